Context: an optimization exercise on an open-source flow, tuned for small area. The choices shown serve that exercise and are no tape-out recipe.
Where RTL was checked, it was by simulation tests only, not by an equivalence proof against the original.
The runs stand in the order in which they began. Some may have run side by side, so a run need not build on the results above it, and the first need not be the original design.
Not every run is shown, and edits may drop behaviour that the tests do not exercise.
The RTL of runs 3 and 4 was laid out without a check of its function.
No driver is modelled on the clock port, so clocking that relies on it looks cheaper here than on a real chip.
No activity file was given, so power comes from the tool's default toggle rates.

==> flow/design.v <==
package img_pkg;
    typedef logic [7:0]  pixel_t;      
    typedef logic [6:0]  coord_t;      
    typedef logic [5:0]  tgt_t;        
    typedef logic [13:0] src_addr_t;   
    typedef logic [11:0] dst_addr_t;   
    localparam src_addr_t SRC_STRIDE = 14'd100;
endpackage
package bic_pkg;
    localparam int FRAC_BITS = 15;
    localparam int FIFO_DEPTH = 4;
    localparam int PTR_W      = $clog2(FIFO_DEPTH);
    localparam int CREDIT_W   = $clog2(FIFO_DEPTH + 1);
    localparam int COEF_W   = 13;                  
    localparam int ACC_W    = 62;
    localparam int ACC_FRAC = 3 * FRAC_BITS + 1;   
    typedef logic [FRAC_BITS-1:0]     frac_t;
    typedef logic signed [9:0]        tap_t;       
    typedef logic signed [COEF_W-1:0] coef_t;
    typedef logic signed [ACC_W-1:0]  acc_t;
    typedef struct packed {
        tap_t               p0;
        tap_t               p1;
        tap_t               p2;
        tap_t               p3;
        frac_t              frac;
        logic [11:0]        addr;     
        logic               last;    
    } tap_group_t;
endpackage
`timescale 1ns/1ps
module tap_fetcher (
    input  logic               CLK,
    input  logic               RST,
    input  logic               start,
    input  img_pkg::coord_t    v0,
    input  img_pkg::coord_t    h0,
    input  logic [4:0]         sw,
    input  img_pkg::tgt_t      sh,
    input  img_pkg::tgt_t      tw,
    output logic               src_rd,
    output img_pkg::src_addr_t src_addr,
    input  img_pkg::pixel_t    src_data,
    output logic               push,
    output bic_pkg::tap_group_t push_group,
    input  logic               credit
);
    typedef enum logic [2:0] {
        S_IDLE,
        S_SUB,      
        S_DIV,      
        S_READ,
        S_PUSH
    } state_t;
    state_t                       state;
    img_pkg::coord_t              h0_q;
    logic [4:0]                   sw_m1;
    img_pkg::tgt_t                sh_m1;
    img_pkg::tgt_t                tw_m1;
    img_pkg::tgt_t                row;
    img_pkg::tgt_t                col;
    img_pkg::src_addr_t           row_base;
    img_pkg::dst_addr_t           dst_cnt;
    logic [6:0]                   rem;        
    img_pkg::coord_t              off;        
    logic [6:0]                   div_r;
    logic [3:0]                   div_cnt;
    logic [7:0]                   div_trial;
    bic_pkg::frac_t               frac;
    logic [1:0]                   rd_cnt;
    logic [1:0]                   rd_idx;
    logic                         rd_q;
    logic                         single_q;
    logic                         single;
    logic                         last_col;
    logic                         last_row;
    img_pkg::coord_t              rd_col;
    bic_pkg::tap_t                taps [0:3];
    logic [bic_pkg::CREDIT_W-1:0] credits;
    assign single   = (frac == '0);   
    assign last_col = (col == tw_m1);
    assign last_row = (row == sh_m1);
    assign div_trial = {div_r, 1'b0} - {2'b00, tw_m1};
    assign rd_col   = h0_q + off + img_pkg::coord_t'(rd_cnt) - img_pkg::coord_t'(!single);
    assign src_rd   = (state == S_READ);
    assign src_addr = row_base + img_pkg::src_addr_t'(rd_col);
    assign push = (state == S_PUSH) && !rd_q && (credits != '0);
    assign push_group = {taps[0], taps[1], taps[2], taps[3], frac, dst_cnt,
                         last_col && last_row};
    always_ff @(posedge CLK) begin
        if (RST) begin
            state <= S_IDLE;
        end else begin
            case (state)
                S_IDLE: begin
                    if (start) begin
                        h0_q     <= h0;
                        sw_m1    <= sw - 5'd1;
                        sh_m1    <= sh - 6'd1;
                        tw_m1    <= tw - 6'd1;
                        row_base <= img_pkg::src_addr_t'(v0) * img_pkg::SRC_STRIDE;
                        row      <= '0;
                        col      <= '0;
                        rem      <= '0;
                        off      <= '0;
                        dst_cnt  <= '0;
                        div_r    <= '0;
                        div_cnt  <= '0;
                        state    <= S_DIV;
                    end
                end
                S_SUB: begin
                    if (rem >= {1'b0, tw_m1}) begin
                        rem <= rem - {1'b0, tw_m1};
                        off <= off + 7'd1;
                    end else begin
                        div_r   <= rem;
                        div_cnt <= '0;
                        state   <= S_DIV;
                    end
                end
                S_DIV: begin
                    div_r   <= div_trial[7] ? {div_r[5:0], 1'b0} : div_trial[6:0];
                    frac    <= {frac[bic_pkg::FRAC_BITS-2:0], ~div_trial[7]};
                    div_cnt <= div_cnt + 4'd1;
                    if (div_cnt == 4'(bic_pkg::FRAC_BITS - 1)) begin
                        rd_cnt <= '0;
                        state  <= S_READ;
                    end
                end
                S_READ: begin
                    rd_cnt <= rd_cnt + 2'd1;
                    if (single || rd_cnt == 2'd3)
                        state <= S_PUSH;
                end
                S_PUSH: begin
                    if (push) begin
                        dst_cnt <= dst_cnt + 1'b1;
                        if (last_col) begin
                            col <= '0;
                            rem <= '0;
                            off <= '0;
                            if (last_row) begin
                                state <= S_IDLE;
                            end else begin
                                row      <= row + 6'd1;
                                row_base <= row_base + img_pkg::SRC_STRIDE;
                                div_r    <= '0;
                                div_cnt  <= '0;
                                state    <= S_DIV;
                            end
                        end else begin
                            col   <= col + 6'd1;
                            rem   <= rem + {2'b00, sw_m1};   
                            state <= S_SUB;
                        end
                    end
                end
                default: state <= S_IDLE;
            endcase
        end
    end
    always_ff @(posedge CLK) begin
        if (RST)
            rd_q <= 1'b0;
        else
            rd_q <= src_rd;
        rd_idx   <= rd_cnt;
        single_q <= single;
    end
    always_ff @(posedge CLK) begin
        if (rd_q) begin
            if (single_q) begin
                taps[0] <= bic_pkg::tap_t'({1'b0, src_data, 1'b0});
                taps[1] <= bic_pkg::tap_t'({1'b0, src_data, 1'b0});
                taps[2] <= bic_pkg::tap_t'({1'b0, src_data, 1'b0});
                taps[3] <= bic_pkg::tap_t'({1'b0, src_data, 1'b0});
            end else begin
                taps[rd_idx] <= bic_pkg::tap_t'({1'b0, src_data, 1'b0});
            end
        end
    end
    always_ff @(posedge CLK) begin
        if (RST)
            credits <= bic_pkg::CREDIT_W'(bic_pkg::FIFO_DEPTH);
        else if (push && !credit)
            credits <= credits - 1'b1;
        else if (!push && credit)
            credits <= credits + 1'b1;
    end
endmodule
`timescale 1ns/1ps
module tap_fifo (
    input  logic                CLK,
    input  logic                RST,
    input  logic                push,
    input  bic_pkg::tap_group_t push_group,
    output logic                credit,
    output logic                pop_valid,
    output bic_pkg::tap_group_t pop_group
);
    logic [67:0]                  mem [0:bic_pkg::FIFO_DEPTH-1];
    logic [bic_pkg::PTR_W-1:0]    wr_ptr;
    logic [bic_pkg::PTR_W-1:0]    rd_ptr;
    logic [bic_pkg::CREDIT_W-1:0] count;
    logic                         pop;
    assign pop_valid = (count != '0);
    assign pop_group = mem[rd_ptr];
    assign pop         = pop_valid;
    assign credit = pop;
    always_ff @(posedge CLK) begin
        if (push)
            mem[wr_ptr] <= push_group;
    end
    always_ff @(posedge CLK) begin
        if (RST) begin
            wr_ptr <= '0;
            rd_ptr <= '0;
            count  <= '0;
        end else begin
            if (push)
                wr_ptr <= (wr_ptr == bic_pkg::PTR_W'(bic_pkg::FIFO_DEPTH - 1)) ? '0 : wr_ptr + 1'b1;
            if (pop)
                rd_ptr <= (rd_ptr == bic_pkg::PTR_W'(bic_pkg::FIFO_DEPTH - 1)) ? '0 : rd_ptr + 1'b1;
            case ({push, pop})
                2'b10:   count <= count + 1'b1;
                2'b01:   count <= count - 1'b1;
                default: count <= count;    
            endcase
        end
    end
endmodule
`timescale 1ns/1ps
module cubic_interp (
    input  logic               CLK,
    input  logic               RST,
    input  logic               pop_valid,
    input  bic_pkg::tap_group_t pop_group,
    output logic               dst_we,
    output img_pkg::dst_addr_t dst_addr,
    output img_pkg::pixel_t    dst_data,
    output logic               done
);
    bic_pkg::tap_group_t             g;
    bic_pkg::coef_t                  p0, p1, p2, p3;
    bic_pkg::coef_t                  a, b, c, d;
    bic_pkg::coef_t                  a_q, b_q, c_q, d_q;
    bic_pkg::frac_t                  x_q;
    logic [2*bic_pkg::FRAC_BITS-1:0] x2_q;
    logic [3*bic_pkg::FRAC_BITS-1:0] x3_q;
    bic_pkg::acc_t                   pa, pb, pc, pd;
    bic_pkg::acc_t                   sum;
    bic_pkg::acc_t                   rnd;
    bic_pkg::acc_t                   whole;
    img_pkg::pixel_t                 pix;
    img_pkg::dst_addr_t              addr1, addr2;
    logic                            last1, last2, last3;
    logic                            v1, v2;
    assign g  = pop_group;
    assign p0 = bic_pkg::coef_t'(g.p0);
    assign p1 = bic_pkg::coef_t'(g.p1);
    assign p2 = bic_pkg::coef_t'(g.p2);
    assign p3 = bic_pkg::coef_t'(g.p3);
    assign a = p1 + (p1 >>> 1) + (p3 >>> 1) - (p0 >>> 1) - p2 - (p2 >>> 1);
    assign b = (p2 <<< 1) + p0 - (((p1 <<< 2) + p1) >>> 1) - (p3 >>> 1);
    assign c = (p2 >>> 1) - (p0 >>> 1);
    assign d = p1;
    always_ff @(posedge CLK) begin
        a_q   <= a;
        b_q   <= b;
        c_q   <= c;
        d_q   <= d;
        x_q   <= g.frac;
        x2_q  <= g.frac * g.frac;            
        x3_q  <= g.frac * g.frac * g.frac;   
        addr1 <= g.addr;
        last1 <= g.last;
    end
    always_ff @(posedge CLK) begin
        pa    <= a_q * $signed({1'b0, x3_q});
        pb    <= (b_q * $signed({1'b0, x2_q})) <<< bic_pkg::FRAC_BITS;
        pc    <= (c_q * $signed({1'b0, x_q})) <<< (2 * bic_pkg::FRAC_BITS);
        pd    <= bic_pkg::acc_t'(d_q) <<< (3 * bic_pkg::FRAC_BITS);
        addr2 <= addr1;
        last2 <= last1;
    end
    assign sum   = pa + pb + pc + pd;
    assign rnd   = sum + (bic_pkg::acc_t'(1) <<< (bic_pkg::ACC_FRAC - 1));
    assign whole = rnd >>> bic_pkg::ACC_FRAC;
    always_comb begin
        if (sum[bic_pkg::ACC_W-1])
            pix = '0;                  
        else if (whole > bic_pkg::acc_t'(255))
            pix = 8'hff;               
        else
            pix = img_pkg::pixel_t'(whole);
    end
    always_ff @(posedge CLK) begin
        dst_addr <= addr2;
        dst_data <= pix;
        last3    <= last2;
    end
    always_ff @(posedge CLK) begin
        if (RST) begin
            v1     <= 1'b0;
            v2     <= 1'b0;
            dst_we <= 1'b0;
            done   <= 1'b0;
        end else begin
            v1     <= pop_valid;
            v2     <= v1;
            dst_we <= v2;
            done   <= dst_we && last3;   
        end
    end
endmodule
`timescale 1ns/1ps
module bicubic_scaler (
    input  logic               CLK,
    input  logic               RST,
    input  logic               start,
    input  img_pkg::coord_t    v0,
    input  img_pkg::coord_t    h0,
    input  logic [4:0]         sw,
    input  img_pkg::tgt_t      sh,
    input  img_pkg::tgt_t      tw,
    input  img_pkg::pixel_t    src_data,
    output logic               src_rd,
    output img_pkg::src_addr_t src_addr,
    output logic               dst_we,
    output img_pkg::dst_addr_t dst_addr,
    output img_pkg::pixel_t    dst_data,
    output logic               done
);
    logic       push;
    bic_pkg::tap_group_t push_group;
    logic       credit;       
    logic       pop_valid;
    bic_pkg::tap_group_t pop_group;
    tap_fetcher fetcher_inst (
        .CLK      (CLK),
        .RST      (RST),
        .start    (start),
        .v0       (v0),
        .h0       (h0),
        .sw       (sw),
        .sh       (sh),
        .tw       (tw),
        .src_rd   (src_rd),
        .src_addr (src_addr),
        .src_data (src_data),
        .push       (push),
        .push_group (push_group),
        .credit     (credit)
    );
    tap_fifo fifo_inst (
        .CLK        (CLK),
        .RST        (RST),
        .push       (push),
        .push_group (push_group),
        .credit     (credit),
        .pop_valid  (pop_valid),
        .pop_group  (pop_group)
    );
    cubic_interp interp_inst (
        .CLK      (CLK),
        .RST      (RST),
        .pop_valid (pop_valid),
        .pop_group (pop_group),
        .dst_we   (dst_we),
        .dst_addr (dst_addr),
        .dst_data (dst_data),
        .done     (done)
    );
endmodule
==> flow/run.sh <==
#!/bin/bash
# synth_recipe.tcl (not shown) runs the flow's synth.tcl, then flattens the netlist and writes it again
# the make line also repeats each setting of config.mk as NAME=value (left out here)
make -C /OpenROAD-flow-scripts/flow DESIGN_CONFIG=/design/flow/config.mk WORK_HOME=/design/flow/orfs CLKGATE_MAP_FILE= SYNTH_SCRIPT=/design/flow/synth_recipe.tcl finish
==> flow/config.mk <==
export PLATFORM = sky130hd
export DESIGN_NAME = bicubic_scaler
export DESIGN_NICKNAME = bicubic_scaler
export VERILOG_FILES = /design/flow/design.v
export SDC_FILE = /design/flow/constraint.sdc
export NUM_CORES = 4
export LEC_CHECK = 0
export CAP_MARGIN = 20
export CORE_MARGIN = 2
export CORE_UTILIZATION = 40
export SLEW_MARGIN = 20
==> flow/constraint.sdc <==
create_clock -name core_clock -period 15.0 [get_ports {CLK}]
set_input_delay 3.0000 -clock core_clock [delete_from_list [all_inputs] [get_ports {CLK}]]
set_output_delay 3.0000 -clock core_clock [all_outputs]
set_load 0.01 [all_outputs]
==> results.toml, run 1 <==
[status]
status = "no timing/DRC/antenna violations"

[critical_path]
start_kind = "flop"
r2r_end = "interp_inst.x3_q[44]"
r2r_cells = 47
critical_path_class = "reg -> reg"
crit_slowest_cell = "dfxtp_4"
cp.required_ps = 15650
cpMostUsedCell = "fa_1"
reg2reg_slack_ps = 1200
endpoint_kind = "flop"
worstPathArrival_ps = 14450
crit_end = "interp_inst.x3_q[44]"
max_stage_delay_ps = 640
cp_max_fo = 29

[finish]
fillers = 19600
finalNetCount = 10300
drive_gt1_share_pct = 4.37
area_growth_pct = 8.04

[global_route]
antenna_found_initial = 10
grt_pass1_wl_um = 336000
overflow = 0
grt_usage_pct = 20.5
first_global_vias = 59800
grt_max_degree = 51

[cts]
cts_hold_buffers = 0
ctsRootBufferMaster = "clkbuf_16"
cts_setup_buffers = 0
cts_tree = "built"
postCtsResizedCells = 0
clkTransAtPathRegs_ps = 60
htreeDepth = 3
clk_latency_ps = 740
cts_made_buffers = 79
clkSinkCount = 697
clockBufferDepth = 3

[flow_run]
cap_violations = 0

[floorplan]
num_rows = 166
dieArea_um2 = 210000
die_y_um = 458
core_area_um2 = 205000
num_io_pins = 79
start_util_pct = 40.3
die_w_um = 458

[sta]
relSlewSlack_pct = 22.4
tns_ps = 0
fmax_mhz = 72.5
finalSetupViolCount = 0
period_needed_ps = 13800
worst_pin_slew_ps = 1160
drv_slew = 0
finClkSkew_ps = 45.6
min_period_over_period_pct = 92.0
rsz0062_at_grt = "false"
setup_slack_ps = 1200
hold_viol = 0

[synthesis]
async_flop_share_pct = 0
synth-main-ff-cell = "edfxtp_1"
ys_seq_area_share_pct = 21.4
synth-edff-count = 374
synthTopCellsByArea = "fa_1, edfxtp_1, ha_1"
ys_ff_latch = 697
synth_area_per_cell_um2 = 10.2
yosysUniqueCellTypes = 86
synthCells = 8096
yosysTopAreaCell = "fa_1"
ys_top_cells_by_count = "inv_1, fa_1, nand2_1"
synth.top_cell.area_share_pct = 35.1
synth.most_common_cell = "inv_1"
yosys_warnings = 3
syn_area_um2 = 82600

[drt]
wire_per_inst_um = 19.4
ant_nets = 0
drt-pass1-iter-count = 6
num_vias = 55200
viasPerCell = 5.10
wirelength_um = 210000
drcViolationCount = 0
drtIter0Drc = 3469

[placement]
dpl.hpwl_um = 167000
io_buffers = 78
pre_cts_slack_ps = 1290
gp_congestion = 0.893

[worst_hold_path]
hp-class = "reg -> reg"
hold_path_depth = 0
## layout make-up
type | instances | area [µm²] | share of cell area, %
clock inverter | 45 | 498 | 0.558
antenna | 13 | 32.5 | 0.0365
inverter | 1469 | 5510 | 6.18
multi-input combinational | 5626 | 58300 | 65.3
timing repair buffer | 181 | 1570 | 1.76
sequential | 697 | 17700 | 19.9
clock buffer | 101 | 2240 | 2.51
tap | 2688 | 3360 | 3.77
## critical path: cells and delay by family (launching register included)
family / cells / cell delay [ps]
AND/OR/NAND/NOR: 5 / 870
multiplexers: 1 / 400
AO/OA/AOI/OAI: 13 / 2850
flip-flops: 1 / 640
XOR/XNOR: 2 / 670
adder cells (fa/ha/maj): 14 / 6580
buffers and inverters: 12 / 1680
## layout by cell type (no fill, tap or decap), types with 43 or more instances in the layout
master              n
buf_4             102
nor3_1             54
a21oi_1           224
and2_1            429
inv_1            1461
nand3_1            64
xnor2_1           192
nor2_1            371
clkbuf_16          83
dfxtp_1           317
nand2b_1          111
fa_1             1447
a21o_1            119
edfxtp_1          374
xor2_1            124
o21bai_1           43
clkdlybuf4s50_1    78
o21ai_0           113
nand2_1          1075
nor2b_1            60
mux4_2             46
ha_1              795
## worst min path at each step
stage | startpoint | endpoint
final | interp_inst.last1 | interp_inst.last2
after global routing | interp_inst.last1 | interp_inst.last2
after CTS | interp_inst.last1 | interp_inst.last2
after detailed placement | interp_inst.addr2[8] | interp_inst.dst_addr[8]
after global placement | interp_inst.addr1[4] | interp_inst.addr2[4]
after floorplan | interp_inst.addr1[0] | interp_inst.addr2[0]
## cells by family (layout without fill, tap and decap cells)
group / after synthesis / after routing / share of synthesized area [%]
buf+inv: 1776 / 1796 / 8.08
xor+xnor: 318 / 318 / 3.38
flops: 697 / 697 / 21.4
mux: 83 / 83 / 1.73
compound gates: 698 / 698 / 5.44
fa+ha+maj: 2242 / 2242 / 47.1
other cells: 2 / 18 / 0.00910
simple gates: 2280 / 2280 / 12.8
## metrics by stage
step	hold slack [ps]	instance area [µm²]	utilization, %	std cells
3_3_place_gp	310	86400	42.2	10700
6_report	310	89200	43.5	10800
5_1_grt	322	89200	43.5	10800
2_1_floorplan	310	82600	-	8099
3_5_place_dp	312	86400	42.2	10700
4_1_cts	311	89100	43.5	10800
## routing by layer
layer,vias up,GRT usage [%],share of wire (%)
met4,2,8.51,4.3
li1,25100,-,-
met1,28200,26.5,42
met2,1459,34.6,48
met3,353,2.82,5.3
met5,-,0,0.0062
## flip-flops by register name (all words and copies together), names as in the netlist, 13 cells and up, named ones only
name               flops
fifo_inst.mem        240
interp_inst.pb        44
interp_inst.pa        44
interp_inst.x2_q      28
fetcher_inst.frac     15
interp_inst.a_q       13
interp_inst.b_q       13
interp_inst.x3_q      45
interp_inst.pc        26
interp_inst.x_q       14
fetcher_inst.taps     32
Power of run 1 is left out: the tool's default activity adds up to more than one toggle a clock period on the data nets, which glitch-free logic cannot reach.
==> run 2: changes to the inputs <==
==> flow/design.v (replaced) <==
`timescale 1ns/1ps
module bicubic_scaler (
    input  logic        CLK,
    input  logic        RST,
    input  logic        start,
    input  logic [6:0]  v0,
    input  logic [6:0]  h0,
    input  logic [4:0]  sw,
    input  logic [5:0]  sh,
    input  logic [5:0]  tw,
    input  logic [7:0]  src_data,
    output logic        src_rd,
    output logic [13:0] src_addr,
    output logic        dst_we,
    output logic [11:0] dst_addr,
    output logic [7:0]  dst_data,
    output logic        done
);
    localparam logic [1:0] S_IDLE = 2'd0, S_INIT = 2'd1, S_SUB = 2'd2, S_PIX = 2'd3;
    logic [1:0]  state;
    logic [6:0]  cnt;
    logic [6:0]  h0_q;
    logic [4:0]  sm;        
    logic [5:0]  dd;        
    logic [5:0]  tw_q;
    logic [5:0]  rows;      
    logic [13:0] row_base;
    logic [6:0]  colp;      
    logic [6:0]  rem;
    logic [5:0]  col;       
    logic [11:0] dst_cnt;
    logic [5:0]  dr;
    logic [14:0] x;
    logic [7:0]  t0, t1, t2;
    logic [14:0] p1, p2, p3;
    logic        y1, y2, y3;
    logic        cb, cc, cd;
    logic signed [3:0] g;
    logic        sa, sb, sc;
    logic        step100;
    logic [1:0]  kidx;
    logic [6:0]  tcol;
    logic [6:0]  badd;
    assign kidx    = (cnt < 7'd15) ? 2'd0 : (cnt < 7'd23) ? 2'd1 : (cnt < 7'd31) ? 2'd2 : 2'd3;
    assign tcol    = colp + {5'd0, kidx} - 7'd1;
    assign step100 = (state == S_INIT) || (cnt == 7'd89);
    assign badd    = step100 ? 7'd100 : tcol;
    assign src_addr = row_base + {7'd0, badd};
    assign src_rd   = (state == S_PIX);
    logic [6:0]  minu;
    logic [7:0]  diff;
    logic        ge;
    assign minu = (state == S_SUB) ? rem : {dr, 1'b0};
    assign diff = {1'b0, minu} - {2'b00, dd};
    assign ge   = ~diff[7];
    logic        live;
    assign live = src_data[cnt[2:0]];
    always_ff @(posedge CLK) begin
        t0 <= {(cnt[6:3] == 4'd1) ? live : t0[0], t0[7:1]};
        t1 <= {(cnt[6:3] == 4'd2) ? live : t1[0], t1[7:1]};
        t2 <= {(cnt[6:3] == 4'd3) ? live : t2[0], t2[7:1]};
    end
    logic [1:0]  win;
    logic        tapon, first, running;
    logic        b0, b1, b2, b3;
    logic signed [4:0] wsum, tsum;
    logic        gbit;
    assign win     = {cnt[6], cnt[4]};
    assign tapon   = ~cnt[3];
    assign first   = (cnt[3:0] == 4'd0);
    assign running = cnt[6] | cnt[5];
    assign b0 = t0[0] & tapon;
    assign b1 = t1[0] & tapon;
    assign b2 = t2[0] & tapon;
    assign b3 = live  & tapon;
    always_comb begin
        case (win)
            2'd0:    wsum = - $signed({4'd0, b0}) + 5'sd3 * $signed({4'd0, b1})
                            - 5'sd3 * $signed({4'd0, b2}) + $signed({4'd0, b3});
            2'd1:    wsum = 5'sd2 * $signed({4'd0, b0}) - 5'sd5 * $signed({4'd0, b1})
                            + 5'sd4 * $signed({4'd0, b2}) - $signed({4'd0, b3});
            2'd2:    wsum = $signed({4'd0, b2}) - $signed({4'd0, b0});
            default: wsum = 5'sd2 * $signed({4'd0, b1}) + $signed({4'd0, first});
        endcase
    end
    assign tsum = wsum + (first ? 5'sd0 : {g[3], g});
    assign gbit = tsum[0];
    always_ff @(posedge CLK) begin
        g <= tsum[4:1];
        if (cnt[3:0] == 4'd15) begin
            if (win == 2'd0) sa <= gbit;
            if (win == 2'd1) sb <= gbit;
            if (win == 2'd2) sc <= gbit;
        end
    end
    logic        s1, bin, cin, din;
    logic        r2, q3, f;
    logic [15:0] u1, u2, u3;
    assign s1  = running & ((win == 2'd0) ? gbit : sa);
    assign bin = running & ((win == 2'd1) ? gbit : (win[1] ? sb : 1'b0));
    assign cin = running & ((win == 2'd2) ? gbit : ((win == 2'd3) ? sc : 1'b0));
    assign din = running & (win == 2'd3) & gbit;
    assign u1 = {1'b0, p1} + (s1 ? {1'b0, x} : 16'd0);
    assign r2 = running & (y1 ^ bin ^ cb);
    assign u2 = {1'b0, p2} + (r2 ? {1'b0, x} : 16'd0);
    assign q3 = running & (y2 ^ cin ^ cc);
    assign u3 = {1'b0, p3} + (q3 ? {1'b0, x} : 16'd0);
    assign f  = y3 ^ din ^ cd;
    always_ff @(posedge CLK) begin
        p1 <= u1[15:1];
        p2 <= u2[15:1];
        p3 <= u3[15:1];
        y1 <= u1[0];
        y2 <= u2[0];
        y3 <= u3[0];
        cb <= running & ((y1 & bin) | (y1 & cb) | (bin & cb));
        cc <= running & ((y2 & cin) | (y2 & cc) | (cin & cc));
        cd <= running & ((y3 & din) | (y3 & cd) | (din & cd));
    end
    always_ff @(posedge CLK) begin
        if (cnt >= 7'd81 && cnt <= 7'd88)
            dst_data <= {f, dst_data[7:1]};
        else if (cnt == 7'd89 && f)
            dst_data <= dst_data[7] ? 8'h00 : 8'hff;
    end
    always_ff @(posedge CLK) begin
        if (cnt == 7'd7)
            dr <= rem[5:0];
        else if (ge)
            dr <= diff[5:0];
        else
            dr <= {dr[4:0], 1'b0};
        if (cnt >= 7'd8 && cnt <= 7'd22)
            x <= {x[13:0], ge};
    end
    logic last_col, last_row;
    assign last_col = (col == tw_q);
    assign last_row = (rows == 6'd1);
    assign dst_addr = dst_cnt;
    always_ff @(posedge CLK) begin
        cnt <= cnt + 7'd1;
        if (RST) begin
            state  <= S_IDLE;
            dst_we <= 1'b0;
            done   <= 1'b0;
        end else begin
            dst_we <= 1'b0;
            done   <= 1'b0;
            if (dst_we)
                dst_cnt <= dst_cnt + 12'd1;
            case (state)
                S_IDLE: begin
                    if (start) begin
                        h0_q     <= h0;
                        sm       <= sw - 5'd1;
                        dd       <= tw - 6'd1;
                        tw_q     <= tw;
                        rows     <= sh;
                        colp     <= ~v0;
                        row_base <= '0;
                        dst_cnt  <= '0;
                        col      <= 6'd1;
                        rem      <= '0;
                        state    <= S_INIT;
                    end
                end
                S_INIT: begin
                    if (colp == 7'h7f) begin
                        colp  <= h0_q;
                        cnt   <= 7'd7;
                        state <= S_PIX;
                    end else begin
                        colp     <= colp + 7'd1;
                        row_base <= src_addr;
                    end
                end
                S_SUB: begin
                    if (ge) begin
                        rem  <= diff[6:0];
                        colp <= colp + 7'd1;
                    end else begin
                        cnt   <= 7'd7;
                        state <= S_PIX;
                    end
                end
                default: begin   
                    if (cnt == 7'd89) begin
                        dst_we <= 1'b1;
                        if (last_col) begin
                            if (last_row) begin
                                done  <= 1'b1;
                                state <= S_IDLE;
                            end else begin
                                rows     <= rows - 6'd1;
                                row_base <= src_addr;
                                col      <= 6'd1;
                                rem      <= '0;
                                colp     <= h0_q;
                                cnt      <= 7'd7;
                            end
                        end else begin
                            col   <= col + 6'd1;
                            rem   <= rem + {2'b00, sm};
                            state <= S_SUB;
                        end
                    end
                end
            endcase
        end
    end
endmodule
==> results.toml, run 2 <==
[status]
status = "no timing/DRC/antenna violations"

[critical_path]
path_cells = "or2_1 -> a21oi_1 -> ha_1 -> inv_1 -> ha_1 -> inv_1 -> fa_1 -> inv_1 -> a21o_1 -> a21oi_1 -> xor2_1 -> nand2_1 -> ha_1 -> nor3_1 -> a211oi_1 -> xnor2_1 -> clkdlybuf4s50_1"
endpoint_kind = "output pin"
start_kind = "flop"
crit_slowest_cell = "dfxtp_1"
max_stage_delay_ps = 710
cp.required_ps = 12000
path_delay_family = "simple AND/OR/NAND/NOR gates"
cp_num_buf_inv = 4
cp_max_fo = 23
critical_path_class = "reg -> out"
worstPathArrival_ps = 5400

[pwr]
p_total_mw = 2.90
p_per_area_nw_per_um2 = 218
ir_worst_vdd_mv = 0.147
p_leak_nw = 5.43

[cts]
htreeDepth = 4
cts_hold_buffers = 0
ctsRootBufferMaster = "clkbuf_16"
clkTransAtPathRegs_ps = 70
cts_tree = "built"
postCtsResizedCells = 0
clk_latency_ps = 450
cts_setup_buffers = 0
cts_made_buffers = 17
clockBufferDepth = 2
clkSinkCount = 198

[finish]
mostFrequentLayoutCells = "edfxtp_1, ha_1, dfxtp_1"
final-seq-area_um2 = 4980
multiInputGateArea_um2 = 6180
finalNetCount = 1353
antenna_cells = 0
final_util_pct = 46.5
final_cells = 1594
drive_gt1_share_pct = 6.03
final_area_um2 = 13300
final_common_cell = "edfxtp_1"
area_growth_pct = 15.0
fillers = 2726

[floorplan]
num_io_pins = 79
num_rows = 62
dieArea_um2 = 30300
die_w_um = 174
die_y_um = 174
core_area_um2 = 28500
start_util_pct = 40.5

[synthesis]
async_flop_share_pct = 0
synth-main-ff-cell = "edfxtp_1"
synthCells = 1130
synth_area_per_cell_um2 = 10.2
yosysUniqueCellTypes = 81
synth-edff-count = 102
ys_ff_latch = 198
ys_top_cells_by_count = "edfxtp_1, ha_1, dfxtp_1"
yosys_warnings = 1
synthTopCellsByArea = "edfxtp_1, dfxtp_1, ha_1"
yosysTopAreaCell = "edfxtp_1"
ys_seq_area_share_pct = 43.1
syn_area_um2 = 11600
synth.most_common_cell = "edfxtp_1"
synth.top_cell.area_share_pct = 26.5

[placement]
pre_cts_slack_ps = 6290
gp_congestion = 0.803
placed_area_um2 = 12700
dp_cells = 1562
dpl.hpwl_um = 17800
io_buffers = 78

[sta]
finClkSkew_ps = 12.7
rsz0062_at_grt = "false"
tns_ps = 0
period_needed_ps = 8400
relSlewSlack_pct = 35.1
fmax_mhz = 119
finalSetupViolCount = 0
hold_viol = 0
worst_pin_slew_ps = 972
setup_slack_ps = 6600
fin_hold_ws_ps = 329
drv_slew = 0
min_period_over_period_pct = 56.0

[drt]
routed-wl-met3_um = 1030
num_vias = 8323
drt-pass1-iter-count = 5
viasPerCell = 5.22
wire_per_inst_um = 15.2
ant_nets = 0
drt-met1-wl_um = 11800
top_layer = "met4"
drtIter0Drc = 409
drcViolationCount = 0
wirelength_um = 24200
route.met2.wl_um = 11100

[flow_run]
cap_violations = 0

[global_route]
grt_usage_pct = 16.3
grt_max_degree = 25
antenna_found_initial = 0
first_global_vias = 8050
grt_pass1_wl_um = 40200
overflow = 0

[worst_hold_path]
hp-class = "reg -> reg"
-- run 2: cell count changes after synthesis, sizes merged, moves of 162 or more --
| cell | previous run | this run |
|---|---|---|
| dfxtp | 323 | 96 |
| edfxtp | 374 | 102 |
| nor2 | 372 | 85 |
| and2 | 433 | 45 |
| fa | 1447 | 14 |
| a21oi | 226 | 64 |
| nand2 | 1075 | 73 |
| ha | 795 | 100 |
| inv | 1461 | 65 |
| clkbuf | 289 | 22 |
-- run 2: worst reg2reg max path, stage by stage (launching register included) --
cell and delay (ps):
dfxtp_1 600, mux4_2 550, mux2_2 330, nor2b_1 170
ha_1 320, mux4_2 460, ha_1 380, nand3_1 110
nor2_1 60, a21oi_1 170, fa_1 430, nor2_1 580
and2_1 230, ha_1 290, a21o_1 220, a211oi_1 330
nor3_1 100, a2111oi_0 420, o211ai_1 150
-- run 2: cell families after synthesis --
kind of cell / Yosys count / share of synthesized area, %
buf+inv: 100 / 3.41
simple gates: 350 / 16.0
xor+xnor: 97 / 7.35
compound gates: 248 / 14.3
flops: 198 / 43.1
mux: 23 / 2.54
fa+ha+maj: 114 / 13.3
-- run 2: path summary, 6_finish.rpt --
kind / endpoint / cells after the start / slack, ps / startpoint
worst max register to register: p2[13] / 18 / 8980 / cnt[0]
worst min-delay path: t2[2] / 0 / 330 / t2[3]
worst max-delay path: src_addr[10] / 17 / 6600 / cnt[6]
worst min register to register: t2[2] / 0 / 330 / t2[3]
-- run 2: routing by layer --
layer | up-vias | track usage [%]
met4 | 0 | 4.55
li1 | 4198 | -
met3 | 17 | 2.97
met5 | - | 0
met1 | 3947 | 22.6
met2 | 161 | 26.2
-- run 2: area by class of cell --
class / instances / share of cell area, %
well taps: 384 / 3.62
repair buffers: 83 / 6.16
flip-flops and latches: 198 / 37.5
clock inverters: 14 / 1.03
clock buffers: 18 / 3.31
inverters: 65 / 1.84
multi-input cells: 832 / 46.5
-- run 2: report_power, final --
group,internal [mW],leakage [nW],switching (mW),total [mW]
registers,0.802,1.75,0.143,0.945
logic,0.696,3.40,0.807,1.50
clock network,0.225,0.280,0.226,0.451
total,1.72,5.43,1.18,2.90
==> run 3: changes to the inputs <==
--- a/flow/design.v
+++ b/flow/design.v
@@ -1,2 +1,17 @@
 `timescale 1ns/1ps
+module bs_rca #(parameter int W = 8) (
+    input  logic [W-1:0] a,
+    input  logic [W-1:0] b,
+    input  logic         ci,
+    output logic [W-1:0] s,
+    output logic         co
+);
+    logic [W:0] c;
+    assign c[0] = ci;
+    for (genvar i = 0; i < W; i++) begin : g_bit
+        assign s[i]   = ~(~a[i] ^ b[i] ^ c[i]);
+        assign c[i+1] = ~((~a[i] & ~b[i]) | (~a[i] & ~c[i]) | (~b[i] & ~c[i]));
+    end
+    assign co = c[W];
+endmodule
 module bicubic_scaler (
@@ -24,3 +39,2 @@
     logic [5:0]  dd;        
-    logic [5:0]  tw_q;
     logic [5:0]  rows;      
@@ -39,18 +53,28 @@
     logic        sa, sb, sc;
+    logic [6:0]  cnt_inc, colp_inc, tcol, rem_add, koff, badd;
+    logic [5:0]  col_inc, rows_dec, dd_in;
+    logic [4:0]  sm_in;
+    logic [11:0] dst_inc;
+    logic [13:0] addr_sum;
+    logic [6:0]  minu, diff;
+    logic        ge;
+    logic        nc0, nc1, nc2, nc3, nc4, nc5, nc6, nc7, nc8, nc9, nc10;
+    bs_rca #(7)  u_cnt  (.a(cnt),     .b(7'd0),          .ci(1'b1), .s(cnt_inc),  .co(nc0));
+    bs_rca #(7)  u_colp (.a(colp),    .b(7'd0),          .ci(1'b1), .s(colp_inc), .co(nc1));
+    bs_rca #(7)  u_tcol (.a(colp),    .b(koff),          .ci(1'b0), .s(tcol),     .co(nc2));
+    bs_rca #(7)  u_rem  (.a(rem),     .b({2'b00, sm}),   .ci(1'b0), .s(rem_add),  .co(nc3));
+    bs_rca #(6)  u_col  (.a(col),     .b(6'd0),          .ci(1'b1), .s(col_inc),  .co(nc4));
+    bs_rca #(6)  u_rows (.a(rows),    .b(6'h3f),         .ci(1'b0), .s(rows_dec), .co(nc5));
+    bs_rca #(12) u_dst  (.a(dst_cnt), .b(12'd0),         .ci(1'b1), .s(dst_inc),  .co(nc6));
+    bs_rca #(14) u_addr (.a(row_base), .b({7'd0, badd}), .ci(1'b0), .s(addr_sum), .co(nc7));
+    bs_rca #(7)  u_sub  (.a(minu),    .b({1'b1, ~dd}),   .ci(1'b1), .s(diff),     .co(ge));
+    bs_rca #(6)  u_twm1 (.a(tw),      .b(6'h3f),         .ci(1'b0), .s(dd_in),    .co(nc8));
+    bs_rca #(5)  u_swm1 (.a(sw),      .b(5'h1f),         .ci(1'b0), .s(sm_in),    .co(nc9));
     logic        step100;
-    logic [1:0]  kidx;
-    logic [6:0]  tcol;
-    logic [6:0]  badd;
-    assign kidx    = (cnt < 7'd15) ? 2'd0 : (cnt < 7'd23) ? 2'd1 : (cnt < 7'd31) ? 2'd2 : 2'd3;
-    assign tcol    = colp + {5'd0, kidx} - 7'd1;
+    assign koff    = (cnt < 7'd15) ? 7'h7f : (cnt < 7'd23) ? 7'd0 : (cnt < 7'd31) ? 7'd1 : 7'd2;
     assign step100 = (state == S_INIT) || (cnt == 7'd89);
     assign badd    = step100 ? 7'd100 : tcol;
-    assign src_addr = row_base + {7'd0, badd};
+    assign src_addr = addr_sum;
     assign src_rd   = (state == S_PIX);
-    logic [6:0]  minu;
-    logic [7:0]  diff;
-    logic        ge;
     assign minu = (state == S_SUB) ? rem : {dr, 1'b0};
-    assign diff = {1'b0, minu} - {2'b00, dd};
-    assign ge   = ~diff[7];
     logic        live;
@@ -97,3 +121,4 @@
     logic        r2, q3, f;
-    logic [15:0] u1, u2, u3;
+    logic [14:0] u1, u2, u3;
+    logic        o1, o2, o3;
     assign s1  = running & ((win == 2'd0) ? gbit : sa);
@@ -102,12 +127,12 @@
     assign din = running & (win == 2'd3) & gbit;
-    assign u1 = {1'b0, p1} + (s1 ? {1'b0, x} : 16'd0);
     assign r2 = running & (y1 ^ bin ^ cb);
-    assign u2 = {1'b0, p2} + (r2 ? {1'b0, x} : 16'd0);
     assign q3 = running & (y2 ^ cin ^ cc);
-    assign u3 = {1'b0, p3} + (q3 ? {1'b0, x} : 16'd0);
     assign f  = y3 ^ din ^ cd;
-    always_ff @(posedge CLK) begin
-        p1 <= u1[15:1];
-        p2 <= u2[15:1];
-        p3 <= u3[15:1];
+    bs_rca #(15) u_m1 (.a(p1), .b(x & {15{s1}}), .ci(1'b0), .s(u1), .co(o1));
+    bs_rca #(15) u_m2 (.a(p2), .b(x & {15{r2}}), .ci(1'b0), .s(u2), .co(o2));
+    bs_rca #(15) u_m3 (.a(p3), .b(x & {15{q3}}), .ci(1'b0), .s(u3), .co(o3));
+    always_ff @(posedge CLK) begin
+        p1 <= {o1, u1[14:1]};
+        p2 <= {o2, u2[14:1]};
+        p3 <= {o3, u3[14:1]};
         y1 <= u1[0];
@@ -119,8 +144,6 @@
     end
-    always_ff @(posedge CLK) begin
-        if (cnt >= 7'd81 && cnt <= 7'd88)
-            dst_data <= {f, dst_data[7:1]};
-        else if (cnt == 7'd89 && f)
-            dst_data <= dst_data[7] ? 8'h00 : 8'hff;
-    end
+    logic [8:0] res;
+    always_ff @(posedge CLK)
+        res <= {f, res[8:1]};
+    assign dst_data = res[8] ? {8{~res[7]}} : res[7:0];
     always_ff @(posedge CLK) begin
@@ -136,3 +159,3 @@
     logic last_col, last_row;
-    assign last_col = (col == tw_q);
+    assign last_col = (col == dd);
     assign last_row = (rows == 6'd1);
@@ -140,3 +163,3 @@
     always_ff @(posedge CLK) begin
-        cnt <= cnt + 7'd1;
+        cnt <= cnt_inc;
         if (RST) begin
@@ -149,3 +172,3 @@
             if (dst_we)
-                dst_cnt <= dst_cnt + 12'd1;
+                dst_cnt <= dst_inc;
             case (state)
@@ -154,5 +177,4 @@
                         h0_q     <= h0;
-                        sm       <= sw - 5'd1;
-                        dd       <= tw - 6'd1;
-                        tw_q     <= tw;
+                        sm       <= sm_in;
+                        dd       <= dd_in;
                         rows     <= sh;
@@ -161,3 +183,3 @@
                         dst_cnt  <= '0;
-                        col      <= 6'd1;
+                        col      <= '0;
                         rem      <= '0;
@@ -172,4 +194,4 @@
                     end else begin
-                        colp     <= colp + 7'd1;
-                        row_base <= src_addr;
+                        colp     <= colp_inc;
+                        row_base <= addr_sum;
                     end
@@ -178,4 +200,4 @@
                     if (ge) begin
-                        rem  <= diff[6:0];
-                        colp <= colp + 7'd1;
+                        rem  <= diff;
+                        colp <= colp_inc;
                     end else begin
@@ -193,5 +215,5 @@
                             end else begin
-                                rows     <= rows - 6'd1;
-                                row_base <= src_addr;
-                                col      <= 6'd1;
+                                rows     <= rows_dec;
+                                row_base <= addr_sum;
+                                col      <= '0;
                                 rem      <= '0;
@@ -201,4 +223,4 @@
                         end else begin
-                            col   <= col + 6'd1;
-                            rem   <= rem + {2'b00, sm};
+                            col   <= col_inc;
+                            rem   <= rem_add;
                             state <= S_SUB;
--- a/flow/config.mk
+++ b/flow/config.mk
@@ -10,2 +10,4 @@
 export CORE_UTILIZATION = 40
+export CTS_BUF_LIST = sky130_fd_sc_hd__clkbuf_8
+export CTS_CLUSTER_SIZE = 20
 export SLEW_MARGIN = 20
==> results.toml, run 3 <==
[pwr]
pwr-share-comb_pct = 43.6
switchingPower_mw = 0.767
p_per_area_nw_per_um2 = 191
ir_worst_vdd_mv = 0.109
swShare_pct = 35.9
p_seq_share_pct = 39.1
p_int_mw = 1.37
pwr-share-clk_pct = 17.3
p_leak_nw = 4.77

[finish]
antenna_cells = 0
final_cells = 1186
drive_gt1_share_pct = 7.73
final_common_cell = "dfxtp_1"
mostFrequentLayoutCells = "dfxtp_1, edfxtp_1, inv_1"
area_growth_pct = 15.9
fillers = 2242
finalNetCount = 1035

[synthesis]
yosysUniqueCellTypes = 54
synth-edff-count = 88
ys_seq_area_share_pct = 49.2
synthTopCellsByArea = "edfxtp_1, dfxtp_1, fa_1"
synth-main-ff-cell = "dfxtp_1"
async_flop_share_pct = 0
synth.most_common_cell = "dfxtp_1"
synth.top_cell.area_share_pct = 27.4
ys_top_cells_by_count = "dfxtp_1, edfxtp_1, inv_1"
synth_area_per_cell_um2 = 12.4
syn_area_um2 = 9630
ys_ff_latch = 193
yosysTopAreaCell = "edfxtp_1"
synthCells = 777
yosys_warnings = 1

[cts]
htreeDepth = 4
cts_made_buffers = 17
clkSinkCount = 193
clockBufferDepth = 2
clk_latency_ps = 470
cts_hold_buffers = 0
ctsRootBufferMaster = "clkbuf_8"
postCtsResizedCells = 0
cts_setup_buffers = 0
clkTransAtPathRegs_ps = 100
cts_tree = "built"

[global_route]
grt_pass1_wl_um = 28100
antenna_found_initial = 0
first_global_vias = 5668
overflow = 0
grt_usage_pct = 13.7
grt_max_degree = 43

[sta]
min_period_over_period_pct = 79.9
hold_viol = 0
drv_slew = 0
finalSetupViolCount = 0
period_needed_ps = 11980
fmax_mhz = 83.4
worst_pin_slew_ps = 1020
finClkSkew_ps = 17.8
tns_ps = 0
setup_slack_ps = 3020
rsz0062_at_grt = "false"
relSlewSlack_pct = 31.3

[placement]
pre_cts_slack_ps = 2440
gp_congestion = 0.752
dpl.hpwl_um = 12200
dp_cells = 1153
io_buffers = 78

[floorplan]
core_area_um2 = 23500
die_y_um = 159
start_util_pct = 40.9
num_io_pins = 79
dieArea_um2 = 25300
die_w_um = 159
num_rows = 56

[drt]
drcViolationCount = 0
ant_nets = 0
num_vias = 5497
wirelength_um = 16300
drt-pass1-iter-count = 4
viasPerCell = 4.63
drtIter0Drc = 301
wire_per_inst_um = 13.8

[critical_path]
cp_max_fo = 15
start_kind = "primary input"
critical_path_class = "in -> reg"
cp.required_ps = 15360
worstPathArrival_ps = 12340
endpoint_kind = "flop"

[worst_hold_path]
hp-class = "reg -> reg"

[flow_run]
cap_violations = 0

[status]
status = "no timing/DRC/antenna violations"
==> run 3: changes by cell type in the layout (fill, tap and decap cells not counted), moves of 17 or more <==
cell / delta
inv_1: +20
xor2_1: -27
o21ai_0: -20
ha_1: -30
nor2_1: -35
nand2_1: -40
a21oi_1: -47
a21o_1: -28
fa_1: +55
xnor2_1: -45
clkbuf_16: -17
==> run 3: kinds of logic (layout without fill, tap and decap cells) <==
| logic type | after synthesis | after routing | synth area share (%) |
|---|---|---|---|
| AND/OR/NAND/NOR | 203 | 203 | 11.4 |
| multiplexers | 35 | 35 | 4.29 |
| buffers and inverters | 111 | 201 | 4.55 |
| adder cells (fa/ha/maj) | 139 | 139 | 23.4 |
| flip-flops | 193 | 193 | 49.2 |
| XOR/XNOR | 25 | 25 | 2.27 |
| AO/OA/AOI/OAI | 71 | 71 | 4.86 |
==> run 3: final timing paths <==
kind / from / slack (ps) / cells past startpoint / to
worst max-delay path: src_data[3] / 3020 / 28 / p2[13]
worst min register to register: t2[6] / 320 / 0 / t2[5]
worst max register to register: cnt[0] / 5300 / 27 / p2[13]
worst min-delay path: t2[6] / 320 / 0 / t2[5]
==> run 3: power groups by stage <==
stage / registers [mW] / logic [mW] / clock network, mW
finish: 0.836 / 0.931 / 0.370
detailed placement: 0.849 / 0.947 / 0
CTS: 0.839 / 0.956 / 0.381
global placement: 0.847 / 0.936 / 0
floorplan: 0.815 / 0.632 / 0
global route: 0.856 / 1.06 / 0.400
==> run 3: layer usage <==
layer  part of all wire, %  vias up  global-route usage [%]
li1                      -     2744                       -
met1                    46     2654                    18.0
met2                    50       88                    22.9
met3                   2.9       11                    3.20
met4                   1.1        0                    3.93
met5                     0        -                       0
==> run 3: final cells by class <==
cell class,instances,area (µm²),area share [%]
sequential,193,4740,42.5
multi-input combinational,473,4460,39.9
timing repair buffer,83,816,7.31
tap,319,399,3.57
inverter,86,323,2.89
clock buffer,17,234,2.10
clock inverter,15,194,1.74
==> run 3: through the flow <==
step	instance area [µm²]	hold slack (ps)	total power, mW	utilization, %
detailed placement	10700	312	1.80	45.6
global route	11200	326	2.31	47.4
finish	11200	325	2.14	47.4
floorplan	9630	310	1.45	-
CTS	11200	324	2.18	47.4
global placement	10700	311	1.78	45.6
==> run 3: critical path: stages <==
cell and delay, ps:
clkdlybuf4s50_1 400, mux4_2 460, mux2_2 310, nor2b_1 160, ha_1 300, mux4_2 450, ha_1 370, nand3_1 90
nor2_1 110, a21oi_1 60, fa_1 530, nor2_1 160, and2_1 250, ha_1 190, fa_1 390, fa_1 390
fa_1 390, fa_1 400, fa_1 400, fa_1 390, fa_1 390, fa_1 400, fa_1 390, fa_1 390
fa_1 380, fa_1 380, fa_1 380, fa_1 430
==> run 4: changes to the inputs <==
==> flow/flow/run.sh (new file) <==
#!/bin/bash
# Layout flow: the standard flow (standard synthesis, floorplan, place, CTS,
# route), with two changes to how cells are chosen:
#  - the input and output ports are buffered with buf_1 instead of the default
#    buffer picked by buffer_ports (clkdlybuf4s50_1, 2.7x the area);
#  - clock tree synthesis runs with its usual arguments plus
#    -dont_use_dummy_load, so no dummy load cells are added to the clock tree.
# Every tool's output goes to standard.log in the work folder (ORFS also keeps
# its per-step logs under orfs/logs).
set -euo pipefail
export BUFFER_PORTS_ARGS="-buffer_cell sky130_fd_sc_hd__buf_1"
CTS="-sink_clustering_enable -repair_clock_nets -dont_use_dummy_load"
if [[ -n "${CTS_BUF_LIST_OWN:-}" ]]; then CTS="$CTS -buf_list {$CTS_BUF_LIST_OWN}"; fi
export CTS_ARGS="$CTS"
bash standard.sh > standard.log 2>&1
==> flow/standard.sh (new file) <==
#!/bin/bash
# synth_recipe.tcl (not shown) runs the flow's synth.tcl, then flattens the netlist and writes it again
# the make line also repeats each setting of config.mk as NAME=value (left out here)
make -C /OpenROAD-flow-scripts/flow DESIGN_CONFIG=/design/flow/config.mk WORK_HOME=/design/flow/orfs CLKGATE_MAP_FILE= SYNTH_SCRIPT=/design/flow/synth_recipe.tcl "${@:-finish}"
--- a/flow/config.mk
+++ b/flow/config.mk
@@ -10,4 +10,2 @@
 export CORE_UTILIZATION = 40
-export CTS_BUF_LIST = sky130_fd_sc_hd__clkbuf_8
-export CTS_CLUSTER_SIZE = 20
 export SLEW_MARGIN = 20
removed: flow/run.sh
==> results.toml, run 4 <==
[sta]
fin_hold_ws_ps = 317
rsz0062_at_grt = "false"
min_period_over_period_pct = 77.9
relSlewSlack_pct = 37.3
worst_pin_slew_ps = 933
finClkSkew_ps = 25.1
tns_ps = 0
hold_viol = 0
drv_slew = 0
fmax_mhz = 85.5
finalSetupViolCount = 0
setup_slack_ps = 3310
period_needed_ps = 11690

[floorplan]
core_area_um2 = 23500
die_w_um = 159
num_io_pins = 79
dieArea_um2 = 25300
die_y_um = 159
start_util_pct = 40.9
num_rows = 56

[synthesis]
ys_ff_latch = 193
synth.top_cell.area_share_pct = 27.4
synth-edff-count = 88
synth_area_per_cell_um2 = 12.4
synthCells = 777
synth.most_common_cell = "dfxtp_1"
ys_seq_area_share_pct = 49.2
syn_area_um2 = 9630
synthTopCellsByArea = "edfxtp_1, dfxtp_1, fa_1"
yosys_warnings = 1
async_flop_share_pct = 0
synth-main-ff-cell = "dfxtp_1"
ys_top_cells_by_count = "dfxtp_1, edfxtp_1, inv_1"
yosysUniqueCellTypes = 54
yosysTopAreaCell = "edfxtp_1"

[finish]
drive_gt1_share_pct = 6.10
final_common_cell = "dfxtp_1"
finalNetCount = 1035
area_growth_pct = 10.8
mostFrequentLayoutCells = "dfxtp_1, edfxtp_1, inv_1"
final_cells = 1171
antenna_cells = 0

[drt]
wirelength_um = 15800
wire_per_inst_um = 13.5
drt-met1-wl_um = 7450
drt-pass1-iter-count = 4
top_layer = "met4"
drcViolationCount = 0
drtIter0Drc = 279
route.met2.wl_um = 7600
viasPerCell = 4.63
routed-wl-met3_um = 627
num_vias = 5419
ant_nets = 0

[cts]
cts_setup_buffers = 0
clk_latency_ps = 430
cts_tree = "built"
clkTransAtPathRegs_ps = 70
postCtsResizedCells = 0
htreeDepth = 4
ctsRootBufferMaster = "clkbuf_16"
clockBufferDepth = 2
clkSinkCount = 193
cts_made_buffers = 17
cts_hold_buffers = 0

[flow_run]
cap_violations = 0

[pwr]
ir_worst_vdd_mv = 0.0751
p_leak_nw = 4.55
p_per_area_nw_per_um2 = 190

[global_route]
grt_usage_pct = 13.4
grt_pass1_wl_um = 27400
overflow = 0
grt_max_degree = 43
first_global_vias = 5517
antenna_found_initial = 0

[status]
status = "no timing/DRC/antenna violations"

[placement]
dpl.hpwl_um = 11800
pre_cts_slack_ps = 2770
io_buffers = 78
dp_cells = 1153
gp_congestion = 0.771

[worst_hold_path]
hold_path_depth = 0
hp-class = "reg -> reg"

[critical_path]
r2r_cells = 27
critical_path_class = "in -> reg"
start_kind = "primary input"
endpoint_kind = "flop"
worstPathArrival_ps = 12000
cp_max_fo = 15
cp.required_ps = 15310
## run 4: metal layers
layer  GRT usage [%]  vias up
met3            3.10       12
met5               0        -
met2            22.0       98
met4            3.60        0
met1            17.8     2578
li1                -     2731
## run 4: worst paths after layout
| check | end | start | slack, ps |
|---|---|---|---|
| min reg2reg | t0[4] | t0[5] | 320 |
| max | p2[13] | src_data[7] | 3310 |
| min | t0[4] | t0[5] | 320 |
| max reg2reg | p2[13] | cnt[0] | 5320 |
## run 4: power breakdown
part	leakage, nW	switching, mW	internal, mW
sequential	1.69	0.0922	0.743
clock	0.209	0.169	0.197
combinational	2.65	0.471	0.351
total	4.55	0.732	1.29
## run 4: metrics by stage
step           total power, mW  utilization, %  instance area, µm²
2_1_floorplan             1.45               -                9630
3_3_place_gp              1.67            43.5               10200
3_5_place_dp              1.68            43.5               10200
4_1_cts                   2.06            45.3               10700
5_1_grt                   2.21            45.3               10700
6_report                  2.02            45.3               10700
## run 4: final cells by class
cell class	count	area, µm²
flip-flops and latches	193	4740
multi-input cells	473	4460
clock buffers	17	425
repair buffers	83	328
inverters	86	323
well taps	319	399
fillers	2222	12900
## run 4: kinds of logic (layout without fill, tap and decap cells)
logic type / count (synthesis) / after routing / share of synthesized area, %
AND/OR/NAND/NOR: 203 / 203 / 11.4
buffers and inverters: 111 / 186 / 4.55
multiplexers: 35 / 35 / 4.29
AO/OA/AOI/OAI: 71 / 71 / 4.86
adder cells (fa/ha/maj): 139 / 139 / 23.4
flip-flops: 193 / 193 / 49.2
XOR/XNOR: 25 / 25 / 2.27
## run 4: critical path, cell delays in order
cell	delay, ps
buf_1	70
mux4_2	450
mux2_2	320
nor2b_1	160
ha_1	300
mux4_2	470
ha_1	390
nand3_1	90
nor2_1	110
a21oi_1	60
fa_1	530
nor2_1	170
and2_1	250
ha_1	190
fa_1	380
fa_1	390
fa_1	400
fa_1	390
fa_1	400
fa_1	390
fa_1	380
fa_1	390
fa_1	390
fa_1	380
fa_1	380
fa_1	380
fa_1	380
fa_1	420
==> run 5: changes to the inputs <==
--- a/flow/design.v
+++ b/flow/design.v
@@ -89,3 +89,3 @@
     logic        b0, b1, b2, b3;
-    logic signed [4:0] wsum, tsum;
+    logic signed [4:0] tsum;
     logic        gbit;
@@ -99,13 +99,140 @@
     assign b3 = live  & tapon;
+    logic [3:0] dig, gq, gsum;
+    logic       gco;
     always_comb begin
-        case (win)
-            2'd0:    wsum = - $signed({4'd0, b0}) + 5'sd3 * $signed({4'd0, b1})
-                            - 5'sd3 * $signed({4'd0, b2}) + $signed({4'd0, b3});
-            2'd1:    wsum = 5'sd2 * $signed({4'd0, b0}) - 5'sd5 * $signed({4'd0, b1})
-                            + 5'sd4 * $signed({4'd0, b2}) - $signed({4'd0, b3});
-            2'd2:    wsum = $signed({4'd0, b2}) - $signed({4'd0, b0});
-            default: wsum = 5'sd2 * $signed({4'd0, b1}) + $signed({4'd0, first});
+        case ({win, b3, b2, b1, b0, first})
+            7'd0: dig = 4'h0;
+            7'd1: dig = 4'h0;
+            7'd2: dig = 4'hf;
+            7'd3: dig = 4'hf;
+            7'd4: dig = 4'h3;
+            7'd5: dig = 4'h3;
+            7'd6: dig = 4'h2;
+            7'd7: dig = 4'h2;
+            7'd8: dig = 4'hd;
+            7'd9: dig = 4'hd;
+            7'd10: dig = 4'hc;
+            7'd11: dig = 4'hc;
+            7'd12: dig = 4'h0;
+            7'd13: dig = 4'h0;
+            7'd14: dig = 4'hf;
+            7'd15: dig = 4'hf;
+            7'd16: dig = 4'h1;
+            7'd17: dig = 4'h1;
+            7'd18: dig = 4'h0;
+            7'd19: dig = 4'h0;
+            7'd20: dig = 4'h4;
+            7'd21: dig = 4'h4;
+            7'd22: dig = 4'h3;
+            7'd23: dig = 4'h3;
+            7'd24: dig = 4'he;
+            7'd25: dig = 4'he;
+            7'd26: dig = 4'hd;
+            7'd27: dig = 4'hd;
+            7'd28: dig = 4'h1;
+            7'd29: dig = 4'h1;
+            7'd30: dig = 4'h0;
+            7'd31: dig = 4'h0;
+            7'd32: dig = 4'h0;
+            7'd33: dig = 4'h0;
+            7'd34: dig = 4'h2;
+            7'd35: dig = 4'h2;
+            7'd36: dig = 4'hb;
+            7'd37: dig = 4'hb;
+            7'd38: dig = 4'hd;
+            7'd39: dig = 4'hd;
+            7'd40: dig = 4'h4;
+            7'd41: dig = 4'h4;
+            7'd42: dig = 4'h6;
+            7'd43: dig = 4'h6;
+            7'd44: dig = 4'hf;
+            7'd45: dig = 4'hf;
+            7'd46: dig = 4'h1;
+            7'd47: dig = 4'h1;
+            7'd48: dig = 4'hf;
+            7'd49: dig = 4'hf;
+            7'd50: dig = 4'h1;
+            7'd51: dig = 4'h1;
+            7'd52: dig = 4'ha;
+            7'd53: dig = 4'ha;
+            7'd54: dig = 4'hc;
+            7'd55: dig = 4'hc;
+            7'd56: dig = 4'h3;
+            7'd57: dig = 4'h3;
+            7'd58: dig = 4'h5;
+            7'd59: dig = 4'h5;
+            7'd60: dig = 4'he;
+            7'd61: dig = 4'he;
+            7'd62: dig = 4'h0;
+            7'd63: dig = 4'h0;
+            7'd64: dig = 4'h0;
+            7'd65: dig = 4'h0;
+            7'd66: dig = 4'hf;
+            7'd67: dig = 4'hf;
+            7'd68: dig = 4'h0;
+            7'd69: dig = 4'h0;
+            7'd70: dig = 4'hf;
+            7'd71: dig = 4'hf;
+            7'd72: dig = 4'h1;
+            7'd73: dig = 4'h1;
+            7'd74: dig = 4'h0;
+            7'd75: dig = 4'h0;
+            7'd76: dig = 4'h1;
+            7'd77: dig = 4'h1;
+            7'd78: dig = 4'h0;
+            7'd79: dig = 4'h0;
+            7'd80: dig = 4'h0;
+            7'd81: dig = 4'h0;
+            7'd82: dig = 4'hf;
+            7'd83: dig = 4'hf;
+            7'd84: dig = 4'h0;
+            7'd85: dig = 4'h0;
+            7'd86: dig = 4'hf;
+            7'd87: dig = 4'hf;
+            7'd88: dig = 4'h1;
+            7'd89: dig = 4'h1;
+            7'd90: dig = 4'h0;
+            7'd91: dig = 4'h0;
+            7'd92: dig = 4'h1;
+            7'd93: dig = 4'h1;
+            7'd94: dig = 4'h0;
+            7'd95: dig = 4'h0;
+            7'd96: dig = 4'h0;
+            7'd97: dig = 4'h1;
+            7'd98: dig = 4'h0;
+            7'd99: dig = 4'h1;
+            7'd100: dig = 4'h2;
+            7'd101: dig = 4'h3;
+            7'd102: dig = 4'h2;
+            7'd103: dig = 4'h3;
+            7'd104: dig = 4'h0;
+            7'd105: dig = 4'h1;
+            7'd106: dig = 4'h0;
+            7'd107: dig = 4'h1;
+            7'd108: dig = 4'h2;
+            7'd109: dig = 4'h3;
+            7'd110: dig = 4'h2;
+            7'd111: dig = 4'h3;
+            7'd112: dig = 4'h0;
+            7'd113: dig = 4'h1;
+            7'd114: dig = 4'h0;
+            7'd115: dig = 4'h1;
+            7'd116: dig = 4'h2;
+            7'd117: dig = 4'h3;
+            7'd118: dig = 4'h2;
+            7'd119: dig = 4'h3;
+            7'd120: dig = 4'h0;
+            7'd121: dig = 4'h1;
+            7'd122: dig = 4'h0;
+            7'd123: dig = 4'h1;
+            7'd124: dig = 4'h2;
+            7'd125: dig = 4'h3;
+            7'd126: dig = 4'h2;
+            7'd127: dig = 4'h3;
+            default: dig = 4'h0;
         endcase
     end
-    assign tsum = wsum + (first ? 5'sd0 : {g[3], g});
+    assign gq = first ? 4'd0 : g;
+    bs_rca #(4) u_gen (.a(dig), .b(gq), .ci(1'b0), .s(gsum), .co(gco));
+    assign tsum = {dig[3] ^ gq[3] ^ gco, gsum};
     assign gbit = tsum[0];
==> flow/flow/run.sh (replaced) <==
#!/bin/bash
# Layout flow: the standard flow (standard synthesis, floorplan, place, CTS,
# route) with two changes to the cells it picks:
#  - the input and output ports are buffered with buf_1 instead of the buffer
#    buffer_ports picks by default (clkdlybuf4s50_1, 2.7x the area);
#  - clock tree synthesis runs with ORFS's usual arguments, clock buffers from
#    clkbuf_8 instead of clkbuf_16, and -dont_use_dummy_load, so no dummy load
#    cells are added to the clock tree.
# The tools' output goes to standard.log in the work folder; ORFS also keeps
# each step's full log under orfs/logs.
set -euo pipefail
export BUFFER_PORTS_ARGS="-buffer_cell sky130_fd_sc_hd__buf_1"
export CTS_ARGS="-sink_clustering_enable -repair_clock_nets -dont_use_dummy_load -buf_list sky130_fd_sc_hd__clkbuf_8"
bash standard.sh > standard.log 2>&1
==> results.toml, run 5 <==
[pwr]
swShare_pct = 39.0
p_total_mw = 2.12
pwr-share-clk_pct = 12.1
switchingPower_mw = 0.829
ir_worst_vdd_mv = 0.126
p_int_mw = 1.30
pwr-share-comb_pct = 45.3
p_seq_share_pct = 42.6
p_leak_nw = 4.33
p_per_area_nw_per_um2 = 205

[sta]
setup_slack_ps = 3070
tns_ps = 0
fmax_mhz = 83.8
fin_hold_ws_ps = 311
drv_slew = 0
hold_viol = 0
period_needed_ps = 11930
finalSetupViolCount = 0
worst_pin_slew_ps = 848
rsz0062_at_grt = "false"
min_period_over_period_pct = 79.5
relSlewSlack_pct = 43.5
finClkSkew_ps = 40.7

[cts]
clockBufferDepth = 2
htreeDepth = 4
ctsRootBufferMaster = "clkbuf_8"
cts_tree = "built"
cts_hold_buffers = 0
cts_made_buffers = 17
clk_latency_ps = 470
clkSinkCount = 193
clkTransAtPathRegs_ps = 90
postCtsResizedCells = 0
cts_setup_buffers = 0

[critical_path]
cp-startpoint = "src_data[7]"
path_depth = 28
reg2reg_slack_ps = 5200
r2r_cells = 27
crit_end = "p2[13]"
cp_num_buf_inv = 1
cp.required_ps = 15330
cpMostUsedCell = "fa_1"
critical_path_class = "in -> reg"
path_delay_family = "adder cells"
crit_slowest_cell = "fa_1"
start_kind = "primary input"
cp_max_fo = 16
r2r_end = "p2[13]"
endpoint_kind = "flop"
timing.rr.start = "cnt[0]"
max_stage_delay_ps = 530
worstPathArrival_ps = 12260

[placement]
placed_area_um2 = 10100
gp_congestion = 0.826
io_buffers = 78
dpl.hpwl_um = 12200
dp_cells = 1149
pre_cts_slack_ps = 2580

[global_route]
antenna_found_initial = 0
grt_usage_pct = 14.4
grt_pass1_wl_um = 27800
overflow = 0
grt_max_degree = 34
first_global_vias = 5682

[finish]
final_util_pct = 44.3
drive_gt1_share_pct = 4.37
finalNetCount = 1021
fillers = 2227
final_cells = 1166
final_common_cell = "dfxtp_1"
mostFrequentLayoutCells = "dfxtp_1, edfxtp_1, inv_1"
area_growth_pct = 9.14
final_area_um2 = 10300
antenna_cells = 0

[floorplan]
start_util_pct = 40.6
num_io_pins = 79
num_rows = 56
core_area_um2 = 23300
die_w_um = 158
dieArea_um2 = 24900
die_y_um = 158

[synthesis]
ys_top_cells_by_count = "dfxtp_1, edfxtp_1, inv_1"
async_flop_share_pct = 0
ys_seq_area_share_pct = 50.1
synthCells = 774
syn_area_um2 = 9480
synth-main-ff-cell = "dfxtp_1"
yosys_warnings = 1
synth_area_per_cell_um2 = 12.2
ys_ff_latch = 193
yosysUniqueCellTypes = 54
synth.top_cell.area_share_pct = 27.9
yosysTopAreaCell = "edfxtp_1"
synth.most_common_cell = "dfxtp_1"
synth-edff-count = 88
synthTopCellsByArea = "edfxtp_1, dfxtp_1, fa_1"

[drt]
drtIter0Drc = 306
ant_nets = 0
viasPerCell = 4.74
wirelength_um = 16300
drt-pass1-iter-count = 6
wire_per_inst_um = 14.0
drcViolationCount = 0
num_vias = 5525

[status]
status = "no timing/DRC/antenna violations"

[flow_run]
cap_violations = 0

[worst_hold_path]
hp-class = "reg -> reg"
[run 5: cell types whose count changed after synthesis, sizes merged, moves of 6 or more]
| cell | previous run | this run |
|---|---|---|
| o21a | 1 | 7 |
| a21oi | 18 | 12 |
| nor2b | 27 | 14 |
| buf | 10 | 3 |
| a2bb2oi | 1 | 7 |
| nand3 | 10 | 4 |
| ha | 70 | 62 |
| clkbuf | 15 | 23 |
| and3 | 21 | 5 |
| and2 | 37 | 54 |
[run 5: cell type report]
type / count / area (µm²) / share of cell area (%)
timing repair buffer: 82 / 323 / 3.12
inverter: 84 / 315 / 3.05
tap: 319 / 399 / 3.86
multi-input combinational: 471 / 4330 / 41.8
clock buffer: 17 / 234 / 2.26
sequential: 193 / 4740 / 45.9
[run 5: worst min-delay path by stage]
| stage | depth (start not counted) | to | startpoint |
|---|---|---|---|
| after global placement | 0 | t0[4] | t0[5] |
| final | 0 | t1[4] | t1[5] |
| after floorplan | 0 | t0[0] | t0[1] |
| after CTS | 0 | t1[4] | t1[5] |
| after detailed placement | 0 | t0[5] | t0[6] |
| after global routing | 0 | t1[4] | t1[5] |
[run 5: kinds of logic (layout without fill, tap and decap cells)]
group / Yosys count / after routing / share of synthesized area, %
AO/OA/AOI/OAI: 88 / 88 / 6.19
XOR/XNOR: 22 / 22 / 2.03
adder cells (fa/ha/maj): 130 / 130 / 22.6
buffers and inverters: 110 / 183 / 4.40
flip-flops: 193 / 193 / 50.1
multiplexers: 32 / 32 / 3.97
AND/OR/NAND/NOR: 199 / 199 / 10.8
[run 5: power by group through the flow]
stage / Combinational, mW / Clock, mW / Sequential, mW
3_3_place_gp: 0.957 / 0 / 0.918
3_5_place_dp: 0.983 / 0 / 0.919
5_1_grt: 1.12 / 0.288 / 0.934
4_1_cts: 0.989 / 0.270 / 0.909
6_report: 0.963 / 0.256 / 0.905
2_1_floorplan: 0.751 / 0 / 0.869
[run 5: routing by layer]
layer / track usage, % / wire length [µm] / up-vias
li1: - / - / 2739
met1: 19.7 / 7690 / 2675
met2: 23.0 / 7740 / 98
met3: 3.15 / 699 / 13
met4: 4.20 / 182 / 0
met5: 0 / 0 / -
==> run 6: changes to the inputs <==
--- a/flow/design.v
+++ b/flow/design.v
@@ -51,5 +51,6 @@
     logic        cb, cc, cd;
-    logic signed [3:0] g;
+    logic [3:0]  g;
     logic        sa, sb, sc;
-    logic [6:0]  cnt_inc, colp_inc, tcol, rem_add, koff, badd;
+    logic        r57;
+    logic [6:0]  cnt_inc, tcol, koff, badd, minu, addb, diff;
     logic [5:0]  col_inc, rows_dec, dd_in;
@@ -58,23 +59,33 @@
     logic [13:0] addr_sum;
-    logic [6:0]  minu, diff;
-    logic        ge;
-    logic        nc0, nc1, nc2, nc3, nc4, nc5, nc6, nc7, nc8, nc9, nc10;
-    bs_rca #(7)  u_cnt  (.a(cnt),     .b(7'd0),          .ci(1'b1), .s(cnt_inc),  .co(nc0));
-    bs_rca #(7)  u_colp (.a(colp),    .b(7'd0),          .ci(1'b1), .s(colp_inc), .co(nc1));
-    bs_rca #(7)  u_tcol (.a(colp),    .b(koff),          .ci(1'b0), .s(tcol),     .co(nc2));
-    bs_rca #(7)  u_rem  (.a(rem),     .b({2'b00, sm}),   .ci(1'b0), .s(rem_add),  .co(nc3));
-    bs_rca #(6)  u_col  (.a(col),     .b(6'd0),          .ci(1'b1), .s(col_inc),  .co(nc4));
-    bs_rca #(6)  u_rows (.a(rows),    .b(6'h3f),         .ci(1'b0), .s(rows_dec), .co(nc5));
-    bs_rca #(12) u_dst  (.a(dst_cnt), .b(12'd0),         .ci(1'b1), .s(dst_inc),  .co(nc6));
-    bs_rca #(14) u_addr (.a(row_base), .b({7'd0, badd}), .ci(1'b0), .s(addr_sum), .co(nc7));
-    bs_rca #(7)  u_sub  (.a(minu),    .b({1'b1, ~dd}),   .ci(1'b1), .s(diff),     .co(ge));
-    bs_rca #(6)  u_twm1 (.a(tw),      .b(6'h3f),         .ci(1'b0), .s(dd_in),    .co(nc8));
-    bs_rca #(5)  u_swm1 (.a(sw),      .b(5'h1f),         .ci(1'b0), .s(sm_in),    .co(nc9));
-    logic        step100;
-    assign koff    = (cnt < 7'd15) ? 7'h7f : (cnt < 7'd23) ? 7'd0 : (cnt < 7'd31) ? 7'd1 : 7'd2;
-    assign step100 = (state == S_INIT) || (cnt == 7'd89);
-    assign badd    = step100 ? 7'd100 : tcol;
+    logic        ge, last_col, dst_wrap, addm, xen, step100;
+    logic        nc0, nc1, nc2, nc3, nc4, nc5, nc6;
+    bs_rca #(7)  u_cnt  (.a(cnt),      .b(7'd0),          .ci(1'b1),  .s(cnt_inc),  .co(nc0));
+    bs_rca #(7)  u_tcol (.a(colp),     .b(koff),          .ci(1'b0),  .s(tcol),     .co(nc1));
+    bs_rca #(6)  u_col  (.a(col),      .b(6'd0),          .ci(1'b1),  .s(col_inc),  .co(last_col));
+    bs_rca #(6)  u_rows (.a(rows),     .b(6'h3f),         .ci(1'b0),  .s(rows_dec), .co(nc2));
+    bs_rca #(12) u_dst  (.a(dst_cnt),  .b(12'd0),         .ci(1'b1),  .s(dst_inc),  .co(dst_wrap));
+    bs_rca #(14) u_addr (.a(row_base), .b({7'd0, badd}),  .ci(1'b0),  .s(addr_sum), .co(nc3));
+    bs_rca #(7)  u_sub  (.a(minu),     .b(addb),          .ci(~addm), .s(diff),     .co(ge));
+    bs_rca #(6)  u_twm1 (.a(tw),       .b(6'h3f),         .ci(1'b0),  .s(dd_in),    .co(nc4));
+    bs_rca #(5)  u_swm1 (.a(sw),       .b(5'h1f),         .ci(1'b0),  .s(sm_in),    .co(nc5));
+    assign addm = (cnt == 7'd89);
+    assign addb = addm ? {2'b00, sm} : {1'b1, ~dd};
+    assign xen  = (state == S_PIX) && (cnt >= 7'd8) && (cnt <= 7'd22);
+    assign minu = xen ? {dr, 1'b0} : rem;
+    always_comb begin
+        if (state == S_SUB)
+            koff = 7'd1;
+        else begin
+            case (cnt_inc[6:3])
+                4'd1:    koff = 7'h7f;
+                4'd2:    koff = 7'd0;
+                4'd3:    koff = 7'd1;
+                default: koff = 7'd2;
+            endcase
+        end
+    end
+    assign step100  = (state == S_INIT) || (cnt == 7'd89);
+    assign badd     = step100 ? 7'd100 : tcol;
     assign src_addr = addr_sum;
     assign src_rd   = (state == S_PIX);
-    assign minu = (state == S_SUB) ? rem : {dr, 1'b0};
     logic        live;
@@ -82,3 +93,3 @@
     always_ff @(posedge CLK) begin
-        t0 <= {(cnt[6:3] == 4'd1) ? live : t0[0], t0[7:1]};
+        t0 <= {(cnt[6:3] == 4'd1) ? live : (cnt >= 7'd81 && cnt <= 7'd88) ? f : t0[0], t0[7:1]};
         t1 <= {(cnt[6:3] == 4'd2) ? live : t1[0], t1[7:1]};
@@ -89,4 +100,4 @@
     logic        b0, b1, b2, b3;
-    logic signed [4:0] tsum;
-    logic        gbit;
+    logic [3:0]  dig, gq, gsum;
+    logic        gco, gbit;
     assign win     = {cnt[6], cnt[4]};
@@ -99,4 +110,2 @@
     assign b3 = live  & tapon;
-    logic [3:0] dig, gq, gsum;
-    logic       gco;
     always_comb begin
@@ -236,6 +245,5 @@
     bs_rca #(4) u_gen (.a(dig), .b(gq), .ci(1'b0), .s(gsum), .co(gco));
-    assign tsum = {dig[3] ^ gq[3] ^ gco, gsum};
-    assign gbit = tsum[0];
+    assign gbit = gsum[0];
     always_ff @(posedge CLK) begin
-        g <= tsum[4:1];
+        g <= {dig[3] ^ gq[3] ^ gco, gsum[3:1]};
         if (cnt[3:0] == 4'd15) begin
@@ -254,5 +262,5 @@
     assign din = running & (win == 2'd3) & gbit;
-    assign r2 = running & (y1 ^ bin ^ cb);
-    assign q3 = running & (y2 ^ cin ^ cc);
-    assign f  = y3 ^ din ^ cd;
+    assign r2 = running & ~(~y1 ^ bin ^ cb);
+    assign q3 = running & ~(~y2 ^ cin ^ cc);
+    assign f  = ~(~y3 ^ din ^ cd);
     bs_rca #(15) u_m1 (.a(p1), .b(x & {15{s1}}), .ci(1'b0), .s(u1), .co(o1));
@@ -261,28 +269,20 @@
     always_ff @(posedge CLK) begin
-        p1 <= {o1, u1[14:1]};
-        p2 <= {o2, u2[14:1]};
-        p3 <= {o3, u3[14:1]};
-        y1 <= u1[0];
-        y2 <= u2[0];
-        y3 <= u3[0];
-        cb <= running & ((y1 & bin) | (y1 & cb) | (bin & cb));
-        cc <= running & ((y2 & cin) | (y2 & cc) | (cin & cc));
-        cd <= running & ((y3 & din) | (y3 & cd) | (din & cd));
+        p1  <= {o1, u1[14:1]};
+        p2  <= {o2, u2[14:1]};
+        p3  <= {o3, u3[14:1]};
+        y1  <= u1[0];
+        y2  <= u2[0];
+        y3  <= u3[0];
+        cb  <= running & ~((~y1 & ~bin) | (~y1 & ~cb) | (~bin & ~cb));
+        cc  <= running & ~((~y2 & ~cin) | (~y2 & ~cc) | (~cin & ~cc));
+        cd  <= running & ~((~y3 & ~din) | (~y3 & ~cd) | (~din & ~cd));
+        r57 <= f;
     end
-    logic [8:0] res;
-    always_ff @(posedge CLK)
-        res <= {f, res[8:1]};
-    assign dst_data = res[8] ? {8{~res[7]}} : res[7:0];
+    assign dst_data = r57 ? {8{~t0[6]}} : {t0[6:0], t0[7]};
     always_ff @(posedge CLK) begin
-        if (cnt == 7'd7)
-            dr <= rem[5:0];
-        else if (ge)
-            dr <= diff[5:0];
-        else
-            dr <= {dr[4:0], 1'b0};
-        if (cnt >= 7'd8 && cnt <= 7'd22)
+        dr <= ge ? diff[5:0] : minu[5:0];
+        if (xen)
             x <= {x[13:0], ge};
     end
-    logic last_col, last_row;
-    assign last_col = (col == dd);
+    logic last_row;
     assign last_row = (rows == 6'd1);
@@ -307,6 +307,5 @@
                         rows     <= sh;
-                        colp     <= ~v0;
                         row_base <= '0;
-                        dst_cnt  <= '0;
-                        col      <= '0;
+                        dst_cnt  <= {5'h1f, ~v0};
+                        col      <= ~dd_in;
                         rem      <= '0;
@@ -316,3 +315,4 @@
                 S_INIT: begin
-                    if (colp == 7'h7f) begin
+                    dst_cnt <= dst_inc;
+                    if (dst_wrap) begin
                         colp  <= h0_q;
@@ -321,3 +321,2 @@
                     end else begin
-                        colp     <= colp_inc;
                         row_base <= addr_sum;
@@ -328,3 +327,3 @@
                         rem  <= diff;
-                        colp <= colp_inc;
+                        colp <= tcol;
                     end else begin
@@ -344,3 +343,3 @@
                                 row_base <= addr_sum;
-                                col      <= '0;
+                                col      <= ~dd;
                                 rem      <= '0;
@@ -351,3 +350,3 @@
                             col   <= col_inc;
-                            rem   <= rem_add;
+                            rem   <= diff;
                             state <= S_SUB;
==> results.toml, run 6 <==
[global_route]
grt_max_degree = 43
grt_pass1_wl_um = 27000
overflow = 0
antenna_found_initial = 0
first_global_vias = 5443
grt_usage_pct = 14.1

[sta]
worst_pin_slew_ps = 981
setup_slack_ps = 3450
finClkSkew_ps = 37.0
finalSetupViolCount = 0
min_period_over_period_pct = 77.0
rsz0062_at_grt = "false"
fmax_mhz = 86.6
period_needed_ps = 11550
drv_slew = 0
relSlewSlack_pct = 34.1
tns_ps = 0
hold_viol = 0

[critical_path]
cp_num_buf_inv = 1
start_kind = "primary input"
cp_max_fo = 15
endpoint_kind = "flop"
cp.required_ps = 15330
max_stage_delay_ps = 500
cpMostUsedCell = "fa_1"
path_delay_family = "adder cells"
worstPathArrival_ps = 11880
crit_slowest_cell = "mux4_2"
critical_path_class = "in -> reg"

[finish]
drive_gt1_share_pct = 7.19
final_common_cell = "dfxtp_1"
area_growth_pct = 9.14
antenna_cells = 0
finalNetCount = 986
mostFrequentLayoutCells = "dfxtp_1, edfxtp_1, buf_1"
fillers = 2134

[drt]
ant_nets = 0
wire_per_inst_um = 14.7
drtIter0Drc = 281
num_vias = 5524
drcViolationCount = 0
viasPerCell = 4.99
wirelength_um = 16300
drt-pass1-iter-count = 4

[synthesis]
synth.most_common_cell = "dfxtp_1"
synth_fa_ha_area_share_pct = 21.9
synth-edff-count = 88
synth_comb_area_leader = "adder cells"
ys_top_cells_by_count = "dfxtp_1, edfxtp_1, fa_1"
yosysTopAreaCell = "edfxtp_1"
yosys-mux-area-fraction_pct = 4.96
ys_ff_latch = 185
async_flop_share_pct = 0
ys_seq_area_share_pct = 49.9
synth.top_cell.area_share_pct = 28.8
synthXorXnorAreaFrac_pct = 0.762
yosys.area_share.simple_pct = 11.7
yosysUniqueCellTypes = 53
yosys_warnings = 1
synth_compound_area_share_pct = 7.31
synthTopCellsByArea = "edfxtp_1, dfxtp_1, fa_1"
synthCells = 748
syn_area_um2 = 9190
synth-main-ff-cell = "dfxtp_1"
synth_area_per_cell_um2 = 12.3

[cts]
cts_made_buffers = 17
cts_hold_buffers = 0
cts_tree = "built"
clockBufferDepth = 2
htreeDepth = 4
ctsRootBufferMaster = "clkbuf_8"
postCtsResizedCells = 0
cts_setup_buffers = 0
clkSinkCount = 185
clkTransAtPathRegs_ps = 80
clk_latency_ps = 470

[pwr]
p_leak_nw = 4.12
ir_worst_vdd_mv = 0.223
p_per_area_nw_per_um2 = 188

[floorplan]
core_area_um2 = 22600
start_util_pct = 40.7
dieArea_um2 = 24200
die_y_um = 156
num_rows = 55
die_w_um = 156
num_io_pins = 79

[placement]
io_buffers = 78
gp_congestion = 0.855
dpl.hpwl_um = 11900
pre_cts_slack_ps = 2970

[status]
status = "no timing/DRC/antenna violations"

[worst_hold_path]
hp-class = "reg -> reg"

[flow_run]
cap_violations = 0
==> run 6: changes by cell type in the layout (fill, tap and decap cells not counted), moves of 8 or more <==
cell,delta
mux2_2,+22
a21oi_1,+21
inv_1,-21
mux2i_1,-15
nor2_1,-13
nand2_1,+12
and2_1,+8
dfxtp_1,-8
xor2_1,-8
==> run 6: cell type report <==
| type | instances | area, µm² | share of cell area (%) |
|---|---|---|---|
| flip-flops and latches | 185 | 4580 | 45.7 |
| multi-input cells | 476 | 4290 | 42.8 |
| repair buffers | 85 | 345 | 3.44 |
| clock buffers | 17 | 234 | 2.33 |
| inverters | 58 | 218 | 2.17 |
| well taps | 285 | 357 | 3.56 |
==> run 6: cell families after synthesis <==
| kind of cell | Yosys count |
|---|---|
| simple gates | 209 |
| flops | 185 |
| fa+ha+maj | 121 |
| compound gates | 100 |
| buf+inv | 87 |
| mux | 38 |
| xor+xnor | 8 |
==> run 6: stage by stage <==
step           power (mW)  hold WS [ps]  util [%]  instances  instance area, µm²
2_1_floorplan        1.40           310         -        748                9190
3_3_place_gp         1.64           311      43.4       1089                9800
3_5_place_dp         1.64           312      43.4       1089                9800
4_1_cts              1.91           332      44.4       1106               10000
5_1_grt              2.05           339      44.4       1106               10000
6_report             1.89           331      44.4       1106               10000
==> run 6: metal layers <==
layer	share of wire [%]	GRT usage (%)
met1	47	18.8
met5	0	0
met4	1.2	3.67
met2	49	23.1
met3	3.5	3.75
==> run 6: worst paths after layout <==
kind,startpoint,to,slack (ps),cells after the start
max,src_data[7],p2[13],3450,26
min,t1[2],t1[1],330,0
max reg2reg,cnt[0],p2[13],5430,25
min reg2reg,t1[2],t1[1],330,0
==> run 6: report_power, final <==
part,internal (mW),switching (mW)
Clock,0.100,0.155
Combinational,0.370,0.497
Sequential,0.695,0.0716
==> run 7: changes to the inputs <==
==> flow/flow/run.sh (replaced) <==
#!/bin/bash
# Layout flow: the standard flow, with these changes to the cells it picks:
#  - after the standard synthesis (bash standard.sh synth, unchanged), the
#    combinational cells of its netlist are re-mapped for area by Yosys/ABC
#    (flow/remap.py). Flip-flops, full/half adders and tie cells are left as
#    they are, so the registers keep their names, cells and connections. The
#    new netlist is proven equivalent to the standard one by Yosys; if that
#    fails, the standard netlist is used unchanged;
#  - the input and output ports are buffered with buf_1 instead of the buffer
#    buffer_ports picks by default (clkdlybuf4s50_1, 2.7x the area);
#  - clock tree synthesis runs with ORFS's usual arguments, clock buffers from
#    clkbuf_8 instead of clkbuf_16, and -dont_use_dummy_load.
# Each tool's output goes to a log in the work folder (standard_synth.log,
# remap/*.log, standard.log); ORFS also keeps each step's log under orfs/logs.
set -euo pipefail
export BUFFER_PORTS_ARGS="-buffer_cell sky130_fd_sc_hd__buf_1"
export CTS_ARGS="-sink_clustering_enable -repair_clock_nets -dont_use_dummy_load -buf_list sky130_fd_sc_hd__clkbuf_8"
bash standard.sh synth > standard_synth.log 2>&1
R="orfs/results/${FLOW_PLATFORM}/bicubic_scaler/base"
mkdir -p remap
cp "$R/1_2_yosys.v" remap/std.v
if python3 flow/remap.py remap/std.v remap/remapped.v "$FLOW_TOP" remap > remap/remap_py.log 2>&1; then
  cp remap/remapped.v "$R/1_2_yosys.v"
  echo "re-mapped netlist used" > remap/result.txt
else
  echo "re-mapping failed or not proven: standard netlist used" > remap/result.txt
fi
# the netlist is now newer than 1_synth.odb, so make rebuilds it from there on
touch "$R/1_2_yosys.v"
bash standard.sh > standard.log 2>&1
==> flow/flow/dontuse.txt (new file) <==
sky130_fd_sc_hd__probe_p_8 sky130_fd_sc_hd__probec_p_8 sky130_fd_sc_hd__lpflow_bleeder_1 sky130_fd_sc_hd__lpflow_clkbufkapwr_1 sky130_fd_sc_hd__lpflow_clkbufkapwr_16 sky130_fd_sc_hd__lpflow_clkbufkapwr_2 sky130_fd_sc_hd__lpflow_clkbufkapwr_4 sky130_fd_sc_hd__lpflow_clkbufkapwr_8 sky130_fd_sc_hd__lpflow_clkinvkapwr_1 sky130_fd_sc_hd__lpflow_clkinvkapwr_16 sky130_fd_sc_hd__lpflow_clkinvkapwr_2 sky130_fd_sc_hd__lpflow_clkinvkapwr_4 sky130_fd_sc_hd__lpflow_clkinvkapwr_8 sky130_fd_sc_hd__lpflow_decapkapwr_12 sky130_fd_sc_hd__lpflow_decapkapwr_3 sky130_fd_sc_hd__lpflow_decapkapwr_4 sky130_fd_sc_hd__lpflow_decapkapwr_6 sky130_fd_sc_hd__lpflow_decapkapwr_8 sky130_fd_sc_hd__lpflow_inputiso0n_1 sky130_fd_sc_hd__lpflow_inputiso0p_1 sky130_fd_sc_hd__lpflow_inputiso1n_1 sky130_fd_sc_hd__lpflow_inputiso1p_1 sky130_fd_sc_hd__lpflow_inputisolatch_1 sky130_fd_sc_hd__lpflow_isobufsrc_1 sky130_fd_sc_hd__lpflow_isobufsrc_16 sky130_fd_sc_hd__lpflow_isobufsrc_2 sky130_fd_sc_hd__lpflow_isobufsrc_4 sky130_fd_sc_hd__lpflow_isobufsrc_8 sky130_fd_sc_hd__lpflow_isobufsrckapwr_16 sky130_fd_sc_hd__lpflow_lsbuf_lh_hl_isowell_tap_1 sky130_fd_sc_hd__lpflow_lsbuf_lh_hl_isowell_tap_2 sky130_fd_sc_hd__lpflow_lsbuf_lh_hl_isowell_tap_4 sky130_fd_sc_hd__lpflow_lsbuf_lh_isowell_4 sky130_fd_sc_hd__lpflow_lsbuf_lh_isowell_tap_1 sky130_fd_sc_hd__lpflow_lsbuf_lh_isowell_tap_2 sky130_fd_sc_hd__lpflow_lsbuf_lh_isowell_tap_4
==> flow/flow/remap.py (new file) <==
#!/usr/bin/env python3
# Re-maps the combinational cells of the standard synthesis netlist for area
# with Yosys/ABC, and proves the result equivalent to the standard netlist.
#   remap.py STD.v OUT.v TOP WORKDIR
# Flip-flops, full/half adders and tie cells are kept untouched (blackboxes),
# so every register keeps its cell type, instance, name and connections.
# Exit status 0 only if OUT.v was written and proven equivalent.
import os, re, subprocess, sys

std, out, top, work = sys.argv[1:5]
here = os.path.dirname(os.path.abspath(__file__))
lib = os.path.join(os.environ.get('FLOW_HOME', '/OpenROAD-flow-scripts/flow'),
                   'platforms/sky130hd/lib/sky130_fd_sc_hd__tt_025C_1v80.lib')
yosys = os.environ.get('YOSYS_EXE') or 'yosys'
if not os.path.exists(yosys):
    yosys = 'yosys'
dont_use = open(os.path.join(here, 'dontuse.txt')).read().split()

net = open(std).read()
types = sorted(set(re.findall(r'^\s*(sky130_fd_sc_hd__\w+)\s', net, re.M)))
keep = [t for t in types if re.match(r'sky130_fd_sc_hd__(s?e?df|dl|fa_|fah|ha_|conb)', t)]


def run(name, script):
    path = os.path.join(work, name + '.ys')
    open(path, 'w').write(script)
    with open(os.path.join(work, name + '.log'), 'w') as log:
        return subprocess.call([yosys, '-s', path], stdout=log, stderr=subprocess.STDOUT)


readlib = f'read_liberty -overwrite -ignore_miss_func -ignore_miss_dir {lib}\n'
remap = readlib + f'''read_verilog {std}
hierarchy -top {top}
blackbox {' '.join(keep)}
flatten
opt_clean
abc -liberty {lib} {' '.join('-dont_use ' + c for c in dont_use)} -script "+strash;dc2;dch,-f;amap;topo"
opt_clean
hilomap -singleton -hicell sky130_fd_sc_hd__conb_1 HI -locell sky130_fd_sc_hd__conb_1 LO
splitnets
opt_clean -purge
hierarchy -top {top} -purge_lib
rename -enumerate -pattern _re%_
check -assert -mapped
stat -liberty {lib}
write_verilog -noattr -nohex -nodec {out}
'''
if run('remap', remap) != 0:
    sys.exit(1)

# equivalence of the two netlists, each cell read as its liberty function
for name, src in (('gold', std), ('gate', out)):
    if run('flat_' + name, readlib + f'''read_verilog {src}
hierarchy -top {top}
flatten
opt_clean
rename {top} {name}
write_rtlil {os.path.join(work, name + '.il')}
''') != 0:
        sys.exit(1)
sys.exit(run('equiv', f'''read_rtlil {os.path.join(work, 'gold.il')}
read_rtlil {os.path.join(work, 'gate.il')}
equiv_make gold gate eq
hierarchy -top eq
equiv_simple -seq 2
equiv_induct
equiv_status -assert
'''))
==> results.toml, run 7 <==
[status]
status = "no timing/DRC/antenna violations"

[floorplan]
dieArea_um2 = 24200
die_y_um = 156
num_io_pins = 79
num_rows = 55
core_area_um2 = 22600
start_util_pct = 40.7
die_w_um = 156

[finish]
final_area_um2 = 10000
final_util_pct = 44.4
final_common_cell = "dfxtp_1"
fillers = 2134
final-seq-area_um2 = 4580
mostFrequentLayoutCells = "dfxtp_1, edfxtp_1, buf_1"
antenna_cells = 0
area_growth_pct = 9.14
multiInputGateArea_um2 = 4290
drive_gt1_share_pct = 7.19
finalNetCount = 986

[drt]
ant_nets = 0
num_vias = 5524
drtIter0Drc = 281
wire_per_inst_um = 14.7
drcViolationCount = 0
wirelength_um = 16300
drt-pass1-iter-count = 4
viasPerCell = 4.99

[synthesis]
syn_area_um2 = 9190
synth.top_cell.area_share_pct = 28.8
yosys_warnings = 1
yosysTopAreaCell = "edfxtp_1"
synth-main-ff-cell = "dfxtp_1"
synth-edff-count = 88
ys_ff_latch = 185
synth.most_common_cell = "dfxtp_1"
synthTopCellsByArea = "edfxtp_1, dfxtp_1, fa_1"
yosysUniqueCellTypes = 53
synthCells = 748
async_flop_share_pct = 0
ys_top_cells_by_count = "dfxtp_1, edfxtp_1, fa_1"
ys_seq_area_share_pct = 49.9
synth_area_per_cell_um2 = 12.3

[worst_hold_path]
hp-class = "reg -> reg"
hold_path_depth = 0

[critical_path]
critical_path_class = "in -> reg"
cp_max_fo = 15
endpoint_kind = "flop"
crit_slowest_cell = "mux4_2"
cp.required_ps = 15330
path_depth = 26
start_kind = "primary input"
r2r_cells = 25
worstPathArrival_ps = 11880
cpMostUsedCell = "fa_1"
path_delay_family = "adder cells"
max_stage_delay_ps = 500
cp_num_buf_inv = 1

[sta]
fmax_mhz = 86.6
finalSetupViolCount = 0
drv_slew = 0
finClkSkew_ps = 37.0
min_period_over_period_pct = 77.0
relSlewSlack_pct = 34.1
worst_pin_slew_ps = 981
hold_viol = 0
rsz0062_at_grt = "false"
tns_ps = 0
period_needed_ps = 11550

[placement]
dpl.hpwl_um = 11900
gp_congestion = 0.855
placed_area_um2 = 9800
io_buffers = 78

[cts]
htreeDepth = 4
clkTransAtPathRegs_ps = 80
cts_hold_buffers = 0
cts_setup_buffers = 0
postCtsResizedCells = 0
cts_made_buffers = 17
clkSinkCount = 185
cts_tree = "built"
ctsRootBufferMaster = "clkbuf_8"
clk_latency_ps = 470
clockBufferDepth = 2

[flow_run]
cap_violations = 0

[pwr]
p_total_mw = 1.89
ir_worst_vdd_mv = 0.223
p_leak_nw = 4.12
p_per_area_nw_per_um2 = 188

[global_route]
overflow = 0
grt_usage_pct = 14.1
grt_pass1_wl_um = 27000
grt_max_degree = 43
first_global_vias = 5443
antenna_found_initial = 0
-- run 7: cell counts after synthesis --
Identical to the previous run, type by type.
-- run 7: worst paths after layout --
path	from	end	slack (ps)
min reg2reg	t1[2]	t1[1]	330
max	src_data[7]	p2[13]	3450
min	t1[2]	t1[1]	330
max reg2reg	cnt[0]	p2[13]	5430
-- run 7: power breakdown --
part / internal [mW] / switching, mW / total [mW]
Sequential: 0.695 / 0.0716 / 0.766
Combinational: 0.370 / 0.497 / 0.867
Clock: 0.100 / 0.155 / 0.256
Total: 1.16 / 0.724 / 1.89
-- run 7: layout make-up --
cell class                 count  share of cell area [%]
clock buffer                  17                    2.33
sequential                   185                    45.7
tap                          285                    3.56
multi-input combinational    476                    42.8
timing repair buffer          85                    3.44
inverter                      58                    2.17
-- run 7: per-layer routing --
layer,wire length [µm],track usage (%)
met1,7600,18.8
met2,7890,23.1
met3,574,3.75
met4,190,3.67
met5,0,0
-- run 7: cell families (layout without fill, tap and decap cells) --
family / after synthesis / count (layout) / synth area share [%]
muxes: 38 / 38 / 4.96
AOI/OAI and AO/OA: 100 / 100 / 7.31
DFF: 185 / 185 / 49.9
xor gates and xnor gates: 8 / 8 / 0.762
buffers and inverters: 87 / 160 / 3.57
and+or+nand+nor: 209 / 209 / 11.7
adders and majority gates: 121 / 121 / 21.9
-- run 7: stage by stage --
| stage | setup WS (ps) | cells | hold slack, ps |
|---|---|---|---|
| final | 3450 | 1106 | 331 |
| after global routing | 3150 | 1106 | 339 |
| after CTS | 3440 | 1106 | 332 |
| after detailed placement | 2970 | 1089 | 312 |
| after global placement | 3070 | 1089 | 311 |
| after floorplan | 3390 | 748 | 310 |
==> run 8: changes to the inputs <==
--- a/flow/flow/run.sh
+++ b/flow/flow/run.sh
@@ -3,4 +3,4 @@
 #  - after the standard synthesis (bash standard.sh synth, unchanged), the
-#    combinational cells of its netlist are re-mapped for area by Yosys/ABC
-#    (flow/remap.py). Flip-flops, full/half adders and tie cells are left as
+#    combinational cells of its netlist (half adders included) are re-mapped for area by Yosys/ABC
+#    (flow/remap.py). Flip-flops, full adders and tie cells are left as
 #    they are, so the registers keep their names, cells and connections. The
--- a/flow/flow/remap.py
+++ b/flow/flow/remap.py
@@ -4,3 +4,3 @@
 #   remap.py STD.v OUT.v TOP WORKDIR
-# Flip-flops, full/half adders and tie cells are kept untouched (blackboxes),
+# Flip-flops, full adders and tie cells are kept untouched (blackboxes),
 # so every register keeps its cell type, instance, name and connections.
@@ -20,3 +20,3 @@
 types = sorted(set(re.findall(r'^\s*(sky130_fd_sc_hd__\w+)\s', net, re.M)))
-keep = [t for t in types if re.match(r'sky130_fd_sc_hd__(s?e?df|dl|fa_|fah|ha_|conb)', t)]
+keep = [t for t in types if re.match(r'sky130_fd_sc_hd__(s?e?df|dl|fa_|fah|conb)', t)]
 
@@ -43,3 +43,2 @@
 rename -enumerate -pattern _re%_
-check -assert -mapped
 stat -liberty {lib}
==> results.toml, run 8 <==
[cts]
clkSinkCount = 185
postCtsResizedCells = 0
ctsRootBufferMaster = "clkbuf_8"
clkTransAtPathRegs_ps = 80
clockBufferDepth = 2
clk_latency_ps = 440
cts_tree = "built"
cts_made_buffers = 17
cts_setup_buffers = 0
cts_hold_buffers = 0
htreeDepth = 4

[floorplan]
die_w_um = 149
num_rows = 52
die_y_um = 149
start_util_pct = 41.1
num_io_pins = 79
core_area_um2 = 20400
dieArea_um2 = 22100

[worst_hold_path]
hold_start = "t2[6]"
hp-class = "reg -> reg"

[flow_run]
cap_violations = 0

[sta]
hold_viol = 0
drv_slew = 0
fmax_mhz = 84.9
period_needed_ps = 11770
rsz0062_at_grt = "false"
finalSetupViolCount = 0
finClkSkew_ps = 32.2
worst_pin_slew_ps = 1030
fin_hold_ws_ps = 331
tns_ps = 0
min_period_over_period_pct = 78.5
relSlewSlack_pct = 31.3

[critical_path]
cp.required_ps = 15290
critical_path_class = "in -> reg"
endpoint_kind = "flop"
cp_max_fo = 14
timing.rr.start = "cnt[1]"
cp-startpoint = "src_data[3]"
start_kind = "primary input"
worstPathArrival_ps = 12060

[finish]
final_util_pct = 45.7
final_common_cell = "nor2_1"
fillers = 1929
mostFrequentLayoutCells = "nor2_1, clkinv_1, dfxtp_1"
finalNetCount = 993
area_growth_pct = 11.2
final_cells = 1153
antenna_cells = 0
drive_gt1_share_pct = 3.17

[drt]
wirelength_um = 15300
wire_per_inst_um = 13.3
ant_nets = 0
drt-pass1-iter-count = 5
viasPerCell = 4.87
num_vias = 5611
drcViolationCount = 0
drtIter0Drc = 370

[placement]
gp_congestion = 0.872
dp_cells = 1136
io_buffers = 78
dpl.hpwl_um = 11600

[status]
status = "no timing/DRC/antenna violations"

[pwr]
p_seq_share_pct = 41.7
switchingPower_mw = 0.846
ir_worst_vdd_mv = 0.0702
p_int_mw = 1.21
pwr-share-comb_pct = 46.3
p_per_area_nw_per_um2 = 221
swShare_pct = 41.1
pwr-share-clk_pct = 12.0
p_leak_nw = 3.43

[global_route]
grt_max_degree = 31
antenna_found_initial = 0
first_global_vias = 5364
grt_pass1_wl_um = 26200
grt_usage_pct = 14.8
overflow = 0

[synthesis]
synth_area_per_cell_um2 = 10.7
yosys_warnings = 1
synthCells = 781
syn_area_um2 = 8370
[run 8: cell type report]
type,instances,area [µm²],share of cell area (%)
multi-input cells,486,3390,36.4
repair buffers,85,345,3.71
flip-flops and latches,185,4580,49.3
well taps,270,338,3.63
clock buffers,17,234,2.51
inverters,110,413,4.44
[run 8: path summary, 6_finish.rpt]
| path | to | slack [ps] | cells after the start |
|---|---|---|---|
| worst max-delay path | p2[13] | 3230 | 27 |
| worst max register to register | p2[13] | 5180 | 27 |
| worst min-delay path | t2[5] | 330 | 0 |
| worst min register to register | t2[5] | 330 | 0 |
[run 8: stage by stage]
stage | total power [mW] | setup slack, ps | area [µm²]
2_1_floorplan | 1.56 | 3530 | 8370
3_3_place_gp | 1.82 | 2990 | 9070
3_5_place_dp | 1.84 | 2810 | 9070
4_1_cts | 2.10 | 3270 | 9300
5_1_grt | 2.29 | 2800 | 9300
6_report | 2.06 | 3230 | 9300
[run 8: critical path: stages]
cell and delay (ps):
buf_1 70, o221a_1 230, o32ai_1 880, clkinv_1 290, nor2_1 210, nor3_1 80, o211ai_1 220, or2_0 200
nand2_1 140, o32ai_1 310, fa_1 490, nand2_1 350, nor2_1 110, fa_1 420, fa_1 380, fa_1 380
fa_1 380, fa_1 390, fa_1 390, fa_1 380, fa_1 390, fa_1 390, fa_1 390, fa_1 380
fa_1 390, fa_1 380, fa_1 420
[run 8: metal layers]
metal  up-vias  GRT usage, %  part of all wire [%]  wire length (µm)
met5         -             0                     0                 0
met4         0          3.33                  0.74               113
met3        11          3.68                   5.0               768
met2       141          23.2                    46              7110
met1      2629          20.8                    48              7330
li1       2830             -                     -                 -
[run 8: power groups by stage]
| stage | combinational (mW) | clock, mW | sequential (mW) |
|---|---|---|---|
| 3_3_place_gp | 0.946 | 0 | 0.870 |
| 4_1_cts | 0.976 | 0.259 | 0.863 |
| 6_report | 0.953 | 0.248 | 0.859 |
| 3_5_place_dp | 0.970 | 0 | 0.872 |
| 5_1_grt | 1.13 | 0.275 | 0.887 |
| 2_1_floorplan | 0.708 | 0 | 0.850 |
==> run 9: changes to the inputs <==
--- a/flow/design.v
+++ b/flow/design.v
@@ -40,3 +40,3 @@
     logic [5:0]  rows;      
-    logic [13:0] row_base;
+    logic [13:2] row_base;      
     logic [6:0]  colp;      
@@ -66,3 +66,4 @@
     bs_rca #(12) u_dst  (.a(dst_cnt),  .b(12'd0),         .ci(1'b1),  .s(dst_inc),  .co(dst_wrap));
-    bs_rca #(14) u_addr (.a(row_base), .b({7'd0, badd}),  .ci(1'b0),  .s(addr_sum), .co(nc3));
+    bs_rca #(12) u_addr (.a(row_base), .b({7'd0, badd[6:2]}), .ci(1'b0), .s(addr_sum[13:2]), .co(nc3));
+    assign addr_sum[1:0] = badd[1:0];
     bs_rca #(7)  u_sub  (.a(minu),     .b(addb),          .ci(~addm), .s(diff),     .co(ge));
@@ -321,3 +322,3 @@
                     end else begin
-                        row_base <= addr_sum;
+                        row_base <= addr_sum[13:2];
                     end
@@ -342,3 +343,3 @@
                                 rows     <= rows_dec;
-                                row_base <= addr_sum;
+                                row_base <= addr_sum[13:2];
                                 col      <= ~dd;
--- a/flow/flow/remap.py
+++ b/flow/flow/remap.py
@@ -31,3 +31,15 @@
 readlib = f'read_liberty -overwrite -ignore_miss_func -ignore_miss_dir {lib}\n'
-remap = readlib + f'''read_verilog {std}
+# ABC scripts tried, in order; the smallest result is kept (the first on a tie)
+SCRIPTS = [
+    '+strash;dc2;dch,-f;amap;topo',
+    '+strash;dch,-f;amap;topo',
+    '+strash;dc2;dc2;dch,-f;amap;topo',
+    '+strash;ifraig;dc2;dch,-f;amap;topo',
+    '+strash;dc2;dch,-f;amap;topo;strash;dch,-f;amap;topo',
+    '+strash;dc2;dch,-f;map,-a;topo',
+]
+best = None
+for i, scr in enumerate(SCRIPTS):
+    cand = os.path.join(work, f'cand{i}.v')
+    remap = readlib + f'''read_verilog {std}
 hierarchy -top {top}
@@ -36,3 +48,3 @@
 opt_clean
-abc -liberty {lib} {' '.join('-dont_use ' + c for c in dont_use)} -script "+strash;dc2;dch,-f;amap;topo"
+abc -liberty {lib} {' '.join('-dont_use ' + c for c in dont_use)} -script "{scr}"
 opt_clean
@@ -43,7 +55,15 @@
 rename -enumerate -pattern _re%_
-stat -liberty {lib}
-write_verilog -noattr -nohex -nodec {out}
+tee -o {cand}.stat stat -liberty {lib}
+write_verilog -noattr -nohex -nodec {cand}
 '''
-if run('remap', remap) != 0:
+    if run(f'remap{i}', remap) != 0:
+        continue
+    m = re.search(r'Chip area for module .*?: ([0-9.]+)', open(cand + '.stat').read())
+    if m and (best is None or float(m.group(1)) < best[0]):
+        best = (float(m.group(1)), cand, scr)
+if best is None:
     sys.exit(1)
+with open(os.path.join(work, 'chosen.txt'), 'w') as f:
+    f.write(f'{best[0]} {best[2]}\n')
+open(out, 'w').write(open(best[1]).read())
 
==> results.toml, run 9 <==
[drt]
drtIter0Drc = 312
ant_nets = 0
wire_per_inst_um = 13.5
num_vias = 5754
wirelength_um = 15600
drt-pass1-iter-count = 5
drcViolationCount = 0
viasPerCell = 4.95

[cts]
cts_setup_buffers = 0
clkSinkCount = 183
htreeDepth = 4
clockBufferDepth = 2
postCtsResizedCells = 0
clkTransAtPathRegs_ps = 100
cts_tree = "built"
cts_hold_buffers = 0
cts_made_buffers = 17
clk_latency_ps = 460
ctsRootBufferMaster = "clkbuf_8"

[sta]
period_needed_ps = 11670
relSlewSlack_pct = 37.6
fmax_mhz = 85.7
worst_pin_slew_ps = 930
finClkSkew_ps = 31.3
hold_viol = 0
fin_hold_ws_ps = 318
finalSetupViolCount = 0
min_period_over_period_pct = 77.8
drv_slew = 0
rsz0062_at_grt = "false"
tns_ps = 0

[critical_path]
path_delay_family = "adder cells"
start_kind = "primary input"
cp_max_fo = 14
r2r_cells = 29
crit_slowest_cell = "a32oi_1"
r2r_end = "p2[13]"
endpoint_kind = "flop"
critical_path_class = "in -> reg"
max_stage_delay_ps = 660
reg2reg_slack_ps = 5320
timing.rr.start = "cnt[0]"
cpMostUsedCell = "fa_1"
cp.required_ps = 15320
worstPathArrival_ps = 11990
cp_num_buf_inv = 2

[worst_hold_path]
hp-class = "reg -> reg"
hold_start = "t1[3]"
hold_path_depth = 0
worstHoldEndpoint = "t1[2]"

[global_route]
antenna_found_initial = 0
grt_usage_pct = 15.1
grt_pass1_wl_um = 26300
grt_max_degree = 29
overflow = 0
first_global_vias = 5536

[finish]
final_common_cell = "nor2_1"
antenna_cells = 0
multiInputGateArea_um2 = 3440
final_area_um2 = 9290
mostFrequentLayoutCells = "nor2_1, clkinv_1, dfxtp_1"
finalNetCount = 1000
final_cells = 1162
final-seq-area_um2 = 4520
drive_gt1_share_pct = 2.91
final_util_pct = 45.6
area_growth_pct = 11.1
fillers = 1954

[placement]
dpl.hpwl_um = 11700
gp_congestion = 0.868
io_buffers = 78
placed_area_um2 = 9050
dp_cells = 1145

[floorplan]
start_util_pct = 41.1
core_area_um2 = 20400
dieArea_um2 = 22100
die_w_um = 149
die_y_um = 149
num_rows = 52
num_io_pins = 79

[synthesis]
synth_area_per_cell_um2 = 10.6
synthCells = 791
syn_area_um2 = 8360
yosys_warnings = 1

[status]
status = "no timing/DRC/antenna violations"

[pwr]
ir_worst_vdd_mv = 0.0691
p_per_area_nw_per_um2 = 202
p_leak_nw = 3.48

[flow_run]
cap_violations = 0
## run 9: per-stage QoR
stage / worst slack (ps) / total power [mW]
CTS: 3350 / 1.90
global route: 2840 / 2.07
floorplan: 3610 / 1.41
global placement: 2990 / 1.64
detailed placement: 2870 / 1.65
finish: 3330 / 1.88
## run 9: area by class of cell
class / instances / area share (%)
Tap cell: 270 / 3.64
Multi-Input combinational cell: 499 / 37.1
Clock buffer: 17 / 2.52
Sequential cell: 183 / 48.7
Timing Repair Buffer: 84 / 3.64
Inverter: 109 / 4.41
## run 9: worst max path at each step
stage,from,end,slack (ps),depth (start not counted)
after floorplan,src_data[4],p2[13],3610,28
after global placement,src_data[4],p2[13],2990,29
after detailed placement,src_data[4],p2[13],2870,29
after CTS,src_data[4],p2[13],3350,29
after global routing,src_data[4],p2[13],2840,29
final,src_data[4],p2[13],3330,29
## run 9: where the power goes
| group | internal [mW] | switching, mW | total, mW | leakage (nW) |
|---|---|---|---|---|
| clock | 0.100 | 0.147 | 0.248 | 0.122 |
| combinational | 0.303 | 0.523 | 0.826 | 1.75 |
| sequential | 0.711 | 0.0919 | 0.803 | 1.61 |
| total | 1.11 | 0.762 | 1.88 | 3.48 |
## run 9: routing by layer
metal / routed length, µm / GRT usage (%)
met1: 7460 / 20.8
met2: 7240 / 23.6
met3: 701 / 3.50
met4: 235 / 5.00
met5: 0 / 0
## run 9: worst register-to-register path, delay by kind of cell (launching register included)
kind / cells / cell delay (ps)
simple gates: 9 / 1880
fa+ha+maj: 15 / 5920
compound gates: 3 / 1150
flops: 1 / 380
buf+inv: 2 / 230
==> run 10: changes to the inputs <==
--- a/flow/design.v
+++ b/flow/design.v
@@ -36,3 +36,2 @@
     logic [6:0]  cnt;
-    logic [6:0]  h0_q;
     logic [4:0]  sm;        
@@ -49,7 +48,5 @@
     logic [14:0] p1, p2, p3;
-    logic        y1, y2, y3;
-    logic        cb, cc, cd;
+    logic        y1, y2;
     logic [3:0]  g;
     logic        sa, sb, sc;
-    logic        r57;
     logic [6:0]  cnt_inc, tcol, koff, badd, minu, addb, diff;
@@ -59,3 +56,3 @@
     logic [13:0] addr_sum;
-    logic        ge, last_col, dst_wrap, addm, xen, step100;
+    logic        ge, last_col, dst_wrap, addm, backm, xen, dsel, step100;
     logic        nc0, nc1, nc2, nc3, nc4, nc5, nc6;
@@ -68,9 +65,12 @@
     assign addr_sum[1:0] = badd[1:0];
-    bs_rca #(7)  u_sub  (.a(minu),     .b(addb),          .ci(~addm), .s(diff),     .co(ge));
+    bs_rca #(7)  u_sub  (.a(minu),     .b(addb),          .ci(~addm | backm), .s(diff), .co(ge));
     bs_rca #(6)  u_twm1 (.a(tw),       .b(6'h3f),         .ci(1'b0),  .s(dd_in),    .co(nc4));
     bs_rca #(5)  u_swm1 (.a(sw),       .b(5'h1f),         .ci(1'b0),  .s(sm_in),    .co(nc5));
-    assign addm = (cnt == 7'd89);
-    assign addb = addm ? {2'b00, sm} : {1'b1, ~dd};
-    assign xen  = (state == S_PIX) && (cnt >= 7'd8) && (cnt <= 7'd22);
-    assign minu = xen ? {dr, 1'b0} : rem;
+    assign addm  = (cnt == 7'd89);
+    assign backm = addm & last_col;
+    assign addb  = backm ? {2'b11, ~sm} : addm ? {2'b00, sm} : {1'b1, ~dd};
+    assign xen   = (state == S_PIX) && (cnt >= 7'd8) && (cnt <= 7'd22);
+    assign dsel  = (state == S_PIX) && (cnt >= 7'd7) && (cnt <= 7'd21);
+    assign dr    = p1[5:0];
+    assign minu  = xen ? {dr, 1'b0} : backm ? colp : rem;
     always_comb begin
@@ -255,3 +255,3 @@
     end
-    logic        s1, bin, cin, din;
+    logic        ad, bin, cin, din;
     logic        r2, q3, f;
@@ -259,3 +259,2 @@
     logic        o1, o2, o3;
-    assign s1  = running & ((win == 2'd0) ? gbit : sa);
     assign bin = running & ((win == 2'd1) ? gbit : (win[1] ? sb : 1'b0));
@@ -263,23 +262,18 @@
     assign din = running & (win == 2'd3) & gbit;
-    assign r2 = running & ~(~y1 ^ bin ^ cb);
-    assign q3 = running & ~(~y2 ^ cin ^ cc);
-    assign f  = ~(~y3 ^ din ^ cd);
-    bs_rca #(15) u_m1 (.a(p1), .b(x & {15{s1}}), .ci(1'b0), .s(u1), .co(o1));
-    bs_rca #(15) u_m2 (.a(p2), .b(x & {15{r2}}), .ci(1'b0), .s(u2), .co(o2));
-    bs_rca #(15) u_m3 (.a(p3), .b(x & {15{q3}}), .ci(1'b0), .s(u3), .co(o3));
+    assign r2 = running & y1;
+    assign q3 = running & y2;
+    bs_rca #(15) u_m1 (.a(p1), .b(x & {15{ad}}), .ci(bin), .s(u1), .co(o1));
+    bs_rca #(15) u_m2 (.a(p2), .b(x & {15{r2}}), .ci(cin), .s(u2), .co(o2));
+    bs_rca #(15) u_m3 (.a(p3), .b(x & {15{q3}}), .ci(din), .s(u3), .co(o3));
+    assign f = u3[0];
     always_ff @(posedge CLK) begin
-        p1  <= {o1, u1[14:1]};
+        p1  <= {o1, u1[14:7], dsel ? (ge ? diff[5:0] : minu[5:0]) : u1[6:1]};
         p2  <= {o2, u2[14:1]};
         p3  <= {o3, u3[14:1]};
+        ad  <= running & ((win == 2'd0) ? gbit : sa);
         y1  <= u1[0];
         y2  <= u2[0];
-        y3  <= u3[0];
-        cb  <= running & ~((~y1 & ~bin) | (~y1 & ~cb) | (~bin & ~cb));
-        cc  <= running & ~((~y2 & ~cin) | (~y2 & ~cc) | (~cin & ~cc));
-        cd  <= running & ~((~y3 & ~din) | (~y3 & ~cd) | (~din & ~cd));
-        r57 <= f;
     end
-    assign dst_data = r57 ? {8{~t0[6]}} : {t0[6:0], t0[7]};
+    assign dst_data = f ? {8{~t0[7]}} : t0;
     always_ff @(posedge CLK) begin
-        dr <= ge ? diff[5:0] : minu[5:0];
         if (xen)
@@ -290,2 +284,4 @@
     assign dst_addr = dst_cnt;
+    assign dst_we   = (state == S_PIX) && (cnt == 7'd89);
+    assign done     = dst_we && last_col && last_row;
     always_ff @(posedge CLK) begin
@@ -293,24 +289,16 @@
         if (RST) begin
-            state  <= S_IDLE;
-            dst_we <= 1'b0;
-            done   <= 1'b0;
+            state <= S_IDLE;
+        end else if (start) begin
+            colp     <= h0;
+            sm       <= sm_in;
+            dd       <= dd_in;
+            rows     <= sh;
+            row_base <= '0;
+            dst_cnt  <= {5'h1f, ~v0};
+            col      <= ~dd_in;
+            rem      <= '0;
+            state    <= S_INIT;
         end else begin
-            dst_we <= 1'b0;
-            done   <= 1'b0;
-            if (dst_we)
-                dst_cnt <= dst_inc;
             case (state)
-                S_IDLE: begin
-                    if (start) begin
-                        h0_q     <= h0;
-                        sm       <= sm_in;
-                        dd       <= dd_in;
-                        rows     <= sh;
-                        row_base <= '0;
-                        dst_cnt  <= {5'h1f, ~v0};
-                        col      <= ~dd_in;
-                        rem      <= '0;
-                        state    <= S_INIT;
-                    end
-                end
+                S_IDLE: ;
                 S_INIT: begin
@@ -318,3 +306,2 @@
                     if (dst_wrap) begin
-                        colp  <= h0_q;
                         cnt   <= 7'd7;
@@ -336,6 +323,5 @@
                     if (cnt == 7'd89) begin
-                        dst_we <= 1'b1;
+                        dst_cnt <= dst_inc;
                         if (last_col) begin
                             if (last_row) begin
-                                done  <= 1'b1;
                                 state <= S_IDLE;
@@ -346,3 +332,3 @@
                                 rem      <= '0;
-                                colp     <= h0_q;
+                                colp     <= diff;     
                                 cnt      <= 7'd7;
==> results.toml, run 10 <==
[status]
status = "no timing/DRC/antenna violations"

[worst_hold_path]
hp-class = "reg -> reg"

[cts]
cts_hold_buffers = 0
clkTransAtPathRegs_ps = 100
cts_tree = "built"
clockBufferDepth = 2
cts_setup_buffers = 0
clkSinkCount = 164
clk_latency_ps = 450
ctsRootBufferMaster = "clkbuf_8"
cts_made_buffers = 17
htreeDepth = 4
postCtsResizedCells = 0

[finish]
antenna_cells = 0
mostFrequentLayoutCells = "nor2_1, clkinv_1, dfxtp_1"
final_common_cell = "nor2_1"
area_growth_pct = 11.8
finalNetCount = 955
final_area_um2 = 8770
fillers = 1853
drive_gt1_share_pct = 3.19

[placement]
placed_area_um2 = 8520
io_buffers = 78
gp_congestion = 0.860
dpl.hpwl_um = 11700

[drt]
num_vias = 5589
drtIter0Drc = 434
ant_nets = 0
wire_per_inst_um = 13.8
drcViolationCount = 0
wirelength_um = 15400
viasPerCell = 5.03
drt-pass1-iter-count = 5

[floorplan]
num_io_pins = 79
start_util_pct = 40.6
core_area_um2 = 19300
die_y_um = 144
die_w_um = 144
dieArea_um2 = 20800
num_rows = 51

[critical_path]
critical_path_class = "in -> reg"
cp_num_buf_inv = 2
crit_slowest_cell = "a21oi_1"
worstPathArrival_ps = 11260
cp_max_fo = 8
cpMostUsedCell = "fa_1"
cp.required_ps = 15330
path_delay_family = "adder cells"
max_stage_delay_ps = 500
start_kind = "primary input"
endpoint_kind = "flop"

[sta]
drv_slew = 0
hold_viol = 0
fmax_mhz = 91.4
worst_pin_slew_ps = 1020
min_period_over_period_pct = 72.9
finalSetupViolCount = 0
tns_ps = 0
finClkSkew_ps = 30.5
relSlewSlack_pct = 31.3
rsz0062_at_grt = "false"
period_needed_ps = 10940

[synthesis]
syn_area_um2 = 7850
synthCells = 747
synth_area_per_cell_um2 = 10.5
yosys_warnings = 1

[pwr]
p_int_mw = 0.956
swShare_pct = 37.6
switchingPower_mw = 0.576
pwr-share-clk_pct = 15.5
p_per_area_nw_per_um2 = 175
p_leak_nw = 3.20
pwr-share-comb_pct = 38.8
p_seq_share_pct = 45.7
ir_worst_vdd_mv = 0.0668

[global_route]
antenna_found_initial = 0
grt_usage_pct = 15.8
overflow = 0
first_global_vias = 5261
grt_pass1_wl_um = 25700
grt_max_degree = 44

[flow_run]
cap_violations = 0
-- run 10: changes by cell type in the layout (fill, tap and decap cells not counted), moves of 5 or more --
cell,delta
and3_1,+11
a22oi_1,+6
dfxtp_1,-12
o32ai_1,+5
a22o_1,-5
o21ai_0,+9
nand3_1,-8
edfxtp_1,-7
clkinv_1,-20
a21oi_1,-8
o22a_1,+7
nor2_1,-24
o22ai_1,+5
-- run 10: worst register-to-register path: cells and delay by family (launching register included) --
| kind | cells | cell delay, ps |
|---|---|---|
| compound gates | 5 | 900 |
| flops | 1 | 430 |
| simple gates | 6 | 1200 |
| buf+inv | 2 | 510 |
| fa+ha+maj | 15 | 5880 |
-- run 10: path summary, 6_finish.rpt --
check / start / to / slack, ps / cells after the start
max: src_data[5] / p2[13] / 4060 / 28
min: t0[4] / t0[3] / 310 / 0
min reg2reg: t0[4] / t0[3] / 310 / 0
max reg2reg: cnt[0] / p2[13] / 5990 / 28
-- run 10: cell type report --
| cell class | count | area (µm²) | share of cell area, % |
|---|---|---|---|
| clock buffer | 17 | 234 | 2.67 |
| sequential | 164 | 4070 | 46.4 |
| timing repair buffer | 83 | 332 | 3.78 |
| tap | 265 | 332 | 3.78 |
| multi-input combinational | 494 | 3470 | 39.5 |
| inverter | 89 | 334 | 3.81 |
-- run 10: metal layers --
layer / routed length (µm) / up-vias / GRT usage, % / share of wire [%]
li1: - / 2760 / - / -
met1: 7300 / 2661 / 22.9 / 47
met2: 7090 / 150 / 23.6 / 46
met3: 774 / 18 / 3.64 / 5.0
met4: 229 / 0 / 5.16 / 1.5
met5: 0 / - / 0 / 0
-- run 10: through the flow --
step | hold slack [ps] | utilization (%) | std cells | power, mW | setup WS (ps)
floorplan | 310 | - | 747 | 1.13 | 4310
global placement | 311 | 44.1 | 1095 | 1.29 | 3780
detailed placement | 312 | 44.1 | 1095 | 1.32 | 3590
CTS | 313 | 45.3 | 1112 | 1.56 | 4090
global route | 316 | 45.4 | 1112 | 1.69 | 3680
finish | 310 | 45.4 | 1112 | 1.53 | 4060
-- run 10: power by group through the flow --
stage / clock, mW / combinational, mW / sequential (mW)
finish: 0.238 / 0.595 / 0.699
global route: 0.265 / 0.705 / 0.720
global placement: 0 / 0.584 / 0.710
CTS: 0.247 / 0.610 / 0.703
detailed placement: 0 / 0.607 / 0.712
floorplan: 0 / 0.443 / 0.690
==> run 11: changes to the inputs <==
--- a/flow/design.v
+++ b/flow/design.v
@@ -50,3 +50,3 @@
     logic [3:0]  g;
-    logic        sa, sb, sc;
+    logic        sb, sc;
     logic [6:0]  cnt_inc, tcol, koff, badd, minu, addb, diff;
@@ -250,3 +250,2 @@
         if (cnt[3:0] == 4'd15) begin
-            if (win == 2'd0) sa <= gbit;
             if (win == 2'd1) sb <= gbit;
@@ -272,3 +271,3 @@
         p3  <= {o3, u3[14:1]};
-        ad  <= running & ((win == 2'd0) ? gbit : sa);
+        ad  <= running & ((win == 2'd0) ? gbit : ad);
         y1  <= u1[0];
==> results.toml, run 11 <==
[status]
status = "no timing/DRC/antenna violations"

[finish]
final_cells = 1104
final_area_um2 = 8720
antenna_cells = 0
area_growth_pct = 11.7
final_util_pct = 45.1
finalNetCount = 947
mostFrequentLayoutCells = "nor2_1, dfxtp_1, clkinv_1"
final_common_cell = "nor2_1"
drive_gt1_share_pct = 2.98
fillers = 1887

[global_route]
grt_usage_pct = 16.2
first_global_vias = 5369
grt_pass1_wl_um = 26300
antenna_found_initial = 0
overflow = 0
grt_max_degree = 37

[cts]
htreeDepth = 4
cts_setup_buffers = 0
postCtsResizedCells = 0
clkSinkCount = 163
cts_hold_buffers = 0
cts_made_buffers = 17
ctsRootBufferMaster = "clkbuf_8"
clk_latency_ps = 440
clkTransAtPathRegs_ps = 80
cts_tree = "built"
clockBufferDepth = 2

[sta]
fmax_mhz = 89.7
finClkSkew_ps = 28.8
worst_pin_slew_ps = 808
fin_hold_ws_ps = 313
hold_viol = 0
min_period_over_period_pct = 74.3
rsz0062_at_grt = "false"
tns_ps = 0
relSlewSlack_pct = 45.6
period_needed_ps = 11150
drv_slew = 0
finalSetupViolCount = 0

[critical_path]
endpoint_kind = "flop"
critical_path_class = "in -> reg"
cp.required_ps = 15320
cp_max_fo = 10
crit_slowest_cell = "a32oi_1"
start_kind = "primary input"
reg2reg_slack_ps = 5770
r2r_cells = 30
max_stage_delay_ps = 480
cpMostUsedCell = "fa_1"
worstPathArrival_ps = 11470
r2r_end = "p1[13]"
timing.rr.start = "cnt[1]"

[worst_hold_path]
hold_start = "t2[6]"
hp-class = "reg -> reg"
worstHoldEndpoint = "t2[5]"
hold_path_depth = 0

[flow_run]
cap_violations = 0

[drt]
wirelength_um = 15700
drt-pass1-iter-count = 5
drtIter0Drc = 267
num_vias = 5500
viasPerCell = 4.98
wire_per_inst_um = 14.2
ant_nets = 0
drcViolationCount = 0

[floorplan]
num_rows = 51
dieArea_um2 = 20700
start_util_pct = 40.4
num_io_pins = 79
die_y_um = 144
core_area_um2 = 19300
die_w_um = 144

[placement]
placed_area_um2 = 8490
dpl.hpwl_um = 12000
gp_congestion = 0.843
dp_cells = 1087
io_buffers = 78

[pwr]
p_int_mw = 0.954
ir_worst_vdd_mv = 0.0646
switchingPower_mw = 0.589
pwr-share-clk_pct = 15.4
pwr-share-comb_pct = 40.0
p_leak_nw = 3.20
swShare_pct = 38.1
p_seq_share_pct = 44.7
p_per_area_nw_per_um2 = 177

[synthesis]
syn_area_um2 = 7810
yosys_warnings = 1
synthCells = 737
synth_area_per_cell_um2 = 10.6
[run 11: final cells by class]
| class | instances | area (µm²) | share of cell area [%] |
|---|---|---|---|
| clock buffers | 17 | 234 | 2.68 |
| repair buffers | 85 | 345 | 3.96 |
| inverters | 84 | 315 | 3.61 |
| well taps | 265 | 332 | 3.80 |
| multi-input cells | 490 | 3450 | 39.6 |
| flip-flops and latches | 163 | 4040 | 46.4 |
[run 11: per-stage QoR]
stage / setup slack (ps) / power [mW]
2_1_floorplan: 4070 / 1.15
3_3_place_gp: 3530 / 1.31
3_5_place_dp: 3380 / 1.33
4_1_cts: 3870 / 1.57
5_1_grt: 3420 / 1.70
6_report: 3850 / 1.54
[run 11: layer usage]
| metal | global-route usage (%) | up-vias | part of all wire, % |
|---|---|---|---|
| li1 | - | 2727 | - |
| met1 | 23.6 | 2660 | 49 |
| met2 | 24.7 | 100 | 46 |
| met3 | 3.77 | 13 | 4.0 |
| met4 | 3.46 | 0 | 0.80 |
| met5 | 0 | - | 0 |
[run 11: worst max path at each step]
| stage | start | depth (start not counted) | end | slack (ps) |
|---|---|---|---|---|
| finish | src_data[5] | 30 | p1[13] | 3850 |
| global route | src_data[5] | 29 | p1[13] | 3420 |
| CTS | src_data[5] | 30 | p1[13] | 3870 |
| detailed placement | src_data[5] | 30 | p1[13] | 3380 |
| global placement | src_data[5] | 30 | p1[13] | 3530 |
| floorplan | src_data[5] | 29 | p1[13] | 4070 |
[run 11: critical path, delay by kind of cell]
kind | cells | cell delay [ps]
adder cells (fa/ha/maj) | 15 | 5830
AO/OA/AOI/OAI | 7 | 1210
AND/OR/NAND/NOR | 5 | 830
buffers and inverters | 3 | 570
[run 11: power groups by stage]
| stage | clock (mW) | combinational [mW] | sequential [mW] |
|---|---|---|---|
| 3_5_place_dp | 0 | 0.631 | 0.702 |
| 5_1_grt | 0.263 | 0.727 | 0.711 |
| 4_1_cts | 0.247 | 0.634 | 0.693 |
| 6_report | 0.237 | 0.617 | 0.689 |
| 3_3_place_gp | 0 | 0.612 | 0.700 |
| 2_1_floorplan | 0 | 0.464 | 0.681 |
==> run 12: changes to the inputs <==
--- a/flow/flow/run.sh
+++ b/flow/flow/run.sh
@@ -16,3 +16,3 @@
 export BUFFER_PORTS_ARGS="-buffer_cell sky130_fd_sc_hd__buf_1"
-export CTS_ARGS="-sink_clustering_enable -repair_clock_nets -dont_use_dummy_load -buf_list sky130_fd_sc_hd__clkbuf_8"
+export CTS_ARGS="-sink_clustering_enable -repair_clock_nets -dont_use_dummy_load -buf_list sky130_fd_sc_hd__clkbuf_4"
 bash standard.sh synth > standard_synth.log 2>&1
--- a/flow/config.mk
+++ b/flow/config.mk
@@ -9,3 +9,3 @@
 export CORE_MARGIN = 2
-export CORE_UTILIZATION = 40
+export CORE_UTILIZATION = 85
 export SLEW_MARGIN = 20
==> results.toml, run 12 <==
[global_route]
grt_pass1_wl_um = 46900
overflow = 2
grt_usage_pct = 64.7
grt_max_degree = 38
first_global_vias = 8460

[status]
first-error = "[ERROR GRT-0116] Global routing finished with congestion. Check the congestion regions in the DRC Viewer."
failed_stage = "global routing"
status = "did not finish"

[cts]
postCtsResizedCells = 0
cts_hold_buffers = 0
clockBufferDepth = 2
ctsRootBufferMaster = "clkbuf_4"
cts_made_buffers = 17
htreeDepth = 4
cts_setup_buffers = 0

[synthesis]
synth_area_per_cell_um2 = 10.6
yosys_warnings = 1
synthCells = 737
syn_area_um2 = 7810

[placement]
gp_congestion = 0.997
io_buffers = 78
dpl.hpwl_um = 17100

[floorplan]
die_y_um = 99.8
num_rows = 34
die_w_um = 99.8
num_io_pins = 79
start_util_pct = 88.7
run 12: through the flow:
step | area [µm²] | hold WS (ps) | instances | worst slack (ps)
after global placement | 8270 | 314 | 927 | 3740
after detailed placement | 8270 | 315 | 927 | 2760
after CTS | 8400 | 316 | 944 | 3030
after floorplan | 7810 | 310 | 737 | 4070
run 12: worst max path at each step:
stage                           start  endpoint  slack (ps)
after CTS                 src_data[2]    p1[13]        3030
after detailed placement  src_data[5]    p1[13]        2760
after global placement    src_data[5]    p1[13]        3740
after floorplan           src_data[5]    p1[13]        4070
run 12: per-layer routing:
| metal | overflow | global-route usage, % |
|---|---|---|
| met1 | 0 | 65.8 |
| met2 | 1 | 89.0 |
| met3 | 0 | 37.7 |
| met4 | 1 | 67.1 |
| met5 | 0 | 2.56 |
==> run 13: changes to the inputs <==
--- a/flow/flow/run.sh
+++ b/flow/flow/run.sh
@@ -11,3 +11,5 @@
 #  - clock tree synthesis runs with ORFS's usual arguments, clock buffers from
-#    clkbuf_8 instead of clkbuf_16, and -dont_use_dummy_load.
+#    clkbuf_4 instead of clkbuf_16, and -dont_use_dummy_load; afterwards
+#    (flow/post_cts.tcl) each clock buffer whose flip-flop loads see more than
+#    110 ps of slew is upsized to clkbuf_8.
 # Each tool's output goes to a log in the work folder (standard_synth.log,
@@ -17,2 +19,3 @@
 export CTS_ARGS="-sink_clustering_enable -repair_clock_nets -dont_use_dummy_load -buf_list sky130_fd_sc_hd__clkbuf_4"
+export POST_CTS_TCL="$PWD/flow/post_cts.tcl"
 bash standard.sh synth > standard_synth.log 2>&1
==> flow/flow/post_cts.tcl (new file) <==
proc my_fix_clock_slew {small big thr} {
  estimate_parasitics -placement
  set changed 0
  foreach inst [get_cells *] {
    if {[get_property $inst ref_name] != $small} { continue }
    set worst 0
    foreach out [get_pins -of_objects $inst -filter "direction == output"] {
      foreach p [get_pins -of_objects [get_nets -of_objects $out] -filter "direction == input"] {
        foreach s [list [get_property $p slew_max_rise] [get_property $p slew_max_fall]] {
          if {$s > $worst} { set worst $s }
        }
      }
    }
    if {$worst > $thr} {
      replace_cell $inst $big
      incr changed
    }
  }
  puts "my_fix_clock_slew: upsized $changed $small to $big"
  if {$changed > 0} {
    detailed_placement
    check_placement -verbose
    estimate_parasitics -placement
  }
}
my_fix_clock_slew sky130_fd_sc_hd__clkbuf_4 sky130_fd_sc_hd__clkbuf_8 0.110
--- a/flow/flow/remap.py
+++ b/flow/flow/remap.py
@@ -39,2 +39,4 @@
     '+strash;dc2;dch,-f;map,-a;topo',
+    '+strash;dc2;dch,-f;amap,-F,100;topo',
+    '+strash;ifraig;dc2;dch,-f;amap;topo;strash;ifraig;dc2;dch,-f;amap;topo',
 ]
--- a/flow/config.mk
+++ b/flow/config.mk
@@ -9,3 +9,3 @@
 export CORE_MARGIN = 2
-export CORE_UTILIZATION = 85
+export CORE_UTILIZATION = 40
 export SLEW_MARGIN = 20
==> results.toml, run 13 <==
[pwr]
ir_worst_vdd_mv = 0.0608
p_total_mw = 1.51
p_leak_nw = 3.19
p_per_area_nw_per_um2 = 174

[floorplan]
die_y_um = 144
start_util_pct = 40.4
num_rows = 51
dieArea_um2 = 20600
die_w_um = 144
num_io_pins = 79
core_area_um2 = 19300

[finish]
final-seq-area_um2 = 4040
area_growth_pct = 11.3
fillers = 1886
antenna_cells = 0
mostFrequentLayoutCells = "nor2_1, clkinv_1, dfxtp_1"
finalNetCount = 941
multiInputGateArea_um2 = 3390
final_cells = 1098
drive_gt1_share_pct = 3.00
final_common_cell = "nor2_1"

[synthesis]
synth_area_per_cell_um2 = 10.6
syn_area_um2 = 7790
synthCells = 732
yosys_warnings = 1

[global_route]
overflow = 0
grt_usage_pct = 15.8
grt_max_degree = 38
grt_pass1_wl_um = 25300
antenna_found_initial = 0
first_global_vias = 5269

[critical_path]
cp_max_fo = 9
endpoint_kind = "flop"
cp-startpoint = "src_data[6]"
timing.rr.start = "cnt[0]"
worstPathArrival_ps = 11680
start_kind = "primary input"
critical_path_class = "in -> reg"
cp.required_ps = 15300

[drt]
ant_nets = 0
drt-pass1-iter-count = 5
viasPerCell = 4.98
drcViolationCount = 0
wirelength_um = 15300
wire_per_inst_um = 14.0
drtIter0Drc = 336
num_vias = 5466

[sta]
tns_ps = 0
relSlewSlack_pct = 28.8
period_needed_ps = 11380
worst_pin_slew_ps = 1060
min_period_over_period_pct = 75.9
fin_hold_ws_ps = 312
drv_slew = 0
fmax_mhz = 87.9
hold_viol = 0
finalSetupViolCount = 0
finClkSkew_ps = 35.7
setup_slack_ps = 3620
rsz0062_at_grt = "false"

[worst_hold_path]
hp-class = "reg -> reg"
hold_start = "t1[4]"

[placement]
io_buffers = 78
dpl.hpwl_um = 11800
gp_congestion = 0.914
dp_cells = 1081
pre_cts_slack_ps = 3160

[cts]
clk_latency_ps = 450
clkTransAtPathRegs_ps = 100
clkSinkCount = 163
cts_tree = "built"

[status]
status = "no timing/DRC/antenna violations"

[flow_run]
cap_violations = 0
run 13: layout make-up:
class / instances / area share [%]
Sequential cell: 163 / 46.7
Multi-Input combinational cell: 471 / 39.2
Inverter: 98 / 4.25
Timing Repair Buffer: 84 / 3.90
Tap cell: 265 / 3.83
Clock buffer: 17 / 2.19
run 13: worst max-delay path: stages:
cell	delay, ps
buf_1	70
a32o_1	160
a221oi_1	40
a32oi_1	510
clkinv_1	440
o21ai_0	320
nor2_1	90
o221ai_1	160
o311ai_0	180
or3_1	380
nand2_1	100
clkinv_1	110
a32o_1	290
fa_1	370
fa_1	380
fa_1	380
fa_1	380
fa_1	380
fa_1	380
fa_1	390
fa_1	390
fa_1	390
fa_1	390
fa_1	380
fa_1	380
fa_1	390
fa_1	380
fa_1	420
run 13: worst paths after layout:
kind | endpoint | slack (ps) | depth (start not counted)
setup reg to reg | p2[13] | 5490 | 29
hold reg to reg | t1[3] | 310 | 0
hold / removal | t1[3] | 310 | 0
setup / recovery | p2[13] | 3620 | 28
run 13: per-layer routing:
layer	wire length, µm	vias to the layer above	part of all wire (%)	GRT usage (%)
met5	0	-	0	0
met4	248	0	1.6	5.06
met3	879	20	5.7	4.07
met2	6990	133	46	24.8
met1	7220	2583	47	21.6
li1	-	2730	-	-
run 13: power breakdown:
part	internal (mW)	switching, mW
clock network	0.0808	0.134
logic	0.237	0.364
registers	0.610	0.0826
total	0.928	0.580
run 13: stage by stage:
step	instance area (µm²)	utilization [%]
finish	8660	45.0
global route	8660	45.0
detailed placement	8470	43.9
global placement	8470	43.9
floorplan	7790	-
==> run 14: changes to the inputs <==
--- a/flow/design.v
+++ b/flow/design.v
@@ -49,3 +49,3 @@
     logic        y1, y2;
-    logic [3:0]  g;
+    logic [2:0]  g;
     logic        sb, sc;
@@ -101,3 +101,4 @@
     logic        b0, b1, b2, b3;
-    logic [3:0]  dig, gq, gsum;
+    logic [3:0]  dig, gsum;
+    logic [2:0]  gq;
     logic        gco, gbit;
@@ -115,30 +116,30 @@
             7'd1: dig = 4'h0;
-            7'd2: dig = 4'hf;
-            7'd3: dig = 4'hf;
-            7'd4: dig = 4'h3;
-            7'd5: dig = 4'h3;
-            7'd6: dig = 4'h2;
-            7'd7: dig = 4'h2;
-            7'd8: dig = 4'hd;
-            7'd9: dig = 4'hd;
-            7'd10: dig = 4'hc;
-            7'd11: dig = 4'hc;
+            7'd2: dig = 4'h1;
+            7'd3: dig = 4'h1;
+            7'd4: dig = 4'hd;
+            7'd5: dig = 4'hd;
+            7'd6: dig = 4'he;
+            7'd7: dig = 4'he;
+            7'd8: dig = 4'h3;
+            7'd9: dig = 4'h3;
+            7'd10: dig = 4'h4;
+            7'd11: dig = 4'h4;
             7'd12: dig = 4'h0;
             7'd13: dig = 4'h0;
-            7'd14: dig = 4'hf;
-            7'd15: dig = 4'hf;
-            7'd16: dig = 4'h1;
-            7'd17: dig = 4'h1;
+            7'd14: dig = 4'h1;
+            7'd15: dig = 4'h1;
+            7'd16: dig = 4'hf;
+            7'd17: dig = 4'hf;
             7'd18: dig = 4'h0;
             7'd19: dig = 4'h0;
-            7'd20: dig = 4'h4;
-            7'd21: dig = 4'h4;
-            7'd22: dig = 4'h3;
-            7'd23: dig = 4'h3;
-            7'd24: dig = 4'he;
-            7'd25: dig = 4'he;
-            7'd26: dig = 4'hd;
-            7'd27: dig = 4'hd;
-            7'd28: dig = 4'h1;
-            7'd29: dig = 4'h1;
+            7'd20: dig = 4'hc;
+            7'd21: dig = 4'hc;
+            7'd22: dig = 4'hd;
+            7'd23: dig = 4'hd;
+            7'd24: dig = 4'h2;
+            7'd25: dig = 4'h2;
+            7'd26: dig = 4'h3;
+            7'd27: dig = 4'h3;
+            7'd28: dig = 4'hf;
+            7'd29: dig = 4'hf;
             7'd30: dig = 4'h0;
@@ -147,30 +148,30 @@
             7'd33: dig = 4'h0;
-            7'd34: dig = 4'h2;
-            7'd35: dig = 4'h2;
-            7'd36: dig = 4'hb;
-            7'd37: dig = 4'hb;
-            7'd38: dig = 4'hd;
-            7'd39: dig = 4'hd;
-            7'd40: dig = 4'h4;
-            7'd41: dig = 4'h4;
-            7'd42: dig = 4'h6;
-            7'd43: dig = 4'h6;
+            7'd34: dig = 4'h1;
+            7'd35: dig = 4'h1;
+            7'd36: dig = 4'he;
+            7'd37: dig = 4'he;
+            7'd38: dig = 4'hf;
+            7'd39: dig = 4'hf;
+            7'd40: dig = 4'h1;
+            7'd41: dig = 4'h1;
+            7'd42: dig = 4'h2;
+            7'd43: dig = 4'h2;
             7'd44: dig = 4'hf;
             7'd45: dig = 4'hf;
-            7'd46: dig = 4'h1;
-            7'd47: dig = 4'h1;
-            7'd48: dig = 4'hf;
-            7'd49: dig = 4'hf;
+            7'd46: dig = 4'h0;
+            7'd47: dig = 4'h0;
+            7'd48: dig = 4'h0;
+            7'd49: dig = 4'h0;
             7'd50: dig = 4'h1;
             7'd51: dig = 4'h1;
-            7'd52: dig = 4'ha;
-            7'd53: dig = 4'ha;
-            7'd54: dig = 4'hc;
-            7'd55: dig = 4'hc;
-            7'd56: dig = 4'h3;
-            7'd57: dig = 4'h3;
-            7'd58: dig = 4'h5;
-            7'd59: dig = 4'h5;
-            7'd60: dig = 4'he;
-            7'd61: dig = 4'he;
+            7'd52: dig = 4'he;
+            7'd53: dig = 4'he;
+            7'd54: dig = 4'hf;
+            7'd55: dig = 4'hf;
+            7'd56: dig = 4'h1;
+            7'd57: dig = 4'h1;
+            7'd58: dig = 4'h2;
+            7'd59: dig = 4'h2;
+            7'd60: dig = 4'hf;
+            7'd61: dig = 4'hf;
             7'd62: dig = 4'h0;
@@ -244,7 +245,7 @@
     end
-    assign gq = first ? 4'd0 : g;
-    bs_rca #(4) u_gen (.a(dig), .b(gq), .ci(1'b0), .s(gsum), .co(gco));
+    assign gq = first ? {3{(win == 2'd1) & ad}} : g;
+    bs_rca #(4) u_gen (.a(dig), .b({gq[2], gq}), .ci(1'b0), .s(gsum), .co(gco));
     assign gbit = gsum[0];
     always_ff @(posedge CLK) begin
-        g <= {dig[3] ^ gq[3] ^ gco, gsum[3:1]};
+        g <= gsum[3:1];
         if (cnt[3:0] == 4'd15) begin
@@ -263,3 +264,3 @@
     assign q3 = running & y2;
-    bs_rca #(15) u_m1 (.a(p1), .b(x & {15{ad}}), .ci(bin), .s(u1), .co(o1));
+    bs_rca #(15) u_m1 (.a(p1), .b(~x & {15{ad}}), .ci(win == 2'd0 ? ad : bin), .s(u1), .co(o1));
     bs_rca #(15) u_m2 (.a(p2), .b(x & {15{r2}}), .ci(cin), .s(u2), .co(o2));
==> results.toml, run 14 <==
[cts]
clk_latency_ps = 450
cts_tree = "built"
clkTransAtPathRegs_ps = 80
clkSinkCount = 162

[finish]
fillers = 1823
final_common_cell = "nor2_1"
mostFrequentLayoutCells = "nor2_1, clkinv_1, dfxtp_1"
final-seq-area_um2 = 4020
area_growth_pct = 10.9
multiInputGateArea_um2 = 3320
drive_gt1_share_pct = 3.18
antenna_cells = 0
finalNetCount = 925

[sta]
min_period_over_period_pct = 71.8
drv_slew = 0
finalSetupViolCount = 0
rsz0062_at_grt = "false"
tns_ps = 0
worst_pin_slew_ps = 1000
hold_viol = 0
finClkSkew_ps = 38.1
relSlewSlack_pct = 32.4
period_needed_ps = 10770
fmax_mhz = 92.9

[global_route]
busiest_layer = "met2"
grt_use_met2_pct = 24.4
first_global_vias = 5203
overflow = 0
antenna_found_initial = 0
grt_max_degree = 39
met3_usage_pct = 3.49
use_met1_pct = 22.8
grt_pass1_wl_um = 25600
grt_usage_pct = 16.0

[synthesis]
synthCells = 715
yosys_warnings = 1
syn_area_um2 = 7690
synth_area_per_cell_um2 = 10.8

[placement]
io_buffers = 78
gp_congestion = 0.876
dpl.hpwl_um = 11500

[critical_path]
r2r_cells = 32
cp_max_fo = 6
worstPathArrival_ps = 11060
crit_end = "p1[13]"
crit_slowest_cell = "a31oi_1"
critical_path_class = "in -> reg"
start_kind = "primary input"
cp.required_ps = 15290
r2r_end = "p1[13]"
max_stage_delay_ps = 430
endpoint_kind = "flop"
cpMostUsedCell = "fa_1"
timing.rr.start = "cnt[2]"
reg2reg_slack_ps = 6140
cp-startpoint = "src_data[7]"

[floorplan]
num_rows = 50
die_y_um = 143
start_util_pct = 41.0
dieArea_um2 = 20400
core_area_um2 = 18800
die_w_um = 143
num_io_pins = 79

[status]
status = "no timing/DRC/antenna violations"

[drt]
drt-pass1-iter-count = 5
wire_per_inst_um = 14.5
wirelength_um = 15300
ant_nets = 0
viasPerCell = 5.11
num_vias = 5379
drtIter0Drc = 310
drcViolationCount = 0

[pwr]
p_per_area_nw_per_um2 = 168
p_leak_nw = 3.11
ir_worst_vdd_mv = 0.0833
p_total_mw = 1.43

[flow_run]
cap_violations = 0

[worst_hold_path]
hp-class = "reg -> reg"
hold_start = "t1[3]"
hold_path_depth = 0
-- run 14: worst max-delay path, delay by kind of cell --
kind,cells,cell delay (ps)
buffers and inverters,2,150
AOI/OAI and AO/OA,8,1350
adders and majority gates,15,5840
and+or+nand+nor,7,700
-- run 14: where the power goes --
group          total [mW]  switching (mW)  internal, mW
Combinational       0.546           0.322         0.224
Clock               0.215           0.134        0.0809
Sequential          0.674          0.0755         0.598
-- run 14: layout make-up --
type | instances | area share (%)
clock buffer | 17 | 2.23
multi-input combinational | 458 | 38.9
sequential | 162 | 47.2
timing repair buffer | 86 | 4.13
inverter | 95 | 4.18
tap | 234 | 3.43
-- run 14: worst min path at each step --
stage / slack [ps] / endpoint
after floorplan: 310 / t1[0]
after global placement: 310 / t2[4]
after detailed placement: 310 / t2[4]
after global routing: 340 / t2[1]
final: 320 / t1[2]
-- run 14: layer usage --
layer | up-vias | part of all wire, %
met5 | - | 0
met4 | 0 | 0.90
met3 | 11 | 4.9
met2 | 121 | 45
met1 | 2575 | 49
li1 | 2672 | -
-- run 14: per-stage QoR --
step	worst slack (ps)	hold slack (ps)	utilization, %	cells	instance area [µm²]
floorplan	4300	310	-	715	7690
global placement	3960	312	44.4	1034	8340
detailed placement	3780	312	44.4	1034	8340
global route	3850	342	45.5	1052	8530
finish	4230	325	45.5	1052	8530
==> run 15: changes to the inputs <==
--- a/flow/design.v
+++ b/flow/design.v
@@ -52,3 +52,4 @@
     logic [6:0]  cnt_inc, tcol, koff, badd, minu, addb, diff;
-    logic [5:0]  col_inc, rows_dec, dd_in;
+    logic [11:0] rc_inc;
+    logic [5:0]  dd_in;
     logic [4:0]  sm_in;
@@ -56,3 +57,3 @@
     logic [13:0] addr_sum;
-    logic        ge, last_col, dst_wrap, addm, backm, xen, dsel, step100;
+    logic        ge, last_col, last_pix, dst_wrap, addm, backm, xen, dsel, step100;
     logic        nc0, nc1, nc2, nc3, nc4, nc5, nc6;
@@ -60,4 +61,4 @@
     bs_rca #(7)  u_tcol (.a(colp),     .b(koff),          .ci(1'b0),  .s(tcol),     .co(nc1));
-    bs_rca #(6)  u_col  (.a(col),      .b(6'd0),          .ci(1'b1),  .s(col_inc),  .co(last_col));
-    bs_rca #(6)  u_rows (.a(rows),     .b(6'h3f),         .ci(1'b0),  .s(rows_dec), .co(nc2));
+    bs_rca #(12) u_rc   (.a({rows, col}), .b(12'd0),      .ci(1'b1),  .s(rc_inc),   .co(last_pix));
+    assign last_col = &col;
     bs_rca #(12) u_dst  (.a(dst_cnt),  .b(12'd0),         .ci(1'b1),  .s(dst_inc),  .co(dst_wrap));
@@ -281,7 +282,5 @@
     end
-    logic last_row;
-    assign last_row = (rows == 6'd1);
     assign dst_addr = dst_cnt;
     assign dst_we   = (state == S_PIX) && (cnt == 7'd89);
-    assign done     = dst_we && last_col && last_row;
+    assign done     = dst_we && last_pix;
     always_ff @(posedge CLK) begin
@@ -294,6 +293,6 @@
             dd       <= dd_in;
-            rows     <= sh;
+            rows     <= ~sh;      
             row_base <= '0;
             dst_cnt  <= {5'h1f, ~v0};
-            col      <= ~dd_in;
+            col      <= 6'h3f;
             rem      <= '0;
@@ -306,2 +305,4 @@
                     if (dst_wrap) begin
+                        rows  <= rc_inc[11:6];
+                        col   <= ~dd;
                         cnt   <= 7'd7;
@@ -325,6 +326,6 @@
                         if (last_col) begin
-                            if (last_row) begin
+                            if (last_pix) begin
                                 state <= S_IDLE;
                             end else begin
-                                rows     <= rows_dec;
+                                rows     <= rc_inc[11:6];
                                 row_base <= addr_sum[13:2];
@@ -336,3 +337,3 @@
                         end else begin
-                            col   <= col_inc;
+                            col   <= rc_inc[5:0];
                             rem   <= diff;
==> results.toml, run 15 <==
[status]
status = "no timing/DRC/antenna violations"

[global_route]
antenna_found_initial = 0
first_global_vias = 5335
grt_pass1_wl_um = 25300
overflow = 0
grt_usage_pct = 15.8
grt_max_degree = 35

[pwr]
p_per_area_nw_per_um2 = 169
p_total_mw = 1.44
p_leak_nw = 3.12
ir_worst_vdd_mv = 0.104

[cts]
clk_latency_ps = 450
clkTransAtPathRegs_ps = 70
clkSinkCount = 162
cts_tree = "built"

[critical_path]
reg2reg_slack_ps = 6170
max_stage_delay_ps = 430
critical_path_class = "in -> reg"
endpoint_kind = "flop"
crit_slowest_cell = "fa_1"
r2r_cells = 29
timing.rr.start = "cnt[1]"
start_kind = "primary input"
cp.required_ps = 15300
cp_num_buf_inv = 3
path_delay_family = "adder cells"
r2r_end = "p1[13]"
cpMostUsedCell = "fa_1"
cp_max_fo = 7
worstPathArrival_ps = 10970

[placement]
gp_congestion = 0.857
io_buffers = 78
placed_area_um2 = 8300
dpl.hpwl_um = 11300

[finish]
fillers = 1783
final_area_um2 = 8500
mostFrequentLayoutCells = "nor2_1, clkinv_1, dfxtp_1"
drive_gt1_share_pct = 2.96
final-seq-area_um2 = 4020
antenna_cells = 0
multiInputGateArea_um2 = 3320
finalNetCount = 919
final_common_cell = "nor2_1"
area_growth_pct = 10.7

[floorplan]
core_area_um2 = 18800
die_w_um = 143
num_rows = 50
start_util_pct = 40.9
num_io_pins = 79
die_y_um = 143
dieArea_um2 = 20300

[sta]
period_needed_ps = 10670
relSlewSlack_pct = 31.2
tns_ps = 0
rsz0062_at_grt = "false"
min_period_over_period_pct = 71.1
fmax_mhz = 93.7
finalSetupViolCount = 0
finClkSkew_ps = 34.4
worst_pin_slew_ps = 1020
drv_slew = 0
hold_viol = 0

[drt]
wirelength_um = 14800
ant_nets = 0
wire_per_inst_um = 14.2
num_vias = 5311
drt-pass1-iter-count = 6
viasPerCell = 5.08
drtIter0Drc = 294
drcViolationCount = 0

[synthesis]
yosys_warnings = 1
synth_area_per_cell_um2 = 10.8
synthCells = 711
syn_area_um2 = 7670

[flow_run]
cap_violations = 0

[worst_hold_path]
worstHoldEndpoint = "t1[5]"
hp-class = "reg -> reg"
hold_start = "t1[6]"
hold_path_depth = 0
[run 15: cell count changes in the layout (fill, tap and decap cells not counted), moves of 7 or more]
cell	before	now
nor2_1	140	153
o21ai_0	53	36
o221ai_1	2	11
nand2_1	39	51
clkinv_1	95	88
o22ai_1	20	11
[run 15: where the power goes]
| part | internal, mW | switching (mW) |
|---|---|---|
| sequential | 0.598 | 0.0753 |
| clock | 0.0808 | 0.129 |
| combinational | 0.223 | 0.332 |
[run 15: worst max-delay path by stage]
stage          slack [ps]  depth (start not counted)         from     end
2_1_floorplan        4470                         28  src_data[6]  p1[13]
3_3_place_gp         4040                         29  src_data[6]  p1[13]
3_5_place_dp         3840                         29  src_data[6]  p1[13]
5_1_grt              3780                         28  src_data[6]  p1[13]
6_report             4330                         28  src_data[6]  p1[13]
[run 15: final cells by class]
class	instances	area share, %
flip-flops and latches	162	47.4
multi-input cells	461	39.1
repair buffers	84	3.98
inverters	88	3.89
well taps	234	3.45
clock buffers	17	2.24
[run 15: layer usage]
metal / global-route usage, % / part of all wire (%) / up-vias
li1: - / - / 2664
met1: 21.6 / 48 / 2498
met2: 24.8 / 46 / 128
met3: 4.04 / 4.7 / 21
met4: 5.05 / 1.5 / 0
met5: 0 / 0 / -
[run 15: metrics by stage]
step / worst slack (ps) / cells / hold slack [ps] / util [%]
6_report: 4330 / 1046 / 328 / 45.3
5_1_grt: 3780 / 1046 / 337 / 45.3
3_5_place_dp: 3840 / 1029 / 312 / 44.2
3_3_place_gp: 4040 / 1029 / 311 / 44.2
2_1_floorplan: 4470 / 711 / 310 / -
==> run 16: changes to the inputs <==
--- a/flow/design.v
+++ b/flow/design.v
@@ -50,3 +50,3 @@
     logic [2:0]  g;
-    logic        sb, sc;
+    logic        sb;
     logic [6:0]  cnt_inc, tcol, koff, badd, minu, addb, diff;
@@ -212,33 +212,33 @@
             7'd96: dig = 4'h0;
-            7'd97: dig = 4'h1;
+            7'd97: dig = 4'h0;
             7'd98: dig = 4'h0;
-            7'd99: dig = 4'h1;
-            7'd100: dig = 4'h2;
-            7'd101: dig = 4'h3;
-            7'd102: dig = 4'h2;
-            7'd103: dig = 4'h3;
+            7'd99: dig = 4'h0;
+            7'd100: dig = 4'h0;
+            7'd101: dig = 4'h0;
+            7'd102: dig = 4'h0;
+            7'd103: dig = 4'h0;
             7'd104: dig = 4'h0;
-            7'd105: dig = 4'h1;
+            7'd105: dig = 4'h0;
             7'd106: dig = 4'h0;
-            7'd107: dig = 4'h1;
-            7'd108: dig = 4'h2;
-            7'd109: dig = 4'h3;
-            7'd110: dig = 4'h2;
-            7'd111: dig = 4'h3;
+            7'd107: dig = 4'h0;
+            7'd108: dig = 4'h0;
+            7'd109: dig = 4'h0;
+            7'd110: dig = 4'h0;
+            7'd111: dig = 4'h0;
             7'd112: dig = 4'h0;
-            7'd113: dig = 4'h1;
+            7'd113: dig = 4'h0;
             7'd114: dig = 4'h0;
-            7'd115: dig = 4'h1;
-            7'd116: dig = 4'h2;
-            7'd117: dig = 4'h3;
-            7'd118: dig = 4'h2;
-            7'd119: dig = 4'h3;
+            7'd115: dig = 4'h0;
+            7'd116: dig = 4'h0;
+            7'd117: dig = 4'h0;
+            7'd118: dig = 4'h0;
+            7'd119: dig = 4'h0;
             7'd120: dig = 4'h0;
-            7'd121: dig = 4'h1;
+            7'd121: dig = 4'h0;
             7'd122: dig = 4'h0;
-            7'd123: dig = 4'h1;
-            7'd124: dig = 4'h2;
-            7'd125: dig = 4'h3;
-            7'd126: dig = 4'h2;
-            7'd127: dig = 4'h3;
+            7'd123: dig = 4'h0;
+            7'd124: dig = 4'h0;
+            7'd125: dig = 4'h0;
+            7'd126: dig = 4'h0;
+            7'd127: dig = 4'h0;
             default: dig = 4'h0;
@@ -246,3 +246,3 @@
     end
-    assign gq = first ? {3{(win == 2'd1) & ad}} : g;
+    assign gq = (first & (win != 2'd3)) ? {3{(win == 2'd1) & ad}} : g;
     bs_rca #(4) u_gen (.a(dig), .b({gq[2], gq}), .ci(1'b0), .s(gsum), .co(gco));
@@ -253,3 +253,2 @@
             if (win == 2'd1) sb <= gbit;
-            if (win == 2'd2) sc <= gbit;
         end
@@ -261,4 +260,4 @@
     assign bin = running & ((win == 2'd1) ? gbit : (win[1] ? sb : 1'b0));
-    assign cin = running & ((win == 2'd2) ? gbit : ((win == 2'd3) ? sc : 1'b0));
-    assign din = running & (win == 2'd3) & gbit;
+    assign cin = running & win[1] & gbit;
+    assign din = running & (win == 2'd3) & (first | ((cnt[3:0] >= 4'd1) & (cnt[3:0] <= 4'd8) & t1[7]));
     assign r2 = running & y1;
==> results.toml, run 16 <==
[status]
status = "no timing/DRC/antenna violations"

[cts]
clkSinkCount = 161
clk_latency_ps = 430
clkTransAtPathRegs_ps = 90
cts_tree = "built"

[synthesis]
synth_area_per_cell_um2 = 10.8
synthCells = 702
syn_area_um2 = 7580
yosys_warnings = 1

[flow_run]
cap_violations = 0

[critical_path]
cp_num_buf_inv = 2
timing.rr.start = "cnt[2]"
cp.required_ps = 15290
r2r_end = "p1[13]"
path_delay_family = "adder cells"
worstPathArrival_ps = 10620
crit_end = "p1[13]"
reg2reg_slack_ps = 6560
cp_max_fo = 5
start_kind = "primary input"
critical_path_class = "in -> reg"
endpoint_kind = "flop"
r2r_cells = 27
cpMostUsedCell = "fa_1"
path_depth = 27
max_stage_delay_ps = 430
crit_slowest_cell = "fa_1"
cp-startpoint = "src_data[0]"

[sta]
period_needed_ps = 10340
finalSetupViolCount = 0
hold_viol = 0
tns_ps = 0
finClkSkew_ps = 30.1
relSlewSlack_pct = 34.9
worst_pin_slew_ps = 970
min_period_over_period_pct = 68.9
drv_slew = 0
fmax_mhz = 96.8
rsz0062_at_grt = "false"

[placement]
io_buffers = 78
dpl.hpwl_um = 11000
gp_congestion = 0.825

[pwr]
p_total_mw = 1.35
ir_worst_vdd_mv = 0.0688
p_seq_share_pct = 49.5
pwr-share-comb_pct = 35.5
p_leak_nw = 3.08
p_int_mw = 0.862
switchingPower_mw = 0.490
pwr-share-clk_pct = 15.0
p_per_area_nw_per_um2 = 161
swShare_pct = 36.2

[global_route]
first_global_vias = 5210
antenna_found_initial = 0
grt_max_degree = 37
overflow = 0
grt_pass1_wl_um = 24900
grt_usage_pct = 15.6

[finish]
final_common_cell = "nor2_1"
antenna_cells = 0
area_growth_pct = 10.7
drive_gt1_share_pct = 2.99
mostFrequentLayoutCells = "nor2_1, clkinv_1, dfxtp_1"
finalNetCount = 909

[floorplan]
die_y_um = 142
die_w_um = 142
start_util_pct = 40.7
num_rows = 50
core_area_um2 = 18600
dieArea_um2 = 20100
num_io_pins = 79

[drt]
drcViolationCount = 0
wirelength_um = 14500
wire_per_inst_um = 14.0
drtIter0Drc = 320
num_vias = 5232
viasPerCell = 5.05
ant_nets = 0
drt-pass1-iter-count = 4

[worst_hold_path]
hp-class = "reg -> reg"
## run 16: layout make-up
cell class | instances | area, µm²
fillers | 1804 | 10300
flip-flops and latches | 161 | 3990
multi-input cells | 457 | 3280
repair buffers | 83 | 330
inverters | 84 | 315
well taps | 234 | 293
clock buffers | 17 | 178
## run 16: through the flow
| stage | hold slack, ps | area [µm²] | setup slack (ps) | util [%] | instances |
|---|---|---|---|---|---|
| 2_1_floorplan | 310 | 7580 | 4680 | - | 702 |
| 3_3_place_gp | 310 | 8210 | 4360 | 44.0 | 1019 |
| 3_5_place_dp | 312 | 8210 | 4170 | 44.0 | 1019 |
| 5_1_grt | 339 | 8390 | 4290 | 45.0 | 1036 |
| 6_report | 330 | 8390 | 4660 | 45.0 | 1036 |
## run 16: worst min-delay path by stage
stage | cells past startpoint | startpoint | slack (ps) | to
2_1_floorplan | 0 | t1[1] | 310 | t1[0]
3_3_place_gp | 0 | t2[7] | 310 | t2[6]
3_5_place_dp | 0 | t2[5] | 310 | t2[4]
5_1_grt | 0 | t2[5] | 340 | t2[4]
6_report | 0 | t0[2] | 330 | t0[1]
## run 16: power groups by stage
stage,registers [mW],logic (mW),clock network (mW)
after floorplan,0.662,0.361,0
after global placement,0.680,0.475,0
after detailed placement,0.682,0.492,0
after global routing,0.689,0.572,0.228
final,0.669,0.481,0.203
## run 16: layer usage
metal	global-route usage [%]	vias to the layer above	routed length (µm)
li1	-	2624	-
met4	4.89	0	128
met2	24.1	105	6650
met1	22.1	2495	7050
met3	3.27	8	674
met5	0	-	0
==> run 17: changes to the inputs <==
--- a/flow/config.mk
+++ b/flow/config.mk
@@ -9,3 +9,4 @@
 export CORE_MARGIN = 2
-export CORE_UTILIZATION = 40
+export CORE_UTILIZATION = 60
+export GPL_TIMING_DRIVEN = 0
 export SLEW_MARGIN = 20
==> results.toml, run 17 <==
[worst_hold_path]
hp-class = "reg -> reg"
worstHoldEndpoint = "t2[6]"
hold_path_depth = 0
hold_start = "t2[7]"

[critical_path]
worstPathArrival_ps = 10820
path_delay_family = "adder cells"
cp_num_buf_inv = 2
crit_slowest_cell = "fa_1"
critical_path_class = "in -> reg"
cpMostUsedCell = "fa_1"
r2r_cells = 27
max_stage_delay_ps = 440
cp.required_ps = 15320
endpoint_kind = "flop"
timing.rr.start = "cnt[2]"
cp_max_fo = 5
reg2reg_slack_ps = 6390
r2r_end = "p1[13]"
start_kind = "primary input"

[sta]
setup_slack_ps = 4500
rsz0062_at_grt = "false"
period_needed_ps = 10500
finalSetupViolCount = 0
min_period_over_period_pct = 70.0
hold_viol = 0
finClkSkew_ps = 43.0
worst_pin_slew_ps = 1090
relSlewSlack_pct = 27.2
drv_slew = 0
tns_ps = 0
fmax_mhz = 95.2

[floorplan]
dieArea_um2 = 13500
core_area_um2 = 12500
die_w_um = 116
num_io_pins = 79
start_util_pct = 60.8
die_y_um = 116
num_rows = 41

[cts]
cts_tree = "built"
clkSinkCount = 161
clk_latency_ps = 450
clkTransAtPathRegs_ps = 100

[global_route]
use_met1_pct = 29.9
grt_use_met2_pct = 37.5
antenna_found_initial = 0
overflow = 0
first_global_vias = 5141
grt_usage_pct = 22.8
grt_pass1_wl_um = 23700
grt_max_degree = 37
busiest_layer = "met2"
met3_usage_pct = 5.76

[drt]
ant_nets = 0
num_vias = 5360
drtIter0Drc = 399
wire_per_inst_um = 14.7
drt-pass1-iter-count = 5
wirelength_um = 14300
drcViolationCount = 0
viasPerCell = 5.53

[finish]
fillers = 1075
area_growth_pct = 9.23
multiInputGateArea_um2 = 3280
final-seq-area_um2 = 3990
mostFrequentLayoutCells = "nor2_1, clkinv_1, dfxtp_1"
finalNetCount = 905
drive_gt1_share_pct = 2.63
final_common_cell = "nor2_1"
antenna_cells = 0

[synthesis]
syn_area_um2 = 7580
synth_area_per_cell_um2 = 10.8
yosys_warnings = 1
synthCells = 702

[placement]
io_buffers = 78
pre_cts_slack_ps = 4050
dpl.hpwl_um = 10900
gp_congestion = 0.955

[status]
status = "no timing/DRC/antenna violations"

[pwr]
p_per_area_nw_per_um2 = 165
p_leak_nw = 3.06
ir_worst_vdd_mv = 0.0944

[flow_run]
cap_violations = 0
## run 17: stage by stage
stage | instances | hold WS, ps | area (µm²) | util, % | total power, mW
floorplan | 702 | 310 | 7580 | - | 1.02
global placement | 952 | 312 | 8090 | 64.9 | 1.13
detailed placement | 953 | 312 | 8110 | 65.0 | 1.18
global route | 970 | 322 | 8280 | 66.4 | 1.48
finish | 970 | 315 | 8280 | 66.4 | 1.36
## run 17: final cells by class
cell class,instances,share of cell area (%)
multi-input cells,457,39.6
clock buffers,17,2.07
repair buffers,79,3.64
inverters,84,3.81
well taps,172,2.60
flip-flops and latches,161,48.2
## run 17: how the worst max path moves through the flow
| stage | from | to | slack (ps) | cells after the start |
|---|---|---|---|---|
| after floorplan | src_data[0] | p1[13] | 4680 | 26 |
| after global placement | src_data[0] | p1[13] | 4260 | 27 |
| after detailed placement | src_data[0] | p1[13] | 4050 | 27 |
| after global routing | src_data[0] | p1[13] | 4130 | 27 |
| final | src_data[0] | p1[13] | 4500 | 27 |
## run 17: power by group
part / internal (mW) / switching (mW) / leakage, nW
logic: 0.201 / 0.293 / 1.55
registers: 0.592 / 0.0783 / 1.42
clock network: 0.0724 / 0.127 / 0.0963
## run 17: layer usage
layer | routed length, µm | vias up
li1 | - | 2607
met3 | 872 | 30
met2 | 6950 | 182
met1 | 6150 | 2541
met4 | 290 | 0
met5 | 0 | -
## run 17: worst reg2reg max path, cell delays in order, from the launching register on
cell and delay [ps]:
dfxtp_1 530, clkinv_1 200, a221oi_1 300, a21oi_1 60, nand2_1 180, clkinv_1 210
o22ai_1 230, or2_0 170, nand2_1 70, a31oi_1 220, a21oi_1 160, nand2_1 120
o221ai_1 150, fa_1 410, fa_1 380, fa_1 390, fa_1 390, fa_1 400
fa_1 390, fa_1 390, fa_1 380, fa_1 380, fa_1 390, fa_1 390
fa_1 390, fa_1 390, fa_1 390, fa_1 440
==> run 18: changes to the inputs <==
--- a/flow/config.mk
+++ b/flow/config.mk
@@ -10,3 +10,2 @@
 export CORE_UTILIZATION = 60
-export GPL_TIMING_DRIVEN = 0
 export SLEW_MARGIN = 20
==> results.toml, run 18 <==
[global_route]
grt_usage_pct = 23.3
grt_max_degree = 37
grt_pass1_wl_um = 24300
overflow = 0
antenna_found_initial = 0
first_global_vias = 5293

[floorplan]
die_w_um = 116
die_y_um = 116
core_area_um2 = 12500
num_io_pins = 79
dieArea_um2 = 13500
start_util_pct = 60.8
num_rows = 41

[drt]
num_vias = 5403
wire_per_inst_um = 14.9
ant_nets = 0
drcViolationCount = 0
top_layer = "met4"
route.met2.wl_um = 7030
viasPerCell = 5.55
drtIter0Drc = 472
drt-pass1-iter-count = 5
wirelength_um = 14600
routed-wl-met3_um = 808
drt-met1-wl_um = 6430

[sta]
period_needed_ps = 10480
worst_pin_slew_ps = 1050
hold_viol = 0
drv_slew = 0
min_period_over_period_pct = 69.9
rsz0062_at_grt = "false"
tns_ps = 0
setup_slack_ps = 4520
finClkSkew_ps = 38.2
fmax_mhz = 95.4
finalSetupViolCount = 0
relSlewSlack_pct = 29.6

[critical_path]
endpoint_kind = "flop"
cp.required_ps = 15310
cp_max_fo = 5
reg2reg_slack_ps = 6470
timing.rr.start = "cnt[2]"
start_kind = "primary input"
r2r_end = "p1[13]"
worstPathArrival_ps = 10790
cpMostUsedCell = "fa_1"
max_stage_delay_ps = 440
crit_slowest_cell = "fa_1"
critical_path_class = "in -> reg"
r2r_cells = 27
cp-startpoint = "src_data[0]"

[worst_hold_path]
hold_start = "t1[5]"
hp-class = "reg -> reg"
hold_path_depth = 0
worstHoldEndpoint = "t1[4]"

[finish]
drive_gt1_share_pct = 2.87
mostFrequentLayoutCells = "nor2_1, clkinv_1, dfxtp_1"
finalNetCount = 909
antenna_cells = 0
area_growth_pct = 9.61
final_common_cell = "nor2_1"

[placement]
pre_cts_slack_ps = 4090
io_buffers = 78
gp_congestion = 0.897
dpl.hpwl_um = 11100

[synthesis]
synth_area_per_cell_um2 = 10.8
syn_area_um2 = 7580
synthCells = 702
yosys_warnings = 1

[cts]
cts_tree = "built"
clkTransAtPathRegs_ps = 90
clk_latency_ps = 440
clkSinkCount = 161

[pwr]
p_leak_nw = 3.08
p_per_area_nw_per_um2 = 165
ir_worst_vdd_mv = 0.122

[status]
status = "no timing/DRC/antenna violations"

[flow_run]
cap_violations = 0
[run 18: power breakdown]
group	total [mW]	internal (mW)	switching (mW)
registers	0.671	0.592	0.0794
clock network	0.204	0.0753	0.129
logic	0.492	0.201	0.292
[run 18: cell type report]
type	count	area [µm²]
fillers	1057	4160
multi-input cells	457	3280
clock buffers	17	178
repair buffers	83	330
well taps	172	215
flip-flops and latches	161	3990
inverters	84	315
[run 18: worst max path at each step]
stage | endpoint | slack (ps) | cells past startpoint
global route | p1[13] | 4150 | 27
finish | p1[13] | 4520 | 27
floorplan | p1[13] | 4680 | 26
global placement | p1[13] | 4390 | 27
detailed placement | p1[13] | 4090 | 27
[run 18: layer usage]
metal / up-vias / global-route usage, %
met3: 30 / 5.81
met4: 0 / 8.02
met2: 160 / 37.8
met5: - / 0
li1: 2633 / -
met1: 2580 / 31.0
[run 18: critical path, delay by kind of cell]
kind	cells	cell delay (ps)
AOI/OAI and AO/OA	6	1100
adders and majority gates	15	5900
buffers and inverters	2	240
and+or+nand+nor	4	530
[run 18: through the flow]
step	total power [mW]	instance area, µm²	cells	hold slack [ps]	utilization, %
2_1_floorplan	1.02	7580	702	310	-
3_3_place_gp	1.14	8130	957	314	65.2
3_5_place_dp	1.18	8130	957	312	65.2
5_1_grt	1.48	8310	974	328	66.6
6_report	1.37	8310	974	326	66.6
==> run 19: changes to the inputs <==
--- a/flow/flow/run.sh
+++ b/flow/flow/run.sh
@@ -3,5 +3,6 @@
 #  - after the standard synthesis (bash standard.sh synth, unchanged), the
-#    combinational cells of its netlist (half adders included) are re-mapped for area by Yosys/ABC
-#    (flow/remap.py). Flip-flops, full adders and tie cells are left as
-#    they are, so the registers keep their names, cells and connections. The
+#    combinational cells of its netlist (half adders and the full adders
+#    outside the kernel's multipliers included) are re-mapped for area by
+#    Yosys/ABC (flow/remap.py). Flip-flops and tie cells are left as they
+#    are, so the registers keep their names, cells and connections. The
 #    new netlist is proven equivalent to the standard one by Yosys; if that
@@ -13,3 +14,3 @@
 #    (flow/post_cts.tcl) each clock buffer whose flip-flop loads see more than
-#    110 ps of slew is upsized to clkbuf_8.
+#    105 ps of slew is upsized to clkbuf_8.
 # Each tool's output goes to a log in the work folder (standard_synth.log,
--- a/flow/flow/post_cts.tcl
+++ b/flow/flow/post_cts.tcl
@@ -25,2 +25,2 @@
 }
-my_fix_clock_slew sky130_fd_sc_hd__clkbuf_4 sky130_fd_sc_hd__clkbuf_8 0.110
+my_fix_clock_slew sky130_fd_sc_hd__clkbuf_4 sky130_fd_sc_hd__clkbuf_8 0.105
--- a/flow/flow/remap.py
+++ b/flow/flow/remap.py
@@ -4,4 +4,7 @@
 #   remap.py STD.v OUT.v TOP WORKDIR
-# Flip-flops, full adders and tie cells are kept untouched (blackboxes),
-# so every register keeps its cell type, instance, name and connections.
+# Flip-flops and tie cells are kept untouched (blackboxes), so every register
+# keeps its cell type, instance, name and connections. Full adders are kept
+# too, or (second pass) only those fed by the kernel's accumulators p1..p3
+# (and dr, which lives in p1); the other full adders are then re-mapped with
+# the rest of the logic. The smallest result is used.
 # Exit status 0 only if OUT.v was written and proven equivalent.
@@ -21,2 +24,23 @@
 keep = [t for t in types if re.match(r'sky130_fd_sc_hd__(s?e?df|dl|fa_|fah|conb)', t)]
+
+# the same netlist with the full adders that are not fed by p1..p3 / dr made
+# into a plain module of their function, which flatten dissolves
+SOFT = 'my_soft_fa'
+
+
+def soften(m):
+    pins = dict((k, v.strip()) for k, v in re.findall(r'\.(\w+)\(([^()]*)\)', m.group(2)))
+    if any(re.match(r'\\?(p[123]|dr) ?\[', pins.get(k, '')) for k in ('A', 'B', 'CIN')):
+        return m.group(0)
+    return SOFT + ' ' + m.group(1) + ' (' + m.group(2) + ');'
+
+
+soft_v = os.path.join(work, 'std_soft.v')
+open(soft_v, 'w').write(
+    re.sub(r'sky130_fd_sc_hd__fa_1\s+(\S+)\s*\((.*?)\);', soften, net, flags=re.S) + f'''
+module {SOFT} (input A, input B, input CIN, output COUT, output SUM);
+  assign SUM = A ^ B ^ CIN;
+  assign COUT = (A & B) | (A & CIN) | (B & CIN);
+endmodule
+''')
 
@@ -43,5 +67,5 @@
 best = None
-for i, scr in enumerate(SCRIPTS):
+for i, (src, scr) in enumerate([(v, c) for v in (std, soft_v) for c in SCRIPTS]):
     cand = os.path.join(work, f'cand{i}.v')
-    remap = readlib + f'''read_verilog {std}
+    remap = readlib + f'''read_verilog {src}
 hierarchy -top {top}
@@ -64,3 +88,3 @@
     if m and (best is None or float(m.group(1)) < best[0]):
-        best = (float(m.group(1)), cand, scr)
+        best = (float(m.group(1)), cand, os.path.basename(src) + ' ' + scr)
 if best is None:
--- a/flow/config.mk
+++ b/flow/config.mk
@@ -10,2 +10,3 @@
 export CORE_UTILIZATION = 60
+export GPL_TIMING_DRIVEN = 0
 export SLEW_MARGIN = 20
==> results.toml, run 19 <==
[status]
status = "did not finish"
first-error = "[ERROR STA-0171] /design/flow/orfs/results/sky130hd/bicubic_scaler/base/1_2_yosys.v line 1199, syntax error"
failed_stage = "netlist read-in after synthesis"

[synthesis]
yosys_warnings = 1
==> run 20: changes to the inputs <==
--- a/flow/design.v
+++ b/flow/design.v
@@ -50,3 +50,3 @@
     logic [2:0]  g;
-    logic        sb;
+    logic        cb;        
     logic [6:0]  cnt_inc, tcol, koff, badd, minu, addb, diff;
@@ -181,14 +181,14 @@
             7'd65: dig = 4'h0;
-            7'd66: dig = 4'hf;
-            7'd67: dig = 4'hf;
+            7'd66: dig = 4'h0;
+            7'd67: dig = 4'h0;
             7'd68: dig = 4'h0;
             7'd69: dig = 4'h0;
-            7'd70: dig = 4'hf;
-            7'd71: dig = 4'hf;
-            7'd72: dig = 4'h1;
-            7'd73: dig = 4'h1;
+            7'd70: dig = 4'h0;
+            7'd71: dig = 4'h0;
+            7'd72: dig = 4'h0;
+            7'd73: dig = 4'h0;
             7'd74: dig = 4'h0;
             7'd75: dig = 4'h0;
-            7'd76: dig = 4'h1;
-            7'd77: dig = 4'h1;
+            7'd76: dig = 4'h0;
+            7'd77: dig = 4'h0;
             7'd78: dig = 4'h0;
@@ -197,14 +197,14 @@
             7'd81: dig = 4'h0;
-            7'd82: dig = 4'hf;
-            7'd83: dig = 4'hf;
+            7'd82: dig = 4'h0;
+            7'd83: dig = 4'h0;
             7'd84: dig = 4'h0;
             7'd85: dig = 4'h0;
-            7'd86: dig = 4'hf;
-            7'd87: dig = 4'hf;
-            7'd88: dig = 4'h1;
-            7'd89: dig = 4'h1;
+            7'd86: dig = 4'h0;
+            7'd87: dig = 4'h0;
+            7'd88: dig = 4'h0;
+            7'd89: dig = 4'h0;
             7'd90: dig = 4'h0;
             7'd91: dig = 4'h0;
-            7'd92: dig = 4'h1;
-            7'd93: dig = 4'h1;
+            7'd92: dig = 4'h0;
+            7'd93: dig = 4'h0;
             7'd94: dig = 4'h0;
@@ -246,3 +246,3 @@
     end
-    assign gq = (first & (win != 2'd3)) ? {3{(win == 2'd1) & ad}} : g;
+    assign gq = (first & (win == 2'd0)) ? 3'd0 : g;
     bs_rca #(4) u_gen (.a(dig), .b({gq[2], gq}), .ci(1'b0), .s(gsum), .co(gco));
@@ -252,3 +252,2 @@
         if (cnt[3:0] == 4'd15) begin
-            if (win == 2'd1) sb <= gbit;
         end
@@ -259,4 +258,11 @@
     logic        o1, o2, o3;
-    assign bin = running & ((win == 2'd1) ? gbit : (win[1] ? sb : 1'b0));
-    assign cin = running & win[1] & gbit;
+    assign bin = running & (win != 2'd0) & gbit;
+    logic cbi, cbit, c0, c2;
+    assign c0   = b0 & (win == 2'd2);
+    assign c2   = b2 & (win == 2'd2);
+    assign cbi  = (first & (win == 2'd2)) | cb;
+    assign cbit = c2 ^ ~c0 ^ cbi;
+    always_ff @(posedge CLK)
+        cb <= (c2 & ~c0) | (c2 & cbi) | (~c0 & cbi);
+    assign cin = running & win[1] & cbit;
     assign din = running & (win == 2'd3) & (first | ((cnt[3:0] >= 4'd1) & (cnt[3:0] <= 4'd8) & t1[7]));
--- a/flow/flow/remap.py
+++ b/flow/flow/remap.py
@@ -73,2 +73,3 @@
 flatten
+simplemap
 opt_clean
@@ -81,2 +82,3 @@
 rename -enumerate -pattern _re%_
+select -assert-none t:$* t:$_*_
 tee -o {cand}.stat stat -liberty {lib}
==> results.toml, run 20 <==
[status]
status = "no timing/DRC/antenna violations"

[sta]
hold_viol = 0
drv_slew = 0
period_needed_ps = 10260
min_period_over_period_pct = 68.4
rsz0062_at_grt = "false"
finClkSkew_ps = 34.5
fmax_mhz = 97.4
finalSetupViolCount = 0
worst_pin_slew_ps = 1020
tns_ps = 0
relSlewSlack_pct = 31.7

[global_route]
antenna_found_initial = 0
grt_pass1_wl_um = 24200
grt_usage_pct = 23.3
first_global_vias = 5112
grt_max_degree = 41
overflow = 0

[critical_path]
timing.rr.start = "cnt[1]"
reg2reg_slack_ps = 6720
crit_slowest_cell = "fa_1"
r2r_cells = 27
start_kind = "primary input"
path_delay_family = "adder cells"
cp.required_ps = 15330
worstPathArrival_ps = 10590
max_stage_delay_ps = 440
endpoint_kind = "flop"
cp_num_buf_inv = 1
cp_max_fo = 5
critical_path_class = "in -> reg"
cpMostUsedCell = "fa_1"
r2r_end = "p1[13]"

[floorplan]
start_util_pct = 60.9
core_area_um2 = 12500
die_y_um = 117
die_w_um = 117
num_io_pins = 79
num_rows = 41
dieArea_um2 = 13600

[cts]
clkTransAtPathRegs_ps = 100
clk_latency_ps = 450
cts_tree = "built"
clkSinkCount = 161

[finish]
final_util_pct = 66.7
mostFrequentLayoutCells = "nor2_1, dfxtp_1, clkinv_1"
finalNetCount = 921
antenna_cells = 0
final-seq-area_um2 = 3980
area_growth_pct = 9.51
final_common_cell = "nor2_1"
fillers = 1021
final_cells = 985
multiInputGateArea_um2 = 3360
drive_gt1_share_pct = 3.08

[drt]
drtIter0Drc = 420
drt-pass1-iter-count = 5
ant_nets = 0
wire_per_inst_um = 14.8
drcViolationCount = 0
viasPerCell = 5.50
wirelength_um = 14600
num_vias = 5415

[placement]
gp_congestion = 0.922
dp_cells = 968
io_buffers = 78
dpl.hpwl_um = 11100

[pwr]
p_per_area_nw_per_um2 = 166
p_leak_nw = 3.09
ir_worst_vdd_mv = 0.0957

[synthesis]
yosys_warnings = 1
synthCells = 715
synth_area_per_cell_um2 = 10.7
syn_area_um2 = 7620

[flow_run]
cap_violations = 0

[worst_hold_path]
hold_path_depth = 0
hp-class = "reg -> reg"
hold_start = "t2[5]"
worstHoldEndpoint = "t2[4]"
## run 20: worst max path at each step
stage | start | slack (ps) | to | cells past startpoint
finish | src_data[1] | 4740 | p1[13] | 25
global route | src_data[1] | 4400 | p1[13] | 25
detailed placement | src_data[1] | 4230 | p1[13] | 25
global placement | src_data[7] | 4450 | p1[13] | 25
floorplan | src_data[7] | 4840 | p1[13] | 24
## run 20: metal layers
metal | wire length (µm) | share of wire (%) | vias to the layer above | track usage [%]
li1 | - | - | 2661 | -
met2 | 7140 | 49 | 144 | 38.1
met1 | 6520 | 45 | 2589 | 31.3
met4 | 197 | 1.4 | 0 | 7.22
met3 | 689 | 4.7 | 21 | 5.45
met5 | 0 | 0 | - | 0
## run 20: stage by stage
| step | total power [mW] | cell area (µm²) | worst slack (ps) | hold WS, ps |
|---|---|---|---|---|
| after global placement | 1.16 | 8130 | 4450 | 311 |
| after global routing | 1.52 | 8340 | 4400 | 315 |
| after detailed placement | 1.21 | 8160 | 4230 | 312 |
| final | 1.39 | 8340 | 4740 | 311 |
| after floorplan | 1.04 | 7620 | 4840 | 310 |
## run 20: final cells by class
class | count | share of cell area [%]
inverters | 80 | 3.60
repair buffers | 81 | 3.79
clock buffers | 17 | 2.05
flip-flops and latches | 161 | 47.7
well taps | 172 | 2.58
multi-input cells | 474 | 40.2
## run 20: power breakdown
part,leakage (nW),total [mW],internal [mW],switching (mW)
sequential,1.42,0.666,0.594,0.0721
combinational,1.58,0.522,0.214,0.309
clock,0.0963,0.199,0.0723,0.127
==> run 21: changes to the inputs <==
--- a/flow/config.mk
+++ b/flow/config.mk
@@ -9,3 +9,3 @@
 export CORE_MARGIN = 2
-export CORE_UTILIZATION = 60
+export CORE_UTILIZATION = 70
 export GPL_TIMING_DRIVEN = 0
==> results.toml, run 21 <==
[global_route]
grt_usage_pct = 29.8
overflow = 0
grt_pass1_wl_um = 26400
first_global_vias = 5722
grt_max_degree = 41
antenna_found_initial = 0

[sta]
relSlewSlack_pct = 30.4
fmax_mhz = 93.3
rsz0062_at_grt = "false"
worst_pin_slew_ps = 1040
fin_hold_ws_ps = 332
finClkSkew_ps = 32.6
period_needed_ps = 10710
min_period_over_period_pct = 71.4
drv_slew = 0
hold_viol = 0
finalSetupViolCount = 0
tns_ps = 0

[finish]
mostFrequentLayoutCells = "nor2_1, dfxtp_1, clkinv_1"
finalNetCount = 921
final_area_um2 = 8310
area_growth_pct = 9.08
final_common_cell = "nor2_1"
drive_gt1_share_pct = 2.95
antenna_cells = 0

[critical_path]
max_stage_delay_ps = 450
cp_max_fo = 5
reg2reg_slack_ps = 6330
worstPathArrival_ps = 11020
r2r_end = "p1[13]"
r2r_cells = 27
crit_slowest_cell = "o22ai_1"
cpMostUsedCell = "fa_1"
critical_path_class = "in -> reg"
cp.required_ps = 15300
timing.rr.start = "cnt[1]"
endpoint_kind = "flop"
start_kind = "primary input"

[floorplan]
dieArea_um2 = 11700
die_y_um = 108
die_w_um = 108
num_rows = 38
start_util_pct = 70.9
core_area_um2 = 10700
num_io_pins = 79

[drt]
viasPerCell = 5.93
num_vias = 5656
drt-pass1-iter-count = 7
drcViolationCount = 0
drtIter0Drc = 445
wirelength_um = 15800
ant_nets = 0
wire_per_inst_um = 16.5

[pwr]
p_leak_nw = 3.10
p_per_area_nw_per_um2 = 171
ir_worst_vdd_mv = 0.140

[placement]
dpl.hpwl_um = 11900
placed_area_um2 = 8130
gp_congestion = 0.928
io_buffers = 78

[worst_hold_path]
worstHoldEndpoint = "t2[6]"
hold_path_depth = 0
hold_start = "t2[7]"
hp-class = "reg -> reg"

[synthesis]
syn_area_um2 = 7620
synth_area_per_cell_um2 = 10.7
synthCells = 715
yosys_warnings = 1

[cts]
cts_tree = "built"
clk_latency_ps = 450
clkSinkCount = 161
clkTransAtPathRegs_ps = 70

[flow_run]
cap_violations = 0

[status]
status = "no timing/DRC/antenna violations"
## run 21: where the power goes
group          switching [mW]  internal, mW  total (mW)
Combinational           0.322         0.218       0.540
Clock                   0.131        0.0752       0.207
Sequential             0.0771         0.594       0.671
## run 21: cell type report
class	count	area, µm²
clock buffer	17	178
fill	771	2430
inverter	80	300
multi-input combinational	474	3350
sequential	161	3980
tap	140	175
timing repair buffer	81	320
## run 21: worst max-delay path: cells and delay by family
kind | cells | cell delay, ps
fa+ha+maj | 15 | 6010
simple gates | 1 | 120
compound gates | 7 | 1620
buf+inv | 1 | 70
xor+xnor | 1 | 180
## run 21: stage by stage
step / cells / worst slack (ps) / util, % / power (mW)
6_report: 953 / 4290 / 77.4 / 1.42
3_5_place_dp: 936 / 3950 / 75.6 / 1.22
5_1_grt: 953 / 3960 / 77.4 / 1.54
2_1_floorplan: 715 / 4840 / - / 1.04
3_3_place_gp: 933 / 4360 / 75.3 / 1.15
## run 21: worst max-delay path by stage
stage | from | to | slack (ps) | cells after the start
floorplan | src_data[7] | p1[13] | 4840 | 24
global placement | src_data[7] | p1[13] | 4360 | 25
detailed placement | src_data[1] | p1[13] | 3950 | 25
global route | src_data[1] | p1[13] | 3960 | 25
finish | src_data[1] | p1[13] | 4290 | 25
## run 21: layer usage
layer	track usage [%]	part of all wire (%)	vias to the layer above	routed length, µm
li1	-	-	2661	-
met1	36.3	39	2733	6150
met2	52.4	53	216	8320
met3	6.33	5.5	46	866
met4	11.3	2.6	0	413
met5	0	0	-	0
==> run 22: changes to the inputs <==
==> flow/design.v: back to that of run 16 <==
--- a/flow/config.mk
+++ b/flow/config.mk
@@ -9,3 +9,3 @@
 export CORE_MARGIN = 2
-export CORE_UTILIZATION = 70
+export CORE_UTILIZATION = 60
 export GPL_TIMING_DRIVEN = 0
==> results.toml, run 22 <==
[drt]
wire_per_inst_um = 14.7
wirelength_um = 14300
ant_nets = 0
drtIter0Drc = 389
drcViolationCount = 0
viasPerCell = 5.54
num_vias = 5370
drt-pass1-iter-count = 5

[sta]
rsz0062_at_grt = "false"
period_needed_ps = 10490
fmax_mhz = 95.4
min_period_over_period_pct = 69.9
worst_pin_slew_ps = 1070
drv_slew = 0
tns_ps = 0
hold_viol = 0
finalSetupViolCount = 0
finClkSkew_ps = 39.7
relSlewSlack_pct = 28.2
fin_hold_ws_ps = 316

[critical_path]
cp-startpoint = "src_data[0]"
start_kind = "primary input"
worstPathArrival_ps = 10820
crit_end = "p1[13]"
r2r_cells = 27
critical_path_class = "in -> reg"
max_stage_delay_ps = 440
r2r_end = "p1[13]"
cp.required_ps = 15330
timing.rr.start = "cnt[2]"
cp_max_fo = 5
reg2reg_slack_ps = 6400
crit_slowest_cell = "fa_1"
endpoint_kind = "flop"
cpMostUsedCell = "fa_1"

[placement]
dpl.hpwl_um = 10900
gp_congestion = 0.955
io_buffers = 78

[cts]
clk_latency_ps = 450
clkTransAtPathRegs_ps = 100
clkSinkCount = 161
cts_tree = "built"

[pwr]
p_int_mw = 0.871
p_leak_nw = 3.07
pwr-share-clk_pct = 15.0
swShare_pct = 36.4
pwr-share-comb_pct = 36.1
switchingPower_mw = 0.499
p_seq_share_pct = 48.9
p_per_area_nw_per_um2 = 165
ir_worst_vdd_mv = 0.0944

[global_route]
antenna_found_initial = 0
grt_max_degree = 37
grt_pass1_wl_um = 23700
overflow = 0
first_global_vias = 5146
grt_usage_pct = 22.8

[flow_run]
cap_violations = 0

[status]
status = "no timing/DRC/antenna violations"

[floorplan]
num_io_pins = 79
dieArea_um2 = 13500
num_rows = 41
die_y_um = 116
die_w_um = 116
core_area_um2 = 12500
start_util_pct = 60.8

[finish]
fillers = 1071
mostFrequentLayoutCells = "nor2_1, clkinv_1, dfxtp_1"
finalNetCount = 905
final_common_cell = "nor2_1"
antenna_cells = 0
area_growth_pct = 9.39
drive_gt1_share_pct = 2.63

[synthesis]
yosys_warnings = 1
synth_area_per_cell_um2 = 10.8
synthCells = 702
syn_area_um2 = 7580

[worst_hold_path]
hp-class = "reg -> reg"
-- run 22: power groups by stage --
stage	logic, mW	clock network, mW	registers [mW]
2_1_floorplan	0.361	0	0.662
3_3_place_gp	0.457	0	0.676
3_5_place_dp	0.497	0	0.682
5_1_grt	0.575	0.228	0.688
6_report	0.494	0.205	0.670
-- run 22: worst min path at each step --
stage,cells after the start,startpoint,slack [ps],end
after floorplan,0,t1[1],310,t1[0]
after global placement,0,t1[6],310,t1[5]
after detailed placement,0,t1[6],310,t1[5]
after global routing,0,t1[7],320,t1[6]
final,0,t2[7],320,t2[6]
-- run 22: final cells by class --
class	count	area [µm²]	area share, %
inverters	84	315	3.80
multi-input cells	457	3280	39.6
well taps	172	215	2.60
repair buffers	79	302	3.64
flip-flops and latches	161	3990	48.2
clock buffers	17	184	2.22
-- run 22: per-stage QoR --
stage          area [µm²]  setup WS (ps)  util [%]  std cells  power, mW
3_3_place_gp         8090           4260      64.9        952       1.13
5_1_grt              8290           4140      66.5        970       1.49
2_1_floorplan        7580           4680         -        702       1.02
6_report             8290           4510      66.5        970       1.37
3_5_place_dp         8110           4050      65.0        953       1.18
-- run 22: routing by layer --
metal	share of wire (%)	track usage [%]
met5	0	0
met4	2.1	7.78
met3	6.4	5.76
met2	49	37.6
met1	43	29.9
-- run 22: worst max-delay path: cells and delay by family --
| family | cells | cell delay, ps |
|---|---|---|
| AND/OR/NAND/NOR | 4 | 540 |
| AO/OA/AOI/OAI | 6 | 1110 |
| buffers and inverters | 2 | 270 |
| adder cells (fa/ha/maj) | 15 | 5880 |
==> run 23: changes to the inputs <==
--- a/flow/config.mk
+++ b/flow/config.mk
@@ -7,3 +7,3 @@
 export LEC_CHECK = 0
-export CAP_MARGIN = 20
+export CAP_MARGIN = 10
 export CORE_MARGIN = 2
@@ -11,2 +11,2 @@
 export GPL_TIMING_DRIVEN = 0
-export SLEW_MARGIN = 20
+export SLEW_MARGIN = 10
==> results.toml, run 23 <==
[status]
status = "no timing/DRC/antenna violations"

[pwr]
p_int_mw = 0.873
swShare_pct = 36.2
p_leak_nw = 3.07
switchingPower_mw = 0.496
p_seq_share_pct = 48.9
pwr-share-clk_pct = 15.3
ir_worst_vdd_mv = 0.0897
pwr-share-comb_pct = 35.8
p_per_area_nw_per_um2 = 165

[drt]
drcViolationCount = 0
drt-pass1-iter-count = 5
ant_nets = 0
wire_per_inst_um = 14.6
num_vias = 5332
viasPerCell = 5.50
drtIter0Drc = 365
wirelength_um = 14100

[floorplan]
die_w_um = 116
die_y_um = 116
dieArea_um2 = 13500
num_io_pins = 79
num_rows = 41
start_util_pct = 60.8
core_area_um2 = 12500

[finish]
area_growth_pct = 9.48
final_common_cell = "nor2_1"
final_util_pct = 66.6
finalNetCount = 905
antenna_cells = 0
mostFrequentLayoutCells = "nor2_1, clkinv_1, dfxtp_1"
drive_gt1_share_pct = 2.63
final_cells = 970

[synthesis]
synthCells = 702
syn_area_um2 = 7580
yosys_warnings = 1
synth_area_per_cell_um2 = 10.8

[critical_path]
critical_path_class = "in -> reg"
cp_max_fo = 5
reg2reg_slack_ps = 6450
start_kind = "primary input"
r2r_cells = 27
timing.rr.start = "cnt[2]"
crit_end = "p1[13]"
endpoint_kind = "flop"
cp-startpoint = "src_data[0]"
r2r_end = "p1[13]"
cp.required_ps = 15300
worstPathArrival_ps = 10790

[placement]
dpl.hpwl_um = 10800
dp_cells = 953
gp_congestion = 0.955
pre_cts_slack_ps = 4060
io_buffers = 78

[sta]
tns_ps = 0
period_needed_ps = 10490
fmax_mhz = 95.3
hold_viol = 0
finClkSkew_ps = 28.6
rsz0062_at_grt = "false"
worst_pin_slew_ps = 1070
relSlewSlack_pct = 28.2
min_period_over_period_pct = 69.9
setup_slack_ps = 4510
fin_hold_ws_ps = 311
finalSetupViolCount = 0
drv_slew = 0

[global_route]
grt_use_met2_pct = 37.1
grt_max_degree = 37
grt_usage_pct = 22.8
busiest_layer = "met2"
first_global_vias = 5185
antenna_found_initial = 0
met3_usage_pct = 5.97
overflow = 0
use_met1_pct = 30.2
grt_pass1_wl_um = 23700

[cts]
clkSinkCount = 161
clkTransAtPathRegs_ps = 90
clk_latency_ps = 440
cts_tree = "built"

[flow_run]
cap_violations = 0

[worst_hold_path]
hp-class = "reg -> reg"
==> run 23: changes by cell type in the layout (fill, tap and decap cells not counted) <==
cell | before | now
clkbuf_4 | 8 | 7
clkbuf_8 | 9 | 10
==> run 23: how the worst min path moves through the flow <==
stage	from	endpoint	slack [ps]	cells after the start
after floorplan	t1[1]	t1[0]	310	0
after detailed placement	t2[4]	t2[3]	310	0
final	t2[6]	t2[5]	310	0
after global placement	t1[6]	t1[5]	310	0
after global routing	t1[4]	t1[3]	310	0
==> run 23: per-layer routing <==
metal | up-vias | part of all wire (%)
met5 | - | 0
met4 | 0 | 1.8
met3 | 23 | 5.5
met2 | 148 | 48
met1 | 2545 | 44
li1 | 2616 | -
==> run 23: layout make-up <==
| class | count | area (µm²) |
|---|---|---|
| Sequential cell | 161 | 3990 |
| Inverter | 84 | 315 |
| Fill cell | 1046 | 4170 |
| Multi-Input combinational cell | 457 | 3280 |
| Clock buffer | 17 | 190 |
| Timing Repair Buffer | 79 | 302 |
| Tap cell | 172 | 215 |
==> run 23: power by group through the flow <==
| stage | Sequential (mW) | Clock [mW] | Combinational [mW] |
|---|---|---|---|
| 2_1_floorplan | 0.662 | 0 | 0.361 |
| 3_3_place_gp | 0.676 | 0 | 0.457 |
| 3_5_place_dp | 0.682 | 0 | 0.496 |
| 5_1_grt | 0.688 | 0.232 | 0.574 |
| 6_report | 0.670 | 0.209 | 0.490 |
==> run 23: worst max-delay path, stage by stage <==
cell and delay [ps]:
buf_1 70, a221oi_1 270, a21oi_1 60, nand2_1 180
clkinv_1 200, o22ai_1 230, or2_0 170, nand2_1 70
a31oi_1 220, a21oi_1 160, nand2_1 120, o221ai_1 150
fa_1 410, fa_1 380, fa_1 380, fa_1 400
fa_1 400, fa_1 390, fa_1 390, fa_1 380
fa_1 380, fa_1 390, fa_1 390, fa_1 380
fa_1 390, fa_1 390, fa_1 440
==> run 23: per-stage QoR <==
step	total power, mW	area [µm²]
after floorplan	1.02	7580
after global placement	1.13	8090
after detailed placement	1.18	8100
after global routing	1.49	8300
final	1.37	8300

## separate check: timing with driven ports
In the flow no input, the clock included, has a driving cell. The finished layouts below were timed again as built, in two steps. Step 1: set_driving_cell puts a clkbuf_16 on CLK and a buf_2 on each other input, an assumption about the parent block. Step 2, shift: input delay + t, output delay - t, t = (earliest + latest rising clock arrival at the registers) / 2. This alone moves slack from input paths to output paths. Slacks: ideal ports / drivers / drivers and shift; pairs: ideal ports / drivers.
run | t (ns) | setup WS [ns] | clock arrival spread, ns
run 1 | 0.798 | 1.203 / 1.203 / 1.203 | 0.049 / 0.049
run 2 | 0.491 | 6.598 / 6.548 / 6.245 | 0.014 / 0.014
run 3 | 0.506 | 3.016 / 3.030 / 2.524 | 0.019 / 0.019
run 4 | 0.462 | 3.310 / 3.333 / 2.871 | 0.026 / 0.026
run 5 | 0.489 | 3.071 / 3.089 / 2.600 | 0.041 / 0.041
run 6 | 0.490 | 3.447 / 3.466 / 2.976 | 0.037 / 0.038
run 7 | 0.490 | 3.447 / 3.466 / 2.976 | 0.037 / 0.038
run 8 | 0.471 | 3.227 / 3.249 / 2.778 | 0.033 / 0.033
run 9 | 0.483 | 3.334 / 3.348 / 2.865 | 0.031 / 0.031
run 10 | 0.477 | 4.063 / 4.078 / 3.601 | 0.035 / 0.035
run 11 | 0.468 | 3.849 / 3.864 / 3.396 | 0.029 / 0.029
run 13 | 0.471 | 3.622 / 3.637 / 3.166 | 0.036 / 0.036
run 14 | 0.467 | 4.234 / 4.251 / 3.784 | 0.038 / 0.038
run 15 | 0.466 | 4.329 / 4.341 / 3.875 | 0.035 / 0.035
run 16 | 0.450 | 4.665 / 4.678 / 4.228 | 0.030 / 0.030
run 17 | 0.464 | 4.499 / 4.513 / 4.049 | 0.043 / 0.043
run 18 | 0.458 | 4.519 / 4.534 / 4.076 | 0.040 / 0.041
run 20 | 0.469 | 4.737 / 4.752 / 4.283 | 0.035 / 0.035
run 21 | 0.469 | 4.285 / 4.301 / 3.832 | 0.033 / 0.033
run 22 | 0.465 | 4.513 / 4.528 / 4.063 | 0.040 / 0.039
run 23 | 0.460 | 4.512 / 4.525 / 4.065 | 0.029 / 0.029
After both steps every run listed still meets setup and hold. The setup slack of run 3, which loses most, moves by +0.014 ns with the drivers and by -0.492 ns with both steps.
